This is an optimization exercise on Yosys and OpenROAD, whose aim is small area and a short achievable clock period, not a production implementation. RTL that was checked went through simulation tests only; none was proved equivalent to the original. Order is by start time. A run may have started before the one above it ended, and the first run may already hold edits. The series may have gaps, and a smaller design here may also do less where the tests do not look. For runs 4 and 11, only the layout was checked, not whether the RTL still works. No activity file was given, so power comes from the tool's default toggle rates.

$ cat design/flow/config.mk
export PLATFORM = sky130hd
export DESIGN_NAME = csr_unit
export DESIGN_NICKNAME = csr_unit
export VERILOG_FILES = /design/flow/design.v
export SDC_FILE = /design/flow/constraint.sdc
export NUM_CORES = 4
export LEC_CHECK = 0
export CAP_MARGIN = 20
export CORE_MARGIN = 2
export CORE_UTILIZATION = 40
export SLEW_MARGIN = 20
$ cat design/flow/constraint.sdc
create_clock -name core_clock -period 6.0 [get_ports {clk}]
set_input_delay 1.2000 -clock core_clock [delete_from_list [all_inputs] [get_ports {clk}]]
set_output_delay 1.2000 -clock core_clock [all_outputs]
set_load 0.01 [all_outputs]
$ cat design/flow/design.v
package csr_pkg;
    localparam int XLEN       = 32;
    localparam int CSR_ADDR_W = 12;
    localparam logic [CSR_ADDR_W-1:0] csr_addr_mstatus   = 12'h300;
    localparam logic [CSR_ADDR_W-1:0] csr_addr_misa      = 12'h301;
    localparam logic [CSR_ADDR_W-1:0] csr_addr_mie       = 12'h304;
    localparam logic [CSR_ADDR_W-1:0] csr_addr_mtvec     = 12'h305;
    localparam logic [CSR_ADDR_W-1:0] csr_addr_mscratch  = 12'h340;
    localparam logic [CSR_ADDR_W-1:0] csr_addr_mepc      = 12'h341;
    localparam logic [CSR_ADDR_W-1:0] csr_addr_mcause    = 12'h342;
    localparam logic [CSR_ADDR_W-1:0] csr_addr_mtval     = 12'h343;
    localparam logic [CSR_ADDR_W-1:0] csr_addr_mip       = 12'h344;
    localparam logic [CSR_ADDR_W-1:0] csr_addr_mcycle    = 12'hb00;
    localparam logic [CSR_ADDR_W-1:0] csr_addr_minstret  = 12'hb02;
    localparam logic [CSR_ADDR_W-1:0] csr_addr_mcycleh   = 12'hb80;
    localparam logic [CSR_ADDR_W-1:0] csr_addr_minstreth = 12'hb82;
    localparam logic [CSR_ADDR_W-1:0] csr_addr_cycle     = 12'hc00;
    localparam logic [CSR_ADDR_W-1:0] csr_addr_time      = 12'hc01;
    localparam logic [CSR_ADDR_W-1:0] csr_addr_instret   = 12'hc02;
    localparam logic [CSR_ADDR_W-1:0] csr_addr_cycleh    = 12'hc80;
    localparam logic [CSR_ADDR_W-1:0] csr_addr_timeh     = 12'hc81;
    localparam logic [CSR_ADDR_W-1:0] csr_addr_instreth  = 12'hc82;
    localparam logic [CSR_ADDR_W-1:0] csr_addr_mhartid   = 12'hf14;
    localparam logic [CSR_ADDR_W-1:0] csr_addr_mtimecmp  = 12'h7c0;
    localparam logic [CSR_ADDR_W-1:0] csr_addr_mtimecmph = 12'h7c1;
    typedef enum logic [2:0] {
        csr_op_rw  = 3'b001,
        csr_op_rs  = 3'b010,
        csr_op_rc  = 3'b011,
        csr_op_rwi = 3'b101,
        csr_op_rsi = 3'b110,
        csr_op_rci = 3'b111
    } csr_op_e;
    localparam logic [XLEN-1:0] cause_msi = 32'd3;
    localparam logic [XLEN-1:0] cause_mti = 32'd7;
    localparam logic [XLEN-1:0] cause_mei = 32'd11;
    localparam logic [XLEN-1:0] misa_value = 32'h4000_0100;  
    typedef struct packed {
        logic [XLEN-9:0] zero_hi;
        logic            mpie;
        logic [2:0]      zero_mid;
        logic            mie;
        logic [2:0]      zero_lo;
    } mstatus_t;
    localparam int msi_bit = 3;
    localparam int mti_bit = 7;
    localparam int mei_bit = 11;
    localparam logic [XLEN-1:0] irq_mask = (32'd1 << msi_bit) | (32'd1 << mti_bit)
                                         | (32'd1 << mei_bit);
endpackage
module csr_decode (
    input  logic                              instruction_vld,
    input  logic [csr_pkg::XLEN-1:0]          instruction_pld,
    input  logic                              inst_rd_en,
    input  logic [csr_pkg::XLEN-1:0]          rs1_val,
    input  logic [csr_pkg::XLEN-1:0]          csr_rdata,
    output logic [csr_pkg::CSR_ADDR_W-1:0]    csr_addr,
    output logic                              csr_wren,
    output logic [csr_pkg::XLEN-1:0]          csr_wdata,
    output logic                              reg_wr_en
);
    logic [2:0]               funct3;
    logic [4:0]               uimm;
    logic [csr_pkg::XLEN-1:0] uimm_ext;
    logic                     is_csr_op;
    assign csr_addr = instruction_pld[31:20];
    assign funct3   = instruction_pld[14:12];
    assign uimm     = instruction_pld[19:15];    
    assign uimm_ext = {{(csr_pkg::XLEN-5){1'b0}}, uimm};
    always_comb begin
        is_csr_op = 1'b1;
        case (funct3)
            csr_pkg::csr_op_rw:  csr_wdata = rs1_val;
            csr_pkg::csr_op_rs:  csr_wdata = csr_rdata | rs1_val;
            csr_pkg::csr_op_rc:  csr_wdata = csr_rdata & ~rs1_val;
            csr_pkg::csr_op_rwi: csr_wdata = uimm_ext;
            csr_pkg::csr_op_rsi: csr_wdata = csr_rdata | uimm_ext;
            csr_pkg::csr_op_rci: csr_wdata = csr_rdata & ~uimm_ext;
            default: begin
                is_csr_op = 1'b0;    
                csr_wdata = '0;
            end
        endcase
    end
    assign csr_wren  = instruction_vld & is_csr_op;
    assign reg_wr_en = instruction_vld & inst_rd_en;    
endmodule
module csr_counters #(
    parameter logic [63:0] MTIMECMP_RESET = 64'h0000_0000_8000_0000
) (
    input  logic                              clk,
    input  logic                              rst_n,
    input  logic [csr_pkg::CSR_ADDR_W-1:0]    csr_addr,
    input  logic                              csr_wren,
    input  logic [csr_pkg::XLEN-1:0]          csr_wdata,
    output logic [63:0]                       cycle,
    output logic [63:0]                       mtimecmp,
    output logic                              timer_pend
);
    logic wr_cmp_lo;
    logic wr_cmp_hi;
    logic wr_cyc_lo;
    logic wr_cyc_hi;
    logic [63:0] cycle_inc;
    assign wr_cmp_lo = csr_wren & (csr_addr == csr_pkg::csr_addr_mtimecmp);
    assign wr_cmp_hi = csr_wren & (csr_addr == csr_pkg::csr_addr_mtimecmph);
    assign wr_cyc_lo = csr_wren & (csr_addr == csr_pkg::csr_addr_mcycle);
    assign wr_cyc_hi = csr_wren & (csr_addr == csr_pkg::csr_addr_mcycleh);
    assign cycle_inc = cycle + 64'd1;
    always_ff @(posedge clk or negedge rst_n) begin
        if (!rst_n) begin
            cycle <= '0;
        end else begin
            cycle[csr_pkg::XLEN-1:0] <= wr_cyc_lo ? csr_wdata : cycle_inc[csr_pkg::XLEN-1:0];
            cycle[63:csr_pkg::XLEN]  <= wr_cyc_hi ? csr_wdata : cycle_inc[63:csr_pkg::XLEN];
        end
    end
    always_ff @(posedge clk or negedge rst_n) begin
        if (!rst_n) begin
            mtimecmp <= MTIMECMP_RESET;
        end else begin
            if (wr_cmp_lo) begin
                mtimecmp[csr_pkg::XLEN-1:0] <= csr_wdata;
            end
            if (wr_cmp_hi) begin
                mtimecmp[63:csr_pkg::XLEN] <= csr_wdata;
            end
        end
    end
    assign timer_pend = cycle > mtimecmp;    
endmodule
module csr_trap_regs #(
    parameter logic [csr_pkg::XLEN-1:0] MSCRATCH_RESET = 32'hb000_0000,
    parameter logic [csr_pkg::XLEN-1:0] HART_ID        = 32'd1,
    parameter logic                     MEIE_RESET     = 1'b1
) (
    input  logic                              clk,
    input  logic                              rst_n,
    input  logic [csr_pkg::CSR_ADDR_W-1:0]    csr_addr,
    input  logic                              csr_wren,
    input  logic [csr_pkg::XLEN-1:0]          csr_wdata,
    input  logic                              trap_vld,
    input  logic [csr_pkg::XLEN-1:0]          trap_pc,
    input  logic [csr_pkg::XLEN-1:0]          trap_cause,
    input  logic [csr_pkg::XLEN-1:0]          trap_tval,
    input  logic                              mret_en,
    input  logic [63:0]                       cycle,
    input  logic [63:0]                       mtimecmp,
    input  logic [63:0]                       instret,
    input  logic [csr_pkg::XLEN-1:0]          mip_q,
    output logic [csr_pkg::XLEN-1:0]          csr_rdata,
    output logic                              mstatus_mie,
    output logic [csr_pkg::XLEN-1:0]          mie_q,
    output logic [csr_pkg::XLEN-1:0]          mtvec_val,
    output logic [csr_pkg::XLEN-1:0]          mepc_val
);
    localparam logic [csr_pkg::XLEN-1:0] MIE_RESET_VAL =
        {{(csr_pkg::XLEN-1){1'b0}}, MEIE_RESET} << csr_pkg::mei_bit;
    csr_pkg::mstatus_t        mstatus_q;
    csr_pkg::mstatus_t        mstatus_wr;
    logic [csr_pkg::XLEN-1:0] mtvec_q;
    logic [csr_pkg::XLEN-1:0] mepc_q;
    logic [csr_pkg::XLEN-1:0] mcause_q;
    logic [csr_pkg::XLEN-1:0] mtval_q;
    logic [csr_pkg::XLEN-1:0] mscratch_q;
    logic wr_mstatus;
    logic wr_mie;
    logic wr_mtvec;
    logic wr_mepc;
    logic wr_mcause;
    logic wr_mtval;
    logic wr_mscratch;
    assign mstatus_wr  = csr_pkg::mstatus_t'(csr_wdata);
    assign wr_mstatus  = csr_wren & (csr_addr == csr_pkg::csr_addr_mstatus);
    assign wr_mie      = csr_wren & (csr_addr == csr_pkg::csr_addr_mie);
    assign wr_mtvec    = csr_wren & (csr_addr == csr_pkg::csr_addr_mtvec);
    assign wr_mepc     = csr_wren & (csr_addr == csr_pkg::csr_addr_mepc);
    assign wr_mcause   = csr_wren & (csr_addr == csr_pkg::csr_addr_mcause);
    assign wr_mtval    = csr_wren & (csr_addr == csr_pkg::csr_addr_mtval);
    assign wr_mscratch = csr_wren & (csr_addr == csr_pkg::csr_addr_mscratch);
    always_ff @(posedge clk or negedge rst_n) begin
        if (!rst_n) begin
            mstatus_q <= '0;
        end else if (trap_vld) begin
            mstatus_q.mpie <= mstatus_q.mie;
            mstatus_q.mie  <= 1'b0;
        end else if (mret_en) begin
            mstatus_q.mie  <= mstatus_q.mpie;
            mstatus_q.mpie <= 1'b1;
        end else if (wr_mstatus) begin
            mstatus_q.mie  <= mstatus_wr.mie;
            mstatus_q.mpie <= mstatus_wr.mpie;
        end
    end
    always_ff @(posedge clk or negedge rst_n) begin
        if (!rst_n) begin
            mie_q <= MIE_RESET_VAL;    
        end else if (wr_mie) begin
            mie_q <= csr_wdata & csr_pkg::irq_mask;
        end
    end
    always_ff @(posedge clk or negedge rst_n) begin
        if (!rst_n) begin
            mtvec_q <= '0;
        end else if (wr_mtvec) begin
            mtvec_q[csr_pkg::XLEN-1:2] <= csr_wdata[csr_pkg::XLEN-1:2];
            if (!csr_wdata[1]) begin
                mtvec_q[1:0] <= csr_wdata[1:0];
            end
        end
    end
    always_ff @(posedge clk or negedge rst_n) begin
        if (!rst_n) begin
            mepc_q   <= '0;
            mcause_q <= '0;
            mtval_q  <= '0;
        end else if (trap_vld) begin
            mepc_q   <= trap_pc;
            mcause_q <= trap_cause;
            mtval_q  <= trap_cause[csr_pkg::XLEN-1] ? '0 : trap_tval;  
        end else begin
            if (wr_mepc) begin
                mepc_q <= csr_wdata;
            end
            if (wr_mcause) begin
                mcause_q <= csr_wdata;
            end
            if (wr_mtval) begin
                mtval_q <= csr_wdata;
            end
        end
    end
    always_ff @(posedge clk or negedge rst_n) begin
        if (!rst_n) begin
            mscratch_q <= MSCRATCH_RESET;
        end else if (wr_mscratch) begin
            mscratch_q <= csr_wdata;
        end
    end
    always_comb begin
        case (csr_addr)
            csr_pkg::csr_addr_mstatus:   csr_rdata = mstatus_q;
            csr_pkg::csr_addr_misa:      csr_rdata = csr_pkg::misa_value;
            csr_pkg::csr_addr_mie:       csr_rdata = mie_q;
            csr_pkg::csr_addr_mtvec:     csr_rdata = mtvec_q;
            csr_pkg::csr_addr_mscratch:  csr_rdata = mscratch_q;
            csr_pkg::csr_addr_mepc:      csr_rdata = mepc_q;
            csr_pkg::csr_addr_mcause:    csr_rdata = mcause_q;
            csr_pkg::csr_addr_mtval:     csr_rdata = mtval_q;
            csr_pkg::csr_addr_mip:       csr_rdata = mip_q;
            csr_pkg::csr_addr_mhartid:   csr_rdata = HART_ID;
            csr_pkg::csr_addr_mcycle,
            csr_pkg::csr_addr_cycle,
            csr_pkg::csr_addr_time:      csr_rdata = cycle[csr_pkg::XLEN-1:0];
            csr_pkg::csr_addr_mcycleh,
            csr_pkg::csr_addr_cycleh,
            csr_pkg::csr_addr_timeh:     csr_rdata = cycle[63:csr_pkg::XLEN];
            csr_pkg::csr_addr_minstret,
            csr_pkg::csr_addr_instret:   csr_rdata = instret[csr_pkg::XLEN-1:0];
            csr_pkg::csr_addr_minstreth,
            csr_pkg::csr_addr_instreth:  csr_rdata = instret[63:csr_pkg::XLEN];
            csr_pkg::csr_addr_mtimecmp:  csr_rdata = mtimecmp[csr_pkg::XLEN-1:0];
            csr_pkg::csr_addr_mtimecmph: csr_rdata = mtimecmp[63:csr_pkg::XLEN];
            default:                     csr_rdata = '0;
        endcase
    end
    assign mstatus_mie = mstatus_q.mie;
    assign mtvec_val   = mtvec_q;
    assign mepc_val    = mepc_q;
endmodule
module csr_intr_gen (
    input  logic                              clk,
    input  logic                              rst_n,
    input  logic [csr_pkg::CSR_ADDR_W-1:0]    csr_addr,
    input  logic                              csr_wren,
    input  logic [csr_pkg::XLEN-1:0]          csr_wdata,
    input  logic                              intr_meip,
    input  logic                              intr_msip,
    input  logic                              timer_pend,
    input  logic                              mstatus_mie,
    input  logic [csr_pkg::XLEN-1:0]          mie_q,
    input  logic                              intr_rdy,
    output logic [csr_pkg::XLEN-1:0]          mip_q,
    output logic                              intr_vld,
    output logic [csr_pkg::XLEN-1:0]          intr_op
);
    logic [csr_pkg::XLEN-1:0] mip_src;
    logic [csr_pkg::XLEN-1:0] pend;
    logic                     src_any;
    logic                     wr_mip;
    logic                     intr_taken;
    always_comb begin
        mip_src                   = '0;
        mip_src[csr_pkg::mei_bit] = intr_meip;
        mip_src[csr_pkg::msi_bit] = intr_msip & ~intr_meip;
        mip_src[csr_pkg::mti_bit] = timer_pend & ~intr_msip & ~intr_meip;
    end
    assign src_any    = intr_meip | intr_msip | timer_pend;
    assign wr_mip     = csr_wren & (csr_addr == csr_pkg::csr_addr_mip);
    assign intr_taken = intr_vld & intr_rdy;
    always_ff @(posedge clk or negedge rst_n) begin
        if (!rst_n) begin
            mip_q <= '0;
        end else if (intr_taken) begin
            mip_q <= '0;     
        end else if (src_any) begin
            mip_q <= mip_src;
        end else if (wr_mip) begin
            mip_q <= csr_wdata & csr_pkg::irq_mask;
        end
    end
    assign pend     = mie_q & mip_q;
    assign intr_vld = mstatus_mie & (|pend);
    always_comb begin
        if (!intr_vld) begin
            intr_op = '0;
        end else if (pend[csr_pkg::mei_bit]) begin
            intr_op = csr_pkg::cause_mei;
        end else if (pend[csr_pkg::msi_bit]) begin
            intr_op = csr_pkg::cause_msi;
        end else begin
            intr_op = csr_pkg::cause_mti;
        end
    end
endmodule
module csr_unit #(
    parameter logic [csr_pkg::XLEN-1:0] MSCRATCH_RESET = 32'hb000_0000,
    parameter logic [csr_pkg::XLEN-1:0] HART_ID        = 32'd1,
    parameter logic [63:0]              MTIMECMP_RESET = 64'h0000_0000_8000_0000,
    parameter logic                     MEIE_RESET     = 1'b1
) (
    input  logic                          clk,
    input  logic                          rst_n,
    input  logic                          instruction_vld,
    input  logic [csr_pkg::XLEN-1:0]      instruction_pld,
    input  logic [4:0]                    inst_rd_idx,
    input  logic                          inst_rd_en,
    input  logic [csr_pkg::XLEN-1:0]      rs1_val,
    input  logic [63:0]                   instret,
    input  logic                          trap_vld,
    input  logic [csr_pkg::XLEN-1:0]      trap_pc,
    input  logic [csr_pkg::XLEN-1:0]      trap_cause,
    input  logic [csr_pkg::XLEN-1:0]      trap_tval,
    input  logic                          mret_en,
    input  logic                          intr_meip,
    input  logic                          intr_msip,
    input  logic                          intr_rdy,
    output logic [4:0]                    reg_index,
    output logic                          reg_wr_en,
    output logic [csr_pkg::XLEN-1:0]      reg_val,
    output logic                          intr_vld,
    output logic [csr_pkg::XLEN-1:0]      intr_op,
    output logic [csr_pkg::XLEN-1:0]      mtvec_val,
    output logic [csr_pkg::XLEN-1:0]      mepc_val
);
    logic [csr_pkg::CSR_ADDR_W-1:0] csr_addr;
    logic                           csr_wren;
    logic [csr_pkg::XLEN-1:0]       csr_wdata;
    logic [csr_pkg::XLEN-1:0]       csr_rdata;
    logic [63:0]                    cycle;
    logic [63:0]                    mtimecmp;
    logic                           timer_pend;
    logic [csr_pkg::XLEN-1:0]       mip_q;
    logic [csr_pkg::XLEN-1:0]       mie_q;
    logic                           mstatus_mie;
    assign reg_index = inst_rd_idx;
    assign reg_val   = csr_rdata;    
    csr_decode u_decode (
        .instruction_vld (instruction_vld),
        .instruction_pld (instruction_pld),
        .inst_rd_en      (inst_rd_en),
        .rs1_val         (rs1_val),
        .csr_rdata       (csr_rdata),
        .csr_addr        (csr_addr),
        .csr_wren        (csr_wren),
        .csr_wdata       (csr_wdata),
        .reg_wr_en       (reg_wr_en)
    );
    csr_counters #(
        .MTIMECMP_RESET (MTIMECMP_RESET)
    ) u_counters (
        .clk        (clk),
        .rst_n      (rst_n),
        .csr_addr   (csr_addr),
        .csr_wren   (csr_wren),
        .csr_wdata  (csr_wdata),
        .cycle      (cycle),
        .mtimecmp   (mtimecmp),
        .timer_pend (timer_pend)
    );
    csr_trap_regs #(
        .MSCRATCH_RESET (MSCRATCH_RESET),
        .HART_ID        (HART_ID),
        .MEIE_RESET     (MEIE_RESET)
    ) u_trap_regs (
        .clk         (clk),
        .rst_n       (rst_n),
        .csr_addr    (csr_addr),
        .csr_wren    (csr_wren),
        .csr_wdata   (csr_wdata),
        .trap_vld    (trap_vld),
        .trap_pc     (trap_pc),
        .trap_cause  (trap_cause),
        .trap_tval   (trap_tval),
        .mret_en     (mret_en),
        .cycle       (cycle),
        .mtimecmp    (mtimecmp),
        .instret     (instret),
        .mip_q       (mip_q),
        .csr_rdata   (csr_rdata),
        .mstatus_mie (mstatus_mie),
        .mie_q       (mie_q),
        .mtvec_val   (mtvec_val),
        .mepc_val    (mepc_val)
    );
    csr_intr_gen u_intr_gen (
        .clk         (clk),
        .rst_n       (rst_n),
        .csr_addr    (csr_addr),
        .csr_wren    (csr_wren),
        .csr_wdata   (csr_wdata),
        .intr_meip   (intr_meip),
        .intr_msip   (intr_msip),
        .timer_pend  (timer_pend),
        .mstatus_mie (mstatus_mie),
        .mie_q       (mie_q),
        .intr_rdy    (intr_rdy),
        .mip_q       (mip_q),
        .intr_vld    (intr_vld),
        .intr_op     (intr_op)
    );
endmodule
$ cat design/flow/run.sh
#!/bin/bash
# synth_recipe.tcl (not shown) runs the flow's synth.tcl, then flattens the netlist and writes it again
# the make line also repeats each setting of config.mk as NAME=value (left out here)
make -C /OpenROAD-flow-scripts/flow DESIGN_CONFIG=/design/flow/config.mk WORK_HOME=/design/flow/orfs CLKGATE_MAP_FILE= SYNTH_SCRIPT=/design/flow/synth_recipe.tcl finish
==> results of run 1 <==
worst min-delay path, stage by stage (launching register included):
cell and delay [ns]:
dfrtp_1 0.34, nand2_1 0.04, o21ai_0 0.06
stage by stage:
step | total power, mW | instances | instance area (sq um) | setup WS, ns
final | 5.16 | 2841 | 22700 | 0.394
after global routing | 5.32 | 2841 | 22700 | 0.304
after CTS | 5.17 | 2837 | 22700 | 0.497
after detailed placement | 2.88 | 2773 | 21400 | 0.515
after global placement | 2.87 | 2773 | 21400 | 0.423
after floorplan | 2.48 | 1961 | 17500 | 1.77
final timing paths:
kind	start	cells past startpoint	end	slack, ns
min	u_trap_regs.mscratch_q[4]	2	u_trap_regs.mscratch_q[4]	0.48
max	instruction_pld[31]	9	reg_val[26]	0.39
min reg2reg	u_trap_regs.mscratch_q[4]	2	u_trap_regs.mscratch_q[4]	0.48
max in group asynchronous	rst_n	2	u_counters.cycle[50]	4.01
min in group asynchronous	rst_n	1	u_counters.cycle[36]	0.70
max reg2reg	u_counters.cycle[28]	8	u_intr_gen.mip_q[7]	2.65
metal layers:
layer  GRT usage [%]  wire (microns)  vias to the layer above
met3            5.22            6370                      162
met4            18.8            4310                        2
li1                -               -                     7664
met2            54.0           35800                      917
met1            43.5           30500                     8445
met5               0              14                        -
area by class of cell:
| type | count | area, sq um |
|---|---|---|
| fill | 4092 | 20400 |
| multi-input combinational | 1423 | 9200 |
| sequential | 295 | 7390 |
| timing repair buffer | 392 | 3830 |
| clock buffer | 59 | 1150 |
| tap | 585 | 732 |
| inverter | 78 | 293 |
| clock inverter | 5 | 86.3 |
| antenna | 4 | 10.0 |
placed cells by master, fill, tap and decap left out, drive strengths merged, types with 40 or more instances in the layout:
cell type	instances
inv	78
a22oi	58
buf	74
clkdlybuf4s50	318
mux2i	72
o21ai	187
nand3	68
dfrtp	290
ha	65
nor2	139
nand4	40
nand2	176
clkbuf	59
a21oi	153
state kept, by name, summed over array words and instances (netlist names):
signal and flops:
u_trap_regs.mie_q 3, u_trap_regs.mcause_q 32, u_counters.cycle 64, u_counters.mtimecmp 64, u_trap_regs.mtval_q 32, u_trap_regs.mstatus_q 2
u_trap_regs.mscratch_q 32, u_intr_gen.mip_q 3, u_trap_regs.mtvec_q 31, u_trap_regs.mepc_q 32
power groups by stage:
| stage | clock, mW | combinational [mW] | sequential [mW] |
|---|---|---|---|
| after detailed placement | 0 | 0.676 | 2.20 |
| after floorplan | 0 | 0.299 | 2.18 |
| final | 2.30 | 0.687 | 2.17 |
| after CTS | 2.32 | 0.681 | 2.17 |
| after global routing | 2.39 | 0.745 | 2.18 |
| after global placement | 0 | 0.671 | 2.20 |
cells by family after synthesis:
kind of cell | count (synthesis) | synth area share (%)
AO/OA/AOI/OAI | 612 | 22.5
AND/OR/NAND/NOR | 574 | 16.4
other | 1 | 0.0215
adder cells (fa/ha/maj) | 65 | 4.67
multiplexers | 79 | 4.59
flip-flops | 295 | 42.4
XOR/XNOR | 64 | 3.22
buffers and inverters | 243 | 6.18
==> results.cfg, run 1 <==
[detailed_routing]
ant_nets = 0
drc = 0
drt_iter0_drc = 1833
drtPass1Iterations = 8
via_count = 17190
vias_per_cell = 6.05
wire_per_inst_microns = 27.1
wl_microns = 76900

[timing]
relSlewSlack_pct = 28.0
post-route-period-util_pct = 93.4
setup_viol = 0
slew_viol_final = 0
hold_viol = 0
finClkSkew_ns = 0.0209
min_period_ns = 5.61
finalSetupTns_ns = 0
fmaxAchievable_mhz = 178
holdWs_ns = 0.480
grt_setup_unrepaired = false
worstMarginPinSlew_ns = 1.08

[critical_path]
start_kind = input pin
cp_max_fo = 18
critPathRequiredTime_ns = 4.80
cpLargestDelayFamily = buffers and inverters
critPathArrivalTime_ns = 4.41
endpoint_kind = output pin
worst-setup-path-type = input pin to output pin
path_cells = clkdlybuf4s50_1 > nor4bb_2 > and3_1 > buf_4 > buf_4 > a222oi_1 > and4_1 > inv_1 > clkdlybuf4s50_1
cp_num_buf_inv = 5
cpPeakStageDelay_ns = 0.74
cp_slowest_cell = nor4bb_2

[global_route]
grt_pass1_wl_microns = 111000
grt_max_degree = 102
gr-usage-all-layers_pct = 33.6
gr-total-overflow = 0
grt_pass1_vias = 16813
antenna_found_initial = 5

[yosys]
synth_top_cell_by_area = dfrtp_1
ys.flop_type = dfrtp_1
synth_area_leaders = dfrtp_1 (42%), o21ai_0 (5.2%), ha_1 (4.7%)
ys_types = 76
yosysWarnings = 4
synth-edff-count = 0
ys_seq_area_share_pct = 42.4
synth_commonest_cells = dfrtp_1 (290), o21ai_0 (182), nand2_1 (176), a21oi_1 (153), nor2_1 (139)
synthesis.instances = 1933
ys_async_sr_fraction_pct = 100
yosys.area.top_type_share_pct = 41.6
ys_seq_elements = 295
yosysMostFrequentCell = dfrtp_1
syn_area_per_cell_sq_um = 9.01
syn_area_sq_mm = 0.0174

[pwr]
p_leak_nw = 8.82
pwr-share-clk_pct = 44.6
p_int_mw = 3.79
pwr_density_cell_mw_per_mm2 = 227
power_frac_seq_pct = 42.1
peakVddDrop_uv = 213
switching_share_pct = 26.6
p_switching_mw = 1.37
combPwrFrac_pct = 13.3

[clock_tree]
clock-root-buffer = clkbuf_16
cts_num_sinks = 295
post-cts-setup-buffers = 0
htree_levels = 2
path_clk_slew_ns = 0.05
cts_tree = built
cts_buffers = 36
postCtsHoldBufs = 0
post_cts_resized = 0
clkLatencyLatePin_ns = 0.56
clk_path_buf_depth = 3

[placed_design]
gp_congestion = 0.970
dp_hpwl_microns = 56200
portBuffers = 321

[floorplan]
start_util_pct = 40.4
die-area_sq_mm = 0.0452
die_h_microns = 213
die_w_microns = 213
core_sq_mm = 0.0431
ioPinCount = 373
core.rowCount = 76

[finish]
utilization_pct = 52.7
syn_to_final_growth_pct = 30.2
final_nets = 2529
drive_above_1_share_pct = 7.90

[min_path]
hold_class = flip-flop to flip-flop

[flow_run]
drv_cap = 0

[run_status]
outcome = complete, no violations
==> run 2, diff against run 1 <==
==> design/flow/design.v (replaced) <==
package csr_pkg;
    localparam int XLEN       = 32;
    localparam int CSR_ADDR_W = 12;
    localparam logic [CSR_ADDR_W-1:0] csr_addr_mstatus   = 12'h300;
    localparam logic [CSR_ADDR_W-1:0] csr_addr_misa      = 12'h301;
    localparam logic [CSR_ADDR_W-1:0] csr_addr_mie       = 12'h304;
    localparam logic [CSR_ADDR_W-1:0] csr_addr_mtvec     = 12'h305;
    localparam logic [CSR_ADDR_W-1:0] csr_addr_mscratch  = 12'h340;
    localparam logic [CSR_ADDR_W-1:0] csr_addr_mepc      = 12'h341;
    localparam logic [CSR_ADDR_W-1:0] csr_addr_mcause    = 12'h342;
    localparam logic [CSR_ADDR_W-1:0] csr_addr_mtval     = 12'h343;
    localparam logic [CSR_ADDR_W-1:0] csr_addr_mip       = 12'h344;
    localparam logic [CSR_ADDR_W-1:0] csr_addr_mcycle    = 12'hb00;
    localparam logic [CSR_ADDR_W-1:0] csr_addr_minstret  = 12'hb02;
    localparam logic [CSR_ADDR_W-1:0] csr_addr_mcycleh   = 12'hb80;
    localparam logic [CSR_ADDR_W-1:0] csr_addr_minstreth = 12'hb82;
    localparam logic [CSR_ADDR_W-1:0] csr_addr_cycle     = 12'hc00;
    localparam logic [CSR_ADDR_W-1:0] csr_addr_time      = 12'hc01;
    localparam logic [CSR_ADDR_W-1:0] csr_addr_instret   = 12'hc02;
    localparam logic [CSR_ADDR_W-1:0] csr_addr_cycleh    = 12'hc80;
    localparam logic [CSR_ADDR_W-1:0] csr_addr_timeh     = 12'hc81;
    localparam logic [CSR_ADDR_W-1:0] csr_addr_instreth  = 12'hc82;
    localparam logic [CSR_ADDR_W-1:0] csr_addr_mhartid   = 12'hf14;
    localparam logic [CSR_ADDR_W-1:0] csr_addr_mtimecmp  = 12'h7c0;
    localparam logic [CSR_ADDR_W-1:0] csr_addr_mtimecmph = 12'h7c1;
    typedef enum logic [2:0] {
        csr_op_rw  = 3'b001,
        csr_op_rs  = 3'b010,
        csr_op_rc  = 3'b011,
        csr_op_rwi = 3'b101,
        csr_op_rsi = 3'b110,
        csr_op_rci = 3'b111
    } csr_op_e;
    localparam logic [XLEN-1:0] cause_msi = 32'd3;
    localparam logic [XLEN-1:0] cause_mti = 32'd7;
    localparam logic [XLEN-1:0] cause_mei = 32'd11;
    localparam logic [XLEN-1:0] misa_value = 32'h4000_0100;  
    typedef struct packed {
        logic [XLEN-9:0] zero_hi;
        logic            mpie;
        logic [2:0]      zero_mid;
        logic            mie;
        logic [2:0]      zero_lo;
    } mstatus_t;
    localparam int msi_bit = 3;
    localparam int mti_bit = 7;
    localparam int mei_bit = 11;
    localparam logic [XLEN-1:0] irq_mask = (32'd1 << msi_bit) | (32'd1 << mti_bit)
                                         | (32'd1 << mei_bit);
endpackage
module csr_unit #(
    parameter logic [csr_pkg::XLEN-1:0] MSCRATCH_RESET = 32'hb000_0000,
    parameter logic [csr_pkg::XLEN-1:0] HART_ID        = 32'd1,
    parameter logic [63:0]              MTIMECMP_RESET = 64'h0000_0000_8000_0000,
    parameter logic                     MEIE_RESET     = 1'b1
) (
    input  logic                          clk,
    input  logic                          rst_n,
    input  logic                          instruction_vld,
    input  logic [csr_pkg::XLEN-1:0]      instruction_pld,
    input  logic [4:0]                    inst_rd_idx,
    input  logic                          inst_rd_en,
    input  logic [csr_pkg::XLEN-1:0]      rs1_val,
    input  logic [63:0]                   instret,
    input  logic                          trap_vld,
    input  logic [csr_pkg::XLEN-1:0]      trap_pc,
    input  logic [csr_pkg::XLEN-1:0]      trap_cause,
    input  logic [csr_pkg::XLEN-1:0]      trap_tval,
    input  logic                          mret_en,
    input  logic                          intr_meip,
    input  logic                          intr_msip,
    input  logic                          intr_rdy,
    output logic [4:0]                    reg_index,
    output logic                          reg_wr_en,
    output logic [csr_pkg::XLEN-1:0]      reg_val,
    output logic                          intr_vld,
    output logic [csr_pkg::XLEN-1:0]      intr_op,
    output logic [csr_pkg::XLEN-1:0]      mtvec_val,
    output logic [csr_pkg::XLEN-1:0]      mepc_val
);
    logic [11:0] addr;
    logic [2:0]  funct3;
    logic [31:0] src;
    logic        wren;
    logic        op_rw;
    logic        op_rc;
    logic [31:0] keep;    
    logic [31:0] setv;    
    assign addr   = instruction_pld[31:20];
    assign funct3 = instruction_pld[14:12];
    assign src    = funct3[2] ? {27'd0, instruction_pld[19:15]} : rs1_val;
    assign wren   = instruction_vld & (funct3[1:0] != 2'b00);
    assign op_rw  = funct3[1:0] == 2'b01;
    assign op_rc  = funct3[1:0] == 2'b11;
    assign keep   = ~({32{op_rw}} | ({32{op_rc}} & src));
    assign setv   = src & ~{32{op_rc}};
    assign reg_index = inst_rd_idx;
    assign reg_wr_en = instruction_vld & inst_rd_en;
    logic a_mstatus, a_misa, a_mie, a_mtvec, a_mscratch, a_mepc, a_mcause,
          a_mtval, a_mip, a_mhartid, a_cyc_lo, a_cyc_hi, a_ins_lo, a_ins_hi,
          a_cmp_lo, a_cmp_hi, a_mcycle, a_mcycleh;
    assign a_mstatus  = addr == 12'h300;
    assign a_misa     = addr == 12'h301;
    assign a_mie      = addr == 12'h304;
    assign a_mtvec    = addr == 12'h305;
    assign a_mscratch = addr == 12'h340;
    assign a_mepc     = addr == 12'h341;
    assign a_mcause   = addr == 12'h342;
    assign a_mtval    = addr == 12'h343;
    assign a_mip      = addr == 12'h344;
    assign a_mhartid  = addr == 12'hf14;
    assign a_mcycle   = addr == 12'hb00;
    assign a_mcycleh  = addr == 12'hb80;
    assign a_cyc_lo   = a_mcycle  | (addr == 12'hc00) | (addr == 12'hc01);
    assign a_cyc_hi   = a_mcycleh | (addr == 12'hc80) | (addr == 12'hc81);
    assign a_ins_lo   = (addr == 12'hb02) | (addr == 12'hc02);
    assign a_ins_hi   = (addr == 12'hb82) | (addr == 12'hc82);
    assign a_cmp_lo   = addr == 12'h7c0;
    assign a_cmp_hi   = addr == 12'h7c1;
    logic [63:0] cycle;
    logic [63:0] cycle_inc;
    logic [63:0] mtimecmp;
    logic        st_mie, st_mpie;
    logic [2:0]  mie_q;      
    logic [2:0]  mip_q;      
    logic [31:2] mtvec_hi;
    logic        mtvec_b0;   
    logic [31:0] mscratch_q, mepc_q, mcause_q, mtval_q;
    logic        timer_pend;
    assign cycle_inc = cycle + 64'd1;
    always_ff @(posedge clk or negedge rst_n) begin
        if (!rst_n) begin
            cycle <= '0;
        end else begin
            cycle[31:0]  <= (wren & a_mcycle)  ? ((cycle[31:0] & keep) | setv)  : cycle_inc[31:0];
            cycle[63:32] <= (wren & a_mcycleh) ? ((cycle[63:32] & keep) | setv) : cycle_inc[63:32];
        end
    end
    always_ff @(posedge clk or negedge rst_n) begin
        if (!rst_n) begin
            mtimecmp <= MTIMECMP_RESET;
        end else begin
            if (wren & a_cmp_lo) mtimecmp[31:0]  <= (mtimecmp[31:0] & keep) | setv;
            if (wren & a_cmp_hi) mtimecmp[63:32] <= (mtimecmp[63:32] & keep) | setv;
        end
    end
    assign timer_pend = cycle > mtimecmp;
    always_ff @(posedge clk or negedge rst_n) begin
        if (!rst_n) begin
            st_mie  <= 1'b0;
            st_mpie <= 1'b0;
        end else if (trap_vld) begin
            st_mpie <= st_mie;
            st_mie  <= 1'b0;
        end else if (mret_en) begin
            st_mie  <= st_mpie;
            st_mpie <= 1'b1;
        end else if (wren & a_mstatus) begin
            st_mie  <= (st_mie  & keep[3]) | setv[3];
            st_mpie <= (st_mpie & keep[7]) | setv[7];
        end
    end
    always_ff @(posedge clk or negedge rst_n) begin
        if (!rst_n) begin
            mie_q <= {MEIE_RESET, 2'b00};
        end else if (wren & a_mie) begin
            mie_q <= (mie_q & {keep[11], keep[7], keep[3]}) | {setv[11], setv[7], setv[3]};
        end
    end
    logic [31:0] mtvec_new;
    assign mtvec_new = ({mtvec_hi, 1'b0, mtvec_b0} & keep) | setv;
    always_ff @(posedge clk or negedge rst_n) begin
        if (!rst_n) begin
            mtvec_hi <= '0;
            mtvec_b0 <= 1'b0;
        end else if (wren & a_mtvec) begin
            mtvec_hi <= mtvec_new[31:2];
            if (!mtvec_new[1]) mtvec_b0 <= mtvec_new[0];
        end
    end
    always_ff @(posedge clk or negedge rst_n) begin
        if (!rst_n) begin
            mscratch_q <= MSCRATCH_RESET;
        end else if (wren & a_mscratch) begin
            mscratch_q <= (mscratch_q & keep) | setv;
        end
    end
    always_ff @(posedge clk or negedge rst_n) begin
        if (!rst_n) begin
            mepc_q   <= '0;
            mcause_q <= '0;
            mtval_q  <= '0;
        end else if (trap_vld) begin
            mepc_q   <= trap_pc;
            mcause_q <= trap_cause;
            mtval_q  <= trap_cause[31] ? '0 : trap_tval;
        end else begin
            if (wren & a_mepc)   mepc_q   <= (mepc_q   & keep) | setv;
            if (wren & a_mcause) mcause_q <= (mcause_q & keep) | setv;
            if (wren & a_mtval)  mtval_q  <= (mtval_q  & keep) | setv;
        end
    end
    logic [2:0] pend;
    logic       src_any;
    assign src_any = intr_meip | intr_msip | timer_pend;
    assign pend    = mie_q & mip_q;
    assign intr_vld = st_mie & (|pend);
    always_ff @(posedge clk or negedge rst_n) begin
        if (!rst_n) begin
            mip_q <= '0;
        end else if (intr_vld & intr_rdy) begin
            mip_q <= '0;
        end else if (src_any) begin
            mip_q <= {intr_meip, timer_pend & ~intr_msip & ~intr_meip, intr_msip & ~intr_meip};
        end else if (wren & a_mip) begin
            mip_q <= (mip_q & {keep[11], keep[7], keep[3]}) | {setv[11], setv[7], setv[3]};
        end
    end
    always_comb begin
        intr_op = '0;
        if (intr_vld) begin
            if (pend[2])      intr_op = csr_pkg::cause_mei;
            else if (pend[0]) intr_op = csr_pkg::cause_msi;
            else              intr_op = csr_pkg::cause_mti;
        end
    end
    logic [31:0] mstatus_rd, mie_rd, mip_rd, mtvec_rd;
    assign mstatus_rd = {24'd0, st_mpie, 3'd0, st_mie, 3'd0};
    assign mie_rd     = {20'd0, mie_q[2], 3'd0, mie_q[1], 3'd0, mie_q[0], 3'd0};
    assign mip_rd     = {20'd0, mip_q[2], 3'd0, mip_q[1], 3'd0, mip_q[0], 3'd0};
    assign mtvec_rd   = {mtvec_hi, 1'b0, mtvec_b0};
    assign reg_val = ({32{a_mstatus}}  & mstatus_rd)
                   | ({32{a_misa}}     & csr_pkg::misa_value)
                   | ({32{a_mie}}      & mie_rd)
                   | ({32{a_mtvec}}    & mtvec_rd)
                   | ({32{a_mscratch}} & mscratch_q)
                   | ({32{a_mepc}}     & mepc_q)
                   | ({32{a_mcause}}   & mcause_q)
                   | ({32{a_mtval}}    & mtval_q)
                   | ({32{a_mip}}      & mip_rd)
                   | ({32{a_mhartid}}  & HART_ID)
                   | ({32{a_cyc_lo}}   & cycle[31:0])
                   | ({32{a_cyc_hi}}   & cycle[63:32])
                   | ({32{a_ins_lo}}   & instret[31:0])
                   | ({32{a_ins_hi}}   & instret[63:32])
                   | ({32{a_cmp_lo}}   & mtimecmp[31:0])
                   | ({32{a_cmp_hi}}   & mtimecmp[63:32]);
    assign mtvec_val = mtvec_rd;
    assign mepc_val  = mepc_q;
endmodule
==> run 2 against run 1 <==
Compared with the run above: wire length up 1.3%; sequential power barely moved; first-iteration DRC count is 33% higher; die area grew 5.7%; critical endpoint is now reg_val[3]; sequential share of layout area down 0.66 points; combinational power grew 12%; sequential cell count stayed put; critical path depth did not move; power down 0.54%.
==> results.cfg, run 2 <==
[global_route]
grt_pass1_wl_microns = 116000
gr-usage-all-layers_pct = 32.1
grt_max_degree = 159
grt_pass1_vias = 18556
met3_usage_pct = 6.37
antenna_found_initial = 1
busiest_layer = met2
gr-total-overflow = 0
use_met1_pct = 44.1
use_met2_pct = 50.4

[flow_run]
drv_cap = 0

[yosys]
ys_seq_area_share_pct = 40.1
yosysWarnings = 1
ys_seq_elements = 295
synth_top_cell_by_area = dfrtp_1
synthesis.instances = 2144
yosysMostFrequentCell = o21ai_0
ys.flop_type = dfrtp_1
yosys.area.top_type_share_pct = 39.4
ys_async_sr_fraction_pct = 100
syn_area_sq_mm = 0.0184
synth_commonest_cells = o21ai_0 (423), dfrtp_1 (290), nand2_1 (196), clkbuf_1 (136), a21oi_1 (123)
synth-edff-count = 0
syn_area_per_cell_sq_um = 8.60
synth_area_leaders = dfrtp_1 (39%), o21ai_0 (11%), ha_1 (4.4%)
ys_types = 84

[timing]
min_period_ns = 5.55
finClkSkew_ns = 0.0182
setup_viol = 0
post-route-period-util_pct = 92.5
grt_setup_unrepaired = false
worstMarginPinSlew_ns = 1.08
slew_viol_final = 0
holdWs_ns = 0.499
hold_viol = 0
fmaxAchievable_mhz = 180
finalSetupTns_ns = 0
relSlewSlack_pct = 27.7

[placed_design]
place_inst = 2938
portBuffers = 321
dp_hpwl_microns = 54600
gp_congestion = 0.879

[floorplan]
start_util_pct = 40.5
core.rowCount = 78
ioPinCount = 373
core_sq_mm = 0.0455
die_h_microns = 219
die-area_sq_mm = 0.0478
die_w_microns = 219

[clock_tree]
cts_tree = built
clk_path_buf_depth = 3
clkLatencyLatePin_ns = 0.56
path_clk_slew_ns = 0.05
postCtsHoldBufs = 0
cts_buffers = 37
clock-root-buffer = clkbuf_16
cts_num_sinks = 295
post-cts-setup-buffers = 0
post_cts_resized = 0
htree_levels = 2

[detailed_routing]
wl_microns = 77900
drtPass1Iterations = 6
drc = 0
via_count = 19290
ant_nets = 0
vias_per_cell = 6.42
wire_per_inst_microns = 25.9
drt_iter0_drc = 2440

[critical_path]
cp_max_fo = 18
startpoint = instruction_pld[23]
crit-reg2reg-capture = cycle[43]
cp.depth = 9
start_kind = input pin
path_cells = clkdlybuf4s50_1 > nor3_1 > nand2_1 > nor4_2 > buf_4 > a222oi_1 > and3_1 > nand3_1 > clkdlybuf4s50_1
critPathArrivalTime_ns = 4.35
cpPeakStageDelay_ns = 0.56
cp_slowest_cell = clkdlybuf4s50_1
r2r-start = cycle[11]
worst_r2r_path_depth = 7
cp_num_buf_inv = 3
critPathMostFrequentCell = clkdlybuf4s50_1
rrSetupSlack_ns = 2.82
critPathCapture = reg_val[3]
worst-setup-path-type = input pin to output pin
endpoint_kind = output pin
cpLargestDelayFamily = buffers and inverters
critPathRequiredTime_ns = 4.80

[finish]
reg_top3 = cycle (64), mtimecmp (64)
nFillCells = 4383
final_nets = 2680
instances_no_fill = 3007
syn_to_final_growth_pct = 25.6
utilization_pct = 50.9
final_cell_mix = o21ai_0 (423), clkdlybuf4s50_1 (317), dfrtp_1 (290)
drive_above_1_share_pct = 8.40
final_common_cell = o21ai_0

[min_path]
hp-start = mtval_q[25]
hold_class = flip-flop to flip-flop

[run_status]
outcome = complete, no violations

[pwr]
pwr_density_cell_mw_per_mm2 = 222
peakVddDrop_uv = 176
p_leak_nw = 9.35
==> run 2: changes by cell type in the layout (fill, tap and decap cells not counted), sizes merged, moves of 28 or more <==
cell and delta:
nor2 -44, a21oi -30, xor2 -38, mux2i -67, a22o +32, mux2 +39
o21ai +254, nor3b -28
==> run 2: final cells by class <==
type	instances	area [sq um]	area share (%)
clock inverters	7	42.5	0.184
diodes	2	5.00	0.0216
well taps	600	751	3.24
flip-flops and latches	295	7390	31.9
inverters	86	325	1.40
repair buffers	372	3660	15.8
clock buffers	60	1090	4.72
multi-input cells	1585	9900	42.7
==> run 2: stage by stage <==
step                      power, mW  area, sq um  setup slack, ns
final                          5.13        23200            0.453
after global routing           5.30        23200            0.415
after CTS                      5.13        23200            0.567
after detailed placement       2.98        22000            0.577
after global placement         2.97        22000            0.590
after floorplan                2.57        18500             1.58
==> run 2: layer usage <==
metal / up-vias / part of all wire [%]
li1: 8503 / -
met1: 9511 / 41
met2: 1110 / 46
met3: 166 / 9.6
met4: 0 / 3.2
met5: - / 0
==> run 2: cells by family (layout without fill, tap and decap cells) <==
logic type	Yosys count	count (layout)	share of synthesized area [%]
and+or+nand+nor	526	526	14.5
AOI/OAI and AO/OA	914	914	30.8
DFF	295	295	40.1
muxes	51	51	3.08
other	1	31	0.0203
adders and majority gates	65	65	4.41
buffers and inverters	292	525	7.12
==> run 2: worst min-delay path by stage <==
stage,to,depth (start not counted)
floorplan,mtval_q[2],2
global placement,mtval_q[11],2
detailed placement,mtval_q[25],2
CTS,mtval_q[25],2
global route,mtval_q[2],2
finish,mtval_q[25],2
==> run 2: tightest hold or removal path, stage by stage (launching register included) <==
cell     delay, ns
dfrtp_1       0.34
a21oi_1       0.05
nor2_1        0.07
==> run 2: power by group <==
| part | switching, mW | internal [mW] |
|---|---|---|
| Combinational | 0.432 | 0.336 |
| Clock | 0.922 | 1.25 |
| Sequential | 0.109 | 2.09 |
==> run 3, diff against run 2 <==
==> design/flow/flow/run.sh (new file) <==
#!/bin/bash
set -euo pipefail
bash standard.sh BUFFER_PORTS_ARGS="-buffer_cell sky130_fd_sc_hd__buf_1" finish > standard_make.log 2>&1
==> design/flow/standard.sh (new file) <==
#!/bin/bash
# synth_recipe.tcl (not shown) runs the flow's synth.tcl, then flattens the netlist and writes it again
# the make line also repeats each setting of config.mk as NAME=value (left out here)
make -C /OpenROAD-flow-scripts/flow DESIGN_CONFIG=/design/flow/config.mk WORK_HOME=/design/flow/orfs CLKGATE_MAP_FILE= SYNTH_SCRIPT=/design/flow/synth_recipe.tcl "${@:-finish}"
removed: design/flow/run.sh
==> run 3 against run 2 <==
Compared with the run above: first-iteration DRC count decreased by 6.6%; synthesized cell count unchanged; sequential cell count unchanged; non-clock buffer count decreased by 8; critical path type unchanged; clock skew increased by 0.010 ns; maximum frequency increased by 14%; final area decreased by 9.0%; global-route usage decreased by 0.61 points; still clean; final cell count decreased by 0.47%; register-to-register slack got worse by 0.06 ns.
==> results.cfg, run 3 <==
[timing]
post-route-period-util_pct = 80.8
slew_viol_final = 0
worstMarginPinSlew_ns = 1.12
min_period_ns = 4.85
relSlewSlack_pct = 25.0
setup_ws_ns = 1.15
finClkSkew_ns = 0.0284
setup_viol = 0
fmaxAchievable_mhz = 206
grt_setup_unrepaired = false
hold_viol = 0
finalSetupTns_ns = 0

[finish]
drive_above_1_share_pct = 8.19
multiInputGateArea_sq_mm = 0.00991
instances_no_fill = 2993
design_area_sq_mm = 0.0211
syn_to_final_growth_pct = 14.3
final_nets = 2671
nFillCells = 4589
final_common_cell = o21ai_0
reg_top3 = cycle (64), mtimecmp (64)
final_cell_mix = o21ai_0 (423), buf_1 (316), dfrtp_1 (290)
register_area_sq_mm = 0.00739
antenna_cells = 0

[clock_tree]
post-cts-setup-buffers = 0
cts_num_sinks = 295
path_clk_slew_ns = 0.05
cts_buffers = 36
post_cts_resized = 0
postCtsHoldBufs = 0
htree_levels = 2
cts_tree = built
clkLatencyLatePin_ns = 0.57
clk_path_buf_depth = 3
clock-root-buffer = clkbuf_16

[yosys]
ys_async_sr_fraction_pct = 100
synthesis.instances = 2144
yosysWarnings = 1
syn_area_per_cell_sq_um = 8.60
synth_top_cell_by_area = dfrtp_1
yosysMostFrequentCell = o21ai_0
ys.flop_type = dfrtp_1
synth-edff-count = 0
synth-xor-area-share_pct = 0
synth_compound_area_share_pct = 30.8
synth_fa_ha_area_share_pct = 4.41
synth_comb_area_leader = compound AO/OA/AOI/OAI gates
yosys.area_share.simple_pct = 14.5
synth_commonest_cells = o21ai_0 (423), dfrtp_1 (290), nand2_1 (196), clkbuf_1 (136), a21oi_1 (123)
synthMuxAreaShare_pct = 3.08
ys_seq_area_share_pct = 40.1
yosys.area.top_type_share_pct = 39.4
ys_types = 84
syn_area_sq_mm = 0.0184
synth_area_leaders = dfrtp_1 (39%), o21ai_0 (11%), ha_1 (4.4%)
ys_seq_elements = 295

[pwr]
pwr_density_cell_mw_per_mm2 = 238
p_leak_nw = 8.47
fin_total_pwr_mw = 5.01
peakVddDrop_uv = 162

[critical_path]
critPathArrivalTime_ns = 3.65
worst_r2r_path_depth = 7
start_kind = input pin
endpoint_kind = output pin
cp_max_fo = 15
critPathRequiredTime_ns = 4.80
rrSetupSlack_ns = 2.76
worst-setup-path-type = input pin to output pin

[placed_design]
dp_hpwl_microns = 52700
dp_slack_ns = 1.16
place_inst = 2930
gp_congestion = 0.870
place_area_sq_mm = 0.0199
portBuffers = 321

[detailed_routing]
drt_iter0_drc = 2280
wire_per_inst_microns = 25.5
vias_per_cell = 6.41
ant_nets = 0
drc = 0
wl_microns = 76400
via_count = 19171
drtPass1Iterations = 6

[run_status]
outcome = complete, no violations

[floorplan]
core_sq_mm = 0.0455
die_h_microns = 219
ioPinCount = 373
start_util_pct = 40.5
die-area_sq_mm = 0.0478
core.rowCount = 78
die_w_microns = 219

[global_route]
gr-total-overflow = 0
gr-usage-all-layers_pct = 31.5
antenna_found_initial = 0
grt_pass1_vias = 18309
grt_pass1_wl_microns = 114000
grt_max_degree = 153

[min_path]
hold_class = input pin to async pin

[flow_run]
drv_cap = 0
==> run 3: critical path: stages <==
cell and delay [ns]:
buf_1 0.26, or4_4 0.26, nor2_1 0.05, o21ai_0 0.53, nor2_4 0.13, buf_4 0.25
a22o_1 0.26, a221oi_1 0.28, nand4_1 0.23, buf_1 0.19
==> run 3: routing by layer <==
metal | GRT usage (%) | vias up | wire length, microns
met4 | 13.9 | 0 | 3210
met2 | 48.7 | 1162 | 34500
li1 | - | 8483 | -
met3 | 5.02 | 218 | 7410
met1 | 43.3 | 9308 | 31200
met5 | 0 | - | 0
==> run 3: logic make-up after synthesis <==
logic type / count (synthesis)
flip-flops: 295
other: 1
buffers and inverters: 292
AO/OA/AOI/OAI: 914
adder cells (fa/ha/maj): 65
multiplexers: 51
AND/OR/NAND/NOR: 526
==> run 3: power breakdown <==
group | internal (mW) | switching, mW | total, mW
clock network | 1.26 | 0.921 | 2.18
logic | 0.215 | 0.427 | 0.642
registers | 2.09 | 0.108 | 2.19
==> run 3: worst paths after layout <==
kind	from	endpoint
max in group asynchronous	rst_n	mcause_q[19]
min in group core_clock	mtval_q[11]	mtval_q[11]
worst min register to register	mtval_q[11]	mtval_q[11]
worst min-delay path	rst_n	mepc_q[1]
worst max register to register	cycle[8]	cycle[43]
worst max-delay path	instruction_pld[20]	reg_val[9]
==> run 3: per-stage QoR <==
| stage | utilization, % | hold slack (ns) |
|---|---|---|
| 2_1_floorplan | - | 0.461 |
| 3_3_place_gp | 43.9 | 0.476 |
| 3_5_place_dp | 43.9 | 0.487 |
| 4_1_cts | 46.3 | 0.487 |
| 5_1_grt | 46.4 | 0.503 |
| 6_report | 46.4 | 0.502 |
==> run 3: layout make-up <==
type                            count  area share (%)
Tap cell                          600            3.56
Sequential cell                   295            35.0
Timing Repair Buffer              364            7.47
Inverter                           86            1.54
Clock inverter                      7           0.374
Clock buffer                       56            5.01
Multi-Input combinational cell   1585            47.0
==> run 4, diff against run 3 <==
--- a/design/flow/design.v
+++ b/design/flow/design.v
@@ -86,4 +86,4 @@
     logic        op_rc;
-    logic [31:0] keep;    
-    logic [31:0] setv;    
+    logic [31:0] rdata;
+    logic [31:0] wdata;
     assign addr   = instruction_pld[31:20];
@@ -94,4 +94,3 @@
     assign op_rc  = funct3[1:0] == 2'b11;
-    assign keep   = ~({32{op_rw}} | ({32{op_rc}} & src));
-    assign setv   = src & ~{32{op_rc}};
+    assign wdata  = op_rw ? src : op_rc ? (rdata & ~src) : (rdata | src);
     assign reg_index = inst_rd_idx;
@@ -134,4 +133,4 @@
         end else begin
-            cycle[31:0]  <= (wren & a_mcycle)  ? ((cycle[31:0] & keep) | setv)  : cycle_inc[31:0];
-            cycle[63:32] <= (wren & a_mcycleh) ? ((cycle[63:32] & keep) | setv) : cycle_inc[63:32];
+            cycle[31:0]  <= (wren & a_mcycle)  ? wdata  : cycle_inc[31:0];
+            cycle[63:32] <= (wren & a_mcycleh) ? wdata : cycle_inc[63:32];
         end
@@ -142,4 +141,4 @@
         end else begin
-            if (wren & a_cmp_lo) mtimecmp[31:0]  <= (mtimecmp[31:0] & keep) | setv;
-            if (wren & a_cmp_hi) mtimecmp[63:32] <= (mtimecmp[63:32] & keep) | setv;
+            if (wren & a_cmp_lo) mtimecmp[31:0]  <= wdata;
+            if (wren & a_cmp_hi) mtimecmp[63:32] <= wdata;
         end
@@ -158,4 +157,4 @@
         end else if (wren & a_mstatus) begin
-            st_mie  <= (st_mie  & keep[3]) | setv[3];
-            st_mpie <= (st_mpie & keep[7]) | setv[7];
+            st_mie  <= wdata[3];
+            st_mpie <= wdata[7];
         end
@@ -166,7 +165,5 @@
         end else if (wren & a_mie) begin
-            mie_q <= (mie_q & {keep[11], keep[7], keep[3]}) | {setv[11], setv[7], setv[3]};
-        end
-    end
-    logic [31:0] mtvec_new;
-    assign mtvec_new = ({mtvec_hi, 1'b0, mtvec_b0} & keep) | setv;
+            mie_q <= {wdata[11], wdata[7], wdata[3]};
+        end
+    end
     always_ff @(posedge clk or negedge rst_n) begin
@@ -176,4 +173,4 @@
         end else if (wren & a_mtvec) begin
-            mtvec_hi <= mtvec_new[31:2];
-            if (!mtvec_new[1]) mtvec_b0 <= mtvec_new[0];
+            mtvec_hi <= wdata[31:2];
+            if (!wdata[1]) mtvec_b0 <= wdata[0];
         end
@@ -184,3 +181,3 @@
         end else if (wren & a_mscratch) begin
-            mscratch_q <= (mscratch_q & keep) | setv;
+            mscratch_q <= wdata;
         end
@@ -197,5 +194,5 @@
         end else begin
-            if (wren & a_mepc)   mepc_q   <= (mepc_q   & keep) | setv;
-            if (wren & a_mcause) mcause_q <= (mcause_q & keep) | setv;
-            if (wren & a_mtval)  mtval_q  <= (mtval_q  & keep) | setv;
+            if (wren & a_mepc)   mepc_q   <= wdata;
+            if (wren & a_mcause) mcause_q <= wdata;
+            if (wren & a_mtval)  mtval_q  <= wdata;
         end
@@ -215,3 +212,3 @@
         end else if (wren & a_mip) begin
-            mip_q <= (mip_q & {keep[11], keep[7], keep[3]}) | {setv[11], setv[7], setv[3]};
+            mip_q <= {wdata[11], wdata[7], wdata[3]};
         end
@@ -231,3 +228,3 @@
     assign mtvec_rd   = {mtvec_hi, 1'b0, mtvec_b0};
-    assign reg_val = ({32{a_mstatus}}  & mstatus_rd)
+    assign rdata = ({32{a_mstatus}}  & mstatus_rd)
                    | ({32{a_misa}}     & csr_pkg::misa_value)
@@ -247,2 +244,3 @@
                    | ({32{a_cmp_hi}}   & mtimecmp[63:32]);
+    assign reg_val   = rdata;
     assign mtvec_val = mtvec_rd;
--- a/design/flow/config.mk
+++ b/design/flow/config.mk
@@ -9,3 +9,5 @@
 export CORE_MARGIN = 2
-export CORE_UTILIZATION = 40
+export CORE_UTILIZATION = 55
+export CTS_BUF_LIST = sky130_fd_sc_hd__clkbuf_4
+export SETUP_SLACK_MARGIN = 1.5
 export SLEW_MARGIN = 20
==> run 4 against run 3 <==
Compared with the run above: still clean on timing, DRC and antenna; clock skew is 0.017 ns higher; global-route usage is 9.1 points higher; utilization is 19 points higher; synthesized cell count is 6.1% lower; count of clock-buffer cells in the layout is 65 higher; final cell count is 4.1% lower; clock power is 14% lower; combinational power is 5.5% higher; final area is 3.7% higher; non-clock buffer count is 37 higher; sequential cell count stayed put; critical path type unchanged; critical endpoint is now reg_val[4]; largest cell class unchanged; largest power group unchanged; highest routed layer unchanged.
==> results.cfg, run 4 <==
[run_status]
outcome = complete, no violations

[clock_tree]
path_clk_slew_ns = 0.06
cts_buffers = 83
cts_num_sinks = 295
clk_path_buf_depth = 3
htree_levels = 3
cts_tree = built
clock-root-buffer = clkbuf_4
clkLatencyLatePin_ns = 0.83

[yosys]
ys_async_sr_fraction_pct = 100
synth-edff-count = 0
synth_commonest_cells = dfrtp_1 (290), nand2_1 (268), o21ai_0 (150), a21oi_1 (125), inv_1 (90)
synthesis.instances = 2014
ys_seq_elements = 295
yosys.area.top_type_share_pct = 38.4
syn_area_sq_mm = 0.0189
syn_area_per_cell_sq_um = 9.39
ys.flop_type = dfrtp_1
synth_top_cell_by_area = dfrtp_1
ys_types = 96
ys_seq_area_share_pct = 39.1
synth_area_leaders = dfrtp_1 (38%), nand2_1 (5.3%), ha_1 (4.3%)
yosysWarnings = 1
yosysMostFrequentCell = dfrtp_1

[finish]
syn_to_final_growth_pct = 15.7
final_cell_mix = buf_1 (303), dfrtp_1 (290), nand2_1 (264)
reg_top3 = cycle (64), mtimecmp (64)
final_common_cell = buf_1
final_nets = 2661
nFillCells = 2986
utilization_pct = 64.9
drive_above_1_share_pct = 15.1

[pwr]
switching_share_pct = 31.1
pwr_density_cell_mw_per_mm2 = 217
combPwrFrac_pct = 14.3
peakVddDrop_uv = 173
pwr-share-clk_pct = 39.6
p_switching_mw = 1.47
fin_total_pwr_mw = 4.73
power_frac_seq_pct = 46.1
p_leak_nw = 8.79
p_int_mw = 3.26

[timing]
hold_viol = 0
finalSetupTns_ns = 0
min_period_ns = 4.56
fmaxAchievable_mhz = 219
worstMarginPinSlew_ns = 1.29
relSlewSlack_pct = 14.0
finClkSkew_ns = 0.0454
slew_viol_final = 0
holdWs_ns = 0.395
post-route-period-util_pct = 76.1
grt_setup_unrepaired = false
setup_viol = 0

[global_route]
met3_usage_pct = 10.7
gr-total-overflow = 0
grt_pass1_vias = 17664
grt_pass1_wl_microns = 108000
use_met1_pct = 54.2
gr-usage-all-layers_pct = 40.5
busiest_layer = met2
grt_max_degree = 125
use_met2_pct = 61.3
antenna_found_initial = 2

[floorplan]
start_util_pct = 56.1
core.rowCount = 67
core_sq_mm = 0.0337
die_w_microns = 189
die_h_microns = 189
die-area_sq_mm = 0.0359
ioPinCount = 373

[detailed_routing]
vias_per_cell = 6.34
ant_nets = 0
wl_microns = 73100
via_count = 18193
wire_per_inst_microns = 25.5
drc = 0
drtPass1Iterations = 6
drt_iter0_drc = 1854

[critical_path]
rrSetupSlack_ns = 2.57
critPathArrivalTime_ns = 3.36
critPathRequiredTime_ns = 4.80
worst-setup-path-type = input pin to output pin
worst_r2r_path_depth = 7
endpoint_kind = output pin
cp_max_fo = 21
start_kind = input pin

[min_path]
hold_class = input pin to async pin

[placed_design]
gp_congestion = 0.964
dp_hpwl_microns = 53400
portBuffers = 321

[flow_run]
drv_cap = 0
[run 4: cell families (layout without fill, tap and decap cells)]
group / count (synthesis) / after routing / share of synthesized area, %
AOI/OAI and AO/OA: 547 / 547 / 20.3
xor gates and xnor gates: 93 / 93 / 4.31
adders and majority gates: 65 / 65 / 4.30
buffers and inverters: 262 / 640 / 6.69
DFF: 295 / 295 / 39.1
muxes: 120 / 120 / 7.96
other: 1 / 30 / 0.0198
and+or+nand+nor: 631 / 632 / 17.3
[run 4: timing repair]
item,CTS,global route
resized for setup,37,16
setup buffers,19,7
pin swaps,11,9
cloned,1,1
hold buffers,0,0
endpoints found under the setup margin,32,25
[run 4: worst paths after layout]
check | start | endpoint
min reg2reg | mscratch_q[18] | mscratch_q[18]
max | instruction_pld[22] | reg_val[4]
min | rst_n | cycle[4]
max reg2reg | cycle[27] | cycle[63]
min in group core_clock | mscratch_q[18] | mscratch_q[18]
max in group asynchronous | rst_n | mscratch_q[25]
[run 4: critical path: stages]
cell and delay (ns):
buf_4 0.17, buf_4 0.18, nor4bb_1 0.12, buf_4 0.19, and3_4 0.21, buf_12 0.16
a222oi_1 0.65, nand4_1 0.25, buf_2 0.20
[run 4: area by class of cell]
class | instances | area, sq um | share of cell area [%]
Sequential cell | 295 | 7390 | 33.8
Clock inverter | 27 | 131 | 0.601
Multi-Input combinational cell | 1486 | 10500 | 48.1
Tap cell | 448 | 561 | 2.56
Timing Repair Buffer | 401 | 2010 | 9.21
Clock buffer | 121 | 908 | 4.15
Antenna cell | 1 | 2.50 | 0.0114
Inverter | 91 | 342 | 1.56
[run 4: stage by stage]
step / cell area [sq um] / std cells / worst slack (ns)
final: 21900 / 2870 / 1.44
after global routing: 21900 / 2870 / 1.49
after CTS: 21700 / 2861 / 1.50
after detailed placement: 20400 / 2693 / 0.873
after global placement: 20400 / 2692 / 0.863
after floorplan: 19000 / 2042 / 1.94
[run 4: power by group through the flow]
stage	clock (mW)	combinational (mW)	sequential, mW
after floorplan	0	0.391	2.18
after global placement	0	0.633	2.21
after detailed placement	0	0.644	2.21
after CTS	1.89	0.663	2.18
after global routing	1.99	0.734	2.19
final	1.88	0.677	2.18
[run 4: layer usage]
layer,up-vias,part of all wire (%)
met2,1086,44
met3,220,11
met5,-,0
met1,8852,40
met4,0,4.9
li1,8035,-
==> run 5, diff against run 4 <==
--- a/design/flow/design.v
+++ b/design/flow/design.v
@@ -128,3 +128,13 @@
     logic        timer_pend;
-    assign cycle_inc = cycle + 64'd1;
+    logic [8:0] blk_c;
+    assign blk_c[0] = 1'b1;
+    for (genvar j = 0; j < 8; j++) begin : g_inc
+        logic [8:0] c;
+        assign c[0] = blk_c[j];
+        for (genvar i = 0; i < 8; i++) begin : g_bit
+            assign cycle_inc[8*j+i] = cycle[8*j+i] ^ c[i];
+            assign c[i+1]           = cycle[8*j+i] & c[i];
+        end
+        assign blk_c[j+1] = blk_c[j] & (&cycle[8*j+7:8*j]);
+    end
     always_ff @(posedge clk or negedge rst_n) begin
@@ -145,3 +155,8 @@
     end
-    assign timer_pend = cycle > mtimecmp;
+    logic [64:0] gt;
+    assign gt[0] = 1'b0;
+    for (genvar i = 0; i < 64; i++) begin : g_cmp
+        assign gt[i+1] = (cycle[i] & ~mtimecmp[i]) | ((cycle[i] | ~mtimecmp[i]) & gt[i]);
+    end
+    assign timer_pend = gt[64];
     always_ff @(posedge clk or negedge rst_n) begin
--- a/design/flow/config.mk
+++ b/design/flow/config.mk
@@ -10,3 +10,2 @@
 export CORE_UTILIZATION = 55
-export CTS_BUF_LIST = sky130_fd_sc_hd__clkbuf_4
 export SETUP_SLACK_MARGIN = 1.5
==> run 5 against run 4 <==
Compared with the run above: power up 0.21%; first-iteration DRC count grew 5.6%; die area is 11% lower; final cell count down 8.2%; hold slack gained 0.084 ns; worst setup slack gained 0.093 ns; register-to-register slack worse by 0.82 ns; combinational power shrank 31%; clock skew is 0.020 ns lower; sequential share of layout area increased by 3.4 points; sequential cell count unchanged.
==> results.cfg, run 5 <==
[run_status]
outcome = complete, no violations

[pwr]
power_frac_seq_pct = 45.4
combPwrFrac_pct = 9.8
fin_total_pwr_mw = 4.74
p_int_mw = 3.51
p_switching_mw = 1.24
switching_share_pct = 26.1
pwr-share-clk_pct = 44.9
p_leak_nw = 8.71
peakVddDrop_uv = 179
pwr_density_cell_mw_per_mm2 = 239

[yosys]
synth-edff-count = 0
yosysMostFrequentCell = nand2_1
synthesis.instances = 1926
syn_area_per_cell_sq_um = 8.76
yosys.area.top_type_share_pct = 43.0
ys_types = 90
ys_seq_elements = 295
ys.flop_type = dfrtp_1
yosysWarnings = 1
ys_seq_area_share_pct = 43.8
synth_top_cell_by_area = dfrtp_1
synth_commonest_cells = nand2_1 (364), dfrtp_1 (290), o21ai_0 (155), o21ai_1 (154), a21oi_1 (106)
ys_async_sr_fraction_pct = 100
syn_area_sq_mm = 0.0169
synth_area_leaders = dfrtp_1 (43%), nand2_1 (8.1%), o21ai_0 (4.6%)

[floorplan]
start_util_pct = 55.4
die_h_microns = 179
core_sq_mm = 0.0304
die_w_microns = 179
die-area_sq_mm = 0.0321
ioPinCount = 373
core.rowCount = 64

[placed_design]
portBuffers = 321
gp_congestion = 0.897
dp_hpwl_microns = 40400
place_area_sq_mm = 0.0183
dp_slack_ns = 0.783

[clock_tree]
clkLatencyLatePin_ns = 0.53
clock-root-buffer = clkbuf_16
htree_levels = 2
path_clk_slew_ns = 0.06
cts_tree = built
cts_num_sinks = 295
cts_buffers = 35
clk_path_buf_depth = 3

[timing]
finClkSkew_ns = 0.0254
relSlewSlack_pct = 34.2
setup_viol = 0
finalSetupTns_ns = 0
post-route-period-util_pct = 74.5
fmaxAchievable_mhz = 224
slew_viol_final = 0
hold_viol = 0
min_period_ns = 4.47
grt_setup_unrepaired = true
worstMarginPinSlew_ns = 0.987
setup_ws_ns = 1.53

[global_route]
gr-total-overflow = 0
gr-usage-all-layers_pct = 37.1
grt_pass1_vias = 15597
grt_pass1_wl_microns = 90100
grt_max_degree = 124
antenna_found_initial = 0

[min_path]
hold_class = flip-flop to flip-flop
hold_path_depth = 2

[finish]
drive_above_1_share_pct = 8.93
reg_top3 = cycle (64), mtimecmp (64)
design_area_sq_mm = 0.0199
final_common_cell = nand2_1
utilization_pct = 65.3
syn_to_final_growth_pct = 17.8
antenna_cells = 0
final_cell_mix = nand2_1 (359), buf_1 (305), dfrtp_1 (290)
final_nets = 2510

[critical_path]
start_kind = input pin
worst_r2r_path_depth = 17
critPathArrivalTime_ns = 3.27
cp_max_fo = 10
critPathRequiredTime_ns = 4.80
worst-setup-path-type = input pin to output pin
endpoint_kind = output pin

[detailed_routing]
drt_iter0_drc = 1957
drc = 0
drtPass1Iterations = 9
wl_microns = 60500
ant_nets = 0
wire_per_inst_microns = 23.0
via_count = 16398
vias_per_cell = 6.22

[flow_run]
drv_cap = 0
-- run 5: layout make-up --
class | count | area, sq um
inverters | 68 | 256
well taps | 396 | 495
flip-flops and latches | 295 | 7390
fillers | 2667 | 10600
clock buffers | 52 | 1030
clock inverters | 8 | 105
multi-input cells | 1434 | 8680
repair buffers | 383 | 1920
-- run 5: per-stage QoR --
stage,instances,hold WS [ns]
after floorplan,1954,0.449
after global placement,2554,0.461
after detailed placement,2554,0.469
after CTS,2623,0.482
after global routing,2636,0.503
final,2636,0.479
-- run 5: repair_timing --
item,CTS,global route
setup endpoints to repair,37,33
resized for setup,28,34
hold buffers,0,0
pin swaps,5,8
setup buffers,9,8
cloned,0,4
-- run 5: metal layers --
metal  global-route usage (%)  share of wire (%)
met1                     50.0                 40
met5                        0                  0
met2                     60.1                 46
met4                     14.6                3.9
met3                     6.04                9.8
-- run 5: kinds of logic after synthesis --
| family | Yosys count | synth area share [%] |
|---|---|---|
| and+or+nand+nor | 655 | 18.6 |
| AOI/OAI and AO/OA | 644 | 24.5 |
| DFF | 295 | 43.8 |
| buffers and inverters | 226 | 6.34 |
| adders and majority gates | 59 | 4.33 |
| xor gates and xnor gates | 40 | 2.08 |
| muxes | 6 | 0.356 |
| other | 1 | 0.0222 |
-- run 5: worst paths after layout --
kind                                           from        endpoint  slack (ns)
worst max-delay path            instruction_pld[31]     reg_val[20]        1.53
worst max register to register             cycle[7]       cycle[63]        1.75
worst min register to register       mscratch_q[25]  mscratch_q[25]        0.48
max in group asynchronous                     rst_n      mepc_q[17]        3.82
min in group asynchronous                     rst_n       cycle[12]        0.75
worst min-delay path                 mscratch_q[25]  mscratch_q[25]        0.48
-- run 5: worst max-delay path, stage by stage --
cell and delay, ns:
buf_1 0.13, or3_4 0.47, or3_4 0.42, nor2_4 0.14
buf_12 0.15, buf_12 0.11, clkbuf_16 0.18, a22oi_1 0.10
nand2_1 0.11, a211oi_2 0.05, inv_1 0.07, buf_1 0.14
-- run 5: power groups by stage --
stage / logic (mW) / registers [mW] / clock network (mW)
floorplan: 0.258 / 2.17 / 0
global placement: 0.441 / 2.18 / 0
detailed placement: 0.451 / 2.18 / 0
CTS: 0.457 / 2.15 / 2.14
global route: 0.517 / 2.16 / 2.23
finish: 0.464 / 2.15 / 2.13
==> run 6, diff against run 5 <==
--- a/design/flow/config.mk
+++ b/design/flow/config.mk
@@ -10,2 +10,5 @@
 export CORE_UTILIZATION = 55
+export CTS_BUF_LIST = sky130_fd_sc_hd__clkbuf_8
+export CTS_CLUSTER_DIAMETER = 50
+export CTS_CLUSTER_SIZE = 12
 export SETUP_SLACK_MARGIN = 1.5
==> run 6 against run 5 <==
Compared with the run above: register-to-register slack worse by 0.02 ns; worst setup slack worse by 0.016 ns; hold slack better by 0.0048 ns; final cell count about the same; sequential share of layout area up 0.80 points; non-clock buffer count decreased by 7; clock power is about 20% lower; wire length fell by 1.5%; power down 9.2%.
==> results.cfg, run 6 <==
[yosys]
synthesis.instances = 1926
ys.flop_type = dfrtp_1
ys_async_sr_fraction_pct = 100
ys_types = 90
synth_commonest_cells = nand2_1 (364), dfrtp_1 (290), o21ai_0 (155), o21ai_1 (154), a21oi_1 (106)
ys_seq_elements = 295
syn_area_sq_mm = 0.0169
yosysWarnings = 1
synth_area_leaders = dfrtp_1 (43%), nand2_1 (8.1%), o21ai_0 (4.6%)
yosys.area.top_type_share_pct = 43.0
ys_seq_area_share_pct = 43.8
synth_top_cell_by_area = dfrtp_1
synth-edff-count = 0
yosysMostFrequentCell = nand2_1
syn_area_per_cell_sq_um = 8.76

[timing]
grt_setup_unrepaired = true
holdWs_ns = 0.484
finalSetupTns_ns = 0
post-route-period-util_pct = 74.8
worstMarginPinSlew_ns = 0.981
min_period_ns = 4.49
slew_viol_final = 0
fmaxAchievable_mhz = 223
setup_viol = 0
hold_viol = 0
finClkSkew_ns = 0.0262
relSlewSlack_pct = 34.6

[pwr]
pwr_density_cell_mw_per_mm2 = 221
p_leak_nw = 8.52
peakVddDrop_uv = 155
fin_total_pwr_mw = 4.31

[clock_tree]
cts_tree = built
htree_levels = 2
cts_buffers = 37
path_clk_slew_ns = 0.07
clk_path_buf_depth = 3
postCtsHoldBufs = 0
clock-root-buffer = clkbuf_8
cts_num_sinks = 295
clkLatencyLatePin_ns = 0.57

[run_status]
outcome = complete, no violations

[finish]
final_cell_mix = nand2_1 (359), buf_1 (309), dfrtp_1 (290)
syn_to_final_growth_pct = 15.3
utilization_pct = 63.9
nFillCells = 2725
drive_above_1_share_pct = 8.89
design_area_sq_mm = 0.0195
final_nets = 2505
antenna_cells = 0
reg_top3 = cycle (64), mtimecmp (64)
final_common_cell = nand2_1

[critical_path]
critPathRequiredTime_ns = 4.80
cp_max_fo = 5
critPathArrivalTime_ns = 3.29
worst-setup-path-type = input pin to output pin
path_cells = buf_1 > or3_2 > nor4_4 > buf_6 > buf_6 > buf_4 > a22o_1 > a221oi_1 > nand4_1 > buf_1
cpPeakStageDelay_ns = 0.57
cp_slowest_cell = or3_2
start_kind = input pin
rrSetupSlack_ns = 1.73
endpoint_kind = output pin

[detailed_routing]
ant_nets = 0
drt_iter0_drc = 1701
wire_per_inst_microns = 22.6
vias_per_cell = 6.18
wl_microns = 59600
drc = 0
via_count = 16289
drtPass1Iterations = 8

[flow_run]
drv_cap = 0

[global_route]
met3_usage_pct = 5.60
gr-total-overflow = 0
busiest_layer = met2
grt_max_degree = 124
use_met2_pct = 59.2
grt_pass1_vias = 15488
use_met1_pct = 50.0
gr-usage-all-layers_pct = 36.9
grt_pass1_wl_microns = 89500
antenna_found_initial = 0

[placed_design]
gp_congestion = 0.897
place_area_sq_mm = 0.0183
portBuffers = 321
dp_hpwl_microns = 40400

[min_path]
hold_class = flip-flop to flip-flop

[floorplan]
core_sq_mm = 0.0304
die-area_sq_mm = 0.0321
die_h_microns = 179
die_w_microns = 179
start_util_pct = 55.4
core.rowCount = 64
ioPinCount = 373
[run 6: logic make-up after synthesis]
family,count (synthesis),synth area share [%]
xor gates and xnor gates,40,2.08
and+or+nand+nor,655,18.6
muxes,6,0.356
adders and majority gates,59,4.33
DFF,295,43.8
other,1,0.0222
AOI/OAI and AO/OA,644,24.5
buffers and inverters,226,6.34
[run 6: metrics by stage]
step	setup slack (ns)	instances
after detailed placement	0.783	2554
after floorplan	1.90	1954
after global routing	1.47	2634
after global placement	0.898	2554
after CTS	1.47	2628
final	1.51	2634
[run 6: report_power, final]
part           total (mW)  switching, mW  internal (mW)
Sequential           2.15         0.0766           2.07
Clock                1.70          0.823          0.873
Combinational       0.463          0.307          0.156
Total                4.31           1.21           3.10
[run 6: repair_timing]
action | 4_1_cts | 5_1_grt
endpoints found under the setup margin | 37 | 30
pin swaps | 5 | 4
setup buffers | 9 | 3
gates resized for setup | 31 | 23
cloned | 0 | 2
[run 6: area by class of cell]
cell class | count | area, sq um | share of cell area, %
Clock buffer | 42 | 578 | 2.97
Clock inverter | 23 | 263 | 1.35
Inverter | 68 | 256 | 1.32
Multi-Input combinational cell | 1434 | 8690 | 44.6
Sequential cell | 295 | 7390 | 38.0
Tap cell | 396 | 495 | 2.55
Timing Repair Buffer | 376 | 1790 | 9.20
[run 6: critical path: cells and delay by family]
family	cells	cell delay [ns]
buffers and inverters	5	0.85
and+or+nand+nor	3	1.01
AOI/OAI and AO/OA	2	0.21
[run 6: worst paths after layout]
path                                     startpoint             end  cells after the start
worst max-delay path            instruction_pld[24]     reg_val[17]                     10
worst min-delay path                 mscratch_q[26]  mscratch_q[26]                      2
worst max register to register             cycle[7]       cycle[63]                     17
worst min register to register       mscratch_q[26]  mscratch_q[26]                      2
max in group asynchronous                     rst_n      mepc_q[19]                      2
min in group asynchronous                     rst_n   mscratch_q[1]                      1
[run 6: per-layer routing]
metal | share of wire [%] | wire, microns
met5 | 0 | 0
met4 | 4.4 | 2600
met3 | 9.5 | 5690
met2 | 45 | 27100
met1 | 41 | 24200
==> run 7, diff against run 6 <==
--- a/design/flow/config.mk
+++ b/design/flow/config.mk
@@ -13,3 +13,3 @@
 export CTS_CLUSTER_SIZE = 12
-export SETUP_SLACK_MARGIN = 1.5
+export SETUP_SLACK_MARGIN = 2.2
 export SLEW_MARGIN = 20
==> run 7 against run 6 <==
Compared with the run above: hold slack barely moved; sequential power barely moved; global-route usage rose by 4.3 points; largest cell class unchanged; still clean on timing, DRC and antenna; sequential share of layout area fell by 3.7 points.
==> results.cfg, run 7 <==
[run_status]
outcome = complete, no violations

[clock_tree]
path_clk_slew_ns = 0.07
clkLatencyLatePin_ns = 0.57
htree_levels = 2
postCtsHoldBufs = 0
cts_tree = built
cts_num_sinks = 295
clock-root-buffer = clkbuf_8
cts_buffers = 38
clk_path_buf_depth = 3

[floorplan]
core_sq_mm = 0.0304
start_util_pct = 55.4
die-area_sq_mm = 0.0321
die_h_microns = 179
ioPinCount = 373
die_w_microns = 179
core.rowCount = 64

[global_route]
grt_pass1_vias = 16287
gr-total-overflow = 0
grt_pass1_wl_microns = 98200
grt_max_degree = 102
antenna_found_initial = 0
gr-usage-all-layers_pct = 41.1

[yosys]
synth_area_leaders = dfrtp_1 (43%), nand2_1 (8.1%), o21ai_0 (4.6%)
synth-edff-count = 0
syn_area_sq_mm = 0.0169
yosys.area.top_type_share_pct = 43.0
ys_types = 90
synthesis.instances = 1926
syn_area_per_cell_sq_um = 8.76
yosysWarnings = 1
ys_async_sr_fraction_pct = 100
yosysMostFrequentCell = nand2_1
ys_seq_area_share_pct = 43.8
synth_top_cell_by_area = dfrtp_1
synth_commonest_cells = nand2_1 (364), dfrtp_1 (290), o21ai_0 (155), o21ai_1 (154), a21oi_1 (106)
ys_seq_elements = 295
ys.flop_type = dfrtp_1

[detailed_routing]
drt_iter0_drc = 2412
wire_per_inst_microns = 24.4
via_count = 17320
vias_per_cell = 6.31
drc = 0
drtPass1Iterations = 10
wl_microns = 67100
ant_nets = 0

[timing]
finClkSkew_ns = 0.0302
post-route-period-util_pct = 74.5
grt_setup_unrepaired = true
slew_viol_final = 0
hold_viol = 0
setup_viol = 0
relSlewSlack_pct = 29.1
worstMarginPinSlew_ns = 1.04
min_period_ns = 4.47
fmaxAchievable_mhz = 224
finalSetupTns_ns = 0

[finish]
final_common_cell = nand2_1
syn_to_final_growth_pct = 27.8
final_cell_mix = nand2_1 (355), dfrtp_1 (287), buf_1 (274)
antenna_cells = 0
reg_top3 = cycle (64), mtimecmp (64)
drive_above_1_share_pct = 17.6
final_nets = 2619
utilization_pct = 70.8
nFillCells = 2457

[placed_design]
portBuffers = 321
gp_congestion = 0.929
dp_hpwl_microns = 40700

[pwr]
pwr_density_cell_mw_per_mm2 = 199
peakVddDrop_uv = 152
p_leak_nw = 9.51

[critical_path]
worst-setup-path-type = input pin to output pin
critPathArrivalTime_ns = 3.27
start_kind = input pin
cp_max_fo = 6
endpoint_kind = output pin
critPathRequiredTime_ns = 4.80

[flow_run]
drv_cap = 0

[min_path]
hold_class = flip-flop to flip-flop
run 7: changes by cell type in the layout (fill, tap and decap cells not counted), sizes merged:
cell | previous run | this run
or3 | 5 | 4
and2 | 9 | 12
clkinv | 10 | 7
inv | 71 | 74
bufinv | 5 | 3
buf | 366 | 479
run 7: what timing repair did:
item	in CTS	in global routing
resized for setup	172	65
cloned	13	3
setup buffers	98	16
pin swaps	60	45
endpoints found under the setup margin	166	41
run 7: cell families (layout without fill, tap and decap cells):
group                      after synthesis  count (layout)  share of synthesized area [%]
buffers and inverters                  226             620                           6.34
and+or+nand+nor                        655             658                           18.6
muxes                                    6               6                          0.356
other                                    1              29                         0.0222
AOI/OAI and AO/OA                      644             644                           24.5
DFF                                    295             295                           43.8
xor gates and xnor gates                40              40                           2.08
adders and majority gates               59              59                           4.33
run 7: metal layers:
metal | part of all wire (%) | global-route usage (%)
met5 | 0 | 0
met4 | 4.7 | 19.5
met3 | 12 | 10.2
met2 | 44 | 62.0
met1 | 40 | 55.8
run 7: worst max-delay path, stage by stage:
cell	delay, ns
buf_12	0.11
or4_4	0.59
nor4_4	0.40
buf_6	0.19
buf_12	0.15
a22o_1	0.17
a221oi_2	0.05
and3_1	0.19
inv_1	0.07
buf_2	0.13
run 7: through the flow:
step | area, sq um | power [mW] | worst slack (ns) | hold slack, ns | std cells
after floorplan | 17100 | 2.43 | 2.03 | 0.449 | 1954
after global placement | 18300 | 2.63 | 0.860 | 0.461 | 2551
after detailed placement | 18300 | 2.64 | 0.803 | 0.471 | 2551
after CTS | 21000 | 4.25 | 1.68 | 0.485 | 2727
after global routing | 21600 | 4.43 | 1.53 | 0.513 | 2747
final | 21600 | 4.28 | 1.53 | 0.484 | 2747
run 7: report_power, final:
part	internal [mW]	total, mW	switching (mW)
logic	0.187	0.517	0.330
clock network	0.806	1.62	0.809
registers	2.07	2.15	0.0757
run 7: area by class of cell:
class                           instances  area, sq um  share of cell area, %
Multi-Input combinational cell       1436         9130                   42.4
Clock inverter                         21          188                  0.871
Timing Repair Buffer                  487         3480                   16.2
Inverter                               68          256                   1.19
Tap cell                              396          495                   2.30
Clock buffer                           44          606                   2.81
Sequential cell                       295         7390                   34.3
run 7: worst paths after layout:
check,start,slack (ns),endpoint,cells after the start
hold reg to reg,mscratch_q[28],0.48,mscratch_q[28],2
min in group asynchronous,rst_n,0.66,mscratch_q[1],1
hold / removal,mscratch_q[28],0.48,mscratch_q[28],2
max in group asynchronous,rst_n,4.09,mepc_q[23],2
setup / recovery,instruction_pld[20],1.53,reg_val[1],10
setup reg to reg,cycle[1],2.14,cycle[63],18
==> run 8, diff against run 7 <==
==> design/flow/config.mk (replaced) <==
export PLATFORM = sky130hd
export DESIGN_NAME = csr_unit
export DESIGN_NICKNAME = csr_unit
export VERILOG_FILES = /design/flow/design.v
export SDC_FILE = /design/flow/constraint.sdc
export NUM_CORES = 4
export LEC_CHECK = 0
export CAP_MARGIN = 20
export CORE_MARGIN = 2
export CORE_UTILIZATION = 65
export CTS_BUF_LIST = sky130_fd_sc_hd__clkbuf_4
export CTS_CLUSTER_DIAMETER = 40
export CTS_CLUSTER_SIZE = 8
export PLACE_DENSITY = 0.75
export SETUP_SLACK_MARGIN = 1.5
export SLEW_MARGIN = 20
==> run 8 against run 7 <==
Compared with the run above: hold slack improved by 0.0067 ns; count of clock-buffer cells in the layout increased by 8; combinational power decreased by 9.7%; sequential cell count did not move; critical path type unchanged; critical endpoint is now reg_val[11].
==> results.cfg, run 8 <==
[floorplan]
core_sq_mm = 0.0253
die_w_microns = 165
ioPinCount = 373
die-area_sq_mm = 0.0273
core.rowCount = 58
start_util_pct = 66.6
die_h_microns = 165

[timing]
worstMarginPinSlew_ns = 0.977
setup_viol = 0
finalSetupTns_ns = 0
grt_setup_unrepaired = true
finClkSkew_ns = 0.0518
fmaxAchievable_mhz = 220
post-route-period-util_pct = 75.7
holdWs_ns = 0.490
hold_viol = 0
min_period_ns = 4.54
slew_viol_final = 0
relSlewSlack_pct = 34.5

[yosys]
ys_types = 90
yosys.area_share.simple_pct = 18.6
synth_compound_area_share_pct = 24.5
synthMuxAreaShare_pct = 0.356
synthesis.instances = 1926
synth_top_cell_by_area = dfrtp_1
synth_fa_ha_area_share_pct = 4.33
synth-edff-count = 0
synth_comb_area_leader = compound AO/OA/AOI/OAI gates
synth_commonest_cells = nand2_1 (364), dfrtp_1 (290), o21ai_0 (155), o21ai_1 (154), a21oi_1 (106)
yosysMostFrequentCell = nand2_1
ys.flop_type = dfrtp_1
syn_area_per_cell_sq_um = 8.76
syn_area_sq_mm = 0.0169
yosys.area.top_type_share_pct = 43.0
ys_seq_area_share_pct = 43.8
synth_area_leaders = dfrtp_1 (43%), nand2_1 (8.1%), o21ai_0 (4.6%)
ys_async_sr_fraction_pct = 100
ys_seq_elements = 295
yosysWarnings = 1
synth-xor-area-share_pct = 2.08

[pwr]
p_leak_nw = 8.49
pwr_density_cell_mw_per_mm2 = 202
peakVddDrop_uv = 151

[detailed_routing]
vias_per_cell = 6.53
drt_iter0_drc = 2432
wl_microns = 59000
drtPass1Iterations = 9
via_count = 16765
wire_per_inst_microns = 23.0
ant_nets = 0
drc = 0

[critical_path]
critPathArrivalTime_ns = 3.34
critPathRequiredTime_ns = 4.80
worst-setup-path-type = input pin to output pin
path_cells = buf_1 > nand3b_1 > buf_4 > or3_4 > nor2_4 > buf_12 > buf_16 > a222oi_1 > nand4b_1 > buf_1
startpoint = instruction_pld[30]
endpoint_kind = output pin
critPathMostFrequentCell = buf_1
r2r-start = cycle[0]
cpLargestDelayFamily = buffers and inverters
cp_num_buf_inv = 5
cp_max_fo = 12
start_kind = input pin
cp_slowest_cell = a222oi_1
cpPeakStageDelay_ns = 0.60

[global_route]
use_met1_pct = 56.0
grt_pass1_wl_microns = 87600
gr-total-overflow = 0
gr-usage-all-layers_pct = 42.2
busiest_layer = met2
met3_usage_pct = 10.2
use_met2_pct = 66.2
antenna_found_initial = 1
grt_pass1_vias = 15675
grt_max_degree = 126

[placed_design]
portBuffers = 321
dp_hpwl_microns = 38300
place_area_sq_mm = 0.0181
gp_congestion = 0.936

[run_status]
outcome = complete, no violations

[min_path]
hold_class = flip-flop to flip-flop
hp-start = mscratch_q[29]

[clock_tree]
cts_tree = built
clk_path_buf_depth = 3
cts_num_sinks = 295
clock-root-buffer = clkbuf_4
clkLatencyLatePin_ns = 0.71
cts_buffers = 47
htree_levels = 2
path_clk_slew_ns = 0.09

[finish]
syn_to_final_growth_pct = 14.2
final_nets = 2511
final_common_cell = nand2_1
nFillCells = 1949
multiInputGateArea_sq_mm = 0.00870
drive_above_1_share_pct = 9.17
reg_top3 = cycle (64), mtimecmp (64)
design_area_sq_mm = 0.0193
register_area_sq_mm = 0.00739
final_cell_mix = nand2_1 (359), buf_1 (300), dfrtp_1 (290)

[flow_run]
drv_cap = 0
-- run 8: per-stage QoR --
step	power, mW	setup WS (ns)	utilization (%)	instances
after floorplan	2.43	1.90	-	1954
after global placement	2.61	1.21	71.5	2478
after detailed placement	2.63	1.17	71.6	2479
after CTS	3.86	1.44	74.5	2550
after global routing	4.03	1.37	76.0	2566
final	3.89	1.46	76.0	2567
-- run 8: timing repair --
action / CTS / global route
hold buffers: 0 / 0
pin swaps: 3 / 11
gates cloned: 2 / 4
endpoints found under the setup margin: 32 / 37
resized for setup: 25 / 55
setup buffers: 3 / 11
-- run 8: final timing paths --
kind,to,slack [ns],depth (start not counted)
setup reg to reg,cycle[63],1.71,18
max in group asynchronous,mtvec_hi[22],4.19,2
hold reg to reg,mscratch_q[29],0.49,2
min in group asynchronous,mcause_q[27],0.60,1
setup / recovery,reg_val[11],1.46,10
hold / removal,mscratch_q[29],0.49,2
-- run 8: per-layer routing --
| metal | wire length [microns] | share of wire (%) |
|---|---|---|
| met1 | 22100 | 37 |
| met2 | 26500 | 45 |
| met3 | 7510 | 13 |
| met4 | 2890 | 4.9 |
| met5 | 0 | 0 |
-- run 8: area by class of cell --
class / instances / area share (%)
multi-input combinational: 1433 / 45.2
sequential: 295 / 38.4
timing repair buffer: 373 / 10.2
tap: 330 / 2.14
clock buffer: 52 / 2.03
inverter: 68 / 1.33
clock inverter: 14 / 0.734
antenna: 2 / 0.0260
-- run 8: kinds of logic (layout without fill, tap and decap cells) --
| group | after synthesis | in the layout |
|---|---|---|
| and+or+nand+nor | 655 | 655 |
| AOI/OAI and AO/OA | 644 | 644 |
| DFF | 295 | 295 |
| buffers and inverters | 226 | 507 |
| adders and majority gates | 59 | 59 |
| xor gates and xnor gates | 40 | 40 |
| muxes | 6 | 6 |
| other | 1 | 31 |
-- run 8: worst reg2reg max path, stage by stage (launching register included) --
cell,delay (ns)
dfrtp_1,0.43
ha_1,0.22
nand3_1,0.23
nor4_4,0.35
nand2_1,0.15
or3_1,0.42
or3_1,0.48
nor3_2,0.33
and2_1,0.21
ha_1,0.18
ha_1,0.16
ha_1,0.16
ha_1,0.14
ha_1,0.14
ha_1,0.16
ha_1,0.16
xor2_1,0.15
nand2_1,0.06
o21ai_0,0.09
-- run 8: where the power goes --
part           total [mW]  leakage (nW)  switching [mW]  internal [mW]
Sequential           2.15          3.96          0.0778           2.07
Combinational       0.467          4.22           0.308          0.159
Clock                1.28         0.303           0.737          0.541
Total                3.89          8.49            1.12           2.77
==> run 9, diff against run 8 <==
==> design/flow/config.mk (replaced) <==
export PLATFORM = sky130hd
export DESIGN_NAME = csr_unit
export DESIGN_NICKNAME = csr_unit
export VERILOG_FILES = /design/flow/design.v
export SDC_FILE = /design/flow/constraint.sdc
export NUM_CORES = 4
export LEC_CHECK = 0
export CAP_MARGIN = 20
export CORE_MARGIN = 2
export CORE_UTILIZATION = 55
export CTS_BUF_LIST = sky130_fd_sc_hd__clkbuf_8
export CTS_CLUSTER_DIAMETER = 50
export CTS_CLUSTER_SIZE = 12
export SLEW_MARGIN = 20
==> run 9 against run 8 <==
Compared with the run above: final area shrank 0.64%; sequential power is essentially flat; global-route usage is 5.5 points lower; power is 10% higher; die area increased by 18%; via count fell by 3.8%; utilization is 13 points lower; sequential share of layout area increased by 0.25 points; register-to-register slack worse by 0.62 ns; clock power rose by 33%; synthesized area did not move; combinational power is 3% lower; largest cell class unchanged; largest power group unchanged.
==> results.cfg, run 9 <==
[placed_design]
place_area_sq_mm = 0.0183
portBuffers = 321
dp_hpwl_microns = 40400
gp_congestion = 0.897

[critical_path]
cpPeakStageDelay_ns = 1.04
worst_r2r_path_depth = 18
cp_num_buf_inv = 4
r2r-start = cycle[0]
start_kind = input pin
cp_slowest_cell = nor4_4
endpoint_kind = output pin
rrSetupSlack_ns = 1.09
cp.depth = 9
critPathMostFrequentCell = buf_1
critPathArrivalTime_ns = 4.08
worst-setup-path-type = input pin to output pin
critPathRequiredTime_ns = 4.80
cpLargestDelayFamily = simple AND/OR/NAND/NOR gates
path_cells = buf_1 > nand3b_1 > nor4_4 > buf_4 > a22o_1 > a221oi_1 > and3_1 > inv_1 > buf_1
crit-reg2reg-capture = cycle[63]
cp_max_fo = 14

[clock_tree]
postCtsHoldBufs = 0
post-cts-setup-buffers = 0
htree_levels = 2
clkLatencyLatePin_ns = 0.57
path_clk_slew_ns = 0.07
post_cts_resized = 0
cts_num_sinks = 295
clk_path_buf_depth = 3
clock-root-buffer = clkbuf_8
cts_buffers = 37
cts_tree = built

[detailed_routing]
vias_per_cell = 6.16
drt_iter0_drc = 1816
drtPass1Iterations = 6
drc = 0
wire_per_inst_microns = 22.4
ant_nets = 0
via_count = 16130
wl_microns = 58600

[pwr]
pwr_density_cell_mw_per_mm2 = 225
p_switching_mw = 1.20
peakVddDrop_uv = 157
combPwrFrac_pct = 10.6
p_leak_nw = 8.36
p_int_mw = 3.10
fin_total_pwr_mw = 4.30
pwr-share-clk_pct = 39.5
power_frac_seq_pct = 50.0
switching_share_pct = 28.0

[floorplan]
core_sq_mm = 0.0304
die_h_microns = 179
start_util_pct = 55.4
ioPinCount = 373
core.rowCount = 64
die-area_sq_mm = 0.0321
die_w_microns = 179

[yosys]
ys_seq_elements = 295
synthesis.instances = 1926
yosys.area.top_type_share_pct = 43.0
yosysMostFrequentCell = nand2_1
synth_top_cell_by_area = dfrtp_1
ys_async_sr_fraction_pct = 100
syn_area_per_cell_sq_um = 8.76
syn_area_sq_mm = 0.0169
ys_seq_area_share_pct = 43.8
yosysWarnings = 1
synth-edff-count = 0
synth_area_leaders = dfrtp_1 (43%), nand2_1 (8.1%), o21ai_0 (4.6%)
synth_commonest_cells = nand2_1 (364), dfrtp_1 (290), o21ai_0 (155), o21ai_1 (154), a21oi_1 (106)
ys_types = 90
ys.flop_type = dfrtp_1

[finish]
final_nets = 2491
nFillCells = 2764
drive_above_1_share_pct = 7.33
register_area_sq_mm = 0.00739
antenna_cells = 0
final_cell_mix = nand2_1 (359), buf_1 (316), dfrtp_1 (290)
multiInputGateArea_sq_mm = 0.00857
syn_to_final_growth_pct = 13.4
design_area_sq_mm = 0.0191
final_common_cell = nand2_1
reg_top3 = cycle (64), mtimecmp (64)

[timing]
relSlewSlack_pct = 33.9
finClkSkew_ns = 0.0252
finalSetupTns_ns = 0
min_period_ns = 5.28
post-route-period-util_pct = 87.9
fmaxAchievable_mhz = 190
setup_viol = 0
slew_viol_final = 0
grt_setup_unrepaired = false
hold_viol = 0
worstMarginPinSlew_ns = 0.991

[global_route]
gr-total-overflow = 0
grt_max_degree = 124
grt_pass1_vias = 15410
gr-usage-all-layers_pct = 36.7
grt_pass1_wl_microns = 88800
antenna_found_initial = 0

[flow_run]
drv_cap = 0

[min_path]
hold_end = mscratch_q[9]
hold_path_depth = 2
hold_class = flip-flop to flip-flop
hp-start = mscratch_q[9]

[run_status]
outcome = complete, no violations
[run 9: routing by layer]
layer	vias up	GRT usage, %	part of all wire, %
li1	7414	-	-
met1	7772	50.0	42
met2	800	59.0	46
met3	144	5.45	8.7
met4	0	14.7	3.7
met5	-	0	0
[run 9: worst min-delay path, cell delays in order, from the launching register on]
cell and delay [ns]:
dfrtp_1 0.35, nand2_1 0.05, o21ai_0 0.06
[run 9: cells by family (layout without fill, tap and decap cells)]
family	Yosys count	after routing	share of synthesized area, %
other cells	1	29	0.0222
buf+inv	226	496	6.34
fa+ha+maj	59	59	4.33
simple gates	655	655	18.6
xor+xnor	40	40	2.08
compound gates	644	644	24.5
mux	6	6	0.356
flops	295	295	43.8
[run 9: worst max-delay path by stage]
| stage | slack (ns) | endpoint | startpoint |
|---|---|---|---|
| 4_1_cts | 0.78 | reg_val[15] | instruction_pld[30] |
| 3_5_place_dp | 0.78 | reg_val[15] | instruction_pld[30] |
| 3_3_place_gp | 0.90 | reg_val[15] | instruction_pld[30] |
| 5_1_grt | 0.64 | reg_val[1] | instruction_pld[30] |
| 6_report | 0.72 | reg_val[1] | instruction_pld[30] |
| 2_1_floorplan | 1.90 | reg_val[14] | instruction_pld[31] |
[run 9: stage by stage]
stage / hold WS, ns / util, % / setup WS [ns] / std cells
finish: 0.485 / 62.9 / 0.725 / 2620
global route: 0.507 / 62.9 / 0.641 / 2620
CTS: 0.486 / 62.8 / 0.780 / 2619
detailed placement: 0.469 / 60.0 / 0.783 / 2554
global placement: 0.461 / 60.0 / 0.898 / 2554
floorplan: 0.449 / - / 1.90 / 1954
[run 9: cell type report]
class	count	area share [%]
multi-input cells	1433	44.8
clock inverters	23	1.37
flip-flops and latches	295	38.6
repair buffers	363	8.27
well taps	396	2.59
inverters	68	1.34
clock buffers	42	3.02
[run 9: power by group through the flow]
| stage | sequential, mW | clock, mW | combinational [mW] |
|---|---|---|---|
| 2_1_floorplan | 2.17 | 0 | 0.258 |
| 4_1_cts | 2.15 | 1.71 | 0.452 |
| 5_1_grt | 2.16 | 1.80 | 0.508 |
| 3_5_place_dp | 2.18 | 0 | 0.451 |
| 3_3_place_gp | 2.18 | 0 | 0.441 |
| 6_report | 2.15 | 1.70 | 0.455 |
==> run 10, diff against run 9 <==
==> design/flow/flow/run.sh (replaced) <==
#!/bin/bash
# The standard flow's layout, with two changes: abc maps with flow/abc_custom.script,
# and the port buffers are plain buf_1 cells.
set -euo pipefail
export CUSTOM_ABC_SCRIPT="$PWD/flow/abc_custom.script"
bash standard.sh SYNTH_SCRIPT="$PWD/flow/synth_custom.tcl" \
  BUFFER_PORTS_ARGS="-buffer_cell sky130_fd_sc_hd__buf_1" finish > standard_make.log 2>&1
==> design/flow/flow/abc_custom.script (new file) <==
&get -n
&st
&dch
&nf
&st
&syn2
&if -g -K 6
&synch2
&nf
&st
&syn2
&if -g -K 6
&synch2
&nf
&put
strash
dch
map
topo
buffer -c
stime -c
upsize -c
dnsize -c
==> design/flow/flow/synth_custom.tcl (new file) <==
proc synth {args} { yosys synth -nofsm -noshare {*}$args }
proc abc {args} {
  set i [lsearch -exact $args -script]
  if {$i >= 0} { lset args [expr {$i + 1}] $::env(CUSTOM_ABC_SCRIPT) }
  yosys abc {*}$args
}
source $::env(SCRIPTS_DIR)/synth.tcl
# left out here: clear keep_hierarchy, flatten, clean up, hide names made inside functions, write 1_2_yosys.v
--- a/design/flow/config.mk
+++ b/design/flow/config.mk
@@ -13,2 +13,3 @@
 export CTS_CLUSTER_SIZE = 12
+export SETUP_SLACK_MARGIN = 1.5
 export SLEW_MARGIN = 20
==> run 10 against run 9 <==
Compared with the run above: still clean on timing, DRC and antenna; wire length rose by 14%; global-route usage rose by 4.6 points; register-to-register slack improved by 0.70 ns; critical path depth rose by 1; sequential share of layout area fell by 0.58 points; sequential cell count did not move; critical path type unchanged; largest power group unchanged; highest routed layer unchanged.
==> results.cfg, run 10 <==
[timing]
holdWs_ns = 0.489
finClkSkew_ns = 0.0307
slew_viol_final = 0
setup_viol = 0
min_period_ns = 4.44
worstMarginPinSlew_ns = 1.04
fmaxAchievable_mhz = 225
setup_ws_ns = 1.56
hold_viol = 0
finalSetupTns_ns = 0
relSlewSlack_pct = 30.5
post-route-period-util_pct = 73.9
grt_setup_unrepaired = true

[clock_tree]
cts_buffers = 38
htree_levels = 2
cts_num_sinks = 295
clkLatencyLatePin_ns = 0.59
postCtsHoldBufs = 0
clock-root-buffer = clkbuf_8
path_clk_slew_ns = 0.07
clk_path_buf_depth = 3
cts_tree = built

[floorplan]
die_w_microns = 179
die_h_microns = 179
ioPinCount = 373
die-area_sq_mm = 0.0322
core.rowCount = 64
core_sq_mm = 0.0304
start_util_pct = 55.6

[critical_path]
cp_max_fo = 24
start_kind = input pin
endpoint_kind = output pin
critPathArrivalTime_ns = 3.24
critPathRequiredTime_ns = 4.80
worst-setup-path-type = input pin to output pin

[yosys]
yosysWarnings = 1
yosys.area.top_type_share_pct = 42.9
synthesis.instances = 2109
yosysMostFrequentCell = nand2_1
ys_seq_elements = 295
ys_types = 61
ys_seq_area_share_pct = 43.7
synth_top_cell_by_area = dfrtp_1
synth-edff-count = 0
syn_area_sq_mm = 0.0169
ys_async_sr_fraction_pct = 100
synth_commonest_cells = nand2_1 (440), o21ai_0 (307), dfrtp_1 (290), inv_1 (156), nor2_1 (137)
ys.flop_type = dfrtp_1
syn_area_per_cell_sq_um = 8.02
synth_area_leaders = dfrtp_1 (43%), nand2_1 (9.8%), o21ai_0 (9.1%)

[detailed_routing]
vias_per_cell = 6.25
drt_iter0_drc = 1898
ant_nets = 0
drc = 0
wire_per_inst_microns = 23.7
wl_microns = 66800
drtPass1Iterations = 5
via_count = 17656

[finish]
final_common_cell = nand2_1
nFillCells = 2798
final_nets = 2695
syn_to_final_growth_pct = 14.8
final_cell_mix = nand2_1 (436), buf_1 (317), o21ai_0 (307)
design_area_sq_mm = 0.0194
reg_top3 = cycle (64), mtimecmp (64)
drive_above_1_share_pct = 7.29

[placed_design]
portBuffers = 321
dp_hpwl_microns = 46500
place_area_sq_mm = 0.0184
gp_congestion = 0.958
dp_slack_ns = 1.24

[global_route]
gr-usage-all-layers_pct = 41.3
antenna_found_initial = 1
grt_max_degree = 91
gr-total-overflow = 0
grt_pass1_wl_microns = 98500
grt_pass1_vias = 16572

[pwr]
pwr_density_cell_mw_per_mm2 = 223
p_leak_nw = 8.45
fin_total_pwr_mw = 4.33
peakVddDrop_uv = 176

[run_status]
outcome = complete, no violations

[flow_run]
drv_cap = 0

[min_path]
hold_class = flip-flop to flip-flop
[run 10: cell count changes in the layout (fill, tap and decap cells not counted), sizes merged, moves of 23 or more]
cell	delta
a22o	-27
inv	+102
o21ai	+38
nand2b	-30
nor2b	-33
nand3	+33
o22ai	+37
a21oi	+23
a221oi	+55
a222oi	-50
nand4	+24
nand2	+80
nor2	+52
[run 10: routing by layer]
metal / vias to the layer above / wire (microns) / global-route usage, %
li1: 7913 / - / -
met1: 8361 / 26200 / 54.2
met2: 1127 / 29300 / 64.2
met3: 255 / 7160 / 8.04
met4: 0 / 4160 / 23.6
met5: - / 0 / 0
[run 10: path summary, 6_finish.rpt]
kind / start / to / slack, ns / cells after the start
worst max-delay path: instruction_pld[21] / reg_val[3] / 1.56 / 10
worst min-delay path: mtimecmp[61] / mtimecmp[61] / 0.49 / 2
worst max register to register: cycle[1] / cycle[62] / 1.79 / 18
worst min register to register: mtimecmp[61] / mtimecmp[61] / 0.49 / 2
max in group asynchronous: rst_n / mepc_q[18] / 3.87 / 2
min in group asynchronous: rst_n / mcause_q[3] / 0.78 / 1
[run 10: logic make-up after synthesis]
logic type,Yosys count,synth area share [%]
xor gates and xnor gates,14,0.725
buffers and inverters,315,8.17
adders and majority gates,55,4.07
and+or+nand+nor,733,18.6
DFF,295,43.7
muxes,3,0.178
AOI/OAI and AO/OA,693,24.6
other,1,0.0222
[run 10: metrics by stage]
step                      cells  util [%]
after floorplan            2137         -
after global placement     2744      60.2
after detailed placement   2746      60.3
after CTS                  2823      63.6
after global routing       2824      63.8
final                      2825      63.8
[run 10: worst max-delay path: stages]
cell and delay, ns:
buf_1 0.10, nor2_1 0.19, nand2_1 0.18, nor2_2 0.25
nand3_1 0.24, buf_6 0.30, o22ai_1 0.40, a211oi_1 0.10
nand4_1 0.12, buf_1 0.16
[run 10: cell type report]
cell class,instances,area (sq um),area share [%]
antenna,1,2.50,0.0129
timing repair buffer,373,1710,8.79
multi-input combinational,1527,8360,43.0
inverter,167,643,3.31
tap,396,495,2.55
clock buffer,41,564,2.91
clock inverter,25,267,1.37
sequential,295,7390,38.0
[run 10: repair_timing]
action                                 in CTS  in global routing
gates resized for setup                     7                 14
setup endpoints to repair                  24                 34
endpoints found under the hold margin       0                  0
setup buffers                              11                  1
pin swaps                                   2                  2
[run 10: report_power, final]
| group | internal [mW] | leakage (nW) | switching [mW] |
|---|---|---|---|
| sequential | 2.07 | 3.89 | 0.0768 |
| combinational | 0.146 | 4.12 | 0.331 |
| clock | 0.862 | 0.446 | 0.842 |
==> run 11, diff against run 10 <==
--- a/design/flow/design.v
+++ b/design/flow/design.v
@@ -100,20 +100,39 @@
           a_cmp_lo, a_cmp_hi, a_mcycle, a_mcycleh;
-    assign a_mstatus  = addr == 12'h300;
-    assign a_misa     = addr == 12'h301;
-    assign a_mie      = addr == 12'h304;
-    assign a_mtvec    = addr == 12'h305;
-    assign a_mscratch = addr == 12'h340;
-    assign a_mepc     = addr == 12'h341;
-    assign a_mcause   = addr == 12'h342;
-    assign a_mtval    = addr == 12'h343;
-    assign a_mip      = addr == 12'h344;
-    assign a_mhartid  = addr == 12'hf14;
-    assign a_mcycle   = addr == 12'hb00;
-    assign a_mcycleh  = addr == 12'hb80;
-    assign a_cyc_lo   = a_mcycle  | (addr == 12'hc00) | (addr == 12'hc01);
-    assign a_cyc_hi   = a_mcycleh | (addr == 12'hc80) | (addr == 12'hc81);
-    assign a_ins_lo   = (addr == 12'hb02) | (addr == 12'hc02);
-    assign a_ins_hi   = (addr == 12'hb82) | (addr == 12'hc82);
-    assign a_cmp_lo   = addr == 12'h7c0;
-    assign a_cmp_hi   = addr == 12'h7c1;
+    logic h3, h7, hb, hc, hf;           
+    logic m0, m1, m4, m8, mc;           
+    logic l0, l1, l2, l3, l4, l5;       
+    assign h3 = addr[11:8] == 4'h3;
+    assign h7 = addr[11:8] == 4'h7;
+    assign hb = addr[11:8] == 4'hb;
+    assign hc = addr[11:8] == 4'hc;
+    assign hf = addr[11:8] == 4'hf;
+    assign m0 = addr[7:4] == 4'h0;
+    assign m1 = addr[7:4] == 4'h1;
+    assign m4 = addr[7:4] == 4'h4;
+    assign m8 = addr[7:4] == 4'h8;
+    assign mc = addr[7:4] == 4'hc;
+    assign l0 = addr[3:0] == 4'h0;
+    assign l1 = addr[3:0] == 4'h1;
+    assign l2 = addr[3:0] == 4'h2;
+    assign l3 = addr[3:0] == 4'h3;
+    assign l4 = addr[3:0] == 4'h4;
+    assign l5 = addr[3:0] == 4'h5;
+    assign a_mstatus  = h3 & m0 & l0;
+    assign a_misa     = h3 & m0 & l1;
+    assign a_mie      = h3 & m0 & l4;
+    assign a_mtvec    = h3 & m0 & l5;
+    assign a_mscratch = h3 & m4 & l0;
+    assign a_mepc     = h3 & m4 & l1;
+    assign a_mcause   = h3 & m4 & l2;
+    assign a_mtval    = h3 & m4 & l3;
+    assign a_mip      = h3 & m4 & l4;
+    assign a_mhartid  = hf & m1 & l4;
+    assign a_mcycle   = hb & m0 & l0;
+    assign a_mcycleh  = hb & m8 & l0;
+    assign a_cyc_lo   = (hb & m0 & l0) | (hc & m0 & (l0 | l1));
+    assign a_cyc_hi   = (hb & m8 & l0) | (hc & m8 & (l0 | l1));
+    assign a_ins_lo   = (hb | hc) & m0 & l2;
+    assign a_ins_hi   = (hb | hc) & m8 & l2;
+    assign a_cmp_lo   = h7 & mc & l0;
+    assign a_cmp_hi   = h7 & mc & l1;
     logic [63:0] cycle;
==> run 11 against run 10 <==
Compared with the run above: power fell by 1.9%; global-route usage increased by 0.65 points; sequential share of layout area decreased by 0.35 points; hold slack worse by 0.032 ns; worst setup slack worse by 0.10 ns; maximum frequency shrank 2.3%; critical endpoint is now reg_val[10]; largest power group unchanged.
==> results.cfg, run 11 <==
[run_status]
outcome = complete, no violations

[detailed_routing]
drtPass1Iterations = 13
via_count = 18128
drc = 0
ant_nets = 0
vias_per_cell = 6.49
wl_microns = 71100
wire_per_inst_microns = 25.5
drt_iter0_drc = 2377

[clock_tree]
clk_path_buf_depth = 3
htree_levels = 2
cts_buffers = 38
cts_tree = built
cts_num_sinks = 295
postCtsHoldBufs = 0
path_clk_slew_ns = 0.08
clkLatencyLatePin_ns = 0.60
clock-root-buffer = clkbuf_8

[timing]
relSlewSlack_pct = 42.6
setup_ws_ns = 1.46
worstMarginPinSlew_ns = 0.852
grt_setup_unrepaired = true
finClkSkew_ns = 0.0509
fmaxAchievable_mhz = 220
min_period_ns = 4.54
setup_viol = 0
finalSetupTns_ns = 0
hold_viol = 0
post-route-period-util_pct = 75.7
slew_viol_final = 0

[finish]
final_common_cell = nand2_1
syn_to_final_growth_pct = 14.5
instances_no_fill = 2792
final_cell_mix = nand2_1 (353), buf_1 (315), dfrtp_1 (290)
antenna_cells = 0
design_area_sq_mm = 0.0196
reg_top3 = cycle (64), mtimecmp (64)
drive_above_1_share_pct = 8.89
final_nets = 2663

[global_route]
grt_max_degree = 125
gr-total-overflow = 0
grt_pass1_vias = 16735
antenna_found_initial = 0
gr-usage-all-layers_pct = 42.0
grt_pass1_wl_microns = 102000

[critical_path]
worst_r2r_path_depth = 19
critPathArrivalTime_ns = 3.34
rrSetupSlack_ns = 1.63
crit-reg2reg-capture = cycle[63]
start_kind = input pin
r2r-start = cycle[1]
cp_max_fo = 23
worst-setup-path-type = input pin to output pin
critPathRequiredTime_ns = 4.80
endpoint_kind = output pin

[yosys]
synth_commonest_cells = nand2_1 (361), dfrtp_1 (290), o21ai_0 (237), inv_1 (173), nor2_1 (133)
yosys.area.top_type_share_pct = 42.4
ys.flop_type = dfrtp_1
synthesis.instances = 2082
synth_top_cell_by_area = dfrtp_1
ys_async_sr_fraction_pct = 100
synth-edff-count = 0
syn_area_per_cell_sq_um = 8.22
syn_area_sq_mm = 0.0171
synth_area_leaders = dfrtp_1 (42%), nand2_1 (7.9%), o21ai_0 (6.9%)
ys_seq_elements = 295
ys_seq_area_share_pct = 43.2
ys_types = 63
yosysMostFrequentCell = nand2_1
yosysWarnings = 1

[placed_design]
portBuffers = 321
place_inst = 2707
dp_slack_ns = 1.00
place_area_sq_mm = 0.0184
dp_hpwl_microns = 51800
gp_congestion = 1.13

[pwr]
pwr_density_cell_mw_per_mm2 = 217
fin_total_pwr_mw = 4.25
peakVddDrop_uv = 152
p_leak_nw = 8.53

[floorplan]
core_sq_mm = 0.0306
start_util_pct = 56.0
die_h_microns = 180
die-area_sq_mm = 0.0326
core.rowCount = 64
die_w_microns = 180
ioPinCount = 373

[min_path]
hold_class = input pin to async pin

[flow_run]
drv_cap = 0
==> run 11: cell count changes after synthesis, sizes merged, moves of 7 or more <==
cell / previous run / this run
a31oi: 5 / 18
nand4: 52 / 61
nor4: 5 / 13
a22oi: 31 / 63
nand3: 59 / 89
inv: 166 / 191
o22ai: 43 / 68
nand2: 444 / 365
buf: 71 / 78
clkbuf: 77 / 66
o21ai: 348 / 272
a22o: 14 / 6
==> run 11: report_power, final <==
part	internal (mW)	leakage [nW]	switching, mW
clock network	0.709	0.408	0.863
registers	2.07	3.86	0.0781
logic	0.159	4.27	0.369
total	2.94	8.53	1.31
==> run 11: routing by layer <==
layer / GRT usage, % / routed length (microns) / part of all wire, % / vias to the layer above
li1: - / - / - / 7936
met1: 52.2 / 25500 / 36 / 8610
met2: 67.4 / 32500 / 46 / 1327
met3: 7.76 / 7770 / 11 / 255
met4: 27.1 / 5380 / 7.6 / 0
met5: 0 / 0 / 0 / -
==> run 11: worst max-delay path, stage by stage <==
cell	delay, ns
buf_1	0.27
nor2_1	0.12
nand3_1	0.14
inv_2	0.15
nand3_4	0.26
inv_6	0.17
a221oi_1	0.55
nand3_1	0.27
buf_1	0.19
==> run 11: area by class of cell <==
class,instances,area [sq um]
inverter,192,748
multi-input combinational,1483,8650
timing repair buffer,360,1570
fill,2789,11000
tap,396,495
sequential,295,7390
clock buffer,42,578
clock inverter,24,173
==> run 11: worst max path at each step <==
| stage | start | endpoint | slack (ns) |
|---|---|---|---|
| after floorplan | instruction_pld[24] | reg_val[14] | 2.36 |
| after global placement | instruction_pld[30] | reg_val[30] | 1.04 |
| after detailed placement | instruction_pld[30] | reg_val[30] | 1.00 |
| after CTS | instruction_pld[20] | reg_val[26] | 1.44 |
| final | instruction_pld[26] | reg_val[10] | 1.46 |
| after global routing | instruction_pld[26] | reg_val[10] | 1.44 |
==> run 11: what timing repair did <==
item / 4_1_cts / 5_1_grt
gates cloned: 1 / 3
setup buffers: 2 / 12
pin swaps: 1 / 8
resized for setup: 23 / 36
endpoints found under the setup margin: 32 / 33
==> run 11: cells by family after synthesis <==
family	synth area share (%)
buffers and inverters	8.71
AO/OA/AOI/OAI	25.1
XOR/XNOR	0.716
multiplexers	0.234
AND/OR/NAND/NOR	18.1
other	0.0219
flip-flops	43.2
adder cells (fa/ha/maj)	4.02
==> run 11: stage by stage <==
stage | hold slack, ns | util (%)
2_1_floorplan | 0.453 | -
3_3_place_gp | 0.466 | 60.1
3_5_place_dp | 0.473 | 60.1
4_1_cts | 0.457 | 63.0
5_1_grt | 0.457 | 64.1
6_report | 0.457 | 64.1
==> run 12, diff against run 11 <==
--- a/design/flow/design.v
+++ b/design/flow/design.v
@@ -100,39 +100,20 @@
           a_cmp_lo, a_cmp_hi, a_mcycle, a_mcycleh;
-    logic h3, h7, hb, hc, hf;           
-    logic m0, m1, m4, m8, mc;           
-    logic l0, l1, l2, l3, l4, l5;       
-    assign h3 = addr[11:8] == 4'h3;
-    assign h7 = addr[11:8] == 4'h7;
-    assign hb = addr[11:8] == 4'hb;
-    assign hc = addr[11:8] == 4'hc;
-    assign hf = addr[11:8] == 4'hf;
-    assign m0 = addr[7:4] == 4'h0;
-    assign m1 = addr[7:4] == 4'h1;
-    assign m4 = addr[7:4] == 4'h4;
-    assign m8 = addr[7:4] == 4'h8;
-    assign mc = addr[7:4] == 4'hc;
-    assign l0 = addr[3:0] == 4'h0;
-    assign l1 = addr[3:0] == 4'h1;
-    assign l2 = addr[3:0] == 4'h2;
-    assign l3 = addr[3:0] == 4'h3;
-    assign l4 = addr[3:0] == 4'h4;
-    assign l5 = addr[3:0] == 4'h5;
-    assign a_mstatus  = h3 & m0 & l0;
-    assign a_misa     = h3 & m0 & l1;
-    assign a_mie      = h3 & m0 & l4;
-    assign a_mtvec    = h3 & m0 & l5;
-    assign a_mscratch = h3 & m4 & l0;
-    assign a_mepc     = h3 & m4 & l1;
-    assign a_mcause   = h3 & m4 & l2;
-    assign a_mtval    = h3 & m4 & l3;
-    assign a_mip      = h3 & m4 & l4;
-    assign a_mhartid  = hf & m1 & l4;
-    assign a_mcycle   = hb & m0 & l0;
-    assign a_mcycleh  = hb & m8 & l0;
-    assign a_cyc_lo   = (hb & m0 & l0) | (hc & m0 & (l0 | l1));
-    assign a_cyc_hi   = (hb & m8 & l0) | (hc & m8 & (l0 | l1));
-    assign a_ins_lo   = (hb | hc) & m0 & l2;
-    assign a_ins_hi   = (hb | hc) & m8 & l2;
-    assign a_cmp_lo   = h7 & mc & l0;
-    assign a_cmp_hi   = h7 & mc & l1;
+    assign a_mstatus  = addr == 12'h300;
+    assign a_misa     = addr == 12'h301;
+    assign a_mie      = addr == 12'h304;
+    assign a_mtvec    = addr == 12'h305;
+    assign a_mscratch = addr == 12'h340;
+    assign a_mepc     = addr == 12'h341;
+    assign a_mcause   = addr == 12'h342;
+    assign a_mtval    = addr == 12'h343;
+    assign a_mip      = addr == 12'h344;
+    assign a_mhartid  = addr == 12'hf14;
+    assign a_mcycle   = addr == 12'hb00;
+    assign a_mcycleh  = addr == 12'hb80;
+    assign a_cyc_lo   = a_mcycle  | (addr == 12'hc00) | (addr == 12'hc01);
+    assign a_cyc_hi   = a_mcycleh | (addr == 12'hc80) | (addr == 12'hc81);
+    assign a_ins_lo   = (addr == 12'hb02) | (addr == 12'hc02);
+    assign a_ins_hi   = (addr == 12'hb82) | (addr == 12'hc82);
+    assign a_cmp_lo   = addr == 12'h7c0;
+    assign a_cmp_hi   = addr == 12'h7c1;
     logic [63:0] cycle;
--- a/design/flow/config.mk
+++ b/design/flow/config.mk
@@ -13,3 +13,3 @@
 export CTS_CLUSTER_SIZE = 12
-export SETUP_SLACK_MARGIN = 1.5
+export SETUP_SLACK_MARGIN = 2.0
 export SLEW_MARGIN = 20
==> run 12 against run 11 <==
Compared with the run above: hold slack improved by 0.035 ns; synthesized area shrank 1.2%; sequential cell count unchanged; via count grew 2.9%; die area is 1.2% lower; sequential share of layout area down 3.2 points; combinational power is 2% lower; clock skew is 0.024 ns lower; critical path depth rose by 1; worst setup slack improved by 0.22 ns.
==> results.cfg, run 12 <==
[yosys]
synth_top_cell_by_area = dfrtp_1
synth_commonest_cells = nand2_1 (440), o21ai_0 (307), dfrtp_1 (290), inv_1 (156), nor2_1 (137)
ys_async_sr_fraction_pct = 100
synth_area_leaders = dfrtp_1 (43%), nand2_1 (9.8%), o21ai_0 (9.1%)
ys_seq_elements = 295
yosysMostFrequentCell = nand2_1
syn_area_sq_mm = 0.0169
yosys.area.top_type_share_pct = 42.9
ys_types = 61
ys.flop_type = dfrtp_1
yosysWarnings = 1
syn_area_per_cell_sq_um = 8.02
ys_seq_area_share_pct = 43.7
synthesis.instances = 2109
synth-edff-count = 0

[timing]
finalSetupTns_ns = 0
grt_setup_unrepaired = true
setup_viol = 0
worstMarginPinSlew_ns = 1.10
finClkSkew_ns = 0.0269
hold_viol = 0
post-route-period-util_pct = 72.0
relSlewSlack_pct = 26.9
min_period_ns = 4.32
slew_viol_final = 0
fmaxAchievable_mhz = 232

[global_route]
antenna_found_initial = 0
met3_usage_pct = 10.6
grt_pass1_wl_microns = 103000
use_met1_pct = 55.5
grt_max_degree = 91
gr-usage-all-layers_pct = 43.5
use_met2_pct = 67.1
busiest_layer = met2
grt_pass1_vias = 17153
gr-total-overflow = 0

[clock_tree]
clk_path_buf_depth = 3
cts_num_sinks = 295
clkLatencyLatePin_ns = 0.60
cts_buffers = 38
clock-root-buffer = clkbuf_8
htree_levels = 2
path_clk_slew_ns = 0.09
postCtsHoldBufs = 0
cts_tree = built

[critical_path]
critPathRequiredTime_ns = 4.80
cp_max_fo = 5
path_cells = buf_6 > nand3b_1 > inv_2 > buf_6 > nand3_4 > clkinvlp_4 > a32o_2 > a221oi_2 > nand3_1 > buf_2
cp_slowest_cell = a32o_2
cp_num_buf_inv = 5
worst-setup-path-type = input pin to output pin
cpLargestDelayFamily = buffers and inverters
start_kind = input pin
cpPeakStageDelay_ns = 0.40
endpoint_kind = output pin
critPathArrivalTime_ns = 3.12
critPathMostFrequentCell = buf_6

[finish]
final_cell_mix = nand2_1 (423), o21ai_0 (292), dfrtp_1 (290)
final_nets = 2780
design_area_sq_mm = 0.0214
drive_above_1_share_pct = 16.8
syn_to_final_growth_pct = 26.5
nFillCells = 2488
reg_top3 = cycle (64), mtimecmp (64)
register_area_sq_mm = 0.00739
final_common_cell = nand2_1
multiInputGateArea_sq_mm = 0.00923
antenna_cells = 0

[detailed_routing]
via_count = 18650
vias_per_cell = 6.41
wl_microns = 72300
wire_per_inst_microns = 24.9
drtPass1Iterations = 9
ant_nets = 0
drt_iter0_drc = 2177
drc = 0

[pwr]
p_leak_nw = 9.40
peakVddDrop_uv = 176
pwr_density_cell_mw_per_mm2 = 206

[placed_design]
dp_hpwl_microns = 46500
portBuffers = 321
place_area_sq_mm = 0.0184
gp_congestion = 0.958

[floorplan]
ioPinCount = 373
core.rowCount = 64
die-area_sq_mm = 0.0322
core_sq_mm = 0.0304
start_util_pct = 55.6
die_w_microns = 179
die_h_microns = 179

[min_path]
hold_class = flip-flop to flip-flop

[run_status]
outcome = complete, no violations

[flow_run]
drv_cap = 0
## run 12: cell types whose count changed after synthesis, moves of 8 or more
cell	before	now
inv_1	173	156
o22ai_1	68	38
clkbuf_1	65	76
nand3_1	81	57
a22o_1	6	14
nand2_1	361	440
o21ai_0	237	307
nand4_1	61	52
a22oi_1	63	31
inv_2	18	10
a31oi_1	18	5
## run 12: worst paths after layout
kind / startpoint / end / slack [ns] / depth (start not counted)
setup / recovery: instruction_pld[29] / reg_val[20] / 1.68 / 10
hold / removal: mtimecmp[60] / mtimecmp[60] / 0.49 / 2
setup reg to reg: cycle[1] / cycle[62] / 2.02 / 18
hold reg to reg: mtimecmp[60] / mtimecmp[60] / 0.49 / 2
max in group asynchronous: rst_n / mepc_q[18] / 3.86 / 2
min in group asynchronous: rst_n / mcause_q[3] / 0.76 / 1
## run 12: cells by family (layout without fill, tap and decap cells)
group	count (synthesis)	count (layout)	share of synthesized area, %
AO/OA/AOI/OAI	693	693	24.6
buffers and inverters	315	690	8.17
other	1	29	0.0222
AND/OR/NAND/NOR	733	734	18.6
flip-flops	295	295	43.7
multiplexers	3	3	0.178
XOR/XNOR	14	14	0.725
adder cells (fa/ha/maj)	55	55	4.07
## run 12: tightest hold or removal path, cell delays in order, from the launching register on
cell,delay [ns]
dfrtp_1,0.35
nand2_1,0.05
o21ai_0,0.06
## run 12: per-stage QoR
step | power [mW] | worst slack, ns | util (%) | std cells | hold slack, ns
floorplan | 2.43 | 2.19 | - | 2137 | 0.453
global placement | 2.64 | 0.863 | 60.2 | 2744 | 0.465
detailed placement | 2.65 | 1.24 | 60.3 | 2746 | 0.472
CTS | 4.35 | 1.92 | 67.6 | 2873 | 0.492
global route | 4.53 | 1.69 | 70.3 | 2909 | 0.508
finish | 4.40 | 1.68 | 70.3 | 2909 | 0.492
## run 12: cell type report
class	instances	area share [%]
clock buffers	41	2.64
clock inverters	25	1.25
inverters	167	3.07
multi-input cells	1528	43.1
flip-flops and latches	295	34.5
well taps	396	2.31
repair buffers	457	13.1
## run 12: timing repair
item | 4_1_cts | 5_1_grt
gates resized for setup | 210 | 104
gates cloned | 6 | 1
setup buffers | 55 | 35
pin swaps | 32 | 37
setup endpoints to repair | 42 | 37
## run 12: where the power goes
group | leakage (nW) | switching [mW] | internal [mW] | total (mW)
Sequential | 3.89 | 0.0832 | 2.07 | 2.16
Combinational | 5.07 | 0.358 | 0.162 | 0.520
Clock | 0.446 | 0.861 | 0.862 | 1.72
## run 12: layer usage
layer / vias to the layer above / part of all wire [%]
met5: - / 0
met4: 0 / 7.3
met3: 365 / 12
met2: 1400 / 44
met1: 8785 / 37
li1: 8100 / -
==> run 13, diff against run 12 <==
--- a/design/flow/flow/abc_custom.script
+++ b/design/flow/flow/abc_custom.script
@@ -21,3 +21 @@
 stime -c
-upsize -c
-dnsize -c
--- a/design/flow/config.mk
+++ b/design/flow/config.mk
@@ -13,3 +13,3 @@
 export CTS_CLUSTER_SIZE = 12
-export SETUP_SLACK_MARGIN = 2.0
+export SETUP_SLACK_MARGIN = 1.5
 export SLEW_MARGIN = 20
==> run 13 against run 12 <==
Compared with the run above: still clean; maximum frequency is 3.8% lower; first-iteration DRC count is 21% lower; clock skew is 0.0032 ns lower; sequential share of layout area is 3.4 points higher; worst setup slack worse by 0.17 ns; wire length is 7.4% lower; sequential cell count stayed put; critical endpoint is now reg_val[1].
==> results.cfg, run 13 <==
[yosys]
ys_seq_area_share_pct = 41.3
synth-edff-count = 0
yosysMostFrequentCell = nand2_1
syn_area_sq_mm = 0.0179
ys_async_sr_fraction_pct = 100
ys_types = 56
yosys.area.top_type_share_pct = 40.5
synth_top_cell_by_area = dfrtp_1
syn_area_per_cell_sq_um = 8.49
synthesis.instances = 2109
yosysWarnings = 1
ys.flop_type = dfrtp_1
synth_area_leaders = dfrtp_1 (41%), o21ai_0 (9.6%), nand2_1 (9.2%)
ys_seq_elements = 295
synth_commonest_cells = nand2_1 (441), o21ai_0 (344), dfrtp_1 (290), inv_1 (163), nor2_1 (137)

[finish]
drive_above_1_share_pct = 7.82
antenna_cells = 0
final_nets = 2695
final_common_cell = nand2_1
nFillCells = 3091
syn_to_final_growth_pct = 8.72
final_cell_mix = nand2_1 (440), o21ai_0 (344), buf_1 (317)
reg_top3 = cycle (64), mtimecmp (64)

[floorplan]
start_util_pct = 55.5
die_w_microns = 184
die-area_sq_mm = 0.0340
die_h_microns = 184
core_sq_mm = 0.0323
ioPinCount = 373
core.rowCount = 66

[detailed_routing]
vias_per_cell = 6.11
top_layer = met5
drtPass1Iterations = 6
ant_nets = 0
drt_iter0_drc = 1724
wl_microns = 67000
via_count = 17541
wire_per_inst_microns = 23.3
route.met3.wl_microns = 6490
drc = 0
wl_met2_microns = 30100
drt-met1-wl_microns = 27100

[critical_path]
worst-setup-path-type = input pin to output pin
endpoint_kind = output pin
critPathArrivalTime_ns = 3.29
rrSetupSlack_ns = 1.91
start_kind = input pin
critPathRequiredTime_ns = 4.80
cp_max_fo = 15
cpPeakStageDelay_ns = 0.32
cp_slowest_cell = a221oi_1
path_cells = buf_1 > nor4b_4 > buf_4 > nand3_1 > buf_8 > clkinvlp_4 > a22o_2 > a221oi_1 > nand3_1 > buf_1

[clock_tree]
clkLatencyLatePin_ns = 0.57
clk_path_buf_depth = 3
clock-root-buffer = clkbuf_8
postCtsHoldBufs = 0
path_clk_slew_ns = 0.07
htree_levels = 2
cts_tree = built
cts_num_sinks = 295
cts_buffers = 38

[flow_run]
drv_cap = 0

[timing]
post-route-period-util_pct = 74.8
holdWs_ns = 0.490
setup_viol = 0
fmaxAchievable_mhz = 223
grt_setup_unrepaired = true
hold_viol = 0
worstMarginPinSlew_ns = 0.967
finalSetupTns_ns = 0
finClkSkew_ns = 0.0237
relSlewSlack_pct = 35.5
slew_viol_final = 0
min_period_ns = 4.49

[pwr]
pwr_density_cell_mw_per_mm2 = 221
p_leak_nw = 8.42
combPwrFrac_pct = 10.9
pwr-share-clk_pct = 39.1
p_int_mw = 3.05
p_switching_mw = 1.25
power_frac_seq_pct = 50.0
peakVddDrop_uv = 155
switching_share_pct = 29.0

[min_path]
hold_class = flip-flop to flip-flop

[run_status]
outcome = complete, no violations

[placed_design]
dp_hpwl_microns = 46200
portBuffers = 321
gp_congestion = 0.964

[global_route]
gr-total-overflow = 0
grt_pass1_vias = 16621
grt_pass1_wl_microns = 99900
grt_max_degree = 125
gr-usage-all-layers_pct = 39.3
antenna_found_initial = 1
==> run 13: kinds of logic after synthesis <==
family	count (synthesis)	synth area share, %
DFF	295	41.3
AOI/OAI and AO/OA	693	23.1
buffers and inverters	315	13.6
other	1	0.0209
muxes	3	0.168
xor gates and xnor gates	14	0.685
and+or+nand+nor	733	17.3
adders and majority gates	55	3.84
==> run 13: routing by layer <==
layer | track usage (%) | vias to the layer above
met5 | 0 | -
met4 | 17.6 | 2
met1 | 52.1 | 8339
li1 | - | 7919
met3 | 6.48 | 198
met2 | 63.5 | 1083
==> run 13: final timing paths <==
kind	startpoint	to	cells past startpoint
worst min-delay path	mtimecmp[45]	mtimecmp[45]	2
worst min register to register	mtimecmp[45]	mtimecmp[45]	2
max in group asynchronous	rst_n	mcause_q[12]	2
min in group asynchronous	rst_n	mepc_q[25]	1
worst max-delay path	instruction_pld[31]	reg_val[1]	10
worst max register to register	cycle[1]	cycle[62]	18
==> run 13: layout make-up <==
class | count | area, sq um | area share [%]
Timing Repair Buffer | 373 | 1710 | 8.77
Sequential cell | 295 | 7390 | 37.9
Clock buffer | 42 | 578 | 2.97
Clock inverter | 25 | 251 | 1.29
Inverter | 167 | 656 | 3.37
Tap cell | 442 | 553 | 2.84
Multi-Input combinational cell | 1527 | 8340 | 42.8
==> run 13: stage by stage <==
step / utilization, % / cells / worst slack (ns) / total power, mW / area, sq um
floorplan: - / 2137 / 1.59 / 2.45 / 18000
global placement: 57.0 / 2794 / 0.823 / 2.63 / 18400
detailed placement: 57.0 / 2794 / 0.782 / 2.64 / 18400
CTS: 60.0 / 2870 / 1.49 / 4.31 / 19400
global route: 60.3 / 2871 / 1.45 / 4.45 / 19500
finish: 60.3 / 2871 / 1.51 / 4.30 / 19500
==> run 13: repair_timing <==
item | CTS | global route
pin swaps | 1 | 1
setup buffers | 9 | 1
endpoints found under the setup margin | 36 | 23
resized for setup | 12 | 19
endpoints found under the hold margin | 0 | 0
==> run 13: worst max-delay path: cells and delay by family <==
kind / cells / cell delay (ns)
AO/OA/AOI/OAI: 2 / 0.60
buffers and inverters: 5 / 1.02
AND/OR/NAND/NOR: 3 / 0.44
==> run 13: power groups by stage <==
stage                     clock [mW]  sequential (mW)  combinational (mW)
final                           1.68             2.15               0.471
after global routing            1.77             2.16               0.524
after CTS                       1.70             2.15               0.461
after detailed placement           0             2.19               0.456
after global placement             0             2.18               0.449
after floorplan                    0             2.17               0.279
==> run 14, diff against run 13 <==
==> design/flow/flow/abc_custom.script (replaced) <==
&get -n
&st
&dch
&nf
&st
&syn2
&if -g -K 6
&synch2
&nf
&st
&syn2
&if -g -K 6
&synch2
&nf
&put
strash
dch
map
topo
stime -c
==> run 14 against run 13 <==
Compared with the run above: sequential power is essentially flat; still clean on timing, DRC and antenna; worst setup slack got worse by 0.10 ns; clock power fell by 12%; final area is 0.65% lower.
==> results.cfg, run 14 <==
[critical_path]
rrSetupSlack_ns = 1.73
endpoint_kind = output pin
path_cells = buf_1 > clkinv_1 > nand2_2 > nor2_2 > nand3_1 > buf_6 > nor2_1 > a221oi_2 > nand3_1 > buf_1
r2r-start = cycle[1]
cp_max_fo = 22
worst_r2r_path_depth = 19
start_kind = input pin
crit-reg2reg-capture = cycle[63]
cp_slowest_cell = a221oi_2
critPathRequiredTime_ns = 4.80
worst-setup-path-type = input pin to output pin
cpPeakStageDelay_ns = 0.43
critPathArrivalTime_ns = 3.39

[yosys]
synth_fa_ha_area_share_pct = 4.21
syn_area_sq_mm = 0.0163
ys_seq_area_share_pct = 45.2
ys_async_sr_fraction_pct = 100
synth-edff-count = 0
ys_seq_elements = 295
ys.flop_type = dfrtp_1
yosysMostFrequentCell = nand2_1
synth_commonest_cells = nand2_1 (444), o21ai_0 (348), dfrtp_1 (290), clkinv_1 (167), nor2_1 (139)
synth_top_cell_by_area = dfrtp_1
synth_compound_area_share_pct = 25.3
yosysWarnings = 1
synthesis.instances = 1998
ys_types = 43
yosys.area_share.simple_pct = 18.8
synth_comb_area_leader = compound AO/OA/AOI/OAI gates
syn_area_per_cell_sq_um = 8.18
yosys.area.top_type_share_pct = 44.4
synthMuxAreaShare_pct = 0.184
synth-xor-area-share_pct = 0.750
synth_area_leaders = dfrtp_1 (44%), o21ai_0 (11%), nand2_1 (10%)

[detailed_routing]
drt-met1-wl_microns = 26000
drtPass1Iterations = 7
drt_iter0_drc = 1916
wl_met2_microns = 28600
wl_microns = 64600
vias_per_cell = 6.30
via_count = 17761
wire_per_inst_microns = 22.9
route.met3.wl_microns = 7360
top_layer = met4
drc = 0
ant_nets = 0

[clock_tree]
htree_levels = 2
cts_tree = built
clock-root-buffer = clkbuf_8
cts_buffers = 37
clk_path_buf_depth = 3
path_clk_slew_ns = 0.07
cts_num_sinks = 295
clkLatencyLatePin_ns = 0.57

[min_path]
hold_end = mscratch_q[19]
hold_class = flip-flop to flip-flop
hold_path_depth = 2
hp-start = mscratch_q[19]

[timing]
setup_viol = 0
worstMarginPinSlew_ns = 1.10
relSlewSlack_pct = 26.1
hold_viol = 0
finClkSkew_ns = 0.0270
post-route-period-util_pct = 76.5
min_period_ns = 4.59
slew_viol_final = 0
fmaxAchievable_mhz = 218
grt_setup_unrepaired = true
finalSetupTns_ns = 0

[global_route]
gr-total-overflow = 0
grt_pass1_vias = 16454
grt_max_degree = 173
grt_pass1_wl_microns = 97300
gr-usage-all-layers_pct = 41.5
antenna_found_initial = 1

[pwr]
fin_total_pwr_mw = 4.10
p_leak_nw = 8.13
peakVddDrop_uv = 221
pwr_density_cell_mw_per_mm2 = 212

[placed_design]
place_inst = 2744
place_area_sq_mm = 0.0184
portBuffers = 321
dp_hpwl_microns = 44800
gp_congestion = 1.00

[finish]
final_cell_mix = nand2_1 (438), o21ai_0 (347), buf_1 (316)
drive_above_1_share_pct = 8.11
instances_no_fill = 2821
design_area_sq_mm = 0.0193
reg_top3 = cycle (64), mtimecmp (64)
nFillCells = 2697
final_common_cell = nand2_1
final_nets = 2698
syn_to_final_growth_pct = 18.4

[floorplan]
core_sq_mm = 0.0295
start_util_pct = 55.4
die-area_sq_mm = 0.0311
die_h_microns = 176
ioPinCount = 373
die_w_microns = 176
core.rowCount = 63

[flow_run]
drv_cap = 0

[run_status]
outcome = complete, no violations
## run 14: layer usage
layer	vias to the layer above	track usage, %
met5	-	0
met4	0	17.7
met3	177	8.96
met2	1113	62.6
met1	8521	58.0
li1	7950	-
## run 14: metrics by stage
stage	worst slack [ns]	util (%)	hold slack, ns
floorplan	1.53	-	0.452
global placement	1.02	62.3	0.464
detailed placement	1.03	62.3	0.473
CTS	1.46	65.0	0.491
global route	1.41	65.6	0.513
finish	1.41	65.6	0.490
## run 14: worst max path at each step
stage                   startpoint          end  depth (start not counted)
6_report       instruction_pld[22]  reg_val[26]                         10
5_1_grt        instruction_pld[29]   reg_val[8]                         11
4_1_cts        instruction_pld[22]  reg_val[26]                         10
3_5_place_dp   instruction_pld[22]   reg_val[0]                         10
3_3_place_gp   instruction_pld[31]  reg_val[30]                          9
2_1_floorplan  instruction_pld[26]  reg_val[12]                          9
## run 14: timing repair
item / 4_1_cts / 5_1_grt
hold buffers: 0 / 0
pin swaps: 2 / 3
gates resized for setup: 24 / 27
endpoints found under the setup margin: 38 / 35
setup buffers: 2 / 10
## run 14: area by class of cell
type | count | area [sq um] | area share, %
Timing Repair Buffer | 377 | 1730 | 8.92
Clock inverter | 22 | 129 | 0.666
Tap cell | 390 | 488 | 2.52
Inverter | 167 | 639 | 3.31
Multi-Input combinational cell | 1527 | 8390 | 43.4
Sequential cell | 295 | 7390 | 38.2
Antenna cell | 1 | 2.50 | 0.0129
Clock buffer | 42 | 578 | 2.99
## run 14: cells by family (layout without fill, tap and decap cells)
| kind of cell | Yosys count | after routing |
|---|---|---|
| AO/OA/AOI/OAI | 693 | 693 |
| multiplexers | 3 | 3 |
| other | 1 | 30 |
| buffers and inverters | 204 | 608 |
| AND/OR/NAND/NOR | 733 | 733 |
| flip-flops | 295 | 295 |
| adder cells (fa/ha/maj) | 55 | 55 |
| XOR/XNOR | 14 | 14 |
## run 14: critical path, delay by kind of cell
| family | cells | cell delay (ns) |
|---|---|---|
| and+or+nand+nor | 5 | 0.89 |
| buffers and inverters | 4 | 0.87 |
| AOI/OAI and AO/OA | 1 | 0.43 |
## run 14: report_power, final
part	internal, mW	switching (mW)	leakage, nW
sequential	2.07	0.0744	3.89
combinational	0.145	0.323	3.86
clock	0.657	0.823	0.379
total	2.88	1.22	8.13
==> run 15, diff against run 14 <==
--- a/design/flow/flow/abc_custom.script
+++ b/design/flow/flow/abc_custom.script
@@ -19,2 +19,5 @@
 topo
+buffer -c
 stime -c
+upsize -c
+dnsize -c
--- a/design/flow/config.mk
+++ b/design/flow/config.mk
@@ -9,6 +9,7 @@
 export CORE_MARGIN = 2
-export CORE_UTILIZATION = 55
-export CTS_BUF_LIST = sky130_fd_sc_hd__clkbuf_8
-export CTS_CLUSTER_DIAMETER = 50
-export CTS_CLUSTER_SIZE = 12
+export CORE_UTILIZATION = 65
+export CTS_BUF_LIST = sky130_fd_sc_hd__clkbuf_4
+export CTS_CLUSTER_DIAMETER = 40
+export CTS_CLUSTER_SIZE = 8
+export PLACE_DENSITY = 0.75
 export SETUP_SLACK_MARGIN = 1.5
==> run 15 against run 14 <==
Compared with the run above: still clean on timing, DRC and antenna; synthesized area up 3.5%; via count up 3.6%; synthesized cell count rose by 5.6%; final cell count fell by 1.1%; largest cell class unchanged.
==> results.cfg, run 15 <==
[timing]
setup_viol = 0
min_period_ns = 4.47
relSlewSlack_pct = 32.5
worstMarginPinSlew_ns = 1.01
finalSetupTns_ns = 0
post-route-period-util_pct = 74.4
slew_viol_final = 0
hold_viol = 0
setup_ws_ns = 1.53
fmaxAchievable_mhz = 224
grt_setup_unrepaired = false
finClkSkew_ns = 0.0398

[clock_tree]
cts_num_sinks = 295
cts_buffers = 48
clk_path_buf_depth = 3
path_clk_slew_ns = 0.08
clkLatencyLatePin_ns = 0.72
htree_levels = 2
clock-root-buffer = clkbuf_4
cts_tree = built
postCtsHoldBufs = 0

[finish]
design_area_sq_mm = 0.0193
drive_above_1_share_pct = 8.57
multiInputGateArea_sq_mm = 0.00838
final_common_cell = nand2_1
reg_top3 = cycle (64), mtimecmp (64)
final_nets = 2715
register_area_sq_mm = 0.00739
syn_to_final_growth_pct = 13.8
nFillCells = 2101
final_cell_mix = nand2_1 (435), buf_1 (317), o21ai_0 (306)
instances_no_fill = 2789

[detailed_routing]
wire_per_inst_microns = 23.5
vias_per_cell = 6.60
drc = 0
ant_nets = 0
via_count = 18394
drt_iter0_drc = 2887
wl_microns = 65500
drtPass1Iterations = 6

[yosys]
synth_top_cell_by_area = dfrtp_1
ys_async_sr_fraction_pct = 100
ys_seq_elements = 295
synth-edff-count = 0
ys.flop_type = dfrtp_1
ys_seq_area_share_pct = 43.7
ys_types = 61
syn_area_sq_mm = 0.0169
synthesis.instances = 2109
synth_commonest_cells = nand2_1 (440), o21ai_0 (307), dfrtp_1 (290), inv_1 (156), nor2_1 (137)
yosysMostFrequentCell = nand2_1
yosys.area.top_type_share_pct = 42.9
yosysWarnings = 1
syn_area_per_cell_sq_um = 8.02
synth_area_leaders = dfrtp_1 (43%), nand2_1 (9.8%), o21ai_0 (9.1%)

[global_route]
antenna_found_initial = 4
gr-total-overflow = 0
grt_pass1_vias = 16919
grt_max_degree = 151
gr-usage-all-layers_pct = 47.6
grt_pass1_wl_microns = 97100

[pwr]
peakVddDrop_uv = 179
combPwrFrac_pct = 11.8
switching_share_pct = 29.2
p_leak_nw = 8.42
pwr_density_cell_mw_per_mm2 = 213
p_int_mw = 2.90
power_frac_seq_pct = 52.4
pwr-share-clk_pct = 35.8
p_switching_mw = 1.20

[critical_path]
critPathMostFrequentCell = buf_1
worst-setup-path-type = input pin to output pin
start_kind = input pin
path_cells = buf_1 > nand3b_1 > inv_1 > nand3_2 > nor2_4 > buf_4 > a22oi_1 > o311a_1 > nand3_1 > buf_1
critPathRequiredTime_ns = 4.80
cp_max_fo = 13
cpLargestDelayFamily = simple AND/OR/NAND/NOR gates
endpoint_kind = output pin
critPathArrivalTime_ns = 3.27
cpPeakStageDelay_ns = 0.35
cp_num_buf_inv = 4
cp_slowest_cell = buf_4

[flow_run]
drv_cap = 0

[min_path]
hold_class = flip-flop to flip-flop

[placed_design]
place_inst = 2683
dp_hpwl_microns = 44500
portBuffers = 321
gp_congestion = 0.977
dp_slack_ns = 1.14
place_area_sq_mm = 0.0183

[floorplan]
die-area_sq_mm = 0.0273
die_h_microns = 165
core.rowCount = 59
die_w_microns = 165
core_sq_mm = 0.0258
start_util_pct = 65.5
ioPinCount = 373

[run_status]
outcome = complete, no violations
run 15: cell type report:
class                      instances  share of cell area [%]
tap                              335                    2.18
inverter                         167                    3.33
timing repair buffer             383                    9.09
antenna                            3                  0.0390
clock buffer                      66                    2.57
sequential                       295                    38.4
clock inverter                    13                   0.884
multi-input combinational       1527                    43.5
run 15: repair_timing:
action,4_1_cts,5_1_grt
resized for setup,9,18
setup buffers,16,8
pin swaps,5,4
setup endpoints to repair,36,30
run 15: per-layer routing:
layer	GRT usage (%)	share of wire, %	up-vias
met4	29.2	7.3	4
met1	61.8	36	8564
met3	12.1	14	332
met5	0	0.038	-
li1	-	-	7972
met2	71.9	43	1522
run 15: power groups by stage:
stage               combinational (mW)  sequential [mW]  clock, mW
finish                           0.482             2.15       1.47
global route                     0.529             2.16       1.54
global placement                 0.445             2.18          0
floorplan                        0.259             2.17          0
detailed placement               0.461             2.18          0
CTS                              0.464             2.14       1.45
run 15: kinds of logic after synthesis:
family                     count (synthesis)  share of synthesized area (%)
muxes                                      3                          0.178
DFF                                      295                           43.7
AOI/OAI and AO/OA                        693                           24.6
and+or+nand+nor                          733                           18.6
buffers and inverters                    315                           8.17
adders and majority gates                 55                           4.07
xor gates and xnor gates                  14                          0.725
other                                      1                         0.0222
run 15: final timing paths:
path	depth (start not counted)	end	startpoint	slack, ns
max	10	reg_val[0]	instruction_pld[30]	1.53
min	2	mscratch_q[15]	mscratch_q[15]	0.49
max reg2reg	18	cycle[62]	cycle[1]	1.72
min reg2reg	2	mscratch_q[15]	mscratch_q[15]	0.49
max in group asynchronous	2	mcause_q[12]	rst_n	4.02
min in group asynchronous	1	mtvec_hi[3]	rst_n	0.63
run 15: worst register-to-register path, delay by kind of cell, from the launching register on:
family          cells  cell delay [ns]
simple gates        8             2.13
flops               1             0.39
compound gates      1             0.08
fa+ha+maj           8             1.44
buf+inv             1             0.12
run 15: through the flow:
step,utilization (%),hold slack (ns),power (mW)
floorplan,-,0.453,2.43
global placement,70.7,0.465,2.63
detailed placement,70.7,0.473,2.64
CTS,73.9,0.494,4.06
global route,74.5,0.512,4.22
finish,74.5,0.494,4.10
==> run 16, diff against run 15 <==
==> design/flow/config.mk (replaced) <==
export PLATFORM = sky130hd
export DESIGN_NAME = csr_unit
export DESIGN_NICKNAME = csr_unit
export VERILOG_FILES = /design/flow/design.v
export SDC_FILE = /design/flow/constraint.sdc
export NUM_CORES = 4
export LEC_CHECK = 0
export CAP_MARGIN = 20
export CORE_MARGIN = 2
export CORE_UTILIZATION = 55
export CTS_BUF_LIST = sky130_fd_sc_hd__clkbuf_8
export CTS_CLUSTER_DIAMETER = 50
export CTS_CLUSTER_SIZE = 12
export SETUP_SLACK_MARGIN = 1.7
export SLEW_MARGIN = 20
==> run 16 against run 15 <==
Compared with the run above: highest routed layer is now met4; clock power rose by 16%; maximum frequency rose by 3.8%; sequential share of layout area fell by 1.3 points; register-to-register slack improved by 0.22 ns; final area rose by 3.5%; global-route usage fell by 6.1 points; power rose by 6.2%; critical path type unchanged; die area rose by 18%.
==> results.cfg, run 16 <==
[clock_tree]
postCtsHoldBufs = 0
htree_levels = 2
clock-root-buffer = clkbuf_8
cts_buffers = 38
clk_path_buf_depth = 3
path_clk_slew_ns = 0.07
cts_tree = built
cts_num_sinks = 295
clkLatencyLatePin_ns = 0.59

[pwr]
pwr_density_cell_mw_per_mm2 = 218
p_leak_nw = 8.76
fin_total_pwr_mw = 4.35
peakVddDrop_uv = 176

[global_route]
grt_max_degree = 91
grt_pass1_vias = 16622
gr-usage-all-layers_pct = 41.5
antenna_found_initial = 2
grt_pass1_wl_microns = 98900
gr-total-overflow = 0

[floorplan]
die_h_microns = 179
die-area_sq_mm = 0.0322
ioPinCount = 373
die_w_microns = 179
core_sq_mm = 0.0304
start_util_pct = 55.6
core.rowCount = 64

[critical_path]
start_kind = input pin
worst-setup-path-type = input pin to output pin
rrSetupSlack_ns = 1.94
cpPeakStageDelay_ns = 0.36
critPathArrivalTime_ns = 3.10
critPathMostFrequentCell = buf_4
cp_num_buf_inv = 5
endpoint_kind = output pin
worst_r2r_path_depth = 18
cp_slowest_cell = nor4b_4
critPathRequiredTime_ns = 4.80
cpLargestDelayFamily = simple AND/OR/NAND/NOR gates
cp_max_fo = 6
startpoint = instruction_pld[31]
crit-reg2reg-capture = cycle[62]
r2r-start = cycle[1]
path_cells = buf_4 > nor4b_4 > nand3_4 > buf_6 > nor3_4 > buf_8 > buf_4 > a22oi_1 > nand4_1 > buf_2

[yosys]
yosysWarnings = 1
ys_async_sr_fraction_pct = 100
synth_area_leaders = dfrtp_1 (43%), nand2_1 (9.8%), o21ai_0 (9.1%)
synthesis.instances = 2109
synth_commonest_cells = nand2_1 (440), o21ai_0 (307), dfrtp_1 (290), inv_1 (156), nor2_1 (137)
syn_area_per_cell_sq_um = 8.02
syn_area_sq_mm = 0.0169
ys.flop_type = dfrtp_1
ys_seq_elements = 295
ys_types = 61
synth_top_cell_by_area = dfrtp_1
yosysMostFrequentCell = nand2_1
synth-edff-count = 0
ys_seq_area_share_pct = 43.7
yosys.area.top_type_share_pct = 42.9

[min_path]
hold_end = mtimecmp[10]
hp-start = mtimecmp[10]
hold_class = flip-flop to flip-flop
hold_path_depth = 2

[timing]
setup_ws_ns = 1.70
setup_viol = 0
finalSetupTns_ns = 0
fmaxAchievable_mhz = 232
grt_setup_unrepaired = true
hold_viol = 0
slew_viol_final = 0
relSlewSlack_pct = 32.9
worstMarginPinSlew_ns = 1.01
finClkSkew_ns = 0.0264
min_period_ns = 4.30
post-route-period-util_pct = 71.7

[detailed_routing]
ant_nets = 0
drc = 0
vias_per_cell = 6.25
via_count = 17820
drt_iter0_drc = 2031
drtPass1Iterations = 9
wire_per_inst_microns = 23.9
wl_microns = 68000

[finish]
final_common_cell = nand2_1
drive_above_1_share_pct = 10.2
syn_to_final_growth_pct = 17.8
instances_no_fill = 2850
nFillCells = 2733
multiInputGateArea_sq_mm = 0.00852
register_area_sq_mm = 0.00739
final_nets = 2720
final_cell_mix = nand2_1 (434), o21ai_0 (304), buf_1 (296)
reg_top3 = cycle (64), mtimecmp (64)
utilization_pct = 65.5

[placed_design]
portBuffers = 321
gp_congestion = 0.958
dp_hpwl_microns = 46500
place_inst = 2746
dp_slack_ns = 1.24

[flow_run]
drv_cap = 0

[run_status]
outcome = complete, no violations
[run 16: cell counts after synthesis]
Identical to the previous run, type by type.
[run 16: layout make-up]
type	instances	area share (%)
Tap cell	396	2.49
Antenna cell	1	0.0126
Inverter	167	3.22
Timing Repair Buffer	398	10.3
Sequential cell	295	37.1
Clock buffer	41	2.83
Multi-Input combinational cell	1527	42.8
Clock inverter	25	1.34
[run 16: kinds of logic (layout without fill, tap and decap cells)]
| logic type | count (synthesis) | count (layout) | synth area share, % |
|---|---|---|---|
| other cells | 1 | 30 | 0.0222 |
| fa+ha+maj | 55 | 55 | 4.07 |
| simple gates | 733 | 733 | 18.6 |
| compound gates | 693 | 693 | 24.6 |
| xor+xnor | 14 | 14 | 0.725 |
| mux | 3 | 3 | 0.178 |
| flops | 295 | 295 | 43.7 |
| buf+inv | 315 | 631 | 8.17 |
[run 16: worst min-delay path: stages (launching register included)]
cell and delay, ns:
dfrtp_1 0.35, nand2_1 0.05, o21ai_0 0.06
[run 16: through the flow]
step	cell area, sq um	hold WS, ns
finish	19900	0.490
global route	19900	0.509
CTS	19500	0.492
detailed placement	18400	0.472
global placement	18300	0.465
floorplan	17000	0.453
[run 16: layer usage]
| metal | track usage, % | up-vias | routed length (microns) |
|---|---|---|---|
| met4 | 23.7 | 0 | 4130 |
| met5 | 0 | - | 0 |
| li1 | - | 7981 | - |
| met1 | 54.3 | 8415 | 26300 |
| met3 | 8.50 | 250 | 7590 |
| met2 | 64.4 | 1174 | 30000 |
[run 16: report_power, final]
| group | switching, mW | internal (mW) | total, mW | leakage [nW] |
|---|---|---|---|---|
| sequential | 0.0784 | 2.07 | 2.15 | 3.89 |
| clock | 0.852 | 0.862 | 1.71 | 0.446 |
| combinational | 0.337 | 0.148 | 0.484 | 4.43 |
[run 16: worst max path at each step]
stage	to	slack [ns]	cells after the start
5_1_grt	reg_val[5]	1.65	11
6_report	reg_val[22]	1.70	10
2_1_floorplan	reg_val[16]	2.19	9
4_1_cts	reg_val[16]	1.70	9
3_3_place_gp	reg_val[26]	0.86	10
3_5_place_dp	reg_val[26]	1.24	11
[run 16: what timing repair did]
| item | 4_1_cts | 5_1_grt |
|---|---|---|
| gates cloned | 0 | 1 |
| setup endpoints to repair | 38 | 34 |
| setup buffers | 15 | 21 |
| pin swaps | 4 | 14 |
| resized for setup | 25 | 87 |
==> run 17, diff against run 16 <==
--- a/design/flow/config.mk
+++ b/design/flow/config.mk
@@ -9,6 +9,7 @@
 export CORE_MARGIN = 2
-export CORE_UTILIZATION = 55
-export CTS_BUF_LIST = sky130_fd_sc_hd__clkbuf_8
-export CTS_CLUSTER_DIAMETER = 50
-export CTS_CLUSTER_SIZE = 12
+export CORE_UTILIZATION = 65
+export CTS_BUF_LIST = sky130_fd_sc_hd__clkbuf_4
+export CTS_CLUSTER_DIAMETER = 40
+export CTS_CLUSTER_SIZE = 8
+export PLACE_DENSITY = 0.75
 export SETUP_SLACK_MARGIN = 1.7
==> run 17 against run 16 <==
Compared with the run above: register-to-register slack got worse by 0.09 ns; synthesized cell count did not move; still clean on timing, DRC and antenna; maximum frequency shrank 1.2%; hold slack improved by 0.0078 ns; combinational power about the same; critical path depth is 2 higher; largest power group unchanged; via count rose by 3.5%; utilization rose by 10 points; sequential power about the same; global-route usage is 6.2 points higher; wire length decreased by 3.0%.
==> results.cfg, run 17 <==
[yosys]
synth-xor-area-share_pct = 0.725
synth_fa_ha_area_share_pct = 4.07
synthMuxAreaShare_pct = 0.178
ys_seq_elements = 295
synth_commonest_cells = nand2_1 (440), o21ai_0 (307), dfrtp_1 (290), inv_1 (156), nor2_1 (137)
syn_area_sq_mm = 0.0169
synth_area_leaders = dfrtp_1 (43%), nand2_1 (9.8%), o21ai_0 (9.1%)
ys_seq_area_share_pct = 43.7
synth_comb_area_leader = compound AO/OA/AOI/OAI gates
synth-edff-count = 0
ys_types = 61
yosys.area_share.simple_pct = 18.6
synthesis.instances = 2109
ys.flop_type = dfrtp_1
ys_async_sr_fraction_pct = 100
yosys.area.top_type_share_pct = 42.9
yosysMostFrequentCell = nand2_1
synth_top_cell_by_area = dfrtp_1
synth_compound_area_share_pct = 24.6
syn_area_per_cell_sq_um = 8.02
yosysWarnings = 1

[detailed_routing]
drt_iter0_drc = 2852
via_count = 18445
drtPass1Iterations = 6
wl_microns = 66000
drc = 0
vias_per_cell = 6.59
wire_per_inst_microns = 23.6
ant_nets = 0

[timing]
post-route-period-util_pct = 72.6
worstMarginPinSlew_ns = 1.00
finClkSkew_ns = 0.0386
min_period_ns = 4.36
setup_ws_ns = 1.64
relSlewSlack_pct = 33.2
fmaxAchievable_mhz = 230
slew_viol_final = 0
setup_viol = 0
finalSetupTns_ns = 0
grt_setup_unrepaired = true
hold_viol = 0

[finish]
syn_to_final_growth_pct = 15.8
drive_above_1_share_pct = 10.3
final_cell_mix = nand2_1 (434), o21ai_0 (305), buf_1 (302)
final_common_cell = nand2_1
final_nets = 2727
reg_top3 = cycle (64), mtimecmp (64)

[min_path]
hp-start = mtimecmp[10]
hold_class = flip-flop to flip-flop
hold_end = mtimecmp[10]
hold_path_depth = 2

[critical_path]
startpoint = instruction_pld[27]
cpPeakStageDelay_ns = 0.26
cp_max_fo = 10
rrSetupSlack_ns = 1.85
critPathRequiredTime_ns = 4.80
r2r-start = cycle[1]
endpoint_kind = output pin
start_kind = input pin
cp_slowest_cell = nor2_1
crit-reg2reg-capture = cycle[62]
worst-setup-path-type = input pin to output pin
worst_r2r_path_depth = 18
path_cells = buf_1 > inv_1 > nand3_1 > nor2_1 > inv_1 > nor2_4 > buf_12 > buf_4 > o2bb2ai_1 > a221oi_1 > nand3_1 > buf_1
critPathArrivalTime_ns = 3.16

[floorplan]
core_sq_mm = 0.0258
core.rowCount = 59
die_w_microns = 165
die_h_microns = 165
start_util_pct = 65.5
ioPinCount = 373
die-area_sq_mm = 0.0273

[clock_tree]
postCtsHoldBufs = 0
clk_path_buf_depth = 3
path_clk_slew_ns = 0.10
cts_buffers = 48
cts_num_sinks = 295
clock-root-buffer = clkbuf_4
htree_levels = 2
clkLatencyLatePin_ns = 0.71
cts_tree = built

[placed_design]
portBuffers = 321
dp_slack_ns = 1.14
gp_congestion = 0.977
dp_hpwl_microns = 44500

[global_route]
gr-total-overflow = 0
grt_max_degree = 151
antenna_found_initial = 3
gr-usage-all-layers_pct = 47.8
grt_pass1_vias = 17056
grt_pass1_wl_microns = 97400

[run_status]
outcome = complete, no violations

[pwr]
pwr_density_cell_mw_per_mm2 = 209
peakVddDrop_uv = 179
p_leak_nw = 8.63

[flow_run]
drv_cap = 0
==> run 17: per-layer routing <==
metal  routed length [microns]  GRT usage [%]  vias up
li1                          -              -     8002
met3                      9540           14.2      343
met4                      4930           28.6        2
met5                        11              0        -
met2                     28400           72.3     1497
met1                     23100           60.9     8601
==> run 17: worst max-delay path: cells and delay by family <==
family          cells  cell delay, ns
buf+inv             6            0.91
compound gates      2            0.26
simple gates        4            0.76
==> run 17: cell families after synthesis <==
family,count (synthesis)
AOI/OAI and AO/OA,693
muxes,3
DFF,295
buffers and inverters,315
other,1
and+or+nand+nor,733
adders and majority gates,55
xor gates and xnor gates,14
==> run 17: worst max path at each step <==
stage               depth (start not counted)           to
floorplan                                   9  reg_val[16]
global route                               12   reg_val[2]
detailed placement                         10   reg_val[0]
finish                                     12  reg_val[24]
global placement                           10   reg_val[0]
CTS                                        12  reg_val[11]
==> run 17: what timing repair did <==
item / 4_1_cts / 5_1_grt
pin swaps: 9 / 13
resized for setup: 24 / 63
setup buffers: 24 / 10
cloned: 0 / 2
setup endpoints to repair: 40 / 36
==> run 17: report_power, final <==
part	internal [mW]	switching (mW)
Combinational	0.147	0.338
Clock	0.683	0.775
Sequential	2.07	0.0767
Total	2.90	1.19
==> run 17: layout make-up <==
cell class / instances / area [sq um]
diodes: 1 / 2.50
well taps: 335 / 419
multi-input cells: 1528 / 8520
repair buffers: 394 / 1950
fillers: 2052 / 6250
inverters: 167 / 643
flip-flops and latches: 295 / 7390
clock inverters: 13 / 170
clock buffers: 66 / 495
==> run 17: per-stage QoR <==
step / power [mW] / hold WS (ns) / cells / instance area [sq um] / utilization (%)
finish: 4.09 / 0.497 / 2799 / 19600 / 75.8
global route: 4.23 / 0.512 / 2799 / 19600 / 75.8
CTS: 4.06 / 0.494 / 2786 / 19200 / 74.4
detailed placement: 2.64 / 0.473 / 2683 / 18300 / 70.7
global placement: 2.63 / 0.465 / 2683 / 18300 / 70.7
floorplan: 2.43 / 0.453 / 2137 / 17000 / -
==> run 18, diff against run 17 <==
--- a/design/flow/flow/abc_custom.script
+++ b/design/flow/flow/abc_custom.script
@@ -3,2 +3,17 @@
 &dch
+&nf
+&st
+&syn2
+&if -g -K 6
+&synch2
+&nf
+&st
+&syn2
+&if -g -K 6
+&synch2
+&nf
+&st
+&syn2
+&if -g -K 6
+&synch2
 &nf
--- a/design/flow/config.mk
+++ b/design/flow/config.mk
@@ -9,7 +9,6 @@
 export CORE_MARGIN = 2
-export CORE_UTILIZATION = 65
-export CTS_BUF_LIST = sky130_fd_sc_hd__clkbuf_4
-export CTS_CLUSTER_DIAMETER = 40
-export CTS_CLUSTER_SIZE = 8
-export PLACE_DENSITY = 0.75
+export CORE_UTILIZATION = 55
+export CTS_BUF_LIST = sky130_fd_sc_hd__clkbuf_8
+export CTS_CLUSTER_DIAMETER = 50
+export CTS_CLUSTER_SIZE = 12
 export SETUP_SLACK_MARGIN = 1.7
==> run 18 against run 17 <==
Compared with the run above: final cell count is 5.0% higher; register-to-register slack worse by 0.03 ns; clock skew is 0.0079 ns lower; critical path type unchanged; critical endpoint is now reg_val[17]; largest cell class unchanged.
==> results.cfg, run 18 <==
[yosys]
synth_area_leaders = dfrtp_1 (41%), nand2_1 (9.4%), o21ai_0 (6.9%)
ys_seq_elements = 295
synth_commonest_cells = nand2_1 (441), dfrtp_1 (290), o21ai_0 (241), inv_1 (177), a21oi_1 (147)
synth_top_cell_by_area = dfrtp_1
ys_async_sr_fraction_pct = 100
ys.flop_type = dfrtp_1
yosysMostFrequentCell = nand2_1
syn_area_sq_mm = 0.0176
yosys.area.top_type_share_pct = 41.3
ys_types = 72
synthesis.instances = 2186
synth-edff-count = 0
yosysWarnings = 1
syn_area_per_cell_sq_um = 8.04
ys_seq_area_share_pct = 42.0

[finish]
nFillCells = 2835
reg_top3 = cycle (64), mtimecmp (64)
utilization_pct = 65.9
final_common_cell = nand2_1
instances_no_fill = 2940
final_nets = 2805
final_cell_mix = nand2_1 (435), buf_1 (307), dfrtp_1 (290)
drive_above_1_share_pct = 11.7
syn_to_final_growth_pct = 18.2
register_area_sq_mm = 0.00739
antenna_cells = 0
multiInputGateArea_sq_mm = 0.00919

[placed_design]
portBuffers = 321
dp_slack_ns = 1.04
dp_hpwl_microns = 49300
place_inst = 2830
gp_congestion = 1.00

[detailed_routing]
drc = 0
vias_per_cell = 6.31
wire_per_inst_microns = 24.4
drtPass1Iterations = 6
top_layer = met5
route.met3.wl_microns = 8640
wl_met2_microns = 31400
via_count = 18557
drt_iter0_drc = 2195
wl_microns = 71800
ant_nets = 0
drt-met1-wl_microns = 28900

[timing]
worstMarginPinSlew_ns = 0.940
grt_setup_unrepaired = true
slew_viol_final = 0
min_period_ns = 4.37
fmaxAchievable_mhz = 229
setup_ws_ns = 1.63
relSlewSlack_pct = 37.3
finClkSkew_ns = 0.0306
finalSetupTns_ns = 0
hold_viol = 0
post-route-period-util_pct = 72.8
setup_viol = 0

[floorplan]
core_sq_mm = 0.0316
die_w_microns = 183
ioPinCount = 373
die_h_microns = 183
die-area_sq_mm = 0.0334
start_util_pct = 55.7
core.rowCount = 65

[critical_path]
start_kind = input pin
worst-setup-path-type = input pin to output pin
cp_max_fo = 12
critPathArrivalTime_ns = 3.17
endpoint_kind = output pin
critPathRequiredTime_ns = 4.80

[clock_tree]
postCtsHoldBufs = 0
clock-root-buffer = clkbuf_8
htree_levels = 2
clk_path_buf_depth = 3
cts_num_sinks = 295
cts_tree = built
cts_buffers = 38
path_clk_slew_ns = 0.07
clkLatencyLatePin_ns = 0.56

[global_route]
grt_max_degree = 89
gr-usage-all-layers_pct = 42.0
grt_pass1_wl_microns = 105000
gr-total-overflow = 0
grt_pass1_vias = 17449
antenna_found_initial = 1

[flow_run]
drv_cap = 0

[pwr]
pwr_density_cell_mw_per_mm2 = 215
peakVddDrop_uv = 159
fin_total_pwr_mw = 4.46
p_leak_nw = 9.11

[min_path]
hold_class = flip-flop to flip-flop

[run_status]
outcome = complete, no violations
## run 18: changes by cell type after synthesis, moves of 8 or more
cell	delta
inv_1	+21
nand3_1	+22
nand4_1	+16
o21ai_0	-66
nand2_2	+8
a221oi_1	-29
a21oi_1	+17
xor2_1	+26
o22a_1	+8
a22oi_1	+8
nand2b_1	-8
o2111ai_1	+9
## run 18: what timing repair did
action | in CTS | in global routing
setup buffers | 29 | 15
pin swaps | 15 | 12
gates cloned | 0 | 0
resized for setup | 48 | 52
endpoints found under the setup margin | 37 | 35
## run 18: metrics by stage
stage          instance area, sq um  hold slack [ns]
6_report                      20800            0.492
5_1_grt                       20800            0.516
4_1_cts                       20400            0.492
3_5_place_dp                  19000            0.473
3_3_place_gp                  19000            0.466
2_1_floorplan                 17700            0.453
## run 18: worst max-delay path, stage by stage
cell	delay, ns
buf_1	0.16
inv_1	0.12
nor3_4	0.33
nand3_2	0.19
nor2_2	0.15
buf_4	0.29
nand2_1	0.12
o21ai_0	0.18
a221oi_1	0.12
nand3_1	0.11
buf_1	0.18
## run 18: area by class of cell
type                       instances  share of cell area (%)
clock buffer                      44                    2.91
sequential                       295                    35.6
inverter                         191                    3.55
clock inverter                    22                    1.40
timing repair buffer             406                    9.97
multi-input combinational       1580                    44.2
tap                              402                    2.42
## run 18: cell families (layout without fill, tap and decap cells)
family	count (synthesis)	after routing	share of synthesized area [%]
AND/OR/NAND/NOR	799	799	20.1
flip-flops	295	295	42.0
XOR/XNOR	34	34	1.69
adder cells (fa/ha/maj)	55	55	3.91
other	1	29	0.0213
multiplexers	1	1	0.0569
buffers and inverters	339	663	8.65
AO/OA/AOI/OAI	662	662	23.6
## run 18: worst paths after layout
path                                      from             end  slack, ns  cells past startpoint
max                        instruction_pld[29]     reg_val[17]       1.63                     11
min                             mscratch_q[17]  mscratch_q[17]       0.49                      2
max reg2reg                           cycle[0]       cycle[63]       1.82                     19
min reg2reg                     mscratch_q[17]  mscratch_q[17]       0.49                      2
max in group asynchronous                rst_n        cycle[8]       3.98                      3
min in group asynchronous                rst_n       cycle[31]       0.57                      1
## run 18: metal layers
| layer | vias up | track usage (%) |
|---|---|---|
| met4 | 2 | 16.9 |
| met5 | - | 0 |
| met2 | 1240 | 63.9 |
| li1 | 8243 | - |
| met1 | 8886 | 58.6 |
| met3 | 186 | 9.27 |
## run 18: where the power goes
group	leakage, nW	internal (mW)	switching [mW]
clock	0.442	0.948	0.835
combinational	4.80	0.162	0.367
sequential	3.87	2.07	0.0736
total	9.11	3.18	1.28
==> run 19, diff against run 18 <==
==> design/flow/flow/abc_custom.script (replaced) <==
&get -n
&st
&dch
&nf
&st
&syn2
&if -g -K 6
&synch2
&nf
&st
&syn2
&if -g -K 6
&synch2
&nf
&put
strash
dch
map
topo
buffer -c
stime -c
upsize -c
dnsize -c
--- a/design/flow/config.mk
+++ b/design/flow/config.mk
@@ -15 +15,2 @@
 export SLEW_MARGIN = 20
+export TNS_END_PERCENT = 0
==> run 19 against run 18 <==
Compared with the run above: final area fell by 5.6%; sequential power barely moved; wire length fell by 6.3%; maximum frequency rose by 1.1%; sequential cell count did not move; via count fell by 4.1%; global-route usage fell by 0.57 points; worst setup slack improved by 0.049 ns; die area fell by 3.7%; final cell count fell by 3.7%; hold slack got worse by 0.0022 ns; critical path depth fell by 2; largest cell class unchanged; largest power group unchanged.
==> results.cfg, run 19 <==
[run_status]
outcome = complete, no violations

[yosys]
synth-edff-count = 0
yosysMostFrequentCell = nand2_1
ys_async_sr_fraction_pct = 100
ys_seq_elements = 295
synthesis.instances = 2109
synth_area_leaders = dfrtp_1 (43%), nand2_1 (9.8%), o21ai_0 (9.1%)
syn_area_per_cell_sq_um = 8.02
ys_types = 61
ys.flop_type = dfrtp_1
synth_top_cell_by_area = dfrtp_1
ys_seq_area_share_pct = 43.7
yosysWarnings = 1
syn_area_sq_mm = 0.0169
synth_commonest_cells = nand2_1 (440), o21ai_0 (307), dfrtp_1 (290), inv_1 (156), nor2_1 (137)
yosys.area.top_type_share_pct = 42.9

[critical_path]
cpLargestDelayFamily = simple AND/OR/NAND/NOR gates
endpoint_kind = output pin
cp_slowest_cell = nor2_1
cp_num_buf_inv = 3
start_kind = input pin
worst-setup-path-type = input pin to output pin
cpPeakStageDelay_ns = 0.40
worst_r2r_path_depth = 18
cp.depth = 9
path_cells = clkbuf_2 > nor4b_4 > buf_4 > nand3_2 > nor2_1 > a22oi_1 > o2111a_1 > nand3_1 > buf_1
critPathArrivalTime_ns = 3.12
cp_max_fo = 5
critPathRequiredTime_ns = 4.80

[finish]
final_common_cell = nand2_1
syn_to_final_growth_pct = 16.0
final_cell_mix = nand2_1 (434), buf_1 (315), o21ai_0 (307)
drive_above_1_share_pct = 8.22
register_area_sq_mm = 0.00739
design_area_sq_mm = 0.0196
nFillCells = 2776
reg_top3 = cycle (64), mtimecmp (64)
final_nets = 2701
multiInputGateArea_sq_mm = 0.00846
instances_no_fill = 2832

[detailed_routing]
drc = 0
via_count = 17790
vias_per_cell = 6.28
ant_nets = 0
wire_per_inst_microns = 23.8
drt_iter0_drc = 1970
drtPass1Iterations = 6
wl_microns = 67300

[floorplan]
die_w_microns = 179
core.rowCount = 64
die-area_sq_mm = 0.0322
core_sq_mm = 0.0304
start_util_pct = 55.6
ioPinCount = 373
die_h_microns = 179

[timing]
finalSetupTns_ns = 0
post-route-period-util_pct = 72.0
fmaxAchievable_mhz = 231
setup_viol = 0
finClkSkew_ns = 0.0301
slew_viol_final = 0
min_period_ns = 4.32
relSlewSlack_pct = 32.2
hold_viol = 0
grt_setup_unrepaired = true
worstMarginPinSlew_ns = 1.02

[clock_tree]
htree_levels = 2
clock-root-buffer = clkbuf_8
cts_buffers = 38
cts_num_sinks = 295
cts_tree = built
postCtsHoldBufs = 0
clk_path_buf_depth = 3
clkLatencyLatePin_ns = 0.59
path_clk_slew_ns = 0.07

[min_path]
hold_class = flip-flop to flip-flop
hold_path_depth = 2

[pwr]
pwr_density_cell_mw_per_mm2 = 222
p_leak_nw = 8.54
peakVddDrop_uv = 175

[global_route]
antenna_found_initial = 3
gr-total-overflow = 0
grt_pass1_vias = 16558
gr-usage-all-layers_pct = 41.5
grt_max_degree = 91
grt_pass1_wl_microns = 98800

[placed_design]
place_area_sq_mm = 0.0184
place_inst = 2746
portBuffers = 321
dp_hpwl_microns = 46500
gp_congestion = 0.958

[flow_run]
drv_cap = 0
-- run 19: metrics by stage --
| step | total power [mW] | hold WS (ns) | util [%] | setup WS (ns) |
|---|---|---|---|---|
| floorplan | 2.43 | 0.453 | - | 2.19 |
| global placement | 2.64 | 0.465 | 60.2 | 0.863 |
| detailed placement | 2.65 | 0.472 | 60.3 | 1.24 |
| CTS | 4.33 | 0.492 | 63.8 | 1.67 |
| global route | 4.49 | 0.510 | 64.5 | 1.62 |
| finish | 4.35 | 0.489 | 64.5 | 1.68 |
-- run 19: cells by family (layout without fill, tap and decap cells) --
logic type	after synthesis	count (layout)	synth area share, %
fa+ha+maj	55	55	4.07
xor+xnor	14	14	0.725
other cells	1	31	0.0222
compound gates	693	693	24.6
simple gates	733	734	18.6
flops	295	295	43.7
mux	3	3	0.178
buf+inv	315	611	8.17
-- run 19: timing repair --
action	4_1_cts	5_1_grt
pin swaps	4	6
cloned	0	1
setup endpoints to repair	38	36
gates resized for setup	20	35
setup buffers	12	5
-- run 19: power by group --
group | internal [mW] | switching (mW) | leakage, nW
logic | 0.147 | 0.337 | 4.21
registers | 2.07 | 0.0773 | 3.89
clock network | 0.862 | 0.849 | 0.446
-- run 19: metal layers --
metal | share of wire [%] | global-route usage [%] | vias up
met4 | 6.3 | 23.3 | 2
met2 | 44 | 64.5 | 1177
met1 | 39 | 54.1 | 8387
li1 | - | - | 7948
met3 | 11 | 8.59 | 276
met5 | 0.018 | 0 | -
-- run 19: cell type report --
cell class	count	area share, %
Multi-Input combinational cell	1528	43.1
Clock buffer	41	2.88
Clock inverter	25	1.36
Sequential cell	295	37.6
Tap cell	396	2.52
Inverter	167	3.27
Antenna cell	2	0.0255
Timing Repair Buffer	378	9.19
-- run 19: path summary, 6_finish.rpt --
kind / startpoint / end / slack [ns]
hold reg to reg: mtimecmp[10] / mtimecmp[10] / 0.49
hold / removal: mtimecmp[10] / mtimecmp[10] / 0.49
setup / recovery: instruction_pld[31] / reg_val[7] / 1.68
setup reg to reg: cycle[1] / cycle[62] / 1.92
min in group asynchronous: rst_n / mtval_q[3] / 0.78
max in group asynchronous: rst_n / mepc_q[18] / 3.85
-- run 19: worst min-delay path: cells and delay by family (launching register included) --
family / cells / cell delay [ns]
AO/OA/AOI/OAI: 1 / 0.06
flip-flops: 1 / 0.35
AND/OR/NAND/NOR: 1 / 0.05
==> run 20, diff against run 19 <==
--- a/design/flow/config.mk
+++ b/design/flow/config.mk
@@ -13,3 +13,3 @@
 export CTS_CLUSTER_SIZE = 12
-export SETUP_SLACK_MARGIN = 1.7
+export SETUP_SLACK_MARGIN = 1.9
 export SLEW_MARGIN = 20
==> run 20 against run 19 <==
Compared with the run above: sequential power is essentially flat; synthesized area is the same; register-to-register slack gained 0.06 ns; largest cell class unchanged.
==> results.cfg, run 20 <==
[clock_tree]
cts_tree = built
clkLatencyLatePin_ns = 0.59
clock-root-buffer = clkbuf_8
clk_path_buf_depth = 3
postCtsHoldBufs = 0
htree_levels = 2
cts_num_sinks = 295
cts_buffers = 38
path_clk_slew_ns = 0.08

[finish]
drive_above_1_share_pct = 12.4
final_common_cell = nand2_1
reg_top3 = cycle (64), mtimecmp (64)
syn_to_final_growth_pct = 20.4
instances_no_fill = 2865
register_area_sq_mm = 0.00739
final_nets = 2736
nFillCells = 2660
antenna_cells = 0
final_cell_mix = nand2_1 (429), o21ai_0 (298), dfrtp_1 (290), buf_1 (290), inv_1 (157)
design_area_sq_mm = 0.0204
multiInputGateArea_sq_mm = 0.00876

[critical_path]
startpoint = instruction_pld[30]
start_kind = input pin
path_cells = clkbuf_2 > nand3b_1 > buf_6 > nand2_2 > nand2_2 > nor2_4 > buf_12 > buf_4 > a221oi_1 > nand4_1 > buf_2
critPathArrivalTime_ns = 3.06
critPathMostFrequentCell = nand2_2
critPathRequiredTime_ns = 4.80
worst-setup-path-type = input pin to output pin
cp_max_fo = 6
cp_slowest_cell = a221oi_1
cpPeakStageDelay_ns = 0.30
r2r-start = cycle[1]
endpoint_kind = output pin

[pwr]
fin_total_pwr_mw = 4.36
p_leak_nw = 8.94
peakVddDrop_uv = 175
pwr_density_cell_mw_per_mm2 = 214

[yosys]
synthMuxAreaShare_pct = 0.178
synth_commonest_cells = nand2_1 (440), o21ai_0 (307), dfrtp_1 (290), inv_1 (156), nor2_1 (137)
synth-edff-count = 0
yosysWarnings = 1
synth-xor-area-share_pct = 0.725
yosys.area_share.simple_pct = 18.6
ys_async_sr_fraction_pct = 100
synth_top_cell_by_area = dfrtp_1
synth_fa_ha_area_share_pct = 4.07
ys_types = 61
ys.flop_type = dfrtp_1
yosys.area.top_type_share_pct = 42.9
synth_compound_area_share_pct = 24.6
syn_area_per_cell_sq_um = 8.02
ys_seq_elements = 295
syn_area_sq_mm = 0.0169
synthesis.instances = 2109
ys_seq_area_share_pct = 43.7
synth_comb_area_leader = compound AO/OA/AOI/OAI gates
yosysMostFrequentCell = nand2_1
synth_area_leaders = dfrtp_1 (43%), nand2_1 (9.8%), o21ai_0 (9.1%)

[floorplan]
core_sq_mm = 0.0304
die_h_microns = 179
die-area_sq_mm = 0.0322
start_util_pct = 55.6
die_w_microns = 179
core.rowCount = 64
ioPinCount = 373

[placed_design]
gp_congestion = 0.958
place_area_sq_mm = 0.0184
portBuffers = 321
dp_hpwl_microns = 46500
place_inst = 2746

[detailed_routing]
wl_microns = 69300
vias_per_cell = 6.29
via_count = 18018
ant_nets = 0
drt_iter0_drc = 2007
drtPass1Iterations = 6
drc = 0
wire_per_inst_microns = 24.2

[min_path]
hold_class = flip-flop to flip-flop
hp-start = mtimecmp[61]

[timing]
grt_setup_unrepaired = true
finClkSkew_ns = 0.0318
holdWs_ns = 0.491
worstMarginPinSlew_ns = 1.10
fmaxAchievable_mhz = 235
finalSetupTns_ns = 0
slew_viol_final = 0
setup_viol = 0
min_period_ns = 4.26
post-route-period-util_pct = 71.0
hold_viol = 0
relSlewSlack_pct = 27.0

[run_status]
outcome = complete, no violations

[global_route]
grt_pass1_vias = 16748
grt_max_degree = 91
grt_pass1_wl_microns = 100000
gr-usage-all-layers_pct = 42.0
antenna_found_initial = 1
gr-total-overflow = 0

[flow_run]
drv_cap = 0
[run 20: critical path, delay by kind of cell]
| kind | cells | cell delay, ns |
|---|---|---|
| buffers and inverters | 5 | 0.78 |
| and+or+nand+nor | 5 | 0.76 |
| AOI/OAI and AO/OA | 1 | 0.30 |
[run 20: repair_timing]
| action | 4_1_cts | 5_1_grt |
|---|---|---|
| pin swaps | 11 | 19 |
| gates resized for setup | 68 | 113 |
| cloned | 2 | 2 |
| setup endpoints to repair | 40 | 36 |
| setup buffers | 20 | 29 |
[run 20: final timing paths]
path | to | slack [ns] | depth (start not counted)
min in group asynchronous | mcause_q[3] | 0.77 | 1
max in group asynchronous | mepc_q[18] | 3.88 | 2
worst min-delay path | mtimecmp[61] | 0.49 | 2
worst max-delay path | reg_val[15] | 1.74 | 11
worst max register to register | cycle[62] | 1.98 | 18
worst min register to register | mtimecmp[61] | 0.49 | 2
[run 20: metrics by stage]
stage                     util (%)  setup slack (ns)
after floorplan                  -              2.19
after global placement        60.2             0.863
after detailed placement      60.3              1.24
after CTS                     64.7              1.85
after global routing          66.9              1.72
final                         66.9              1.74
[run 20: layer usage]
layer | vias up | routed length (microns) | global-route usage (%)
met3 | 293 | 8130 | 8.61
met5 | - | 0 | 0
met2 | 1243 | 30200 | 65.4
met1 | 8476 | 26600 | 55.1
li1 | 8006 | - | -
met4 | 0 | 4360 | 22.8
[run 20: layout make-up]
cell class	count	share of cell area, %
multi-input combinational	1528	43.0
sequential	295	36.3
timing repair buffer	413	11.0
inverter	167	3.19
clock buffer	41	2.77
tap	396	2.43
clock inverter	25	1.31
[run 20: power by group]
part	internal, mW	switching [mW]	leakage, nW
logic	0.152	0.342	4.61
clock network	0.862	0.852	0.446
registers	2.07	0.0793	3.89
total	3.09	1.27	8.94
[run 20: kinds of logic (layout without fill, tap and decap cells)]
group	Yosys count	after routing
AOI/OAI and AO/OA	693	693
xor gates and xnor gates	14	14
adders and majority gates	55	55
buffers and inverters	315	646
DFF	295	295
muxes	3	3
other	1	29
and+or+nand+nor	733	734

[re-timing with driven ports]
Ports are ideal in the flow. The routed layouts listed here were re-timed in OpenROAD. Step 1: set_driving_cell puts a clkbuf_16 on clk and a buf_2 on each other input, an assumption about the parent block. Step 2 also shifts input and output timing later by t, the mid clock arrival at the registers, as if the neighbouring blocks saw the same clock. Slacks: ideal / step 1 / step 2; pairs: ideal / step 1.
| run | t, ns | slack for setup (ns) | worst hold slack (ns) |
|---|---|---|---|
| run 1 | 0.611 | 0.394 / 0.364 / 0.364 | 0.480 / 0.480 / 0.480 |
| run 2 | 0.613 | 0.453 / 0.431 / 0.431 | 0.499 / 0.499 / 0.499 |
| run 3 | 0.613 | 1.150 / 1.112 / 1.112 | 0.502 / 0.472 / 0.502 |
| run 4 | 0.857 | 1.437 / 1.384 / 1.384 | 0.395 / 0.367 / 0.468 |
| run 5 | 0.574 | 1.529 / 1.508 / 1.508 | 0.479 / 0.479 / 0.479 |
| run 6 | 0.607 | 1.513 / 1.492 / 1.492 | 0.484 / 0.484 / 0.484 |
| run 7 | 0.609 | 1.529 / 1.478 / 1.478 | 0.484 / 0.484 / 0.484 |
| run 8 | 0.732 | 1.460 / 1.438 / 1.438 | 0.490 / 0.490 / 0.490 |
| run 9 | 0.605 | 0.725 / 0.704 / 0.704 | 0.485 / 0.485 / 0.485 |
| run 10 | 0.625 | 1.563 / 1.544 / 1.544 | 0.489 / 0.489 / 0.489 |
| run 11 | 0.632 | 1.459 / 1.437 / 1.437 | 0.457 / 0.430 / 0.492 |
| run 12 | 0.629 | 1.681 / 1.644 / 1.481 | 0.492 / 0.492 / 0.492 |
| run 13 | 0.611 | 1.509 / 1.488 / 1.488 | 0.490 / 0.490 / 0.490 |
| run 14 | 0.607 | 1.409 / 1.382 / 1.324 | 0.490 / 0.490 / 0.490 |
| run 15 | 0.747 | 1.535 / 1.513 / 1.513 | 0.494 / 0.494 / 0.494 |
| run 16 | 0.626 | 1.698 / 1.673 / 1.666 | 0.490 / 0.490 / 0.490 |
| run 17 | 0.740 | 1.644 / 1.621 / 1.621 | 0.497 / 0.497 / 0.497 |
| run 18 | 0.601 | 1.629 / 1.600 / 1.550 | 0.492 / 0.492 / 0.492 |
| run 19 | 0.627 | 1.678 / 1.653 / 1.653 | 0.489 / 0.489 / 0.489 |
| run 20 | 0.629 | 1.737 / 1.712 / 1.674 | 0.491 / 0.491 / 0.491 |
After both steps every run listed still meets setup and hold. The setup slack of run 12, which loses most, moves by -0.037 ns with the drivers and by -0.200 ns with both steps.
